Source: an optimization exercise on an open RTL-to-GDS flow (aim: small area). Production flows keep margins and buffers that such runs may drop. RTL that was checked went through simulation tests only; none was proved equivalent to the original. Runs are listed by start time; runs that overlapped did not see each other's results, and the first one shown may already differ from the original design. Not every run is shown, and edits may drop behaviour that the tests do not exercise. The RTL of run 3 was laid out without a check of its function.

## run.sh

```bash
#!/bin/bash
# synth_recipe.tcl (not shown) runs the flow's synth.tcl, then flattens the netlist and writes it again
# the make line also repeats each setting of config.mk as NAME=value (left out here)
make -C /OpenROAD-flow-scripts/flow DESIGN_CONFIG=/design/flow/config.mk WORK_HOME=/design/flow/orfs CLKGATE_MAP_FILE= SYNTH_SCRIPT=/design/flow/synth_recipe.tcl finish
```

## config.mk

```make
export PLATFORM = sky130hd
export DESIGN_NAME = aes256_key_expand
export DESIGN_NICKNAME = aes256_key_expand
export VERILOG_FILES = /design/flow/design.v
export SDC_FILE = /design/flow/constraint.sdc
export NUM_CORES = 4
export LEC_CHECK = 0
export CAP_MARGIN = 20
export CORE_MARGIN = 2
export CORE_UTILIZATION = 25
export PLACE_DENSITY = 0.5
export SLEW_MARGIN = 20
```

## constraint.sdc

```tcl
create_clock -name core_clock -period 10.0 [get_ports {clk}]
set_input_delay 2.0000 -clock core_clock [delete_from_list [all_inputs] [get_ports {clk}]]
set_output_delay 2.0000 -clock core_clock [all_outputs]
set_load 0.01 [all_outputs]
```

## design.v

```verilog
`default_nettype none
package aes_pkg;
  localparam logic [7:0] RCON_INIT = 8'h01;
  localparam logic [2047:0] SBOX_TBL = {
    128'h637c777bf26b6fc53001672bfed7ab76,
    128'hca82c97dfa5947f0add4a2af9ca472c0,
    128'hb7fd9326363ff7cc34a5e5f171d83115,
    128'h04c723c31896059a071280e2eb27b275,
    128'h09832c1a1b6e5aa0523bd6b329e32f84,
    128'h53d100ed20fcb15b6acbbe394a4c58cf,
    128'hd0efaafb434d338545f9027f503c9fa8,
    128'h51a3408f929d38f5bcb6da2110fff3d2,
    128'hcd0c13ec5f974417c4a77e3d645d1973,
    128'h60814fdc222a908846eeb814de5e0bdb,
    128'he0323a0a4906245cc2d3ac629195e479,
    128'he7c8376d8dd54ea96c56f4ea657aae08,
    128'hba78252e1ca6b4c6e8dd741f4bbd8b8a,
    128'h703eb5664803f60e613557b986c11d9e,
    128'he1f8981169d98e949b1e87e9ce5528df,
    128'h8ca1890dbfe6426841992d0fb054bb16
  };
  typedef enum logic [1:0] {
    IDLE  = 2'd0,
    GEN   = 2'd1,
    DRAIN = 2'd2
  } state_t;
  function automatic logic [7:0] sbox(input logic [7:0] b);
    logic [10:0] idx;
    idx = {~b, 3'b000};
    sbox = SBOX_TBL[idx +: 8];
  endfunction
  function automatic logic [7:0] xtime(input logic [7:0] b);
    xtime = {b[6:0], 1'b0} ^ (b[7] ? 8'h1b : 8'h00);
  endfunction
  function automatic int nr_from_nk(input int nk);
    nr_from_nk = nk + 6;
  endfunction
endpackage
`default_nettype wire
`default_nettype none
module aes_subword
(
  input  logic [31:0] i_word,
  output logic [31:0] o_word
);
  for (genvar b = 0; b < 4; b++) begin : g_byte
    assign o_word[8*b +: 8] = aes_pkg::sbox(i_word[8*b +: 8]);
  end
endmodule
`default_nettype wire
`default_nettype none
module aes_key_expand
#(
  parameter int NK = 4
) (
  input  logic            clk,
  input  logic            reset,
  input  logic            start,
  input  logic [32*NK-1:0] key_in,
  output logic            busy,
  output logic            rk_valid,
  input  logic            rk_ready,
  output logic [3:0]      rk_round,
  output logic [31:0]     k0_out,
  output logic [31:0]     k1_out,
  output logic [31:0]     k2_out,
  output logic [31:0]     k3_out,
  output logic            done
);
  localparam int NR = aes_pkg::nr_from_nk(NK);
  localparam int NW = 4 * (NR + 1);
  aes_pkg::state_t            r_state;
  logic [32*NK-1:0]  r_win;
  logic [95:0]       r_asm;
  logic [5:0]        r_idx;
  logic [2:0]        r_mod;
  logic [3:0]        r_grp;
  logic [7:0]        r_rcon;
  logic [31:0] w_old, w_prev, w_sub_in, w_sub_out, w_temp, w_new;
  logic        w_copy, w_use_rcon, w_fourth, w_stall, w_adv;
  assign w_old      = r_win[32*NK-1 -: 32];
  assign w_prev     = r_win[31:0];
  assign w_copy     = (r_idx < 6'(NK));
  assign w_use_rcon = !w_copy && (r_mod == 3'd0);
  assign w_sub_in   = (r_mod == 3'd0) ? {w_prev[23:0], w_prev[31:24]} : w_prev;
  aes_subword u_subword (
    .i_word (w_sub_in),
    .o_word (w_sub_out)
  );
  always_comb begin
    w_temp = w_prev;
    if (w_use_rcon)
      w_temp = w_sub_out ^ {r_rcon, 24'h0};
    else if (NK == 8 && r_mod == 3'd4)
      w_temp = w_sub_out;
  end
  assign w_new    = w_copy ? w_old : (w_old ^ w_temp);
  assign w_fourth = (r_idx[1:0] == 2'd3);
  assign w_stall  = w_fourth && rk_valid && !rk_ready;
  assign w_adv    = (r_state == aes_pkg::GEN) && !w_stall;
  always_ff @(posedge clk) begin
    if (reset) begin
      r_state  <= aes_pkg::IDLE;
      r_win    <= '0;
      r_asm    <= '0;
      r_idx    <= '0;
      r_mod    <= '0;
      r_grp    <= '0;
      r_rcon   <= aes_pkg::RCON_INIT;
      busy     <= 1'b0;
      rk_valid <= 1'b0;
      rk_round <= '0;
      k0_out   <= '0;
      k1_out   <= '0;
      k2_out   <= '0;
      k3_out   <= '0;
      done     <= 1'b0;
    end else begin
      done <= 1'b0;
      if (rk_valid && rk_ready)
        rk_valid <= 1'b0;
      case (r_state)
        aes_pkg::IDLE: begin
          if (start) begin
            r_win   <= key_in;
            r_idx   <= '0;
            r_mod   <= '0;
            r_grp   <= '0;
            r_rcon  <= aes_pkg::RCON_INIT;
            busy    <= 1'b1;
            r_state <= aes_pkg::GEN;
          end
        end
        aes_pkg::GEN: begin
          if (w_adv) begin
            r_win <= {r_win[32*NK-33:0], w_new};
            r_idx <= r_idx + 6'd1;
            r_mod <= (r_mod == 3'(NK-1)) ? 3'd0 : r_mod + 3'd1;
            if (w_use_rcon)
              r_rcon <= aes_pkg::xtime(r_rcon);
            if (w_fourth) begin
              k0_out   <= r_asm[95:64];
              k1_out   <= r_asm[63:32];
              k2_out   <= r_asm[31:0];
              k3_out   <= w_new;
              rk_valid <= 1'b1;
              rk_round <= r_grp;
              r_grp    <= r_grp + 4'd1;
            end else begin
              r_asm <= {r_asm[63:0], w_new};
            end
            if (r_idx == 6'(NW-1))
              r_state <= aes_pkg::DRAIN;
          end
        end
        aes_pkg::DRAIN: begin
          if (rk_valid && rk_ready) begin
            busy    <= 1'b0;
            done    <= 1'b1;
            r_state <= aes_pkg::IDLE;
          end
        end
        default: r_state <= aes_pkg::IDLE;
      endcase
    end
  end
endmodule
`default_nettype wire
`default_nettype none
module aes256_key_expand (
  input  logic         clk,
  input  logic         reset,
  input  logic         start,
  input  logic [255:0] key_in,
  output logic         busy,
  output logic         rk_valid,
  input  logic         rk_ready,
  output logic [3:0]   rk_round,
  output logic [31:0]  k0_out,
  output logic [31:0]  k1_out,
  output logic [31:0]  k2_out,
  output logic [31:0]  k3_out,
  output logic         done
);
  aes_key_expand #(.NK(8)) u_core (
    .clk      (clk),
    .reset    (reset),
    .start    (start),
    .key_in   (key_in),
    .busy     (busy),
    .rk_valid (rk_valid),
    .rk_ready (rk_ready),
    .rk_round (rk_round),
    .k0_out   (k0_out),
    .k1_out   (k1_out),
    .k2_out   (k2_out),
    .k3_out   (k3_out),
    .done     (done)
  );
endmodule
`default_nettype wire
```

==> results.toml, run 1 <==
[critical_path]
start_kind = "register"
path_class = "reg -> reg"
critPathSlowestCell = "a2111oi_1"
crit_arrival_ps = 6940
crit_fanout = 30
max_stage_delay_ps = 770
setup.worst_path.end_class = "register"
crit_top_cell = "nor2_1"
path_cells = "inv_1 -> ha_2 -> nand2b_4 -> buf_4 -> mux2_2 -> inv_2 -> ha_1 -> mux2i_1 -> a2111oi_0 -> o311ai_1 -> a2111oi_1 -> a211oi_2 -> xor2_1 -> nor2_1 -> a2bb2oi_1 -> nor2_1"
required_ps = 10570

[sta]
rsz0062_at_grt = "false"
min_period_over_period_pct = 63.7
worst_slew_pin_slew_ps = 1220
finalMaxSlewViolations = 0
max_slew_margin_pct = 18.4
post-route-min-period_ps = 6370
tns_ps = 0
final-setup-viol-count = 0
fin_skew_ps = 31.5
fmax_mhz = 157
hold_violations = 0

[detailed_routing]
via_per_inst = 5.93
drc = 0
antenna_left = 0
avgRoutedWirePerCell_microns = 29.3
drt_pass1_iterations = 8
num_vias = 41130
wirelength_microns = 203000
first_iter_violations = 5890

[clocking]
clkSinkCount = 510
clk_pin_slew_ps = 70
hold_buffers = 0
root_buffer = "clkbuf_16"
post_cts_buffers = 0
post_cts_resized = 0
cts_tree = "done"
htreeDepth = 2
numCtsBuffers = 51
clock_latency_ps = 650
cts_buffer_depth = 3

[global_routing]
grt_use_total_pct = 26.9
grt_pass1_vias = 37748
grt_max_degree = 237
overflow = 0
antenna_found_initial = 15
grt_pass1_wl_microns = 286000

[yosys]
synth_area_sq_mm = 0.0350
yosysWarnings = 2
yosys.area.top_type = "dfxtp_1"
synthFlopType = "dfxtp_1"
synth_cell_types = 98
synth_area_per_cell_sq_um = 7.01
yosysSeqAreaShare_pct = 29.2
ys_top_cells_by_area = "dfxtp_1, nand2_1, a21oi_1, a311oi_1, nor2_1"
syn_inst = 4988
netlist_top_cells_count = "nand2_1, nor2_1, dfxtp_1"
syn_nets = 5285
ys_seq_elements = 510
synth.most_common_cell = "nand2_1"
synth_edf_count = 0
synth_top_area_share_pct = 29.2
synth-async-reset-ratio_pct = 0

[hold_path]
hold_class = "reg -> reg"

[floorplan]
row_count = 137
die_w_microns = 378
dieHeight_microns = 378
num_io_pins = 395
initial_core_util_pct = 25.1
core_area_sq_mm = 0.139
die_area_sq_mm = 0.143

[cells_and_area]
num_antenna_cells = 0
final_nets = 5322
drive_gt1_share_pct = 6.81
area_delta_synth_final_pct = 19.6

[placement]
gp_congestion = 0.999
dpl.hpwl_microns = 145000
io_buffers = 394

[job]
maxCapViolCount = 0

[status]
status = "no timing/DRC/antenna violations"
[critical path: cells and delay by family, from the launching register on]
kind	cells	cell delay, ps
flops	1	390
compound gates	5	1980
fa+ha+maj	2	960
xor+xnor	1	600
simple gates	3	460
mux	2	940
buf+inv	3	920
[metrics by stage]
step | instance area (sq um) | hold slack (ps) | worst slack [ps] | utilization (%) | cells
floorplan | 35000 | 432 | 6030 | - | 4988
global placement | 40100 | 441 | 3730 | 28.8 | 6847
detailed placement | 40100 | 445 | 3770 | 28.8 | 6848
CTS | 41900 | 454 | 3740 | 30.1 | 6941
global route | 41900 | 470 | 3430 | 30.1 | 6941
finish | 41900 | 449 | 3630 | 30.1 | 6941
[kinds of logic (layout without fill, tap and decap cells)]
group | Yosys count | count (layout) | synth area share [%]
buffers and inverters | 576 | 653 | 7.26
AND/OR/NAND/NOR | 2001 | 2001 | 24.2
multiplexers | 95 | 95 | 3.18
AO/OA/AOI/OAI | 1710 | 1710 | 33.4
adder cells (fa/ha/maj) | 37 | 37 | 1.32
flip-flops | 510 | 510 | 29.2
XOR/XNOR | 59 | 59 | 1.48
[flip-flops by register name, indices dropped and copies added, names as in the netlist]
register,cells
u_core.r_win,256
u_core.r_asm,96
u_core.k0_out,32
u_core.k1_out,32
u_core.k2_out,32
u_core.k3_out,32
u_core.r_rcon,8
u_core.r_idx,6
u_core.r_grp,4
u_core.rk_round,4
u_core.r_mod,3
u_core.r_state,2
u_core.busy,1
u_core.done,1
u_core.rk_valid,1
[cell type report]
| class | count | area, sq um |
|---|---|---|
| Clock buffer | 70 | 1480 |
| Fill cell | 15486 | 97300 |
| Timing Repair Buffer | 521 | 4960 |
| Clock inverter | 23 | 264 |
| Multi-Input combinational cell | 3902 | 22500 |
| Sequential cell | 510 | 10200 |
| Tap cell | 1876 | 2350 |
| Inverter | 39 | 146 |
[layout by cell type, fill, tap and decap left out, drive strengths merged, types with 20 or more instances in the layout]
| cell type | count |
|---|---|
| xnor2 | 27 |
| nand2b | 37 |
| a221oi | 46 |
| nor2 | 525 |
| inv | 43 |
| xor2 | 32 |
| o211ai | 92 |
| o311ai | 38 |
| dfxtp | 510 |
| clkbuf | 70 |
| o31ai | 27 |
| a311oi | 261 |
| mux2 | 31 |
| a21oi | 473 |
| nand3 | 107 |
| a211o | 27 |
| o2111ai | 33 |
| ha | 37 |
| a31oi | 78 |
| mux2i | 61 |
| o221ai | 42 |
| nand4 | 27 |
| o21ai | 300 |
| buf | 128 |
| o22ai | 24 |
| nand2 | 1086 |
| a211oi | 91 |
| clkdlybuf4s50 | 393 |
| a2111oi | 20 |
| nor3 | 72 |
[final timing paths]
path                                       from                             to  slack, ps  cells after the start
setup reg to reg   u_core.r_mod[0]$_SDFFE_PP0P_  u_core.r_win[15]$_SDFFE_PP0P_       3630                     16
setup / recovery   u_core.r_mod[0]$_SDFFE_PP0P_  u_core.r_win[15]$_SDFFE_PP0P_       3630                     16
hold reg to reg   u_core.r_asm[65]$_SDFFE_PP0P_  u_core.k0_out[1]$_SDFFE_PP0P_        450                      2
hold / removal    u_core.r_asm[65]$_SDFFE_PP0P_  u_core.k0_out[1]$_SDFFE_PP0P_        450                      2
[per-layer routing]
| layer | up-vias | track usage, % | share of wire (%) |
|---|---|---|---|
| met4 | 24 | 8.63 | 3.7 |
| met2 | 2326 | 42.0 | 44 |
| met1 | 20028 | 37.4 | 43 |
| li1 | 18311 | - | - |
| met5 | - | 0 | 0.089 |
| met3 | 441 | 4.61 | 8.5 |
Power of run 1 is not shown: the default activity estimate is doubtful for this run.
==> inputs of run 2 (changes only) <==
==> design.v (replaced) <==
`default_nettype none
package aes_pkg;
  localparam logic [7:0] RCON_INIT = 8'h01;
  localparam logic [2047:0] SBOX_TBL = {
    128'h637c777bf26b6fc53001672bfed7ab76,
    128'hca82c97dfa5947f0add4a2af9ca472c0,
    128'hb7fd9326363ff7cc34a5e5f171d83115,
    128'h04c723c31896059a071280e2eb27b275,
    128'h09832c1a1b6e5aa0523bd6b329e32f84,
    128'h53d100ed20fcb15b6acbbe394a4c58cf,
    128'hd0efaafb434d338545f9027f503c9fa8,
    128'h51a3408f929d38f5bcb6da2110fff3d2,
    128'hcd0c13ec5f974417c4a77e3d645d1973,
    128'h60814fdc222a908846eeb814de5e0bdb,
    128'he0323a0a4906245cc2d3ac629195e479,
    128'he7c8376d8dd54ea96c56f4ea657aae08,
    128'hba78252e1ca6b4c6e8dd741f4bbd8b8a,
    128'h703eb5664803f60e613557b986c11d9e,
    128'he1f8981169d98e949b1e87e9ce5528df,
    128'h8ca1890dbfe6426841992d0fb054bb16
  };
  typedef enum logic [1:0] {
    IDLE  = 2'd0,
    GEN   = 2'd1,
    DRAIN = 2'd2
  } state_t;
  function automatic logic [7:0] sbox(input logic [7:0] b);
    logic [10:0] idx;
    idx = {~b, 3'b000};
    sbox = SBOX_TBL[idx +: 8];
  endfunction
  function automatic logic [7:0] xtime(input logic [7:0] b);
    xtime = {b[6:0], 1'b0} ^ (b[7] ? 8'h1b : 8'h00);
  endfunction
  function automatic int nr_from_nk(input int nk);
    nr_from_nk = nk + 6;
  endfunction
endpackage
`default_nettype wire
`default_nettype none
module aes_subword
(
  input  logic [7:0] i_byte,
  output logic [7:0] o_byte
);
  function automatic logic [3:0] gm4(input logic [3:0] a, input logic [3:0] b);
    logic [3:0] p, x;
    p = 4'h0; x = a;
    for (int k = 0; k < 4; k++) begin
      if (b[k]) p = p ^ x;
      x = {x[2:0], 1'b0} ^ (x[3] ? 4'h3 : 4'h0);
    end
    gm4 = p;
  endfunction
  function automatic logic [3:0] gi4(input logic [3:0] a);
    case (a)
      4'h0: gi4 = 4'h0;
      4'h1: gi4 = 4'h1;
      4'h2: gi4 = 4'h9;
      4'h3: gi4 = 4'he;
      4'h4: gi4 = 4'hd;
      4'h5: gi4 = 4'hb;
      4'h6: gi4 = 4'h7;
      4'h7: gi4 = 4'h6;
      4'h8: gi4 = 4'hf;
      4'h9: gi4 = 4'h2;
      4'ha: gi4 = 4'hc;
      4'hb: gi4 = 4'h5;
      4'hc: gi4 = 4'ha;
      4'hd: gi4 = 4'h4;
      4'he: gi4 = 4'h3;
      4'hf: gi4 = 4'h8;
      default: gi4 = 4'h0;
    endcase
  endfunction
  logic [7:0] t, u;
  logic [3:0] a1, a0, d, di;
  assign t[0] = i_byte[0] ^ i_byte[4] ^ i_byte[6] ^ i_byte[7];
  assign t[1] = i_byte[1] ^ i_byte[2] ^ i_byte[4] ^ i_byte[6] ^ i_byte[7];
  assign t[2] = i_byte[4] ^ i_byte[6];
  assign t[3] = i_byte[3] ^ i_byte[4] ^ i_byte[5] ^ i_byte[7];
  assign t[4] = i_byte[4] ^ i_byte[5] ^ i_byte[6];
  assign t[5] = i_byte[1] ^ i_byte[4] ^ i_byte[6] ^ i_byte[7];
  assign t[6] = i_byte[2] ^ i_byte[3] ^ i_byte[5] ^ i_byte[7];
  assign t[7] = i_byte[5] ^ i_byte[7];
  assign o_byte[0] = ~(u[0] ^ u[2] ^ u[4]);
  assign o_byte[1] = ~(u[0] ^ u[1] ^ u[2] ^ u[3] ^ u[6] ^ u[7]);
  assign o_byte[2] = u[0] ^ u[3] ^ u[4] ^ u[5] ^ u[6] ^ u[7];
  assign o_byte[3] = u[0] ^ u[2] ^ u[4] ^ u[5] ^ u[6];
  assign o_byte[4] = u[0] ^ u[1] ^ u[3] ^ u[7];
  assign o_byte[5] = ~(u[1] ^ u[2] ^ u[3]);
  assign o_byte[6] = ~(u[4] ^ u[6] ^ u[7]);
  assign o_byte[7] = u[1] ^ u[2] ^ u[5] ^ u[6];
  assign a1 = t[7:4];
  assign a0 = t[3:0];
  logic [3:0] dl;
  assign dl[0] = a1[2] ^ a0[0] ^ a0[2];
  assign dl[1] = a1[1] ^ a1[2] ^ a1[3] ^ a0[2];
  assign dl[2] = a1[1] ^ a0[1] ^ a0[3];
  assign dl[3] = a1[0] ^ a1[2] ^ a1[3] ^ a0[3];
  assign d  = dl ^ gm4(a1, a0);
  assign di = gi4(d);
  assign u  = {gm4(a1, di), gm4(a0 ^ a1, di)};
endmodule
`default_nettype wire
`default_nettype none
module aes_key_expand
#(
  parameter int NK = 8
) (
  input  logic            clk,
  input  logic            reset,
  input  logic            start,
  input  logic [32*NK-1:0] key_in,
  output logic            busy,
  output logic            rk_valid,
  input  logic            rk_ready,
  output logic [3:0]      rk_round,
  output logic [31:0]     k0_out,
  output logic [31:0]     k1_out,
  output logic [31:0]     k2_out,
  output logic [31:0]     k3_out,
  output logic            done
);
  logic [255:0] r_win;
  logic [7:0]   r_cnt;
  logic [7:0] w_old, w_sub_in, w_sub_out, w_rcon, w_t, w_new;
  logic       w_copy, w_rot, w_sw, w_adv, w_last;
  assign w_old  = r_win[255:248];
  assign w_copy = (r_cnt[7:4] == 4'd0);
  assign w_rot  = !w_copy && (r_cnt[4:2] == 3'd4);    
  assign w_sw   = !w_copy && (r_cnt[4:2] == 3'd0);    
  always_comb begin
    if (w_rot)
      w_sub_in = (r_cnt[1:0] == 2'd3) ? r_win[55:48] : r_win[23:16];
    else
      w_sub_in = r_win[31:24];
  end
  aes_subword u_sbox (
    .i_byte (w_sub_in),
    .o_byte (w_sub_out)
  );
  assign w_rcon = (r_cnt[1:0] == 2'd0) ? (8'h01 << r_cnt[7:5]) : 8'h00;
  always_comb begin
    if (w_copy)
      w_t = 8'h00;
    else if (w_rot)
      w_t = w_sub_out ^ w_rcon;
    else if (w_sw)
      w_t = w_sub_out;
    else
      w_t = r_win[31:24];
  end
  assign w_new = w_old ^ w_t;
  assign rk_valid = busy && (r_cnt[3:0] == 4'd0);
  assign rk_round = r_cnt[7:4];
  assign {k0_out, k1_out, k2_out, k3_out} = r_win[127:0];
  assign w_adv  = busy && (!rk_valid || rk_ready);
  assign w_last = rk_valid && rk_ready && (r_cnt[7:4] == 4'd14);
  always_ff @(posedge clk) begin
    if (!busy) begin
      r_win <= {key_in[127:0], key_in[255:128]};
      r_cnt <= 8'd0;
    end else if (w_adv) begin
      r_win <= {r_win[247:0], w_new};
      r_cnt <= r_cnt + 8'd1;
    end
  end
  always_ff @(posedge clk) begin
    if (reset) begin
      busy <= 1'b0;
      done <= 1'b0;
    end else begin
      done <= w_last;
      if (!busy)
        busy <= start;
      else if (w_last)
        busy <= 1'b0;
    end
  end
endmodule
`default_nettype wire
`default_nettype none
module aes256_key_expand (
  input  logic         clk,
  input  logic         reset,
  input  logic         start,
  input  logic [255:0] key_in,
  output logic         busy,
  output logic         rk_valid,
  input  logic         rk_ready,
  output logic [3:0]   rk_round,
  output logic [31:0]  k0_out,
  output logic [31:0]  k1_out,
  output logic [31:0]  k2_out,
  output logic [31:0]  k3_out,
  output logic         done
);
  aes_key_expand #(.NK(8)) u_core (
    .clk      (clk),
    .reset    (reset),
    .start    (start),
    .key_in   (key_in),
    .busy     (busy),
    .rk_valid (rk_valid),
    .rk_ready (rk_ready),
    .rk_round (rk_round),
    .k0_out   (k0_out),
    .k1_out   (k1_out),
    .k2_out   (k2_out),
    .k3_out   (k3_out),
    .done     (done)
  );
endmodule
`default_nettype wire
==> run 2 against run 1 <==
Net effect:
- synthesized cell count fell by 78%
- final cell count fell by 69%
- first-iteration DRC count fell by 92%
- area after synthesis fell by 57%
- maximum frequency fell by 1.8%
- worst hold slack improved by 94 ps
- sequential share of layout area rose by 15 points
- non-clock buffer count fell by 117
- critical path type unchanged
==> results.toml, run 2 <==
[hold_path]
hold_start = "u_core.r_win[209]$_DFFE_PP_"
worstHoldEndpoint = "u_core.r_win[217]$_DFFE_PP_"
whs_path_depth = 1
hold_class = "reg -> reg"

[yosys]
synth_edf_count = 256
syn_nets = 1355
synth_area_sq_mm = 0.0150
ys_seq_elements = 266
yosysSeqAreaShare_pct = 52.6
synth.most_common_cell = "edfxtp_1"
synth-async-reset-ratio_pct = 0
syn_inst = 1085
ys_top_cells_by_area = "edfxtp_1, mux2_2, buf_4, xnor2_1, xor2_1"
synthFlopType = "edfxtp_1"
synth_cell_types = 81
yosysWarnings = 2
synth_top_area_share_pct = 51.3
synth_area_per_cell_sq_um = 13.8
netlist_top_cells_count = "edfxtp_1, mux2_2, buf_4"
yosys.area.top_type = "edfxtp_1"

[global_routing]
grt_pass1_wl_microns = 66100
grt_pass1_vias = 10019
use_met1_pct = 16.7
globalRouteMet3Util_pct = 4.65
top_usage_layer = "met2"
grt_max_degree = 78
grt_use_total_pct = 14.3
met2_usage_pct = 25.2
antenna_found_initial = 12
overflow = 0

[cells_and_area]
final_cell_mix = "clkdlybuf4s50_1, edfxtp_1, mux2_2"
final_common_cell = "clkdlybuf4s50_1"
drive_gt1_share_pct = 26.1
seq_area_sq_mm = 0.00789
fillers = 5861
area_delta_synth_final_pct = 32.1
final_nets = 1613
top_regs = "u_core.r_win (256), u_core.r_cnt (8)"
top_register = "u_core.r_win"
multiInputGateArea_sq_mm = 0.00582
largest_reg_flops = 256

[critical_path]
critPathSlowestCell = "nor3b_2"
required_ps = 10380
reg2reg_slack_ps = 3510
crit_arrival_ps = 6870
start_kind = "register"
path_class = "reg -> reg"
regToRegStartpoint = "u_core.r_cnt[4]$_SDFFE_PN0P_"
path_cells = "nor3b_2 -> nor2_1 -> a21o_1 -> xnor2_1 -> ha_1 -> xor2_1 -> xnor2_1 -> nand4_1 -> nand2_1 -> inv_1 -> ha_1 -> o21ai_1 -> a211o_1 -> nand3_1 -> mux2_2 -> and4bb_1 -> a211oi_2 -> xnor2_2 -> xnor3_1 -> xnor2_1 -> xnor2_1 -> o21a_1 -> or3_1 -> a31oi_1"
crit_fanout = 12
worst_r2r_path_depth = 24
crit_top_cell = "xnor2_1"
reg2reg_to = "u_core.r_win[2]$_DFFE_PP_"
max_stage_delay_ps = 820
setup.worst_path.end_class = "register"

[floorplan]
die_w_microns = 249
die_area_sq_mm = 0.0620
dieHeight_microns = 249
core_area_sq_mm = 0.0591
row_count = 89
num_io_pins = 395
initial_core_util_pct = 25.4

[detailed_routing]
drc = 0
wirelength_microns = 45200
avgRoutedWirePerCell_microns = 21.1
drt_pass1_iterations = 4
num_vias = 9347
first_iter_violations = 499
antenna_left = 0
via_per_inst = 4.36

[clocking]
clock_latency_ps = 540
root_buffer = "clkbuf_16"
clk_pin_slew_ps = 60
clkSinkCount = 266
post_cts_buffers = 0
cts_buffer_depth = 3
hold_buffers = 0
post_cts_resized = 0
htreeDepth = 2
numCtsBuffers = 34
cts_tree = "done"

[sta]
tns_ps = 0
final-setup-viol-count = 0
min_period_over_period_pct = 64.9
post-route-min-period_ps = 6490
finalMaxSlewViolations = 0
fmax_mhz = 154
worst_slew_pin_slew_ps = 1040
max_slew_margin_pct = 30.4
rsz0062_at_grt = "false"
fin_skew_ps = 15.0
hold_violations = 0

[status]
status = "no timing/DRC/antenna violations"

[placement]
io_buffers = 394
gp_congestion = 0.825
dpl.hpwl_microns = 33600

[job]
maxCapViolCount = 0
-- run 2: cells by family after synthesis --
group | share of synthesized area, %
multiplexers | 21.0
XOR/XNOR | 6.82
buffers and inverters | 8.65
AND/OR/NAND/NOR | 5.47
adder cells (fa/ha/maj) | 0.834
flip-flops | 52.6
AO/OA/AOI/OAI | 4.60
-- run 2: stage by stage --
step | util, % | setup WS, ps | hold WS (ps) | instances | cell area [sq um]
floorplan | - | 1030 | 516 | 1085 | 15000
global placement | 31.7 | 3690 | 526 | 2080 | 18700
detailed placement | 31.7 | 3470 | 530 | 2080 | 18700
CTS | 33.5 | 3450 | 546 | 2141 | 19800
global route | 33.5 | 2900 | 557 | 2143 | 19800
finish | 33.5 | 3510 | 543 | 2146 | 19800
-- run 2: metal layers --
metal	up-vias	routed length (microns)
met5	-	74
met2	303	22900
met4	12	936
li1	4406	-
met3	64	3270
met1	4562	18100
-- run 2: layout make-up --
type / count / area share [%]
diodes: 5 / 0.0632
clock buffers: 42 / 4.56
clock inverters: 19 / 0.752
inverters: 12 / 0.227
multi-input cells: 625 / 29.4
flip-flops and latches: 266 / 39.8
well taps: 773 / 4.88
repair buffers: 404 / 20.3
-- run 2: worst max-delay path by stage --
stage / slack, ps / depth (start not counted) / start / endpoint
2_1_floorplan: 1030 / 3 / rk_ready / u_core.r_cnt[1]$_SDFFE_PN0P_
3_3_place_gp: 3690 / 24 / u_core.r_cnt[4]$_SDFFE_PN0P_ / u_core.r_win[2]$_DFFE_PP_
3_5_place_dp: 3470 / 24 / u_core.r_cnt[4]$_SDFFE_PN0P_ / u_core.r_win[2]$_DFFE_PP_
4_1_cts: 3450 / 24 / u_core.r_cnt[4]$_SDFFE_PN0P_ / u_core.r_win[2]$_DFFE_PP_
5_1_grt: 2900 / 24 / u_core.r_cnt[4]$_SDFFE_PN0P_ / u_core.r_win[2]$_DFFE_PP_
6_report: 3510 / 24 / u_core.r_cnt[4]$_SDFFE_PN0P_ / u_core.r_win[2]$_DFFE_PP_
-- run 2: worst max-delay path, delay by kind of cell (launching register included) --
| family | cells | cell delay (ps) |
|---|---|---|
| fa+ha+maj | 2 | 600 |
| compound gates | 6 | 1250 |
| simple gates | 7 | 2000 |
| flops | 1 | 530 |
| mux | 1 | 290 |
| buf+inv | 1 | 90 |
| xor+xnor | 7 | 1560 |
Power of run 2 is not shown: the default activity estimate is doubtful for this run.
==> inputs of run 3 (changes only) <==
--- a/design.v
+++ b/design.v
@@ -158,12 +158,16 @@
   assign w_adv  = busy && (!rk_valid || rk_ready);
   assign w_last = rk_valid && rk_ready && (r_cnt[7:4] == 4'd14);
+  logic w_ld, w_sh, w_hd;
+  assign w_ld = !busy;
+  assign w_sh = w_adv;
+  assign w_hd = busy && !w_adv;
   always_ff @(posedge clk) begin
-    if (!busy) begin
-      r_win <= {key_in[127:0], key_in[255:128]};
+    r_win <= ({256{w_ld}} & {key_in[127:0], key_in[255:128]})
+           | ({256{w_sh}} & {r_win[247:0], w_new})
+           | ({256{w_hd}} & r_win);
+    if (!busy)
       r_cnt <= 8'd0;
-    end else if (w_adv) begin
-      r_win <= {r_win[247:0], w_new};
+    else if (w_adv)
       r_cnt <= r_cnt + 8'd1;
-    end
   end
   always_ff @(posedge clk) begin
==> flow/run.sh (new file) <==
#!/bin/bash
# Own flow: the standard ORFS layout with smaller port buffers and a
# lighter clock tree. Every tool's output goes to a log file in this folder.
set -euo pipefail
cat >> config.mk <<'EOC'
export BUFFER_PORTS_ARGS = -buffer_cell sky130_fd_sc_hd__buf_1
export CTS_ARGS = -sink_clustering_enable -repair_clock_nets -dont_use_dummy_load -buf_list {sky130_fd_sc_hd__clkbuf_2 sky130_fd_sc_hd__clkbuf_4 sky130_fd_sc_hd__clkbuf_8}
EOC
bash standard.sh finish > standard_flow.log 2>&1
==> standard.sh (new file) <==
#!/bin/bash
# synth_recipe.tcl (not shown) runs the flow's synth.tcl, then flattens the netlist and writes it again
# the make line also repeats each setting of config.mk as NAME=value (left out here)
make -C /OpenROAD-flow-scripts/flow DESIGN_CONFIG=/design/flow/config.mk WORK_HOME=/design/flow/orfs CLKGATE_MAP_FILE= SYNTH_SCRIPT=/design/flow/synth_recipe.tcl "${@:-finish}"
--- a/config.mk
+++ b/config.mk
@@ -11,2 +11,4 @@
 export PLACE_DENSITY = 0.5
 export SLEW_MARGIN = 20
+export BUFFER_PORTS_ARGS = -buffer_cell sky130_fd_sc_hd__buf_1
+export CTS_ARGS = -sink_clustering_enable -repair_clock_nets -dont_use_dummy_load -buf_list {sky130_fd_sc_hd__clkbuf_2 sky130_fd_sc_hd__clkbuf_4 sky130_fd_sc_hd__clkbuf_8}
removed: run.sh
==> run 3 against run 2 <==
Net effect:
- core utilization is 5.0 points lower
- still clean on timing, DRC and antenna
- critical endpoint is now u_core.r_win[4]$_DFF_P_
- largest cell class is now multi-input combinational cells
- first-iteration DRC count grew 85%
- worst hold slack worse by 66 ps
- critical path type unchanged
- maximum frequency down 5.2%
- clock-buffer cell count increased by 5
- sequential share of layout area is 5.2 points lower
- final cell count up 7.5%
- non-clock buffer count decreased by 2
==> results.toml, run 3 <==
[status]
status = "no timing/DRC/antenna violations"

[yosys]
ys_top_cells_by_area = "dfxtp_1, a221o_1, nor2b_1, buf_4, xnor2_1"
yosysSeqAreaShare_pct = 38.8
synth_top_area_share_pct = 38.8
ys_seq_elements = 266
netlist_top_cells_count = "dfxtp_1, nor2b_1, a221o_1"
yosysWarnings = 2
syn_inst = 1400
synth_edf_count = 0
synth_area_sq_mm = 0.0137
synth-async-reset-ratio_pct = 0
synthFlopType = "dfxtp_1"
yosys.area.top_type = "dfxtp_1"
synth_area_per_cell_sq_um = 9.81
syn_nets = 1670
synth_cell_types = 70
synth.most_common_cell = "dfxtp_1"

[floorplan]
initial_core_util_pct = 25.4
die_area_sq_mm = 0.0568
core_area_sq_mm = 0.0540
row_count = 85
num_io_pins = 395
dieHeight_microns = 238
die_w_microns = 238

[cells_and_area]
largest_reg_flops = 256
top_register = "u_core.r_win"
final_cell_mix = "buf_1, dfxtp_1, nor2b_1"
multiInputGateArea_sq_mm = 0.00694
area_delta_synth_final_pct = 11.9
fin_util_pct = 28.5
top_regs = "u_core.r_win (256), u_core.r_cnt (8)"
fillers = 5819
drive_gt1_share_pct = 5.97
final_common_cell = "buf_1"
seq_area_sq_mm = 0.00533
stdcell_count = 2306
final_nets = 1879

[critical_path]
crit_end = "u_core.r_win[4]$_DFF_P_"
worst_r2r_path_depth = 24
path_class = "reg -> reg"
regToRegStartpoint = "u_core.r_cnt[0]$_SDFFE_PN0P_"
required_ps = 10410
crit_arrival_ps = 7250
setup.worst_path.end_class = "register"
reg2reg_slack_ps = 3160
reg2reg_to = "u_core.r_win[4]$_DFF_P_"
cp-startpoint = "u_core.r_cnt[0]$_SDFFE_PN0P_"
crit_fanout = 14
start_kind = "register"

[sta]
whs_ps = 477
tns_ps = 0
fmax_mhz = 146
finalMaxSlewViolations = 0
hold_violations = 0
max_slew_margin_pct = 25.6
rsz0062_at_grt = "false"
post-route-min-period_ps = 6840
worst_slew_pin_slew_ps = 1120
final-setup-viol-count = 0
min_period_over_period_pct = 68.4
fin_skew_ps = 64.0

[global_routing]
overflow = 0
met2_usage_pct = 26.4
globalRouteMet3Util_pct = 3.76
grt_pass1_wl_microns = 69500
grt_max_degree = 98
antenna_found_initial = 11
use_met1_pct = 20.1
grt_use_total_pct = 15.9
top_usage_layer = "met2"
grt_pass1_vias = 11165

[clocking]
clock_latency_ps = 580
numCtsBuffers = 47
htreeDepth = 2
post_cts_resized = 0
cts_buffer_depth = 3
cts_tree = "done"
root_buffer = "clkbuf_8"
hold_buffers = 0
clk_pin_slew_ps = 60
clkSinkCount = 266
post_cts_buffers = 0

[detailed_routing]
first_iter_violations = 921
avgRoutedWirePerCell_microns = 20.4
drc = 0
wirelength_microns = 47000
drt_pass1_iterations = 5
num_vias = 11337
antenna_left = 0
via_per_inst = 4.92

[placement]
dp_cells = 2256
gp_congestion = 0.897
dpl.hpwl_microns = 34900
io_buffers = 394

[hold_path]
hold_class = "reg -> reg"

[job]
maxCapViolCount = 0
## run 3: worst max-delay path, stage by stage, from the launching register on
cell,delay [ps]
dfxtp_1,370
ha_1,540
inv_2,210
mux2i_1,420
xnor2_1,180
a21oi_1,390
inv_1,120
ha_1,300
xor2_1,170
xnor2_1,140
xnor2_1,150
xnor2_1,350
inv_1,120
ha_1,220
and2_1,150
a2111oi_2,510
a21o_1,310
nor2_1,90
xnor2_1,290
xnor2_2,180
xnor3_1,510
or4_1,490
a31oi_1,250
xnor2_1,160
o21ai_1,70
## run 3: kinds of logic (layout without fill, tap and decap cells)
kind of cell               Yosys count  in the layout  share of synthesized area [%]
DFF                                266            266                           38.8
adders and majority gates           10             10                          0.911
and+or+nand+nor                    411            411                           17.4
xor gates and xnor gates            86             86                           6.99
buffers and inverters              254            461                           10.8
other                                0              3                              0
muxes                               30             30                           2.30
AOI/OAI and AO/OA                  343            343                           22.8
## run 3: layout make-up
cell class                 count  share of cell area (%)
tap                          696                    5.66
sequential                   266                    34.6
clock buffer                  47                    4.21
inverter                      12                   0.293
antenna                        3                  0.0488
timing repair buffer         402                    10.0
multi-input combinational    880                    45.1
## run 3: through the flow
step           instance area [sq um]  setup WS [ps]
2_1_floorplan                  13700           4380
3_3_place_gp                   14700           3480
3_5_place_dp                   14700           3210
4_1_cts                        15400           3180
5_1_grt                        15400           2610
6_report                       15400           3160
## run 3: worst min-delay path by stage
stage	cells after the start	end	slack, ps	startpoint
after floorplan	1	u_core.r_win[136]$_DFF_P_	460	u_core.r_win[128]$_DFF_P_
after global placement	1	u_core.r_win[143]$_DFF_P_	460	u_core.r_win[135]$_DFF_P_
after detailed placement	1	u_core.r_win[198]$_DFF_P_	470	u_core.r_win[190]$_DFF_P_
after CTS	1	u_core.r_win[191]$_DFF_P_	470	u_core.r_win[183]$_DFF_P_
after global routing	1	u_core.r_win[191]$_DFF_P_	480	u_core.r_win[183]$_DFF_P_
final	1	u_core.r_win[245]$_DFF_P_	480	u_core.r_win[237]$_DFF_P_
## run 3: metal layers
metal | routed length [microns] | share of wire (%) | up-vias
met5 | 105 | 0.22 | -
met4 | 1360 | 2.9 | 16
met3 | 3060 | 6.5 | 85
met2 | 22300 | 47 | 372
met1 | 20200 | 43 | 5446
li1 | - | - | 5418
Power of run 3 is not shown: the default activity estimate is doubtful for this run.
==> inputs of run 4 (changes only) <==
--- a/design.v
+++ b/design.v
@@ -123,8 +123,10 @@
   output logic            done
 );
+  logic [127:0] r_lo, r_hin;
   logic [255:0] r_win;
   logic [7:0]   r_cnt;
   logic [7:0] w_old, w_sub_in, w_sub_out, w_rcon, w_t, w_new;
   logic       w_copy, w_rot, w_sw, w_adv, w_last;
+  assign r_win  = {~r_hin, r_lo};
   assign w_old  = r_win[255:248];
   assign w_copy = (r_cnt[7:4] == 4'd0);
@@ -163,7 +165,10 @@
   assign w_hd = busy && !w_adv;
   always_ff @(posedge clk) begin
-    r_win <= ({256{w_ld}} & {key_in[127:0], key_in[255:128]})
-           | ({256{w_sh}} & {r_win[247:0], w_new})
-           | ({256{w_hd}} & r_win);
+    r_hin <= ({128{w_ld}} & ~key_in[127:0])
+           | ({128{w_sh}} & {r_hin[119:0], ~r_lo[127:120]})
+           | ({128{w_hd}} & r_hin);
+    r_lo  <= ({128{w_ld}} & key_in[255:128])
+           | ({128{w_sh}} & {r_lo[119:0], w_new})
+           | ({128{w_hd}} & r_lo);
     if (!busy)
       r_cnt <= 8'd0;
==> flow/run.sh (replaced) <==
#!/bin/bash
# Own flow: the standard ORFS layout with smaller port buffers and a
# lighter clock tree. Every tool's output goes to a log file in this folder.
set -euo pipefail
cat >> config.mk <<'EOC'
export BUFFER_PORTS_ARGS = -buffer_cell sky130_fd_sc_hd__buf_1
export CTS_ARGS = -sink_clustering_enable -repair_clock_nets -dont_use_dummy_load -sink_clustering_size 16 -sink_clustering_max_diameter 60 -buf_list {sky130_fd_sc_hd__clkbuf_8}
EOC
bash standard.sh finish > standard_flow.log 2>&1
--- a/config.mk
+++ b/config.mk
@@ -12,3 +12,3 @@
 export SLEW_MARGIN = 20
 export BUFFER_PORTS_ARGS = -buffer_cell sky130_fd_sc_hd__buf_1
-export CTS_ARGS = -sink_clustering_enable -repair_clock_nets -dont_use_dummy_load -buf_list {sky130_fd_sc_hd__clkbuf_2 sky130_fd_sc_hd__clkbuf_4 sky130_fd_sc_hd__clkbuf_8}
+export CTS_ARGS = -sink_clustering_enable -repair_clock_nets -dont_use_dummy_load -sink_clustering_size 16 -sink_clustering_max_diameter 60 -buf_list {sky130_fd_sc_hd__clkbuf_8}
==> run 4 against run 3 <==
Net effect:
- clock-buffer cell count fell by 20
- sequential share of layout area increased by 1.8 points
- sequential cell count unchanged
- worst hold slack lost 1.8 ps
==> results.toml, run 4 <==
[clocking]
htreeDepth = 1
clock_latency_ps = 590
cts_tree = "done"
hold_buffers = 0
root_buffer = "clkbuf_8"
clkSinkCount = 266
cts_buffer_depth = 3
numCtsBuffers = 27
clk_pin_slew_ps = 70
post_cts_resized = 0
post_cts_buffers = 0

[global_routing]
grt_use_total_pct = 15.6
grt_max_degree = 110
antenna_found_initial = 8
grt_pass1_vias = 10524
overflow = 0
grt_pass1_wl_microns = 62400

[yosys]
ys_seq_elements = 266
yosys.area.top_type = "dfxtp_1"
syn_nets = 1506
synth_area_per_cell_sq_um = 9.97
synth_edf_count = 0
syn_inst = 1236
synth_area_sq_mm = 0.0123
ys_top_cells_by_area = "dfxtp_1, a221o_1, nor2b_1, nor2_1, clkbuf_1"
synth_top_area_share_pct = 43.2
synth_cell_types = 68
synth-async-reset-ratio_pct = 0
synth.most_common_cell = "dfxtp_1"
yosysSeqAreaShare_pct = 43.2
synthFlopType = "dfxtp_1"
netlist_top_cells_count = "dfxtp_1, a221o_1, nor2_1"
yosysWarnings = 2

[floorplan]
dieHeight_microns = 226
die_area_sq_mm = 0.0511
initial_core_util_pct = 25.2
row_count = 81
core_area_sq_mm = 0.0488
die_w_microns = 226
num_io_pins = 395

[sta]
post-route-min-period_ps = 6940
hold_violations = 0
final-setup-viol-count = 0
fmax_mhz = 144
max_slew_margin_pct = 26.5
min_period_over_period_pct = 69.4
tns_ps = 0
rsz0062_at_grt = "false"
worst_slew_pin_slew_ps = 1100
fin_skew_ps = 47.8
finalMaxSlewViolations = 0

[critical_path]
reg2reg_slack_ps = 3060
required_ps = 10430
start_kind = "register"
max_stage_delay_ps = 800
setup.worst_path.end_class = "register"
path_cells = "ha_1 -> mux2i_1 -> o21ai_1 -> xnor2_1 -> ha_1 -> xor2_1 -> xnor2_1 -> xor2_1 -> inv_1 -> ha_1 -> mux2i_1 -> mux2i_1 -> or4_1 -> o211ai_1 -> xnor2_2 -> xnor3_1 -> or4_1 -> nand3_1 -> xor2_1 -> o21ai_1"
path_class = "reg -> reg"
crit_fanout = 20
crit_arrival_ps = 7380
critPathSlowestCell = "ha_1"

[cells_and_area]
drive_gt1_share_pct = 4.14
final_common_cell = "buf_1"
seq_area_sq_mm = 0.00533
final_nets = 1818
area_delta_synth_final_pct = 18.6
top_regs = "u_core.r_hin (128), u_core.r_lo (128), u_core.r_cnt (8)"
multiInputGateArea_sq_mm = 0.00647
final_cell_mix = "buf_1, dfxtp_1, a221o_1"
fillers = 5336

[detailed_routing]
wl_met3_microns = 2510
wirelength_microns = 42200
drt_pass1_iterations = 5
drc = 0
antenna_left = 0
num_vias = 10919
first_iter_violations = 642
via_per_inst = 4.93
top_layer = "met5"
wl_met1_microns = 18700
wl_met2_microns = 19800
avgRoutedWirePerCell_microns = 19.0

[hold_path]
hold_class = "reg -> reg"

[status]
status = "no timing/DRC/antenna violations"

[job]
maxCapViolCount = 0

[placement]
gp_congestion = 0.867
io_buffers = 394
dpl.hpwl_microns = 30700
## run 4: cell count changes in the layout (fill, tap and decap cells not counted), sizes merged, moves of 8 or more
cell	change
xnor2	-10
xor2	+8
nor2	+111
nor2b	-124
o21ai	-15
clkbuf	-20
## run 4: final cells by class
cell class	instances	area share, %
multi-input cells	841	44.3
flip-flops and latches	266	36.5
repair buffers	402	10.7
well taps	664	5.68
clock buffers	27	2.54
inverters	10	0.257
diodes	7	0.120
## run 4: worst max-delay path, delay by kind of cell, from the launching register on
kind / cells / cell delay [ps]
buffers and inverters: 1 / 130
adder cells (fa/ha/maj): 3 / 1410
multiplexers: 3 / 1090
AO/OA/AOI/OAI: 3 / 960
flip-flops: 1 / 390
XOR/XNOR: 7 / 1940
AND/OR/NAND/NOR: 3 / 810
## run 4: cells by family (layout without fill, tap and decap cells)
logic type               after synthesis  after routing  share of synthesized area [%]
AND/OR/NAND/NOR                      388            388                           16.2
buffers and inverters                129            439                           4.38
flip-flops                           266            266                           43.2
XOR/XNOR                              89             89                           8.44
adder cells (fa/ha/maj)               10             10                           1.02
AO/OA/AOI/OAI                        329            329                           24.7
other                                  0              7                              0
multiplexers                          25             25                           2.08
## run 4: per-stage QoR
stage	cells	instance area (sq um)	setup slack, ps	hold WS, ps	util [%]
floorplan	1236	12300	4390	434	-
global placement	2182	14200	3450	452	29.1
detailed placement	2182	14200	3150	457	29.1
CTS	2209	14600	3110	478	29.8
global route	2215	14600	2500	496	29.9
finish	2217	14600	3060	475	29.9
## run 4: per-layer routing
layer / GRT usage, % / up-vias
li1: - / 5245
met1: 20.3 / 5300
met2: 25.4 / 303
met3: 3.32 / 67
met4: 5.50 / 4
met5: 0 / -
## run 4: path summary, 6_finish.rpt
check	start	to	cells after the start
worst max-delay path	u_core.r_cnt[1]$_SDFFE_PN0P_	u_core.r_lo[4]$_DFF_P_	20
worst min-delay path	u_core.r_hin[4]$_DFF_P_	u_core.r_hin[4]$_DFF_P_	2
worst max register to register	u_core.r_cnt[1]$_SDFFE_PN0P_	u_core.r_lo[4]$_DFF_P_	20
worst min register to register	u_core.r_hin[4]$_DFF_P_	u_core.r_hin[4]$_DFF_P_	2
Power of run 4 is not shown: the default activity estimate is doubtful for this run.
==> inputs of run 5 (changes only) <==
==> flow/run.sh (replaced) <==
#!/bin/bash
# Own flow: the standard ORFS layout with smaller port buffers and a
# lighter clock tree. Every tool's output goes to a log file in this folder.
set -euo pipefail
cat >> config.mk <<'EOC'
export BUFFER_PORTS_ARGS = -buffer_cell sky130_fd_sc_hd__buf_1
export CTS_ARGS = -sink_clustering_enable -repair_clock_nets -dont_use_dummy_load -sink_clustering_size 20 -sink_clustering_max_diameter 50 -buf_list {sky130_fd_sc_hd__clkbuf_8}
EOC
bash standard.sh finish > standard_flow.log 2>&1
==> config.mk (replaced) <==
export PLATFORM = sky130hd
export DESIGN_NAME = aes256_key_expand
export DESIGN_NICKNAME = aes256_key_expand
export VERILOG_FILES = /design/flow/design.v
export SDC_FILE = /design/flow/constraint.sdc
export NUM_CORES = 4
export LEC_CHECK = 0
export CAP_MARGIN = 20
export CORE_MARGIN = 2
export CORE_UTILIZATION = 50
export PLACE_DENSITY = 0.7
export SLEW_MARGIN = 20
export BUFFER_PORTS_ARGS = -buffer_cell sky130_fd_sc_hd__buf_1
export CTS_ARGS = -sink_clustering_enable -repair_clock_nets -dont_use_dummy_load -sink_clustering_size 20 -sink_clustering_max_diameter 50 -buf_list {sky130_fd_sc_hd__clkbuf_8}
==> run 5 against run 4 <==
Net effect:
- global-route usage is 13 points higher
- worst hold slack worse by 38 ps
- synthesized cell count stayed put
- sequential cell count stayed put
- first-iteration DRC count is 40% higher
- clock-buffer cell count is 1 higher
- non-clock buffer count is 1 lower
- cell area is 3.0% lower
- register-to-register slack better by 80 ps
- maximum frequency is 1.1% higher
- still clean
- area after synthesis stayed put
- final cell count is 15% lower
==> results.toml, run 5 <==
[yosys]
synth_area_per_cell_sq_um = 9.97
synth-async-reset-ratio_pct = 0
ys_seq_elements = 266
synth_top_area_share_pct = 43.2
syn_inst = 1236
yosysSeqAreaShare_pct = 43.2
synth_area_sq_mm = 0.0123
ys_top_cells_by_area = "dfxtp_1, a221o_1, nor2b_1, nor2_1, clkbuf_1"
syn_nets = 1506
synthFlopType = "dfxtp_1"
synth_cell_types = 68
synth_edf_count = 0
yosysWarnings = 2
yosys.area.top_type = "dfxtp_1"
netlist_top_cells_count = "dfxtp_1, a221o_1, nor2_1"
synth.most_common_cell = "dfxtp_1"

[critical_path]
crit_arrival_ps = 7270
start_kind = "register"
path_class = "reg -> reg"
crit_end = "u_core.r_lo[6]$_DFF_P_"
reg2reg_slack_ps = 3130
worst_r2r_path_depth = 20
crit_buf_inv = 2
required_ps = 10400
setup.worst_path.end_class = "register"
critPathSlowestCell = "nor3b_4"
reg2reg_to = "u_core.r_lo[6]$_DFF_P_"
path_delay_family = "XOR/XNOR gates"
cp-startpoint = "u_core.r_cnt[4]$_SDFFE_PN0P_"
path_depth = 20
path_cells = "nor3b_4 -> nor2_1 -> a21oi_1 -> inv_1 -> ha_1 -> xor2_1 -> xnor2_1 -> xor2_1 -> inv_1 -> ha_1 -> mux2i_1 -> mux2i_1 -> nor2_1 -> xor2_1 -> xnor2_1 -> xor3_1 -> nor4bb_2 -> nor3_2 -> xnor2_1 -> o21ai_1"
max_stage_delay_ps = 870
regToRegStartpoint = "u_core.r_cnt[4]$_SDFFE_PN0P_"
crit_fanout = 26

[detailed_routing]
first_iter_violations = 900
wirelength_microns = 39300
wl_met3_microns = 2770
wl_met2_microns = 19100
antenna_left = 0
drc = 0
via_per_inst = 5.87
top_layer = "met5"
avgRoutedWirePerCell_microns = 20.9
drt_pass1_iterations = 5
wl_met1_microns = 16200
num_vias = 11019

[sta]
rsz0062_at_grt = "false"
worst_slew_pin_slew_ps = 1030
tns_ps = 0
final-setup-viol-count = 0
max_slew_margin_pct = 31.3
post-route-min-period_ps = 6870
fmax_mhz = 146
finalMaxSlewViolations = 0
min_period_over_period_pct = 68.7
hold_violations = 0
fin_skew_ps = 90.4
setup_ws_ps = 3130

[clocking]
post_cts_buffers = 0
cts_buffer_depth = 3
post_cts_resized = 0
clock_latency_ps = 600
hold_buffers = 0
cts_tree = "done"
numCtsBuffers = 28
htreeDepth = 1
clk_pin_slew_ps = 100
clkSinkCount = 266
root_buffer = "clkbuf_8"

[global_routing]
overflow = 0
antenna_found_initial = 6
grt_max_degree = 101
grt_pass1_wl_microns = 59100
grt_use_total_pct = 28.6
grt_pass1_vias = 10421

[status]
status = "no timing/DRC/antenna violations"

[floorplan]
core_area_sq_mm = 0.0242
die_area_sq_mm = 0.0259
die_w_microns = 161
dieHeight_microns = 161
initial_core_util_pct = 50.8
row_count = 57
num_io_pins = 395

[placement]
io_buffers = 394
dpl.hpwl_microns = 28500
gp_congestion = 0.879
place_worst_setup_slack_ps = 3250

[hold_path]
hold_class = "reg -> reg"

[cells_and_area]
drive_gt1_share_pct = 4.14
top_regs = "u_core.r_hin (128), u_core.r_lo (128), u_core.r_cnt (8)"
final_cell_mix = "buf_1, dfxtp_1, a221o_1"
fillers = 2232
final_common_cell = "buf_1"
area_delta_synth_final_pct = 15.0
fin_util_pct = 58.5
final_nets = 1818

[job]
maxCapViolCount = 0
-- run 5: kinds of logic after synthesis --
kind of cell | Yosys count | synth area share, %
AND/OR/NAND/NOR | 388 | 16.2
AO/OA/AOI/OAI | 329 | 24.7
flip-flops | 266 | 43.2
buffers and inverters | 129 | 4.38
XOR/XNOR | 89 | 8.44
multiplexers | 25 | 2.08
adder cells (fa/ha/maj) | 10 | 1.02
-- run 5: how the worst min path moves through the flow --
stage | cells after the start | to | from | slack [ps]
final | 1 | u_core.r_hin[95]$_DFF_P_ | u_core.r_hin[87]$_DFF_P_ | 440
after CTS | 1 | u_core.r_hin[95]$_DFF_P_ | u_core.r_hin[87]$_DFF_P_ | 440
after global routing | 1 | u_core.r_hin[95]$_DFF_P_ | u_core.r_hin[87]$_DFF_P_ | 460
after floorplan | 2 | u_core.r_hin[0]$_DFF_P_ | u_core.r_hin[0]$_DFF_P_ | 430
after global placement | 2 | u_core.r_hin[6]$_DFF_P_ | u_core.r_hin[6]$_DFF_P_ | 450
after detailed placement | 2 | u_core.r_hin[4]$_DFF_P_ | u_core.r_hin[4]$_DFF_P_ | 470
-- run 5: metal layers --
metal	global-route usage [%]	vias to the layer above
met5	0	-
met4	9.70	4
met3	6.14	74
met2	48.8	386
met1	36.1	5319
li1	-	5236
-- run 5: cell type report --
class | count | area, sq um | share of cell area [%]
Tap cell | 324 | 405 | 2.86
Inverter | 10 | 37.5 | 0.265
Multi-Input combinational cell | 841 | 6470 | 45.6
Timing Repair Buffer | 401 | 1530 | 10.8
Sequential cell | 266 | 5330 | 37.6
Antenna cell | 7 | 17.5 | 0.124
Clock buffer | 28 | 385 | 2.72
-- run 5: stage by stage --
| step | area (sq um) | cells | hold WS (ps) |
|---|---|---|---|
| 2_1_floorplan | 12300 | 1236 | 434 |
| 3_3_place_gp | 13800 | 1842 | 445 |
| 3_5_place_dp | 13800 | 1842 | 466 |
| 4_1_cts | 14200 | 1870 | 440 |
| 5_1_grt | 14200 | 1872 | 463 |
| 6_report | 14200 | 1877 | 437 |
Power of run 5 is not shown: the default activity estimate is doubtful for this run.
==> inputs of run 6 (changes only) <==
==> flow/run.sh (replaced) <==
#!/bin/bash
# Own flow: the standard ORFS layout (standard.sh) with
#  - the standard synthesis script, but ABC mapping with an area-oriented
#    script (flow/area.abc) instead of ORFS's delay-oriented one; the
#    registers and their names are untouched,
#  - buf_1 port buffers instead of ORFS's default port buffer,
#  - a clock tree of clkbuf_8 leaf clusters without dummy loads.
# Every tool's output goes to a log file in this folder.
set -euo pipefail
W=$(pwd)
{
  head -n 1 synth_recipe.tcl
  cat <<EOS
proc abc {args} {
  set i [lsearch -exact \$args -script]
  if {\$i >= 0} { set args [lreplace \$args [expr {\$i+1}] [expr {\$i+1}] $W/flow/area.abc] }
  yosys abc {*}\$args
}
EOS
  tail -n +2 synth_recipe.tcl
} > synth_area.tcl
cat >> config.mk <<'EOC'
export BUFFER_PORTS_ARGS = -buffer_cell sky130_fd_sc_hd__buf_1
export CTS_ARGS = -sink_clustering_enable -repair_clock_nets -dont_use_dummy_load -sink_clustering_size 16 -sink_clustering_max_diameter 60 -buf_list {sky130_fd_sc_hd__clkbuf_8}
EOC
bash standard.sh SYNTH_SCRIPT=$W/synth_area.tcl finish > standard_flow.log 2>&1
==> flow/area.abc (new file) <==
strash
dch
map -a
strash
dch
map -a
topo
==> config.mk (replaced) <==
export PLATFORM = sky130hd
export DESIGN_NAME = aes256_key_expand
export DESIGN_NICKNAME = aes256_key_expand
export VERILOG_FILES = /design/flow/design.v
export SDC_FILE = /design/flow/constraint.sdc
export NUM_CORES = 4
export LEC_CHECK = 0
export CAP_MARGIN = 20
export CORE_MARGIN = 2
export CORE_UTILIZATION = 25
export PLACE_DENSITY = 0.5
export SLEW_MARGIN = 20
export BUFFER_PORTS_ARGS = -buffer_cell sky130_fd_sc_hd__buf_1
export CTS_ARGS = -sink_clustering_enable -repair_clock_nets -dont_use_dummy_load -sink_clustering_size 16 -sink_clustering_max_diameter 60 -buf_list {sky130_fd_sc_hd__clkbuf_8}
==> run 6 against run 5 <==
Net effect:
- area after synthesis down 13%
- still clean on timing, DRC and antenna
- first-iteration DRC count down 14%
- critical path depth up 17
- core utilization down 27 points
- wire length up 1.1%
- non-clock buffer count up 2
- critical path type unchanged
- global-route usage down 12 points
- maximum frequency down 13%
==> results.toml, run 6 <==
[status]
status = "no timing/DRC/antenna violations"

[critical_path]
crit_fanout = 16
crit_top_cell = "clkinv_1"
crit_arrival_ps = 8360
start_kind = "register"
worst_r2r_path_depth = 37
critPathSlowestCell = "o21ai_0"
max_stage_delay_ps = 470
path_class = "reg -> reg"
setup.worst_path.end_class = "register"
reg2reg_to = "u_core.r_lo[2]$_DFF_P_"
required_ps = 10490
regToRegStartpoint = "u_core.r_cnt[3]$_SDFFE_PN0P_"
reg2reg_slack_ps = 2130

[sta]
max_slew_margin_pct = 28.3
finalMaxSlewViolations = 0
post-route-min-period_ps = 7870
hold_violations = 0
setup_ws_ps = 2130
min_period_over_period_pct = 78.7
fmax_mhz = 127
worst_slew_pin_slew_ps = 1060
whs_ps = 412
final-setup-viol-count = 0
rsz0062_at_grt = "false"
fin_skew_ps = 77.7

[cells_and_area]
area_delta_synth_final_pct = 24.6
final_nets = 1903
drive_gt1_share_pct = 3.07
top_regs = "u_core.r_hin (128), u_core.r_lo (128), u_core.r_cnt (8)"
fin_util_pct = 31.7
stdcell_area_sq_mm = 0.0134
final_cell_mix = "buf_1, dfxtp_1, a22oi_1"
final_common_cell = "buf_1"

[placement]
io_buffers = 394
dpl.hpwl_microns = 28200
gp_congestion = 0.856
dpl_cell_area_sq_mm = 0.0130
place_worst_setup_slack_ps = 2270

[yosys]
yosys.area.top_type = "dfxtp_1"
synth.most_common_cell = "dfxtp_1"
synth_cell_types = 28
yosysSeqAreaShare_pct = 49.6
synthFlopType = "dfxtp_1"
synth_area_sq_mm = 0.0107
ys_top_cells_by_area = "dfxtp_1, a22oi_1, o21ai_0, nand2_1, clkinv_1"
netlist_top_cells_count = "dfxtp_1, a22oi_1, o21ai_0"
synth_top_area_share_pct = 49.6
syn_nets = 1474
synth_area_per_cell_sq_um = 8.91
yosysWarnings = 2
ys_seq_elements = 266
synth_edf_count = 0
syn_inst = 1204
synth-async-reset-ratio_pct = 0

[hold_path]
worstHoldEndpoint = "u_core.r_lo[98]$_DFF_P_"
hold_class = "reg -> reg"
hold_start = "u_core.r_lo[90]$_DFF_P_"
whs_path_depth = 2

[clocking]
htreeDepth = 1
clkSinkCount = 266
root_buffer = "clkbuf_8"
clock_latency_ps = 660
hold_buffers = 0
cts_tree = "done"
cts_buffer_depth = 3
post_cts_resized = 0
clk_pin_slew_ps = 90
numCtsBuffers = 29
post_cts_buffers = 0

[detailed_routing]
wl_met1_microns = 17600
num_vias = 10546
wl_met2_microns = 19000
avgRoutedWirePerCell_microns = 18.3
antenna_left = 0
via_per_inst = 4.86
first_iter_violations = 770
wl_met3_microns = 1900
top_layer = "met5"
drt_pass1_iterations = 5
drc = 0
wirelength_microns = 39700

[global_routing]
grt_pass1_vias = 9871
antenna_found_initial = 3
grt_use_total_pct = 16.8
grt_max_degree = 209
overflow = 0
grt_pass1_wl_microns = 58500

[floorplan]
initial_core_util_pct = 25.5
die_area_sq_mm = 0.0446
dieHeight_microns = 211
row_count = 75
core_area_sq_mm = 0.0421
die_w_microns = 211
num_io_pins = 395

[job]
maxCapViolCount = 0
==> run 6: cell types whose count changed in the layout (fill, tap and decap cells not counted), sizes merged, moves of 105 or more <==
cell and delta:
a22oi +247, a221o -241, o21ai +234, nor2b -132, nor2 -106, nand2 +105
==> run 6: cell type report <==
cell class              instances  area, sq um
multi-input cells             833         5030
clock buffers                  29          399
well taps                     539          674
repair buffers                403         1560
diodes                          2         5.00
fillers                      4596        28800
inverters                     100          380
flip-flops and latches        266         5330
==> run 6: kinds of logic (layout without fill, tap and decap cells) <==
group,count (synthesis),in the layout,synth area share (%)
adders and majority gates,10,10,1.17
muxes,2,2,0.198
other,0,2,0
and+or+nand+nor,215,215,7.95
AOI/OAI and AO/OA,537,537,31.6
buffers and inverters,105,532,3.81
xor gates and xnor gates,69,69,5.63
DFF,266,266,49.6
==> run 6: metrics by stage <==
stage | TNS, ps | std cells
after floorplan | -192110 | 1204
after global placement | 0 | 2141
after detailed placement | 0 | 2141
after CTS | 0 | 2170
after global routing | 0 | 2171
final | 0 | 2172
==> run 6: worst max path at each step <==
stage | from | to | slack, ps | depth (start not counted)
finish | u_core.r_cnt[3]$_SDFFE_PN0P_ | u_core.r_lo[2]$_DFF_P_ | 2130 | 37
global route | u_core.r_cnt[3]$_SDFFE_PN0P_ | u_core.r_lo[1]$_DFF_P_ | 1080 | 36
CTS | u_core.r_cnt[2]$_SDFFE_PN0P_ | u_core.r_lo[1]$_DFF_P_ | 2240 | 36
detailed placement | u_core.r_cnt[3]$_SDFFE_PN0P_ | u_core.r_lo[2]$_DFF_P_ | 2270 | 37
global placement | u_core.r_cnt[0]$_SDFFE_PN0P_ | u_core.r_lo[1]$_DFF_P_ | 2590 | 35
floorplan | rk_ready | u_core.r_cnt[7]$_SDFFE_PN0P_ | -3880 | 7
==> run 6: critical path: cells and delay by family, from the launching register on <==
kind	cells	cell delay, ps
xor+xnor	8	1920
buf+inv	9	1920
compound gates	8	1380
flops	1	340
fa+ha+maj	1	350
mux	1	60
simple gates	10	1790
==> run 6: metal layers <==
layer	track usage, %	vias to the layer above
met5	0	-
met4	5.00	2
met3	3.12	57
met2	28.0	229
met1	22.1	4981
li1	-	5277
Power of run 6 is not shown: the default activity estimate is doubtful for this run.
==> inputs of run 7 (changes only) <==
--- a/flow/run.sh
+++ b/flow/run.sh
@@ -22,5 +22,5 @@
 cat >> config.mk <<'EOC'
 export BUFFER_PORTS_ARGS = -buffer_cell sky130_fd_sc_hd__buf_1
-export CTS_ARGS = -sink_clustering_enable -repair_clock_nets -dont_use_dummy_load -sink_clustering_size 16 -sink_clustering_max_diameter 60 -buf_list {sky130_fd_sc_hd__clkbuf_8}
+export CTS_ARGS = -sink_clustering_enable -repair_clock_nets -dont_use_dummy_load -sink_clustering_size 10 -sink_clustering_max_diameter 50 -buf_list {sky130_fd_sc_hd__clkbuf_4}
 EOC
 bash standard.sh SYNTH_SCRIPT=$W/synth_area.tcl finish > standard_flow.log 2>&1
--- a/config.mk
+++ b/config.mk
@@ -12,3 +12,3 @@
 export SLEW_MARGIN = 20
 export BUFFER_PORTS_ARGS = -buffer_cell sky130_fd_sc_hd__buf_1
-export CTS_ARGS = -sink_clustering_enable -repair_clock_nets -dont_use_dummy_load -sink_clustering_size 16 -sink_clustering_max_diameter 60 -buf_list {sky130_fd_sc_hd__clkbuf_8}
+export CTS_ARGS = -sink_clustering_enable -repair_clock_nets -dont_use_dummy_load -sink_clustering_size 10 -sink_clustering_max_diameter 50 -buf_list {sky130_fd_sc_hd__clkbuf_4}
==> run 7 against run 6 <==
Net effect:
- via count grew 0.82%
- non-clock buffer count did not move
- sequential cell count unchanged
- clock-buffer cell count rose by 8
- final cell count grew 0.41%
- area after synthesis is the same
- maximum frequency is 0.13% higher
==> results.toml, run 7 <==
[status]
status = "no timing/DRC/antenna violations"

[sta]
rsz0062_at_grt = "false"
finalMaxSlewViolations = 0
hold_violations = 0
post-route-min-period_ps = 7860
setup_ws_ps = 2140
fin_skew_ps = 65.3
worst_slew_pin_slew_ps = 1050
final-setup-viol-count = 0
min_period_over_period_pct = 78.6
max_slew_margin_pct = 29.4
fmax_mhz = 127

[global_routing]
antenna_found_initial = 4
grt_pass1_vias = 9985
grt_pass1_wl_microns = 59000
grt_use_total_pct = 17.2
overflow = 0
grt_max_degree = 209

[floorplan]
die_w_microns = 211
row_count = 75
initial_core_util_pct = 25.5
dieHeight_microns = 211
die_area_sq_mm = 0.0446
num_io_pins = 395
core_area_sq_mm = 0.0421

[hold_path]
hold_class = "reg -> reg"

[cells_and_area]
final_nets = 1911
fillers = 4636
drive_gt1_share_pct = 3.54
area_delta_synth_final_pct = 23.5
top_regs = "u_core.r_hin (128), u_core.r_lo (128), u_core.r_cnt (8)"
final_common_cell = "buf_1"
final_cell_mix = "buf_1, dfxtp_1, a22oi_1"
stdcell_area_sq_mm = 0.0133

[yosys]
syn_nets = 1474
synthFlopType = "dfxtp_1"
synth_top_area_share_pct = 49.6
yosysSeqAreaShare_pct = 49.6
synth_area_sq_mm = 0.0107
synth_edf_count = 0
synth.most_common_cell = "dfxtp_1"
ys_top_cells_by_area = "dfxtp_1, a22oi_1, o21ai_0, nand2_1, clkinv_1"
synth_cell_types = 28
yosysWarnings = 2
synth-async-reset-ratio_pct = 0
syn_inst = 1204
yosys.area.top_type = "dfxtp_1"
synth_area_per_cell_sq_um = 8.91
ys_seq_elements = 266
netlist_top_cells_count = "dfxtp_1, a22oi_1, o21ai_0"

[detailed_routing]
first_iter_violations = 727
via_per_inst = 4.88
wirelength_microns = 39800
antenna_left = 0
avgRoutedWirePerCell_microns = 18.3
drt_pass1_iterations = 5
num_vias = 10633
drc = 0

[placement]
dpl.hpwl_microns = 28200
gp_congestion = 0.856
io_buffers = 394
dpl_cell_area_sq_mm = 0.0130
place_worst_setup_slack_ps = 2270

[clocking]
htreeDepth = 2
clock_latency_ps = 740
root_buffer = "clkbuf_4"
post_cts_resized = 0
cts_buffer_depth = 3
numCtsBuffers = 37
clkSinkCount = 266
cts_tree = "done"
clk_pin_slew_ps = 110
post_cts_buffers = 0
hold_buffers = 0

[critical_path]
crit_arrival_ps = 8400
crit_fanout = 16
required_ps = 10540
path_class = "reg -> reg"
setup.worst_path.end_class = "register"
path_depth = 36
start_kind = "register"
regToRegStartpoint = "u_core.r_cnt[2]$_SDFFE_PN0P_"
path_delay_family = "XOR/XNOR gates"
reg2reg_slack_ps = 2140
reg2reg_to = "u_core.r_lo[1]$_DFF_P_"
crit_end = "u_core.r_lo[1]$_DFF_P_"
crit_buf_inv = 9
crit_top_cell = "clkinv_1"
critPathSlowestCell = "o21ai_0"
cp-startpoint = "u_core.r_cnt[2]$_SDFFE_PN0P_"
worst_r2r_path_depth = 36
max_stage_delay_ps = 470

[job]
maxCapViolCount = 0
run 7: cell counts after synthesis:
Identical to the previous run, type by type.
run 7: cell type report:
class / instances / area (sq um) / share of cell area, %
antenna: 3 / 7.51 / 0.0566
tap: 539 / 674 / 5.09
clock buffer: 37 / 278 / 2.10
inverter: 100 / 380 / 2.87
multi-input combinational: 833 / 5030 / 37.9
sequential: 266 / 5330 / 40.2
timing repair buffer: 403 / 1560 / 11.8
run 7: how the worst min path moves through the flow:
stage,startpoint,to,slack [ps],cells after the start
floorplan,u_core.r_hin[112]$_DFF_P_,u_core.r_hin[120]$_DFF_P_,440,2
global placement,u_core.r_hin[112]$_DFF_P_,u_core.r_hin[120]$_DFF_P_,450,2
detailed placement,u_core.r_lo[14]$_DFF_P_,u_core.r_lo[22]$_DFF_P_,450,2
CTS,u_core.r_lo[90]$_DFF_P_,u_core.r_lo[98]$_DFF_P_,420,2
global route,u_core.r_lo[78]$_DFF_P_,u_core.r_lo[86]$_DFF_P_,440,2
finish,u_core.r_lo[78]$_DFF_P_,u_core.r_lo[86]$_DFF_P_,440,2
run 7: kinds of logic (layout without fill, tap and decap cells):
family	Yosys count	in the layout	synth area share, %
simple gates	215	215	7.95
compound gates	537	537	31.6
xor+xnor	69	69	5.63
other cells	0	3	0
buf+inv	105	540	3.81
mux	2	2	0.198
fa+ha+maj	10	10	1.17
flops	266	266	49.6
run 7: routing by layer:
| metal | vias up | track usage (%) | routed length, microns |
|---|---|---|---|
| met5 | - | 0 | 13 |
| met4 | 2 | 6.46 | 1120 |
| met3 | 64 | 3.43 | 2230 |
| met2 | 272 | 28.4 | 19300 |
| met1 | 4988 | 22.1 | 17200 |
| li1 | 5307 | - | - |
run 7: tightest hold or removal path, stage by stage, from the launching register on:
cell	delay, ps
dfxtp_1	330
nand2_1	70
nand2_1	40
run 7: per-stage QoR:
stage          std cells  utilization, %  hold WS, ps  setup TNS (ps)
2_1_floorplan       1204               -          436         -192110
3_3_place_gp        2141            30.8          452               0
3_5_place_dp        2141            30.8          454               0
4_1_cts             2178            31.4          421               0
5_1_grt             2180            31.5          444               0
6_report            2181            31.5          436               0
Power of run 7 is not shown: the default activity estimate is doubtful for this run.
==> inputs of run 8 (changes only) <==
==> design.v (replaced) <==
`default_nettype none
package aes_pkg;
  localparam logic [7:0] RCON_INIT = 8'h01;
  localparam logic [2047:0] SBOX_TBL = {
    128'h637c777bf26b6fc53001672bfed7ab76,
    128'hca82c97dfa5947f0add4a2af9ca472c0,
    128'hb7fd9326363ff7cc34a5e5f171d83115,
    128'h04c723c31896059a071280e2eb27b275,
    128'h09832c1a1b6e5aa0523bd6b329e32f84,
    128'h53d100ed20fcb15b6acbbe394a4c58cf,
    128'hd0efaafb434d338545f9027f503c9fa8,
    128'h51a3408f929d38f5bcb6da2110fff3d2,
    128'hcd0c13ec5f974417c4a77e3d645d1973,
    128'h60814fdc222a908846eeb814de5e0bdb,
    128'he0323a0a4906245cc2d3ac629195e479,
    128'he7c8376d8dd54ea96c56f4ea657aae08,
    128'hba78252e1ca6b4c6e8dd741f4bbd8b8a,
    128'h703eb5664803f60e613557b986c11d9e,
    128'he1f8981169d98e949b1e87e9ce5528df,
    128'h8ca1890dbfe6426841992d0fb054bb16
  };
  typedef enum logic [1:0] {
    IDLE  = 2'd0,
    GEN   = 2'd1,
    DRAIN = 2'd2
  } state_t;
  function automatic logic [7:0] sbox(input logic [7:0] b);
    logic [10:0] idx;
    idx = {~b, 3'b000};
    sbox = SBOX_TBL[idx +: 8];
  endfunction
  function automatic logic [7:0] xtime(input logic [7:0] b);
    xtime = {b[6:0], 1'b0} ^ (b[7] ? 8'h1b : 8'h00);
  endfunction
  function automatic int nr_from_nk(input int nk);
    nr_from_nk = nk + 6;
  endfunction
endpackage
`default_nettype wire
`default_nettype none
module aes_subword
(
  input  logic [7:0] i_byte,
  output logic [7:0] o_byte
);
  logic T1, T2, T3, T4, T5, T6, T7, T8, T9, T10, T11, T12, T13, T14, T15, T16, T17, T18, T19, T20, T21, T22, T23, T24, T25, T26, T27, M1, M2, M3, M4, M5, M6, M7, M8, M9, M10, M11, M12, M13, M14, M15, M16, M17, M18, M19, M20, M21, M22, M23, M24, M25, M26, M27, M28, M29, M30, M31, M32, M33, M34, M35, M36, M37, M38, M39, M40, M41, M42, M43, M44, M45, M46, M47, M48, M49, M50, M51, M52, M53, M54, M55, M56, M57, M58, M59, M60, M61, M62, M63, L0, L1, L2, L3, L4, L5, L6, L7, L8, L9, L10, L11, L12, L13, L14, L15, L16, L17, L18, L19, L20, L21, L22, L23, L24, L25, L26, L27, L28, L29;
  logic U0, U1, U2, U3, U4, U5, U6, U7;
  assign U0 = i_byte[7];
  assign U1 = i_byte[6];
  assign U2 = i_byte[5];
  assign U3 = i_byte[4];
  assign U4 = i_byte[3];
  assign U5 = i_byte[2];
  assign U6 = i_byte[1];
  assign U7 = i_byte[0];
  assign T1 = U0 ^ U3;
  assign T2 = U0 ^ U5;
  assign T3 = U0 ^ U6;
  assign T4 = U3 ^ U5;
  assign T5 = U4 ^ U6;
  assign T6 = T1 ^ T5;
  assign T7 = U1 ^ U2;
  assign T8 = U7 ^ T6;
  assign T9 = U7 ^ T7;
  assign T10 = T6 ^ T7;
  assign T11 = U1 ^ U5;
  assign T12 = U2 ^ U5;
  assign T13 = T3 ^ T4;
  assign T14 = T6 ^ T11;
  assign T15 = T5 ^ T11;
  assign T16 = T5 ^ T12;
  assign T17 = T9 ^ T16;
  assign T18 = U3 ^ U7;
  assign T19 = T7 ^ T18;
  assign T20 = T1 ^ T19;
  assign T21 = U6 ^ U7;
  assign T22 = T7 ^ T21;
  assign T23 = T2 ^ T22;
  assign T24 = T2 ^ T10;
  assign T25 = T20 ^ T17;
  assign T26 = T3 ^ T16;
  assign T27 = T1 ^ T12;
  assign M1 = T13 & T6;
  assign M2 = T23 & T8;
  assign M3 = T14 ^ M1;
  assign M4 = T19 & U7;
  assign M5 = M4 ^ M1;
  assign M6 = T3 & T16;
  assign M7 = T22 & T9;
  assign M8 = T26 ^ M6;
  assign M9 = T20 & T17;
  assign M10 = M9 ^ M6;
  assign M11 = T1 & T15;
  assign M12 = T4 & T27;
  assign M13 = M12 ^ M11;
  assign M14 = T2 & T10;
  assign M15 = M14 ^ M11;
  assign M16 = M3 ^ M2;
  assign M17 = M5 ^ T24;
  assign M18 = M8 ^ M7;
  assign M19 = M10 ^ M15;
  assign M20 = M16 ^ M13;
  assign M21 = M17 ^ M15;
  assign M22 = M18 ^ M13;
  assign M23 = M19 ^ T25;
  assign M24 = M22 ^ M23;
  assign M25 = M22 & M20;
  assign M26 = M21 ^ M25;
  assign M27 = M20 ^ M21;
  assign M28 = M23 ^ M25;
  assign M29 = M28 & M27;
  assign M30 = M26 & M24;
  assign M31 = M20 & M23;
  assign M32 = M27 & M31;
  assign M33 = M27 ^ M25;
  assign M34 = M21 & M22;
  assign M35 = M24 & M34;
  assign M36 = M24 ^ M25;
  assign M37 = M21 ^ M29;
  assign M38 = M32 ^ M33;
  assign M39 = M23 ^ M30;
  assign M40 = M35 ^ M36;
  assign M41 = M38 ^ M40;
  assign M42 = M37 ^ M39;
  assign M43 = M37 ^ M38;
  assign M44 = M39 ^ M40;
  assign M45 = M42 ^ M41;
  assign M46 = M44 & T6;
  assign M47 = M40 & T8;
  assign M48 = M39 & U7;
  assign M49 = M43 & T16;
  assign M50 = M38 & T9;
  assign M51 = M37 & T17;
  assign M52 = M42 & T15;
  assign M53 = M45 & T27;
  assign M54 = M41 & T10;
  assign M55 = M44 & T13;
  assign M56 = M40 & T23;
  assign M57 = M39 & T19;
  assign M58 = M43 & T3;
  assign M59 = M38 & T22;
  assign M60 = M37 & T20;
  assign M61 = M42 & T1;
  assign M62 = M45 & T4;
  assign M63 = M41 & T2;
  assign L0 = M61 ^ M62;
  assign L1 = M50 ^ M56;
  assign L2 = M46 ^ M48;
  assign L3 = M47 ^ M55;
  assign L4 = M54 ^ M58;
  assign L5 = M49 ^ M61;
  assign L6 = M62 ^ L5;
  assign L7 = M46 ^ L3;
  assign L8 = M51 ^ M59;
  assign L9 = M52 ^ M53;
  assign L10 = M53 ^ L4;
  assign L11 = M60 ^ L2;
  assign L12 = M48 ^ M51;
  assign L13 = M50 ^ L0;
  assign L14 = M52 ^ M61;
  assign L15 = M55 ^ L1;
  assign L16 = M56 ^ L0;
  assign L17 = M57 ^ L1;
  assign L18 = M58 ^ L8;
  assign L19 = M63 ^ L4;
  assign L20 = L0 ^ L1;
  assign L21 = L1 ^ L7;
  assign L22 = L3 ^ L12;
  assign L23 = L18 ^ L2;
  assign L24 = L15 ^ L9;
  assign L25 = L6 ^ L10;
  assign L26 = L7 ^ L9;
  assign L27 = L8 ^ L10;
  assign L28 = L11 ^ L14;
  assign L29 = L11 ^ L17;
  assign o_byte[7] = L6 ^ L24;
  assign o_byte[6] = ~(L16 ^ L26);
  assign o_byte[5] = ~(L19 ^ L28);
  assign o_byte[4] = L6 ^ L21;
  assign o_byte[3] = L20 ^ L22;
  assign o_byte[2] = L25 ^ L29;
  assign o_byte[1] = ~(L13 ^ L27);
  assign o_byte[0] = ~(L6 ^ L23);
endmodule
`default_nettype wire
`default_nettype none
module aes_key_expand
#(
  parameter int NK = 8
) (
  input  logic            clk,
  input  logic            reset,
  input  logic            start,
  input  logic [32*NK-1:0] key_in,
  output logic            busy,
  output logic            rk_valid,
  input  logic            rk_ready,
  output logic [3:0]      rk_round,
  output logic [31:0]     k0_out,
  output logic [31:0]     k1_out,
  output logic [31:0]     k2_out,
  output logic [31:0]     k3_out,
  output logic            done
);
  logic [127:0] r_hi, r_lon;
  logic [127:0] w_lo;
  logic [7:0]   r_cnt;
  logic [7:0] w_old, w_sub_in, w_sub_out, w_rcon, w_t, w_new;
  logic       w_rot, w_sw, w_adv, w_last;
  logic       w_ld, w_sh, w_hd;
  assign w_lo  = ~r_lon;
  assign w_old = r_hi[127:120];
  assign w_rot = (r_cnt[4:2] == 3'd0);    
  assign w_sw  = (r_cnt[4:2] == 3'd4);    
  always_comb begin
    if (w_rot)
      w_sub_in = (r_cnt[1:0] == 2'd3) ? w_lo[55:48] : w_lo[23:16];
    else
      w_sub_in = w_lo[31:24];
  end
  aes_subword u_sbox (
    .i_byte (w_sub_in),
    .o_byte (w_sub_out)
  );
  assign w_rcon = (r_cnt[1:0] == 2'd0) ? (8'h01 << r_cnt[7:5]) : 8'h00;
  always_comb begin
    if (w_rot)
      w_t = w_sub_out ^ w_rcon;
    else if (w_sw)
      w_t = w_sub_out;
    else
      w_t = w_lo[31:24];
  end
  assign w_new = w_old ^ w_t;
  assign rk_valid = busy && (r_cnt[3:0] == 4'd0);
  assign rk_round = r_cnt[7:4];
  assign {k0_out, k1_out, k2_out, k3_out} = r_hi;
  assign w_adv  = busy && (!rk_valid || rk_ready);
  assign w_last = rk_valid && rk_ready && (r_cnt[7:4] == 4'd14);
  assign w_ld = !busy;
  assign w_sh = w_adv;
  assign w_hd = busy && !w_adv;
  logic [127:0] w_hi_d, w_lon_d, w_hi_s, w_lon_s;
  assign w_hi_s  = {r_hi[119:0], w_lo[127:120]};
  assign w_lon_s = {r_lon[119:0], ~w_new};
  for (genvar b = 0; b < 128; b++) begin : g_win
    aes_win_hi u_hi (
      .ld (w_ld), .key (key_in[128+b]), .sh (w_sh), .s (w_hi_s[b]),
      .hd (w_hd), .q (r_hi[b]), .d (w_hi_d[b])
    );
    aes_win_lo u_lo (
      .busy (busy), .key (key_in[b]), .sh (w_sh), .s (w_lon_s[b]),
      .hd (w_hd), .q (r_lon[b]), .d (w_lon_d[b])
    );
  end
  always_ff @(posedge clk) begin
    r_hi  <= w_hi_d;
    r_lon <= w_lon_d;
    if (!busy)
      r_cnt <= 8'd0;
    else if (w_adv)
      r_cnt <= r_cnt + 8'd1;
  end
  always_ff @(posedge clk) begin
    if (reset) begin
      busy <= 1'b0;
      done <= 1'b0;
    end else begin
      done <= w_last;
      if (!busy)
        busy <= start;
      else if (w_last)
        busy <= 1'b0;
    end
  end
endmodule
module aes_win_hi (
  input  logic ld,
  input  logic key,
  input  logic sh,
  input  logic s,
  input  logic hd,
  input  logic q,
  output logic d
);
  logic m;
  assign m = ~((ld & key) | (sh & s) | (hd & q));
  assign d = ~m;
endmodule
module aes_win_lo (
  input  logic busy,
  input  logic key,
  input  logic sh,
  input  logic s,
  input  logic hd,
  input  logic q,
  output logic d
);
  logic m;
  assign m = ~((sh & s) | (hd & q));
  assign d = ~((busy | key) & m);
endmodule
`default_nettype wire
`default_nettype none
module aes256_key_expand (
  input  logic         clk,
  input  logic         reset,
  input  logic         start,
  input  logic [255:0] key_in,
  output logic         busy,
  output logic         rk_valid,
  input  logic         rk_ready,
  output logic [3:0]   rk_round,
  output logic [31:0]  k0_out,
  output logic [31:0]  k1_out,
  output logic [31:0]  k2_out,
  output logic [31:0]  k3_out,
  output logic         done
);
  aes_key_expand #(.NK(8)) u_core (
    .clk      (clk),
    .reset    (reset),
    .start    (start),
    .key_in   (key_in),
    .busy     (busy),
    .rk_valid (rk_valid),
    .rk_ready (rk_ready),
    .rk_round (rk_round),
    .k0_out   (k0_out),
    .k1_out   (k1_out),
    .k2_out   (k2_out),
    .k3_out   (k3_out),
    .done     (done)
  );
endmodule
`default_nettype wire
--- a/flow/run.sh
+++ b/flow/run.sh
@@ -22,5 +22,5 @@
 cat >> config.mk <<'EOC'
 export BUFFER_PORTS_ARGS = -buffer_cell sky130_fd_sc_hd__buf_1
-export CTS_ARGS = -sink_clustering_enable -repair_clock_nets -dont_use_dummy_load -sink_clustering_size 10 -sink_clustering_max_diameter 50 -buf_list {sky130_fd_sc_hd__clkbuf_4}
+export CTS_ARGS = -sink_clustering_enable -repair_clock_nets -dont_use_dummy_load -sink_clustering_size 40 -sink_clustering_max_diameter 80 -buf_list {sky130_fd_sc_hd__clkbuf_16}
 EOC
 bash standard.sh SYNTH_SCRIPT=$W/synth_area.tcl finish > standard_flow.log 2>&1
--- a/config.mk
+++ b/config.mk
@@ -12,3 +12,3 @@
 export SLEW_MARGIN = 20
 export BUFFER_PORTS_ARGS = -buffer_cell sky130_fd_sc_hd__buf_1
-export CTS_ARGS = -sink_clustering_enable -repair_clock_nets -dont_use_dummy_load -sink_clustering_size 10 -sink_clustering_max_diameter 50 -buf_list {sky130_fd_sc_hd__clkbuf_4}
+export CTS_ARGS = -sink_clustering_enable -repair_clock_nets -dont_use_dummy_load -sink_clustering_size 40 -sink_clustering_max_diameter 80 -buf_list {sky130_fd_sc_hd__clkbuf_16}
==> run 8 against run 7 <==
Net effect:
- still clean on timing, DRC and antenna
- sequential share of layout area is 0.58 points lower
- area after synthesis is 7.9% higher
- sequential cell count stayed put
- clock skew is 11 ps lower
- critical path type unchanged
- critical endpoint is now u_core.r_lon[2]$_DFF_P_
==> results.toml, run 8 <==
[clocking]
numCtsBuffers = 20
htreeDepth = 1
clkSinkCount = 266
root_buffer = "clkbuf_16"
clock_latency_ps = 550
cts_buffer_depth = 3
post_cts_resized = 0
hold_buffers = 0
post_cts_buffers = 0
clk_pin_slew_ps = 90
cts_tree = "done"

[sta]
final-setup-viol-count = 0
fmax_mhz = 139
fin_skew_ps = 54.2
rsz0062_at_grt = "false"
worst_slew_pin_slew_ps = 1060
setup_ws_ps = 2780
whs_ps = 442
post-route-min-period_ps = 7220
finalMaxSlewViolations = 0
min_period_over_period_pct = 72.2
max_slew_margin_pct = 29.3
hold_violations = 0
tns_ps = 0

[yosys]
synth_area_per_cell_sq_um = 8.63
yosys.area.top_type = "dfxtp_1"
ys_seq_elements = 266
synth_top_area_share_pct = 46.0
synth_area_sq_mm = 0.0116
synth-async-reset-ratio_pct = 0
syn_nets = 1607
synthFlopType = "dfxtp_1"
syn_inst = 1342
ys_top_cells_by_area = "dfxtp_1, a22oi_1, nand2_1, buf_4, o21ai_0"
netlist_top_cells_count = "nand2_1, dfxtp_1, a22oi_1"
synth.most_common_cell = "nand2_1"
synth_edf_count = 0
yosysSeqAreaShare_pct = 46.0
yosysWarnings = 1
synth_cell_types = 19

[cells_and_area]
area_delta_synth_final_pct = 16.2
fin_util_pct = 29.5
drive_gt1_share_pct = 2.93
fillers = 5078
final_nets = 1904
top_regs = "u_core.r_hi (128), u_core.r_lon (128), u_core.r_cnt (8)"
final_common_cell = "buf_1"
final_cell_mix = "buf_1, nand2_1, dfxtp_1"

[detailed_routing]
drc = 0
avgRoutedWirePerCell_microns = 17.4
wirelength_microns = 38900
first_iter_violations = 817
antenna_left = 0
num_vias = 10415
via_per_inst = 4.65
drt_pass1_iterations = 5

[status]
status = "no timing/DRC/antenna violations"

[critical_path]
start_kind = "register"
critPathSlowestCell = "o21ai_0"
max_stage_delay_ps = 490
path_class = "reg -> reg"
required_ps = 10370
reg2reg_slack_ps = 2780
crit_fanout = 16
reg2reg_to = "u_core.r_lon[2]$_DFF_P_"
crit_arrival_ps = 7590
crit_top_cell = "xor2_1"
worst_r2r_path_depth = 31
regToRegStartpoint = "u_core.r_cnt[2]$_SDFFE_PN0P_"
setup.worst_path.end_class = "register"

[global_routing]
grt_pass1_vias = 9959
grt_pass1_wl_microns = 57600
antenna_found_initial = 3
grt_use_total_pct = 15.3
grt_max_degree = 98
overflow = 0

[floorplan]
die_w_microns = 219
row_count = 78
die_area_sq_mm = 0.0480
dieHeight_microns = 219
core_area_sq_mm = 0.0456
initial_core_util_pct = 25.4
num_io_pins = 395

[hold_path]
whs_path_depth = 2
worstHoldEndpoint = "u_core.r_lon[123]$_DFF_P_"
hold_start = "u_core.r_lon[115]$_DFF_P_"
hold_class = "reg -> reg"

[placement]
io_buffers = 394
place_worst_setup_slack_ps = 2840
gp_congestion = 0.814
dpl.hpwl_microns = 28300

[job]
maxCapViolCount = 0
==> run 8: cell types whose count changed in the layout (fill, tap and decap cells not counted), moves of 20 or more <==
| cell | before | now |
|---|---|---|
| o21ai_0 | 245 | 142 |
| clkbuf_16 | 0 | 20 |
| clkinv_1 | 97 | 68 |
| clkbuf_4 | 37 | 0 |
| nand2_1 | 138 | 297 |
==> run 8: cell families (layout without fill, tap and decap cells) <==
family	count (synthesis)	after routing	synth area share, %
AOI/OAI and AO/OA	421	421	24.1
DFF	266	266	46.0
buffers and inverters	201	496	10.8
xor gates and xnor gates	82	82	6.20
and+or+nand+nor	367	367	12.4
other	0	2	0
adders and majority gates	5	5	0.540
==> run 8: worst max-delay path, delay by kind of cell, from the launching register on <==
kind / cells / cell delay (ps)
AOI/OAI and AO/OA: 4 / 1000
xor gates and xnor gates: 11 / 2800
adders and majority gates: 1 / 270
buffers and inverters: 5 / 970
DFF: 1 / 340
and+or+nand+nor: 10 / 1650
==> run 8: how the worst max path moves through the flow <==
stage / start / to / slack (ps)
after floorplan: rk_ready / u_core.r_cnt[7]$_SDFFE_PN0P_ / -4020
after global placement: u_core.r_cnt[3]$_SDFFE_PN0P_ / u_core.r_lon[2]$_DFF_P_ / 3030
after detailed placement: u_core.r_cnt[3]$_SDFFE_PN0P_ / u_core.r_lon[2]$_DFF_P_ / 2840
after CTS: u_core.r_cnt[3]$_SDFFE_PN0P_ / u_core.r_lon[2]$_DFF_P_ / 2780
after global routing: u_core.r_cnt[3]$_SDFFE_PN0P_ / u_core.r_lon[2]$_DFF_P_ / 1970
final: u_core.r_cnt[2]$_SDFFE_PN0P_ / u_core.r_lon[2]$_DFF_P_ / 2780
==> run 8: metrics by stage <==
stage               cell area, sq um  instances
floorplan                      11600       1342
global placement               12900       2217
detailed placement             12900       2217
CTS                            13400       2237
global route                   13400       2239
finish                         13400       2239
==> run 8: metal layers <==
layer  track usage, %  wire, microns  part of all wire [%]  vias to the layer above
met4             3.15            652                   1.7                        0
met3             2.40           1990                   5.1                       31
met5                0              0                     0                        -
met2             27.2          19300                    50                      286
li1                 -              -                     -                     5205
met1             19.5          17000                    44                     4893
==> run 8: final cells by class <==
cell class | count | area [sq um] | share of cell area (%)
multi-input combinational | 875 | 5020 | 37.3
sequential | 266 | 5330 | 39.6
tap | 600 | 751 | 5.58
clock buffer | 20 | 500 | 3.72
timing repair buffer | 407 | 1580 | 11.7
inverter | 69 | 264 | 1.96
antenna | 2 | 5.00 | 0.0372
Power of run 8 is not shown: default switching activity piles up to over one toggle a cycle in this logic, so the estimate is an artifact.
==> inputs of run 9 (changes only) <==
--- a/flow/run.sh
+++ b/flow/run.sh
@@ -22,5 +22,5 @@
 cat >> config.mk <<'EOC'
 export BUFFER_PORTS_ARGS = -buffer_cell sky130_fd_sc_hd__buf_1
-export CTS_ARGS = -sink_clustering_enable -repair_clock_nets -dont_use_dummy_load -sink_clustering_size 40 -sink_clustering_max_diameter 80 -buf_list {sky130_fd_sc_hd__clkbuf_16}
+export CTS_ARGS = -sink_clustering_enable -repair_clock_nets -dont_use_dummy_load -sink_clustering_size 10 -sink_clustering_max_diameter 50 -buf_list {sky130_fd_sc_hd__clkbuf_4}
 EOC
 bash standard.sh SYNTH_SCRIPT=$W/synth_area.tcl finish > standard_flow.log 2>&1
--- a/config.mk
+++ b/config.mk
@@ -12,3 +12,3 @@
 export SLEW_MARGIN = 20
 export BUFFER_PORTS_ARGS = -buffer_cell sky130_fd_sc_hd__buf_1
-export CTS_ARGS = -sink_clustering_enable -repair_clock_nets -dont_use_dummy_load -sink_clustering_size 40 -sink_clustering_max_diameter 80 -buf_list {sky130_fd_sc_hd__clkbuf_16}
+export CTS_ARGS = -sink_clustering_enable -repair_clock_nets -dont_use_dummy_load -sink_clustering_size 10 -sink_clustering_max_diameter 50 -buf_list {sky130_fd_sc_hd__clkbuf_4}
==> run 9 against run 8 <==
Net effect:
- still clean
- register-to-register slack improved by 80 ps
- clock skew up 73 ps
- sequential cell count did not move
- cell area fell by 1.4%
- critical path type unchanged
- largest cell class unchanged
==> results.toml, run 9 <==
[status]
status = "no timing/DRC/antenna violations"

[sta]
post-route-min-period_ps = 7140
whs_ps = 418
final-setup-viol-count = 0
finalMaxSlewViolations = 0
min_period_over_period_pct = 71.4
max_slew_margin_pct = 27.5
rsz0062_at_grt = "false"
fmax_mhz = 140
hold_violations = 0
worst_slew_pin_slew_ps = 1090
fin_skew_ps = 127
tns_ps = 0

[critical_path]
cp-startpoint = "u_core.r_cnt[3]$_SDFFE_PN0P_"
crit_fanout = 16
crit_top_cell = "xor2_1"
regToRegStartpoint = "u_core.r_cnt[3]$_SDFFE_PN0P_"
worst_r2r_path_depth = 31
crit_arrival_ps = 7710
max_stage_delay_ps = 490
critPathSlowestCell = "o21ai_0"
crit_buf_inv = 5
start_kind = "register"
path_delay_family = "XOR/XNOR gates"
required_ps = 10580
path_class = "reg -> reg"
setup.worst_path.end_class = "register"
path_depth = 31

[clocking]
clk_pin_slew_ps = 110
htreeDepth = 2
cts_buffer_depth = 3
root_buffer = "clkbuf_4"
clock_latency_ps = 780
post_cts_resized = 0
hold_buffers = 0
clkSinkCount = 266
numCtsBuffers = 42
post_cts_buffers = 0
cts_tree = "done"

[yosys]
ys_seq_elements = 266
syn_inst = 1342
synthSimpleGateAreaFrac_pct = 12.4
synth_xor_area_share_pct = 6.20
synth-async-reset-ratio_pct = 0
synth_compound_area_share_pct = 24.1
synth_edf_count = 0
syn_nets = 1607
yosys.area.top_type = "dfxtp_1"
synthAdderAreaFrac_pct = 0.540
synth_cell_types = 19
yosysSeqAreaShare_pct = 46.0
synth_area_sq_mm = 0.0116
synth_comb_area_leader = "compound AO/OA/AOI/OAI gates"
synth_mux_area_share_pct = 0
synth.most_common_cell = "nand2_1"
synth_top_area_share_pct = 46.0
synthFlopType = "dfxtp_1"
netlist_top_cells_count = "nand2_1, dfxtp_1, a22oi_1"
ys_top_cells_by_area = "dfxtp_1, a22oi_1, nand2_1, buf_4, o21ai_0"
synth_area_per_cell_sq_um = 8.63
yosysWarnings = 1

[detailed_routing]
drt_pass1_iterations = 5
wirelength_microns = 39300
avgRoutedWirePerCell_microns = 17.4
via_per_inst = 4.66
num_vias = 10547
drc = 0
first_iter_violations = 769
antenna_left = 0

[cells_and_area]
drive_gt1_share_pct = 4.22
final_nets = 1926
final_common_cell = "buf_1"
final_cell_mix = "buf_1, nand2_1, dfxtp_1"
fillers = 5115
top_regs = "u_core.r_hi (128), u_core.r_lon (128), u_core.r_cnt (8)"
stdcell_area_sq_mm = 0.0133
fin_util_pct = 29.1
area_delta_synth_final_pct = 14.6

[global_routing]
grt_pass1_vias = 10188
grt_max_degree = 98
grt_use_total_pct = 15.6
overflow = 0
antenna_found_initial = 2
grt_pass1_wl_microns = 58200

[hold_path]
hold_class = "reg -> reg"
whs_path_depth = 2
hold_start = "u_core.r_lon[94]$_DFF_P_"

[floorplan]
row_count = 78
die_w_microns = 219
core_area_sq_mm = 0.0456
initial_core_util_pct = 25.4
num_io_pins = 395
dieHeight_microns = 219
die_area_sq_mm = 0.0480

[placement]
dpl_cell_area_sq_mm = 0.0129
gp_congestion = 0.814
io_buffers = 394
dpl.hpwl_microns = 28300

[job]
maxCapViolCount = 0
run 9: cell types whose count changed in the layout (fill, tap and decap cells not counted):
| cell | delta |
|---|---|
| clkbuf_16 | -20 |
| clkbuf_4 | +42 |
run 9: path summary, 6_finish.rpt:
kind              slack (ps)                   endpoint
hold / removal           420  u_core.r_lon[102]$_DFF_P_
setup / recovery        2860    u_core.r_lon[2]$_DFF_P_
hold reg to reg          420  u_core.r_lon[102]$_DFF_P_
setup reg to reg        2860    u_core.r_lon[2]$_DFF_P_
run 9: metal layers:
layer  routed length (microns)  GRT usage [%]  vias to the layer above
met5                         0              0                        -
met4                       722           4.48                        0
met3                      2360           3.09                       51
met2                     19300           27.4                      310
met1                     16900           19.3                     4938
li1                          -              -                     5248
run 9: layout make-up:
class / count / area [sq um] / share of cell area [%]
antenna: 2 / 5.00 / 0.0377
clock buffer: 42 / 315 / 2.38
inverter: 69 / 264 / 1.99
multi-input combinational: 875 / 5020 / 37.9
sequential: 266 / 5330 / 40.2
tap: 600 / 751 / 5.66
timing repair buffer: 407 / 1580 / 11.9
run 9: metrics by stage:
step / setup WS [ps] / instances
final: 2860 / 2261
after global routing: 1990 / 2260
after CTS: 2840 / 2259
after detailed placement: 2840 / 2217
after global placement: 3030 / 2217
after floorplan: -4020 / 1342
run 9: logic make-up (layout without fill, tap and decap cells):
| kind of cell | Yosys count | in the layout |
|---|---|---|
| AO/OA/AOI/OAI | 421 | 421 |
| flip-flops | 266 | 266 |
| XOR/XNOR | 82 | 82 |
| adder cells (fa/ha/maj) | 5 | 5 |
| buffers and inverters | 201 | 518 |
| AND/OR/NAND/NOR | 367 | 367 |
| other | 0 | 2 |
run 9: tightest hold or removal path, delay by kind of cell, from the launching register on:
family          cells  cell delay, ps
compound gates      2             120
flops               1             330
Power of run 9 is left out for the same reason.
==> inputs of run 10 (changes only) <==
==> flow/run.sh (replaced) <==
#!/bin/bash
# Own flow: the standard ORFS layout (standard.sh) with
#  - the standard synthesis script, with ABC mapping done per module with
#    area-oriented scripts instead of ORFS's delay-oriented one: the window
#    bit-select modules (aes_win_hi, aes_win_lo) and the S-box
#    (aes_subword) are kept as modules through mapping and flattened
#    afterwards as usual; the registers and their names are untouched,
#  - buf_1 port buffers instead of ORFS's default port buffer,
#  - a clock tree of small leaf clusters without dummy loads.
# Every tool's output goes to a log file in this folder.
set -euo pipefail
W=$(pwd)
{
  head -n 1 synth_recipe.tcl
  cat <<EOS
proc abc {args} {
  set i [lsearch -exact \$args -script]
  set a_area [lreplace \$args [expr {\$i+1}] [expr {\$i+1}] $W/flow/area.abc]
  set a_amap [lreplace \$args [expr {\$i+1}] [expr {\$i+1}] $W/flow/amap.abc]
  yosys abc {*}\$a_amap aes_win_hi
  yosys abc {*}\$a_area aes_win_lo
  yosys abc {*}\$a_area aes_subword
  yosys abc {*}\$a_area aes256_key_expand
}
EOS
  tail -n +2 synth_recipe.tcl
} > synth_area.tcl
cat >> config.mk <<'EOC'
export SYNTH_KEEP_MODULES = aes_win_hi aes_win_lo aes_subword
export BUFFER_PORTS_ARGS = -buffer_cell sky130_fd_sc_hd__buf_1
export CTS_ARGS = -sink_clustering_enable -repair_clock_nets -dont_use_dummy_load -sink_clustering_size 12 -sink_clustering_max_diameter 40 -buf_list {sky130_fd_sc_hd__clkbuf_4}
EOC
bash standard.sh SYNTH_SCRIPT=$W/synth_area.tcl finish > standard_flow.log 2>&1
==> flow/amap.abc (new file) <==
strash
amap
topo
==> flow/area.abc (replaced) <==
strash
&get -n
&st
&dch
&nf -a -R 1000
&put
topo
--- a/config.mk
+++ b/config.mk
@@ -11,4 +11,5 @@
 export PLACE_DENSITY = 0.5
 export SLEW_MARGIN = 20
+export SYNTH_KEEP_MODULES = aes_win_hi aes_win_lo aes_subword
 export BUFFER_PORTS_ARGS = -buffer_cell sky130_fd_sc_hd__buf_1
-export CTS_ARGS = -sink_clustering_enable -repair_clock_nets -dont_use_dummy_load -sink_clustering_size 10 -sink_clustering_max_diameter 50 -buf_list {sky130_fd_sc_hd__clkbuf_4}
+export CTS_ARGS = -sink_clustering_enable -repair_clock_nets -dont_use_dummy_load -sink_clustering_size 12 -sink_clustering_max_diameter 40 -buf_list {sky130_fd_sc_hd__clkbuf_4}
==> run 10 against run 9 <==
Net effect:
- maximum frequency fell by 4.0%
- first-iteration DRC count increased by 46%
- core utilization rose by 0.20 points
- wire length is 8.3% lower
- via count decreased by 5.5%
- highest routed layer unchanged
- synthesized cell count shrank 15%
==> results.toml, run 10 <==
[placement]
io_buffers = 394
dpl.hpwl_microns = 25300
gp_congestion = 0.810
dpl_cell_area_sq_mm = 0.0126

[yosys]
syn_inst = 1142
syn_nets = 1406
ys_top_cells_by_area = "dfxtp_1, a222oi_1, a22oi_1, buf_4, o21ai_0"
synth_top_area_share_pct = 47.4
yosysSeqAreaShare_pct = 47.4
netlist_top_cells_count = "dfxtp_1, o21ai_0, clkinv_1"
synth_edf_count = 0
ys_seq_elements = 266
synthFlopType = "dfxtp_1"
yosysWarnings = 1
synth_area_sq_mm = 0.0112
synth_area_per_cell_sq_um = 9.84
synth.most_common_cell = "dfxtp_1"
yosys.area.top_type = "dfxtp_1"
synth-async-reset-ratio_pct = 0
synth_cell_types = 32

[sta]
finalMaxSlewViolations = 0
rsz0062_at_grt = "false"
min_period_over_period_pct = 74.3
fmax_mhz = 135
max_slew_margin_pct = 34.7
post-route-min-period_ps = 7430
final-setup-viol-count = 0
worst_slew_pin_slew_ps = 980
hold_violations = 0
fin_skew_ps = 75.6

[global_routing]
grt_pass1_wl_microns = 54100
grt_max_degree = 176
grt_use_total_pct = 14.6
grt_pass1_vias = 9441
overflow = 0
antenna_found_initial = 6

[floorplan]
initial_core_util_pct = 25.4
dieHeight_microns = 216
die_w_microns = 216
die_area_sq_mm = 0.0467
row_count = 77
num_io_pins = 395
core_area_sq_mm = 0.0443

[hold_path]
worstHoldEndpoint = "u_core.r_lon[77]$_DFF_P_"
whs_path_depth = 2
hold_class = "reg -> reg"
hold_start = "u_core.r_lon[69]$_DFF_P_"

[cells_and_area]
stdcell_area_sq_mm = 0.0130
final_cell_mix = "buf_1, dfxtp_1, o21ai_0"
drive_gt1_share_pct = 3.96
final_nets = 1731
final_common_cell = "buf_1"
fillers = 4901
top_regs = "u_core.r_hi (128), u_core.r_lon (128), u_core.r_cnt (8)"
area_delta_synth_final_pct = 15.6

[clocking]
clkSinkCount = 266
cts_tree = "done"
htreeDepth = 2
clock_latency_ps = 740
post_cts_resized = 0
root_buffer = "clkbuf_4"
post_cts_buffers = 0
hold_buffers = 0
cts_buffer_depth = 3
numCtsBuffers = 44
clk_pin_slew_ps = 120

[detailed_routing]
avgRoutedWirePerCell_microns = 17.4
via_per_inst = 4.83
drt_pass1_iterations = 8
drc = 0
antenna_left = 0
wirelength_microns = 36000
num_vias = 9970
first_iter_violations = 1126

[critical_path]
start_kind = "register"
reg2reg_to = "u_core.r_lon[2]$_DFF_P_"
reg2reg_slack_ps = 2570
crit_arrival_ps = 7980
crit_fanout = 24
worst_r2r_path_depth = 24
path_class = "reg -> reg"
setup.worst_path.end_class = "register"
regToRegStartpoint = "u_core.r_cnt[2]$_SDFFE_PN0P_"
required_ps = 10540

[job]
maxCapViolCount = 0

[status]
status = "no timing/DRC/antenna violations"
run 10: Yosys stat by module, one instance, submodules excluded:
| module | cells inside | copies in the design | cell area, sq um | flip-flops and latches |
|---|---|---|---|---|
| aes256_key_expand | 507 | 1 | 6960 | 266 |
| aes_subword | 123 | 1 | 912 | 0 |
| aes_win_hi | 2 | 128 | 13.8 | 0 |
| aes_win_lo | 2 | 128 | 12.5 | 0 |
run 10: cell type report:
class | instances | area (sq um) | area share (%)
sequential | 266 | 5330 | 41.0
multi-input combinational | 611 | 4470 | 34.4
timing repair buffer | 403 | 1570 | 12.1
tap | 592 | 741 | 5.70
inverter | 141 | 532 | 4.09
clock buffer | 44 | 330 | 2.54
antenna | 8 | 20.0 | 0.154
run 10: per-layer routing:
layer	global-route usage [%]	vias to the layer above	routed length, microns
li1	-	4859	-
met1	18.0	4716	15000
met2	25.1	328	18000
met3	3.13	67	2120
met4	5.46	0	928
met5	0	-	0
run 10: kinds of logic after synthesis:
group           Yosys count  synth area share, %
compound gates          420                 27.7
xor+xnor                 95                 7.41
fa+ha+maj                 4                0.445
buf+inv                 265                 13.0
flops                   266                 47.4
mux                       8                0.713
simple gates             84                 3.40
run 10: per-stage QoR:
| step | utilization (%) | setup slack, ps | setup TNS [ps] | std cells | hold WS, ps |
|---|---|---|---|---|---|
| after floorplan | - | -3080 | -765540 | 1142 | 445 |
| after global placement | 28.5 | 2750 | 0 | 2012 | 458 |
| after detailed placement | 28.5 | 2700 | 0 | 2012 | 461 |
| after CTS | 29.2 | 2600 | 0 | 2056 | 402 |
| after global routing | 29.3 | 1880 | 0 | 2063 | 438 |
| final | 29.3 | 2570 | 0 | 2065 | 408 |
run 10: worst max-delay path, cell delays in order (launching register included):
cell and delay [ps]:
dfxtp_1 370, or2_0 450, nor2_2 770, o21ai_0 490
xor2_1 560, xor2_1 390, xnor2_1 200, ha_1 270
xnor2_1 200, xnor2_1 160, xor2_1 420, o21ai_0 180
xor2_1 340, xnor2_1 170, xnor2_1 150, nor2b_1 150
xnor2_1 440, xnor2_1 280, xnor2_1 200, xnor2_1 240
xnor2_1 110, a221oi_1 340, xnor2_1 100, a22oi_1 130
o21ai_0 110
run 10: worst max path at each step:
stage / endpoint / slack (ps) / depth (start not counted) / startpoint
after floorplan: u_core.r_hi[0]$_DFF_P_ / -3080 / 4 / rk_ready
after global placement: u_core.r_lon[2]$_DFF_P_ / 2750 / 25 / u_core.r_cnt[2]$_SDFFE_PN0P_
after detailed placement: u_core.r_lon[2]$_DFF_P_ / 2700 / 24 / u_core.r_cnt[2]$_SDFFE_PN0P_
after CTS: u_core.r_lon[2]$_DFF_P_ / 2600 / 24 / u_core.r_cnt[2]$_SDFFE_PN0P_
after global routing: u_core.r_lon[2]$_DFF_P_ / 1880 / 24 / u_core.r_cnt[2]$_SDFFE_PN0P_
final: u_core.r_lon[2]$_DFF_P_ / 2570 / 24 / u_core.r_cnt[2]$_SDFFE_PN0P_
Power of run 10 is left out for the same reason.
==> inputs of run 11 (changes only) <==
--- a/design.v
+++ b/design.v
@@ -223,5 +223,10 @@
     .o_byte (w_sub_out)
   );
-  assign w_rcon = (r_cnt[1:0] == 2'd0) ? (8'h01 << r_cnt[7:5]) : 8'h00;
+  logic w_rc_en;
+  assign w_rc_en = (r_cnt[1:0] == 2'd0);
+  for (genvar k = 0; k < 7; k++) begin : g_rcon
+    assign w_rcon[k] = w_rc_en && (r_cnt[7:5] == 3'(k));
+  end
+  assign w_rcon[7] = 1'b0;
   always_comb begin
     if (w_rot)
==> run 11 against run 10 <==
Net effect:
- synthesized cell count is 0.26% lower
- clock-buffer cell count is 6 higher
- wire length is 1.4% lower
- non-clock buffer count stayed put
- die area is 0.16% lower
- area after synthesis is 0.17% lower
- global-route usage is 0.11 points lower
- core utilization is 0.095 points higher
- first-iteration DRC count is 5.7% lower
- cell area is 0.11% higher
- largest cell class unchanged
- worst hold slack better by 2.1 ps
==> results.toml, run 11 <==
[detailed_routing]
antenna_left = 0
wl_met2_microns = 17300
wl_met3_microns = 2260
num_vias = 10003
first_iter_violations = 1062
top_layer = "met4"
wirelength_microns = 35500
via_per_inst = 4.85
drc = 0
wl_met1_microns = 15200
avgRoutedWirePerCell_microns = 17.2
drt_pass1_iterations = 6

[critical_path]
crit_buf_inv = 1
reg2reg_slack_ps = 2860
max_stage_delay_ps = 580
regToRegStartpoint = "u_core.r_cnt[2]$_SDFFE_PN0P_"
setup.worst_path.end_class = "register"
worst_r2r_path_depth = 26
reg2reg_to = "u_core.r_lon[2]$_DFF_P_"
crit_arrival_ps = 7720
critPathSlowestCell = "o21ai_0"
start_kind = "register"
path_delay_family = "XOR/XNOR gates"
crit_top_cell = "xnor2_1"
required_ps = 10580
crit_fanout = 21
path_class = "reg -> reg"

[floorplan]
die_area_sq_mm = 0.0466
dieHeight_microns = 216
num_io_pins = 395
initial_core_util_pct = 25.4
row_count = 77
die_w_microns = 216
core_area_sq_mm = 0.0442

[hold_path]
hold_start = "u_core.r_lon[92]$_DFF_P_"
hold_class = "reg -> reg"
whs_path_depth = 2
worstHoldEndpoint = "u_core.r_lon[100]$_DFF_P_"

[global_routing]
grt_max_degree = 206
overflow = 0
grt_use_total_pct = 14.5
grt_pass1_vias = 9440
grt_pass1_wl_microns = 53900
antenna_found_initial = 2

[sta]
hold_violations = 0
worst_slew_pin_slew_ps = 1130
rsz0062_at_grt = "false"
min_period_over_period_pct = 71.4
setup_ws_ps = 2860
post-route-min-period_ps = 7140
max_slew_margin_pct = 24.5
fin_skew_ps = 98.6
fmax_mhz = 140
finalMaxSlewViolations = 0
final-setup-viol-count = 0

[status]
status = "no timing/DRC/antenna violations"

[cells_and_area]
top_regs = "u_core.r_hi (128), u_core.r_lon (128), u_core.r_cnt (8)"
drive_gt1_share_pct = 4.29
fin_util_pct = 29.4
final_common_cell = "buf_1"
final_nets = 1734
area_delta_synth_final_pct = 15.9
final_cell_mix = "buf_1, dfxtp_1, o21ai_0"

[yosys]
synthFlopType = "dfxtp_1"
synth.most_common_cell = "dfxtp_1"
synth_cell_types = 30
ys_top_cells_by_area = "dfxtp_1, a222oi_1, a22oi_1, buf_4, o21ai_0"
synth-async-reset-ratio_pct = 0
synth_area_per_cell_sq_um = 9.85
synth_top_area_share_pct = 47.5
synth_area_sq_mm = 0.0112
synth_edf_count = 0
ys_seq_elements = 266
netlist_top_cells_count = "dfxtp_1, o21ai_0, clkinv_1"
syn_nets = 1403
yosys.area.top_type = "dfxtp_1"
yosysWarnings = 1
syn_inst = 1139
yosysSeqAreaShare_pct = 47.5

[placement]
dpl.hpwl_microns = 24800
place_worst_setup_slack_ps = 2970
gp_congestion = 0.827
io_buffers = 394

[clocking]
root_buffer = "clkbuf_4"
numCtsBuffers = 50
post_cts_resized = 0
clk_pin_slew_ps = 120
post_cts_buffers = 0
cts_buffer_depth = 3
cts_tree = "done"
clock_latency_ps = 760
htreeDepth = 2
hold_buffers = 0
clkSinkCount = 266

[job]
maxCapViolCount = 0
-- run 11: routing by layer --
layer / GRT usage [%] / vias to the layer above
met3: 3.59 / 45
met2: 24.4 / 316
met4: 4.39 / 0
met5: 0 / -
met1: 18.3 / 4789
li1: - / 4853
-- run 11: logic make-up (layout without fill, tap and decap cells) --
logic type,after synthesis,in the layout,synth area share (%)
other,0,2,0
xor gates and xnor gates,95,95,7.42
muxes,8,8,0.714
buffers and inverters,265,594,13.0
DFF,266,266,47.5
adders and majority gates,4,4,0.446
and+or+nand+nor,82,82,3.26
AOI/OAI and AO/OA,419,419,27.7
-- run 11: how the worst max path moves through the flow --
stage,start,cells after the start,to
after floorplan,rk_ready,4,u_core.r_hi[0]$_DFF_P_
after global placement,u_core.r_cnt[2]$_SDFFE_PN0P_,26,u_core.r_lon[2]$_DFF_P_
after detailed placement,u_core.r_cnt[2]$_SDFFE_PN0P_,26,u_core.r_lon[2]$_DFF_P_
after CTS,u_core.r_cnt[2]$_SDFFE_PN0P_,26,u_core.r_lon[2]$_DFF_P_
after global routing,u_core.r_cnt[2]$_SDFFE_PN0P_,26,u_core.r_lon[2]$_DFF_P_
final,u_core.r_cnt[2]$_SDFFE_PN0P_,26,u_core.r_lon[2]$_DFF_P_
-- run 11: modules after synthesis (local to each module, per instance) --
module / flip-flops and latches / cells inside / copies in the design / area (sq um)
aes256_key_expand: 266 / 504 / 1 / 6940
aes_subword: 0 / 123 / 1 / 912
aes_win_hi: 0 / 2 / 128 / 13.8
aes_win_lo: 0 / 2 / 128 / 12.5
-- run 11: tightest hold or removal path: cells and delay by family (launching register included) --
| family | cells | cell delay [ps] |
|---|---|---|
| flops | 1 | 340 |
| compound gates | 2 | 130 |
-- run 11: cell type report --
type | count | area (sq um)
antenna | 2 | 5.00
fill | 4826 | 31200
timing repair buffer | 403 | 1570
sequential | 266 | 5330
multi-input combinational | 608 | 4450
tap | 592 | 741
inverter | 141 | 532
clock buffer | 50 | 375
-- run 11: per-stage QoR --
stage	instances	instance area [sq um]	hold slack, ps	TNS [ps]
global placement	2010	12600	458	0
CTS	2060	13000	376	0
finish	2062	13000	410	0
detailed placement	2010	12600	465	0
global route	2061	13000	413	0
floorplan	1139	11200	445	-765820
Power of run 11 is left out for the same reason.
==> inputs of run 12 (changes only) <==
--- a/flow/run.sh
+++ b/flow/run.sh
@@ -29,5 +29,5 @@
 export SYNTH_KEEP_MODULES = aes_win_hi aes_win_lo aes_subword
 export BUFFER_PORTS_ARGS = -buffer_cell sky130_fd_sc_hd__buf_1
-export CTS_ARGS = -sink_clustering_enable -repair_clock_nets -dont_use_dummy_load -sink_clustering_size 12 -sink_clustering_max_diameter 40 -buf_list {sky130_fd_sc_hd__clkbuf_4}
+export CTS_ARGS = -sink_clustering_enable -repair_clock_nets -dont_use_dummy_load -sink_clustering_size 10 -sink_clustering_max_diameter 40 -buf_list {sky130_fd_sc_hd__clkbuf_4}
 EOC
 bash standard.sh SYNTH_SCRIPT=$W/synth_area.tcl finish > standard_flow.log 2>&1
==> config.mk (replaced) <==
export PLATFORM = sky130hd
export DESIGN_NAME = aes256_key_expand
export DESIGN_NICKNAME = aes256_key_expand
export VERILOG_FILES = /design/flow/design.v
export SDC_FILE = /design/flow/constraint.sdc
export NUM_CORES = 4
export LEC_CHECK = 0
export CAP_MARGIN = 0
export CORE_MARGIN = 2
export CORE_UTILIZATION = 40
export PLACE_DENSITY = 0.65
export SLEW_MARGIN = 0
export SYNTH_KEEP_MODULES = aes_win_hi aes_win_lo aes_subword
export BUFFER_PORTS_ARGS = -buffer_cell sky130_fd_sc_hd__buf_1
export CTS_ARGS = -sink_clustering_enable -repair_clock_nets -dont_use_dummy_load -sink_clustering_size 10 -sink_clustering_max_diameter 40 -buf_list {sky130_fd_sc_hd__clkbuf_4}
==> run 12 against run 11 <==
Net effect:
- die area is 37% lower
- non-clock buffer count is the same
- clock-buffer cell count shrank 11
- sequential share of layout area rose by 1.2 points
- first-iteration DRC count grew 10%
- sequential cell count did not move
- area after synthesis unchanged
- maximum frequency is 0.14% higher
- setup slack better by 10 ps
==> results.toml, run 12 <==
[sta]
rsz0062_at_grt = "false"
max_slew_margin_pct = 20.1
worst_slew_pin_slew_ps = 1200
hold_violations = 0
final-setup-viol-count = 0
fmax_mhz = 140
post-route-min-period_ps = 7130
fin_skew_ps = 55.1
min_period_over_period_pct = 71.3
whs_ps = 420
finalMaxSlewViolations = 0

[clocking]
clk_pin_slew_ps = 100
htreeDepth = 2
root_buffer = "clkbuf_4"
post_cts_resized = 0
clock_latency_ps = 620
hold_buffers = 0
clkSinkCount = 266
cts_buffer_depth = 3
numCtsBuffers = 39
post_cts_buffers = 0
cts_tree = "done"

[yosys]
syn_inst = 1139
synth_compound_area_share_pct = 27.7
synthAdderAreaFrac_pct = 0.446
synthSimpleGateAreaFrac_pct = 3.26
synth_comb_area_leader = "compound AO/OA/AOI/OAI gates"
synth-async-reset-ratio_pct = 0
synthFlopType = "dfxtp_1"
ys_seq_elements = 266
synth_area_per_cell_sq_um = 9.85
ys_top_cells_by_area = "dfxtp_1, a222oi_1, a22oi_1, buf_4, o21ai_0"
yosysWarnings = 1
yosysSeqAreaShare_pct = 47.5
synth_xor_area_share_pct = 7.42
synth_mux_area_share_pct = 0.714
netlist_top_cells_count = "dfxtp_1, o21ai_0, clkinv_1"
syn_nets = 1403
synth.most_common_cell = "dfxtp_1"
synth_top_area_share_pct = 47.5
synth_edf_count = 0
yosys.area.top_type = "dfxtp_1"
synth_area_sq_mm = 0.0112
synth_cell_types = 30

[cells_and_area]
final_common_cell = "buf_1"
final_nets = 1723
stdcell_area_sq_mm = 0.0126
area_delta_synth_final_pct = 12.6
stdcell_count = 1838
fillers = 2826
top_regs = "u_core.r_hi (128), u_core.r_lon (128), u_core.r_cnt (8)"
drive_gt1_share_pct = 3.57
final_cell_mix = "buf_1, dfxtp_1, o21ai_0"

[floorplan]
die_area_sq_mm = 0.0294
num_io_pins = 395
initial_core_util_pct = 40.5
die_w_microns = 171
row_count = 61
dieHeight_microns = 171
core_area_sq_mm = 0.0277

[critical_path]
path_class = "reg -> reg"
critPathSlowestCell = "o21ai_0"
crit_buf_inv = 1
path_delay_family = "XOR/XNOR gates"
setup.worst_path.end_class = "register"
crit_arrival_ps = 7620
reg2reg_slack_ps = 2870
start_kind = "register"
crit_fanout = 21
crit_top_cell = "xnor2_1"
max_stage_delay_ps = 590
worst_r2r_path_depth = 26
regToRegStartpoint = "u_core.r_cnt[2]$_SDFFE_PN0P_"
required_ps = 10490
reg2reg_to = "u_core.r_lon[2]$_DFF_P_"

[placement]
io_buffers = 394
dpl_cell_area_sq_mm = 0.0123
dp_cells = 1796
gp_congestion = 0.854
dpl.hpwl_microns = 22400

[detailed_routing]
wirelength_microns = 31600
avgRoutedWirePerCell_microns = 17.2
drt_pass1_iterations = 8
via_per_inst = 5.41
antenna_left = 0
num_vias = 9946
drc = 0
first_iter_violations = 1173

[global_routing]
grt_max_degree = 112
grt_pass1_vias = 8880
grt_use_total_pct = 19.8
overflow = 0
grt_pass1_wl_microns = 46600
antenna_found_initial = 2

[job]
maxCapViolCount = 0

[hold_path]
hold_class = "reg -> reg"
worstHoldEndpoint = "u_core.r_lon[114]$_DFF_P_"
hold_start = "u_core.r_lon[106]$_DFF_P_"
whs_path_depth = 2

[status]
status = "no timing/DRC/antenna violations"
==> run 12: changes by cell type in the layout (fill, tap and decap cells not counted), sizes merged <==
cell / delta
diode: +1
clkbuf: -11
==> run 12: per-module statistics from Yosys (local to each module, per instance) <==
| module | flops+latches | area (sq um) | copies in the design |
|---|---|---|---|
| aes256_key_expand | 266 | 6940 | 1 |
| aes_subword | 0 | 912 | 1 |
| aes_win_hi | 0 | 13.8 | 128 |
| aes_win_lo | 0 | 12.5 | 128 |
==> run 12: how the worst max path moves through the flow <==
stage                                 start                 endpoint  slack [ps]  cells past startpoint
2_1_floorplan                      rk_ready   u_core.r_hi[0]$_DFF_P_       -3080                      4
3_3_place_gp   u_core.r_cnt[2]$_SDFFE_PN0P_  u_core.r_lon[2]$_DFF_P_        3040                     26
3_5_place_dp   u_core.r_cnt[2]$_SDFFE_PN0P_  u_core.r_lon[2]$_DFF_P_        2940                     26
4_1_cts        u_core.r_cnt[2]$_SDFFE_PN0P_  u_core.r_lon[2]$_DFF_P_        2890                     26
5_1_grt        u_core.r_cnt[2]$_SDFFE_PN0P_  u_core.r_lon[2]$_DFF_P_        1940                     26
6_report       u_core.r_cnt[2]$_SDFFE_PN0P_  u_core.r_lon[2]$_DFF_P_        2870                     26
==> run 12: per-layer routing <==
metal / wire [microns] / GRT usage, % / up-vias
met4: 678 / 6.45 / 0
met2: 15500 / 34.1 / 359
met5: 0 / 0 / -
met3: 2380 / 4.35 / 53
li1: - / - / 4841
met1: 13000 / 24.5 / 4693
==> run 12: cell families (layout without fill, tap and decap cells) <==
| logic type | count (synthesis) | count (layout) |
|---|---|---|
| and+or+nand+nor | 82 | 82 |
| other | 0 | 3 |
| AOI/OAI and AO/OA | 419 | 419 |
| adders and majority gates | 4 | 4 |
| muxes | 8 | 8 |
| xor gates and xnor gates | 95 | 95 |
| DFF | 266 | 266 |
| buffers and inverters | 265 | 583 |
==> run 12: cell type report <==
type,instances,area [sq um],area share [%]
clock buffers,39,293,2.32
diodes,3,7.51,0.0595
multi-input cells,608,4450,35.2
repair buffers,403,1550,12.2
well taps,378,473,3.75
flip-flops and latches,266,5330,42.2
inverters,141,532,4.21
==> run 12: worst register-to-register path, stage by stage, from the launching register on <==
cell	delay, ps
dfxtp_1	440
or2_0	410
nor2_1	130
buf_4	230
o21ai_0	600
xnor2_1	310
xnor2_1	460
xnor2_1	160
ha_1	340
xnor2_1	180
xnor2_1	120
xnor2_1	500
nand2b_1	210
o21ai_0	100
a21o_1	250
xnor2_1	280
xnor2_1	140
nor2b_1	160
xnor2_1	460
xnor2_1	300
xnor2_1	200
xnor2_1	240
xnor2_1	100
a221oi_1	350
xnor2_1	110
a22oi_1	130
o21ai_0	110
==> run 12: stage by stage <==
stage / TNS, ps / utilization [%] / setup slack, ps
finish: 0 / 45.6 / 2870
global placement: 0 / 44.5 / 3040
detailed placement: 0 / 44.5 / 2940
CTS: 0 / 45.5 / 2890
global route: 0 / 45.6 / 1940
floorplan: -765820 / - / -3080
Power of run 12 is left out for the same reason.
==> inputs of run 13 (changes only) <==
--- a/design.v
+++ b/design.v
@@ -44,142 +44,295 @@
   output logic [7:0] o_byte
 );
-  logic T1, T2, T3, T4, T5, T6, T7, T8, T9, T10, T11, T12, T13, T14, T15, T16, T17, T18, T19, T20, T21, T22, T23, T24, T25, T26, T27, M1, M2, M3, M4, M5, M6, M7, M8, M9, M10, M11, M12, M13, M14, M15, M16, M17, M18, M19, M20, M21, M22, M23, M24, M25, M26, M27, M28, M29, M30, M31, M32, M33, M34, M35, M36, M37, M38, M39, M40, M41, M42, M43, M44, M45, M46, M47, M48, M49, M50, M51, M52, M53, M54, M55, M56, M57, M58, M59, M60, M61, M62, M63, L0, L1, L2, L3, L4, L5, L6, L7, L8, L9, L10, L11, L12, L13, L14, L15, L16, L17, L18, L19, L20, L21, L22, L23, L24, L25, L26, L27, L28, L29;
-  logic U0, U1, U2, U3, U4, U5, U6, U7;
-  assign U0 = i_byte[7];
-  assign U1 = i_byte[6];
-  assign U2 = i_byte[5];
-  assign U3 = i_byte[4];
-  assign U4 = i_byte[3];
-  assign U5 = i_byte[2];
-  assign U6 = i_byte[1];
-  assign U7 = i_byte[0];
-  assign T1 = U0 ^ U3;
-  assign T2 = U0 ^ U5;
-  assign T3 = U0 ^ U6;
-  assign T4 = U3 ^ U5;
-  assign T5 = U4 ^ U6;
-  assign T6 = T1 ^ T5;
-  assign T7 = U1 ^ U2;
-  assign T8 = U7 ^ T6;
-  assign T9 = U7 ^ T7;
-  assign T10 = T6 ^ T7;
-  assign T11 = U1 ^ U5;
-  assign T12 = U2 ^ U5;
-  assign T13 = T3 ^ T4;
-  assign T14 = T6 ^ T11;
-  assign T15 = T5 ^ T11;
-  assign T16 = T5 ^ T12;
-  assign T17 = T9 ^ T16;
-  assign T18 = U3 ^ U7;
-  assign T19 = T7 ^ T18;
-  assign T20 = T1 ^ T19;
-  assign T21 = U6 ^ U7;
-  assign T22 = T7 ^ T21;
-  assign T23 = T2 ^ T22;
-  assign T24 = T2 ^ T10;
-  assign T25 = T20 ^ T17;
-  assign T26 = T3 ^ T16;
-  assign T27 = T1 ^ T12;
-  assign M1 = T13 & T6;
-  assign M2 = T23 & T8;
-  assign M3 = T14 ^ M1;
-  assign M4 = T19 & U7;
-  assign M5 = M4 ^ M1;
-  assign M6 = T3 & T16;
-  assign M7 = T22 & T9;
-  assign M8 = T26 ^ M6;
-  assign M9 = T20 & T17;
-  assign M10 = M9 ^ M6;
-  assign M11 = T1 & T15;
-  assign M12 = T4 & T27;
-  assign M13 = M12 ^ M11;
-  assign M14 = T2 & T10;
-  assign M15 = M14 ^ M11;
-  assign M16 = M3 ^ M2;
-  assign M17 = M5 ^ T24;
-  assign M18 = M8 ^ M7;
-  assign M19 = M10 ^ M15;
-  assign M20 = M16 ^ M13;
-  assign M21 = M17 ^ M15;
-  assign M22 = M18 ^ M13;
-  assign M23 = M19 ^ T25;
-  assign M24 = M22 ^ M23;
-  assign M25 = M22 & M20;
-  assign M26 = M21 ^ M25;
-  assign M27 = M20 ^ M21;
-  assign M28 = M23 ^ M25;
-  assign M29 = M28 & M27;
-  assign M30 = M26 & M24;
-  assign M31 = M20 & M23;
-  assign M32 = M27 & M31;
-  assign M33 = M27 ^ M25;
-  assign M34 = M21 & M22;
-  assign M35 = M24 & M34;
-  assign M36 = M24 ^ M25;
-  assign M37 = M21 ^ M29;
-  assign M38 = M32 ^ M33;
-  assign M39 = M23 ^ M30;
-  assign M40 = M35 ^ M36;
-  assign M41 = M38 ^ M40;
-  assign M42 = M37 ^ M39;
-  assign M43 = M37 ^ M38;
-  assign M44 = M39 ^ M40;
-  assign M45 = M42 ^ M41;
-  assign M46 = M44 & T6;
-  assign M47 = M40 & T8;
-  assign M48 = M39 & U7;
-  assign M49 = M43 & T16;
-  assign M50 = M38 & T9;
-  assign M51 = M37 & T17;
-  assign M52 = M42 & T15;
-  assign M53 = M45 & T27;
-  assign M54 = M41 & T10;
-  assign M55 = M44 & T13;
-  assign M56 = M40 & T23;
-  assign M57 = M39 & T19;
-  assign M58 = M43 & T3;
-  assign M59 = M38 & T22;
-  assign M60 = M37 & T20;
-  assign M61 = M42 & T1;
-  assign M62 = M45 & T4;
-  assign M63 = M41 & T2;
-  assign L0 = M61 ^ M62;
-  assign L1 = M50 ^ M56;
-  assign L2 = M46 ^ M48;
-  assign L3 = M47 ^ M55;
-  assign L4 = M54 ^ M58;
-  assign L5 = M49 ^ M61;
-  assign L6 = M62 ^ L5;
-  assign L7 = M46 ^ L3;
-  assign L8 = M51 ^ M59;
-  assign L9 = M52 ^ M53;
-  assign L10 = M53 ^ L4;
-  assign L11 = M60 ^ L2;
-  assign L12 = M48 ^ M51;
-  assign L13 = M50 ^ L0;
-  assign L14 = M52 ^ M61;
-  assign L15 = M55 ^ L1;
-  assign L16 = M56 ^ L0;
-  assign L17 = M57 ^ L1;
-  assign L18 = M58 ^ L8;
-  assign L19 = M63 ^ L4;
-  assign L20 = L0 ^ L1;
-  assign L21 = L1 ^ L7;
-  assign L22 = L3 ^ L12;
-  assign L23 = L18 ^ L2;
-  assign L24 = L15 ^ L9;
-  assign L25 = L6 ^ L10;
-  assign L26 = L7 ^ L9;
-  assign L27 = L8 ^ L10;
-  assign L28 = L11 ^ L14;
-  assign L29 = L11 ^ L17;
-  assign o_byte[7] = L6 ^ L24;
-  assign o_byte[6] = ~(L16 ^ L26);
-  assign o_byte[5] = ~(L19 ^ L28);
-  assign o_byte[4] = L6 ^ L21;
-  assign o_byte[3] = L20 ^ L22;
-  assign o_byte[2] = L25 ^ L29;
-  assign o_byte[1] = ~(L13 ^ L27);
-  assign o_byte[0] = ~(L6 ^ L23);
+  logic new_n17, new_n18, new_n19, new_n20, new_n21, new_n22, new_n23, new_n24;
+  logic new_n25, new_n26, new_n27, new_n28, new_n29, new_n30, new_n31, new_n32;
+  logic new_n33, new_n34, new_n35, new_n36, new_n37, new_n38, new_n39, new_n40;
+  logic new_n41, new_n42, new_n43, new_n44, new_n45, new_n46, new_n47, new_n48;
+  logic new_n49, new_n50, new_n51, new_n52, new_n53, new_n54, new_n55, new_n56;
+  logic new_n57, new_n58, new_n59, new_n60, new_n61, new_n62, new_n63, new_n64;
+  logic new_n65, new_n66, new_n67, new_n68, new_n69, new_n70, new_n71, new_n72;
+  logic new_n73, new_n74, new_n75, new_n76, new_n77, new_n78, new_n79, new_n80;
+  logic new_n81, new_n82, new_n83, new_n84, new_n85, new_n86, new_n87, new_n88;
+  logic new_n89, new_n90, new_n91, new_n92, new_n93, new_n94, new_n95, new_n96;
+  logic new_n97, new_n98, new_n99, new_n100, new_n101, new_n102, new_n103, new_n104;
+  logic new_n105, new_n106, new_n107, new_n108, new_n109, new_n110, new_n111, new_n112;
+  logic new_n113, new_n114, new_n115, new_n116, new_n117, new_n118, new_n119, new_n120;
+  logic new_n121, new_n122, new_n123, new_n124, new_n125, new_n126, new_n127, new_n128;
+  logic new_n129, new_n130, new_n131, new_n132, new_n133, new_n134, new_n135, new_n136;
+  logic new_n137, new_n138, new_n139, new_n140, new_n141, new_n142, new_n143, new_n144;
+  logic new_n145, new_n146, new_n147, new_n148, new_n149, new_n150, new_n151, new_n152;
+  logic new_n153, new_n154, new_n155, new_n156, new_n157, new_n158, new_n159, new_n160;
+  logic new_n161, new_n162, new_n163, new_n164, new_n165, new_n166, new_n167, new_n168;
+  logic new_n169, new_n170, new_n171, new_n172, new_n173, new_n174, new_n175, new_n176;
+  logic new_n177, new_n179, new_n180, new_n181, new_n182, new_n183, new_n184, new_n185;
+  logic new_n186, new_n187, new_n188, new_n189, new_n190, new_n191, new_n192, new_n193;
+  logic new_n194, new_n195, new_n197, new_n198, new_n199, new_n200, new_n201, new_n202;
+  logic new_n203, new_n204, new_n205, new_n206, new_n207, new_n208, new_n209, new_n210;
+  logic new_n211, new_n212, new_n213, new_n214, new_n215, new_n216, new_n217, new_n218;
+  logic new_n219, new_n220, new_n221, new_n222, new_n224, new_n225, new_n226, new_n227;
+  logic new_n228, new_n229, new_n230, new_n231, new_n232, new_n233, new_n234, new_n235;
+  logic new_n236, new_n238, new_n239, new_n240, new_n241, new_n242, new_n244, new_n245;
+  logic new_n246, new_n247, new_n248, new_n249, new_n250, new_n251, new_n252, new_n253;
+  logic new_n254, new_n255, new_n256, new_n257, new_n258, new_n260, new_n261, new_n262;
+  logic new_n263, new_n264, new_n265, new_n266, new_n267, new_n268, new_n270, new_n271;
+  logic new_n272, new_n273, new_n274;
+  assign new_n17 = ~i_byte[4] & ~i_byte[7];
+  assign new_n18 = i_byte[4] & i_byte[7];
+  assign new_n19 = ~new_n17 & ~new_n18;
+  assign new_n20 = ~i_byte[1] & ~i_byte[3];
+  assign new_n21 = i_byte[1] & i_byte[3];
+  assign new_n22 = ~new_n20 & ~new_n21;
+  assign new_n23 = i_byte[2] & ~new_n22;
+  assign new_n24 = ~i_byte[2] & new_n22;
+  assign new_n25 = ~new_n23 & ~new_n24;
+  assign new_n26 = ~i_byte[6] & ~new_n25;
+  assign new_n27 = i_byte[6] & new_n25;
+  assign new_n28 = ~new_n26 & ~new_n27;
+  assign new_n29 = new_n19 & ~new_n28;
+  assign new_n30 = ~i_byte[2] & ~i_byte[4];
+  assign new_n31 = i_byte[2] & i_byte[4];
+  assign new_n32 = ~new_n30 & ~new_n31;
+  assign new_n33 = ~i_byte[5] & ~i_byte[7];
+  assign new_n34 = i_byte[5] & i_byte[7];
+  assign new_n35 = ~new_n33 & ~new_n34;
+  assign new_n36 = new_n32 & ~new_n35;
+  assign new_n37 = new_n29 & ~new_n36;
+  assign new_n38 = ~new_n29 & new_n36;
+  assign new_n39 = ~new_n37 & ~new_n38;
+  assign new_n40 = i_byte[1] & ~i_byte[7];
+  assign new_n41 = ~i_byte[1] & i_byte[7];
+  assign new_n42 = ~new_n40 & ~new_n41;
+  assign new_n43 = ~i_byte[5] & ~new_n25;
+  assign new_n44 = i_byte[5] & new_n25;
+  assign new_n45 = ~new_n43 & ~new_n44;
+  assign new_n46 = new_n42 & new_n45;
+  assign new_n47 = ~i_byte[5] & ~i_byte[6];
+  assign new_n48 = i_byte[5] & i_byte[6];
+  assign new_n49 = ~new_n47 & ~new_n48;
+  assign new_n50 = i_byte[0] & ~new_n49;
+  assign new_n51 = ~i_byte[0] & new_n49;
+  assign new_n52 = ~new_n50 & ~new_n51;
+  assign new_n53 = ~i_byte[1] & ~new_n52;
+  assign new_n54 = ~new_n46 & ~new_n53;
+  assign new_n55 = new_n45 & ~new_n52;
+  assign new_n56 = ~i_byte[7] & new_n55;
+  assign new_n57 = ~new_n54 & ~new_n56;
+  assign new_n58 = new_n39 & new_n57;
+  assign new_n59 = ~new_n39 & ~new_n57;
+  assign new_n60 = ~new_n58 & ~new_n59;
+  assign new_n61 = new_n19 & ~new_n22;
+  assign new_n62 = ~new_n19 & new_n22;
+  assign new_n63 = ~new_n61 & ~new_n62;
+  assign new_n64 = ~i_byte[0] & ~new_n63;
+  assign new_n65 = i_byte[0] & new_n63;
+  assign new_n66 = ~new_n64 & ~new_n65;
+  assign new_n67 = ~i_byte[2] & ~i_byte[7];
+  assign new_n68 = i_byte[2] & i_byte[7];
+  assign new_n69 = ~new_n67 & ~new_n68;
+  assign new_n70 = i_byte[1] & new_n52;
+  assign new_n71 = ~new_n53 & ~new_n70;
+  assign new_n72 = ~new_n69 & ~new_n71;
+  assign new_n73 = new_n69 & new_n71;
+  assign new_n74 = ~new_n72 & ~new_n73;
+  assign new_n75 = ~new_n66 & ~new_n74;
+  assign new_n76 = new_n49 & new_n63;
+  assign new_n77 = ~new_n49 & ~new_n63;
+  assign new_n78 = ~new_n76 & ~new_n77;
+  assign new_n79 = new_n69 & ~new_n78;
+  assign new_n80 = ~new_n19 & new_n28;
+  assign new_n81 = ~new_n36 & ~new_n80;
+  assign new_n82 = ~new_n79 & ~new_n81;
+  assign new_n83 = ~new_n32 & ~new_n42;
+  assign new_n84 = new_n32 & new_n42;
+  assign new_n85 = ~new_n83 & ~new_n84;
+  assign new_n86 = ~new_n63 & ~new_n85;
+  assign new_n87 = new_n82 & ~new_n86;
+  assign new_n88 = ~new_n82 & new_n86;
+  assign new_n89 = ~new_n87 & ~new_n88;
+  assign new_n90 = new_n75 & new_n89;
+  assign new_n91 = ~new_n75 & ~new_n89;
+  assign new_n92 = ~new_n90 & ~new_n91;
+  assign new_n93 = new_n60 & new_n92;
+  assign new_n94 = ~new_n69 & new_n78;
+  assign new_n95 = ~new_n29 & new_n94;
+  assign new_n96 = ~new_n37 & ~new_n95;
+  assign new_n97 = ~i_byte[4] & ~new_n52;
+  assign new_n98 = i_byte[4] & new_n52;
+  assign new_n99 = ~new_n97 & ~new_n98;
+  assign new_n100 = i_byte[0] & ~new_n99;
+  assign new_n101 = new_n86 & ~new_n100;
+  assign new_n102 = ~new_n86 & new_n100;
+  assign new_n103 = ~new_n101 & ~new_n102;
+  assign new_n104 = new_n96 & new_n103;
+  assign new_n105 = ~new_n96 & ~new_n103;
+  assign new_n106 = ~new_n104 & ~new_n105;
+  assign new_n107 = new_n93 & ~new_n106;
+  assign new_n108 = i_byte[7] & new_n52;
+  assign new_n109 = ~i_byte[1] & ~new_n45;
+  assign new_n110 = ~new_n108 & new_n109;
+  assign new_n111 = ~new_n55 & ~new_n108;
+  assign new_n112 = ~new_n109 & ~new_n111;
+  assign new_n113 = ~new_n110 & ~new_n112;
+  assign new_n114 = new_n29 & ~new_n113;
+  assign new_n115 = ~new_n29 & new_n113;
+  assign new_n116 = ~new_n114 & ~new_n115;
+  assign new_n117 = new_n79 & new_n116;
+  assign new_n118 = ~new_n79 & ~new_n116;
+  assign new_n119 = ~new_n117 & ~new_n118;
+  assign new_n120 = ~new_n106 & new_n119;
+  assign new_n121 = ~new_n92 & ~new_n120;
+  assign new_n122 = ~new_n107 & ~new_n121;
+  assign new_n123 = ~new_n42 & ~new_n45;
+  assign new_n124 = ~new_n46 & ~new_n123;
+  assign new_n125 = new_n122 & new_n124;
+  assign new_n126 = new_n106 & ~new_n119;
+  assign new_n127 = ~new_n93 & new_n126;
+  assign new_n128 = ~new_n60 & new_n92;
+  assign new_n129 = ~new_n107 & ~new_n128;
+  assign new_n130 = new_n119 & new_n129;
+  assign new_n131 = ~new_n127 & ~new_n130;
+  assign new_n132 = ~new_n45 & new_n52;
+  assign new_n133 = ~new_n55 & ~new_n132;
+  assign new_n134 = new_n131 & ~new_n133;
+  assign new_n135 = ~new_n126 & new_n128;
+  assign new_n136 = new_n93 & new_n119;
+  assign new_n137 = new_n106 & ~new_n128;
+  assign new_n138 = ~new_n136 & new_n137;
+  assign new_n139 = ~new_n135 & ~new_n138;
+  assign new_n140 = ~new_n71 & new_n139;
+  assign new_n141 = new_n92 & ~new_n119;
+  assign new_n142 = new_n60 & ~new_n141;
+  assign new_n143 = new_n129 & ~new_n142;
+  assign new_n144 = ~new_n120 & ~new_n143;
+  assign new_n145 = new_n69 & new_n144;
+  assign new_n146 = new_n106 & new_n141;
+  assign new_n147 = ~new_n60 & new_n119;
+  assign new_n148 = ~new_n93 & ~new_n126;
+  assign new_n149 = ~new_n147 & new_n148;
+  assign new_n150 = ~new_n146 & ~new_n149;
+  assign new_n151 = ~new_n139 & ~new_n150;
+  assign new_n152 = new_n139 & new_n150;
+  assign new_n153 = ~new_n151 & ~new_n152;
+  assign new_n154 = new_n19 & new_n153;
+  assign new_n155 = new_n145 & ~new_n154;
+  assign new_n156 = ~new_n145 & new_n154;
+  assign new_n157 = ~new_n155 & ~new_n156;
+  assign new_n158 = new_n140 & ~new_n157;
+  assign new_n159 = ~new_n140 & new_n157;
+  assign new_n160 = ~new_n158 & ~new_n159;
+  assign new_n161 = new_n134 & new_n160;
+  assign new_n162 = ~new_n134 & ~new_n160;
+  assign new_n163 = ~new_n161 & ~new_n162;
+  assign new_n164 = ~new_n60 & ~new_n120;
+  assign new_n165 = ~new_n136 & ~new_n164;
+  assign new_n166 = ~new_n63 & new_n165;
+  assign new_n167 = ~new_n106 & ~new_n142;
+  assign new_n168 = ~new_n127 & ~new_n167;
+  assign new_n169 = i_byte[0] & new_n168;
+  assign new_n170 = ~new_n166 & new_n169;
+  assign new_n171 = new_n166 & ~new_n169;
+  assign new_n172 = ~new_n170 & ~new_n171;
+  assign new_n173 = new_n163 & ~new_n172;
+  assign new_n174 = ~new_n163 & new_n172;
+  assign new_n175 = ~new_n173 & ~new_n174;
+  assign new_n176 = new_n125 & new_n175;
+  assign new_n177 = ~new_n125 & ~new_n175;
+  assign o_byte[0] = ~(~new_n176 & ~new_n177);
+  assign new_n179 = ~new_n52 & new_n139;
+  assign new_n180 = ~new_n32 & new_n35;
+  assign new_n181 = ~new_n36 & ~new_n180;
+  assign new_n182 = new_n144 & ~new_n181;
+  assign new_n183 = ~new_n42 & new_n122;
+  assign new_n184 = ~new_n78 & new_n153;
+  assign new_n185 = new_n183 & ~new_n184;
+  assign new_n186 = ~new_n183 & new_n184;
+  assign new_n187 = ~new_n185 & ~new_n186;
+  assign new_n188 = new_n182 & new_n187;
+  assign new_n189 = ~new_n182 & ~new_n187;
+  assign new_n190 = ~new_n188 & ~new_n189;
+  assign new_n191 = new_n179 & ~new_n190;
+  assign new_n192 = ~new_n179 & new_n190;
+  assign new_n193 = ~new_n191 & ~new_n192;
+  assign new_n194 = new_n163 & new_n193;
+  assign new_n195 = ~new_n163 & ~new_n193;
+  assign o_byte[1] = ~(~new_n194 & ~new_n195);
+  assign new_n197 = ~i_byte[7] & ~new_n52;
+  assign new_n198 = ~new_n108 & ~new_n197;
+  assign new_n199 = new_n131 & ~new_n198;
+  assign new_n200 = new_n172 & new_n199;
+  assign new_n201 = ~new_n172 & ~new_n199;
+  assign new_n202 = ~new_n200 & ~new_n201;
+  assign new_n203 = ~new_n99 & new_n168;
+  assign new_n204 = new_n202 & ~new_n203;
+  assign new_n205 = ~new_n202 & new_n203;
+  assign new_n206 = ~new_n204 & ~new_n205;
+  assign new_n207 = ~new_n45 & new_n122;
+  assign new_n208 = ~new_n74 & new_n150;
+  assign new_n209 = new_n157 & ~new_n208;
+  assign new_n210 = ~new_n157 & new_n208;
+  assign new_n211 = ~new_n209 & ~new_n210;
+  assign new_n212 = new_n179 & new_n211;
+  assign new_n213 = ~new_n179 & ~new_n211;
+  assign new_n214 = ~new_n212 & ~new_n213;
+  assign new_n215 = ~new_n207 & new_n214;
+  assign new_n216 = new_n207 & ~new_n214;
+  assign new_n217 = ~new_n215 & ~new_n216;
+  assign new_n218 = new_n190 & ~new_n217;
+  assign new_n219 = ~new_n190 & new_n217;
+  assign new_n220 = ~new_n218 & ~new_n219;
+  assign new_n221 = new_n206 & new_n220;
+  assign new_n222 = ~new_n206 & ~new_n220;
+  assign o_byte[2] = ~(~new_n221 & ~new_n222);
+  assign new_n224 = new_n134 & ~new_n169;
+  assign new_n225 = ~new_n134 & new_n169;
+  assign new_n226 = ~new_n224 & ~new_n225;
+  assign new_n227 = ~new_n85 & new_n165;
+  assign new_n228 = ~new_n66 & new_n150;
+  assign new_n229 = new_n227 & ~new_n228;
+  assign new_n230 = ~new_n227 & new_n228;
+  assign new_n231 = ~new_n229 & ~new_n230;
+  assign new_n232 = ~new_n214 & new_n231;
+  assign new_n233 = new_n214 & ~new_n231;
+  assign new_n234 = ~new_n232 & ~new_n233;
+  assign new_n235 = new_n226 & new_n234;
+  assign new_n236 = ~new_n226 & ~new_n234;
+  assign o_byte[3] = ~(~new_n235 & ~new_n236);
+  assign new_n238 = new_n166 & new_n231;
+  assign new_n239 = ~new_n166 & ~new_n231;
+  assign new_n240 = ~new_n238 & ~new_n239;
+  assign new_n241 = new_n217 & new_n240;
+  assign new_n242 = ~new_n217 & ~new_n240;
+  assign o_byte[4] = ~new_n241 & ~new_n242;
+  assign new_n244 = ~new_n79 & ~new_n94;
+  assign new_n245 = new_n153 & new_n244;
+  assign new_n246 = new_n183 & ~new_n245;
+  assign new_n247 = ~new_n183 & new_n245;
+  assign new_n248 = ~new_n246 & ~new_n247;
+  assign new_n249 = ~new_n144 & ~new_n153;
+  assign new_n250 = new_n144 & new_n153;
+  assign new_n251 = ~new_n249 & ~new_n250;
+  assign new_n252 = ~new_n29 & ~new_n80;
+  assign new_n253 = new_n251 & new_n252;
+  assign new_n254 = new_n202 & ~new_n253;
+  assign new_n255 = ~new_n202 & new_n253;
+  assign new_n256 = ~new_n254 & ~new_n255;
+  assign new_n257 = new_n248 & new_n256;
+  assign new_n258 = ~new_n248 & ~new_n256;
+  assign o_byte[5] = ~new_n257 & ~new_n258;
+  assign new_n260 = ~new_n28 & new_n251;
+  assign new_n261 = new_n182 & ~new_n260;
+  assign new_n262 = ~new_n182 & new_n260;
+  assign new_n263 = ~new_n261 & ~new_n262;
+  assign new_n264 = ~new_n240 & new_n263;
+  assign new_n265 = new_n240 & ~new_n263;
+  assign new_n266 = ~new_n264 & ~new_n265;
+  assign new_n267 = new_n211 & new_n266;
+  assign new_n268 = ~new_n211 & ~new_n266;
+  assign o_byte[6] = ~new_n267 & ~new_n268;
+  assign new_n270 = new_n227 & ~new_n263;
+  assign new_n271 = ~new_n227 & new_n263;
+  assign new_n272 = ~new_n270 & ~new_n271;
+  assign new_n273 = new_n217 & new_n272;
+  assign new_n274 = ~new_n217 & ~new_n272;
+  assign o_byte[7] = ~(~new_n273 & ~new_n274);
 endmodule
 `default_nettype wire
==> run 13 against run 12 <==
Net effect:
- still clean on timing, DRC and antenna
- setup slack worse by 220 ps
- core utilization about the same
- die area down 0.12%
- worst hold slack better by 16 ps
- sequential cell count unchanged
- clock skew up 22 ps
- global-route usage about the same
- critical path depth unchanged
- maximum frequency down 3.0%
- cell area about the same
- non-clock buffer count unchanged
- first-iteration DRC count down 1.5%
==> results.toml, run 13 <==
[status]
status = "no timing/DRC/antenna violations"

[critical_path]
start_kind = "register"
crit_fanout = 23
critPathSlowestCell = "o21ai_0"
reg2reg_slack_ps = 2650
crit_top_cell = "xnor2_1"
max_stage_delay_ps = 830
path_class = "reg -> reg"
required_ps = 10440
crit_arrival_ps = 7790
setup.worst_path.end_class = "register"

[placement]
gp_congestion = 0.862
dpl.hpwl_microns = 22700
io_buffers = 394
dpl_cell_area_sq_mm = 0.0123
place_worst_setup_slack_ps = 2770

[clocking]
cts_buffer_depth = 3
post_cts_buffers = 0
post_cts_resized = 0
clk_pin_slew_ps = 100
clkSinkCount = 266
root_buffer = "clkbuf_4"
hold_buffers = 0
clock_latency_ps = 640
numCtsBuffers = 40
htreeDepth = 2
cts_tree = "done"

[sta]
min_period_over_period_pct = 73.5
fmax_mhz = 136
worst_slew_pin_slew_ps = 1060
hold_violations = 0
rsz0062_at_grt = "false"
setup_ws_ps = 2650
final-setup-viol-count = 0
finalMaxSlewViolations = 0
post-route-min-period_ps = 7350
fin_skew_ps = 76.8
max_slew_margin_pct = 29.0

[floorplan]
row_count = 61
die_w_microns = 171
initial_core_util_pct = 40.4
die_area_sq_mm = 0.0294
num_io_pins = 395
core_area_sq_mm = 0.0277
dieHeight_microns = 171

[cells_and_area]
top_regs = "u_core.r_hi (128), u_core.r_lon (128), u_core.r_cnt (8)"
final_nets = 1735
final_cell_mix = "buf_1, dfxtp_1, clkinv_1"
drive_gt1_share_pct = 3.69
fin_util_pct = 45.6
final_common_cell = "buf_1"
area_delta_synth_final_pct = 12.7
stdcell_area_sq_mm = 0.0126
fillers = 2850

[global_routing]
grt_pass1_vias = 8660
use_met1_pct = 24.4
grt_max_degree = 103
top_usage_layer = "met2"
grt_pass1_wl_microns = 46100
globalRouteMet3Util_pct = 4.42
antenna_found_initial = 3
met2_usage_pct = 33.4
grt_use_total_pct = 19.7
overflow = 0

[yosys]
ys_top_cells_by_area = "dfxtp_1, a222oi_1, a22oi_1, buf_4, o21ai_0"
synth_area_per_cell_sq_um = 9.80
yosysSeqAreaShare_pct = 47.5
syn_inst = 1143
yosys.area.top_type = "dfxtp_1"
yosysWarnings = 1
ys_seq_elements = 266
synth_top_area_share_pct = 47.5
synthAdderAreaFrac_pct = 1.23
synth_area_sq_mm = 0.0112
syn_nets = 1414
synthFlopType = "dfxtp_1"
synth_compound_area_share_pct = 27.8
synthSimpleGateAreaFrac_pct = 3.43
netlist_top_cells_count = "dfxtp_1, clkinv_1, o21ai_0"
synth-async-reset-ratio_pct = 0
synth_mux_area_share_pct = 0.715
synth_edf_count = 0
synth.most_common_cell = "dfxtp_1"
synth_xor_area_share_pct = 5.94
synth_comb_area_leader = "compound AO/OA/AOI/OAI gates"
synth_cell_types = 30

[detailed_routing]
wirelength_microns = 31800
via_per_inst = 5.38
num_vias = 9909
first_iter_violations = 1155
drc = 0
avgRoutedWirePerCell_microns = 17.2
drt_pass1_iterations = 10
antenna_left = 0

[job]
maxCapViolCount = 0

[hold_path]
hold_class = "reg -> reg"
run 13: cell count changes after synthesis, sizes merged, moves of 6 or more:
| cell | change |
|---|---|
| xnor2 | -20 |
| clkinv | +9 |
| ha | +7 |
| nor2 | +6 |
run 13: routing by layer:
layer  up-vias  part of all wire [%]
met5         -                 0.041
met4         2                   3.2
met3        63                   6.9
met2       373                    48
met1      4620                    42
li1       4851                     -
run 13: metrics by stage:
| step | hold WS [ps] | cells | TNS [ps] |
|---|---|---|---|
| floorplan | 445 | 1143 | -765820 |
| CTS | 439 | 1840 | 0 |
| detailed placement | 463 | 1800 | 0 |
| global placement | 454 | 1800 | 0 |
| global route | 473 | 1842 | 0 |
| finish | 436 | 1843 | 0 |
run 13: per-module statistics from Yosys (local to each module, per instance):
module | cell area, sq um | cells inside
aes_win_lo | 12.5 | 2
aes256_key_expand | 6940 | 504
aes_subword | 898 | 127
aes_win_hi | 13.8 | 2
run 13: worst max-delay path, delay by kind of cell (launching register included):
kind	cells	cell delay [ps]
AO/OA/AOI/OAI	6	2000
XOR/XNOR	13	3270
adder cells (fa/ha/maj)	1	180
buffers and inverters	2	270
flip-flops	1	430
AND/OR/NAND/NOR	4	1000
run 13: final cells by class:
class                           count  area [sq um]  share of cell area [%]
Inverter                          150           566                    4.48
Antenna cell                        3          7.51                  0.0595
Clock buffer                       40           300                    2.38
Timing Repair Buffer              403          1550                    12.3
Multi-Input combinational cell    603          4400                    34.9
Tap cell                          378           473                    3.75
Sequential cell                   266          5330                    42.2
run 13: cell families after synthesis:
kind of cell	count (synthesis)
adder cells (fa/ha/maj)	11
flip-flops	266
XOR/XNOR	76
AO/OA/AOI/OAI	421
multiplexers	8
AND/OR/NAND/NOR	87
buffers and inverters	274
run 13: final timing paths:
kind / startpoint / endpoint / cells after the start
max: u_core.r_cnt[2]$_SDFFE_PN0P_ / u_core.r_lon[4]$_DFF_P_ / 26
min: u_core.r_lon[78]$_DFF_P_ / u_core.r_lon[86]$_DFF_P_ / 2
max reg2reg: u_core.r_cnt[2]$_SDFFE_PN0P_ / u_core.r_lon[4]$_DFF_P_ / 26
min reg2reg: u_core.r_lon[78]$_DFF_P_ / u_core.r_lon[86]$_DFF_P_ / 2
Power of run 13 is not shown: the default activity estimate is doubtful for this run.
==> inputs of run 14 (changes only) <==
--- a/flow/run.sh
+++ b/flow/run.sh
@@ -6,4 +6,5 @@
 #    (aes_subword) are kept as modules through mapping and flattened
 #    afterwards as usual; the registers and their names are untouched,
+#  - no adder extraction (ADDER_MAP_FILE empty), so ABC maps XOR logic itself,
 #  - buf_1 port buffers instead of ORFS's default port buffer,
 #  - a clock tree of small leaf clusters without dummy loads.
@@ -28,6 +29,7 @@
 cat >> config.mk <<'EOC'
 export SYNTH_KEEP_MODULES = aes_win_hi aes_win_lo aes_subword
+export ADDER_MAP_FILE =
 export BUFFER_PORTS_ARGS = -buffer_cell sky130_fd_sc_hd__buf_1
-export CTS_ARGS = -sink_clustering_enable -repair_clock_nets -dont_use_dummy_load -sink_clustering_size 10 -sink_clustering_max_diameter 40 -buf_list {sky130_fd_sc_hd__clkbuf_4}
+export CTS_ARGS = -sink_clustering_enable -repair_clock_nets -dont_use_dummy_load -sink_clustering_size 20 -sink_clustering_max_diameter 60 -buf_list {sky130_fd_sc_hd__clkbuf_8}
 EOC
 bash standard.sh SYNTH_SCRIPT=$W/synth_area.tcl finish > standard_flow.log 2>&1
--- a/config.mk
+++ b/config.mk
@@ -12,4 +12,5 @@
 export SLEW_MARGIN = 0
 export SYNTH_KEEP_MODULES = aes_win_hi aes_win_lo aes_subword
+export ADDER_MAP_FILE =
 export BUFFER_PORTS_ARGS = -buffer_cell sky130_fd_sc_hd__buf_1
-export CTS_ARGS = -sink_clustering_enable -repair_clock_nets -dont_use_dummy_load -sink_clustering_size 10 -sink_clustering_max_diameter 40 -buf_list {sky130_fd_sc_hd__clkbuf_4}
+export CTS_ARGS = -sink_clustering_enable -repair_clock_nets -dont_use_dummy_load -sink_clustering_size 20 -sink_clustering_max_diameter 60 -buf_list {sky130_fd_sc_hd__clkbuf_8}
==> run 14 against run 13 <==
Net effect:
- still clean
- worst hold slack improved by 3.6 ps
- register-to-register slack got worse by 250 ps
- sequential share of layout area rose by 0.40 points
- wire length is essentially flat
- clock skew is 27 ps lower
- critical path depth decreased by 2
- maximum frequency decreased by 3.3%
- via count is 0.52% lower
- final cell count fell by 1.3%
==> results.toml, run 14 <==
[detailed_routing]
wl_met3_microns = 1730
wirelength_microns = 31800
top_layer = "met4"
drc = 0
antenna_left = 0
wl_met1_microns = 13700
avgRoutedWirePerCell_microns = 17.5
num_vias = 9857
first_iter_violations = 1211
drt_pass1_iterations = 8
via_per_inst = 5.42
wl_met2_microns = 15500

[yosys]
syn_nets = 1404
yosysSeqAreaShare_pct = 48.0
synth_area_sq_mm = 0.0111
synthFlopType = "dfxtp_1"
synth_area_per_cell_sq_um = 9.69
ys_seq_elements = 266
netlist_top_cells_count = "dfxtp_1, o21ai_0, clkinv_1"
yosys.area.top_type = "dfxtp_1"
ys_top_cells_by_area = "dfxtp_1, a222oi_1, a22oi_1, buf_4, o21ai_0"
synth_edf_count = 0
yosysWarnings = 1
synth_top_area_share_pct = 48.0
syn_inst = 1144
synth-async-reset-ratio_pct = 0
synth_cell_types = 28
synth.most_common_cell = "dfxtp_1"

[sta]
worst_slew_pin_slew_ps = 1170
max_slew_margin_pct = 21.8
hold_violations = 0
tns_ps = 0
min_period_over_period_pct = 76.0
post-route-min-period_ps = 7600
finalMaxSlewViolations = 0
fmax_mhz = 132
fin_skew_ps = 49.8
rsz0062_at_grt = "false"
final-setup-viol-count = 0

[floorplan]
row_count = 60
num_io_pins = 395
dieHeight_microns = 170
core_area_sq_mm = 0.0271
die_w_microns = 170
initial_core_util_pct = 40.9
die_area_sq_mm = 0.0291

[clocking]
clkSinkCount = 266
root_buffer = "clkbuf_8"
post_cts_resized = 0
clock_latency_ps = 570
cts_buffer_depth = 3
hold_buffers = 0
clk_pin_slew_ps = 110
htreeDepth = 1
post_cts_buffers = 0
numCtsBuffers = 24
cts_tree = "done"

[global_routing]
grt_use_total_pct = 20.3
grt_pass1_wl_microns = 47600
grt_pass1_vias = 8790
overflow = 0
grt_max_degree = 146
antenna_found_initial = 0

[cells_and_area]
drive_gt1_share_pct = 2.42
final_nets = 1707
area_delta_synth_final_pct = 12.8
final_common_cell = "buf_1"
fin_util_pct = 46.1
top_regs = "u_core.r_hi (128), u_core.r_lon (128), u_core.r_cnt (8)"
fillers = 2749
final_cell_mix = "buf_1, dfxtp_1, o21ai_0"

[critical_path]
critPathSlowestCell = "nor2_1"
required_ps = 10390
max_stage_delay_ps = 950
crit_fanout = 23
start_kind = "register"
path_cells = "or2_0 -> nor2_1 -> o21ai_0 -> xor2_1 -> xnor2_1 -> xor2_1 -> xnor2_1 -> nand2_1 -> xnor2_1 -> and2_0 -> nand2_1 -> a32o_1 -> xnor2_1 -> nand2_1 -> xor2_1 -> xnor2_1 -> xnor2_1 -> xor2_1 -> xor2_1 -> xor2_1 -> a221oi_1 -> xnor2_1 -> a22oi_1 -> o21ai_0"
crit_arrival_ps = 7990
setup.worst_path.end_class = "register"
path_class = "reg -> reg"
crit_top_cell = "xnor2_1"

[placement]
dpl.hpwl_microns = 22700
gp_congestion = 0.858
io_buffers = 394

[hold_path]
hold_class = "reg -> reg"

[job]
maxCapViolCount = 0

[status]
status = "no timing/DRC/antenna violations"
run 14: cell types whose count changed in the layout (fill, tap and decap cells not counted), moves of 2 or more:
cell / previous run / this run
o21ai_0: 144 / 150
ha_1: 11 / 0
clkbuf_4: 40 / 0
a21oi_1: 5 / 8
clkbuf_8: 0 / 24
nand2_1: 32 / 34
nor2_1: 26 / 45
clkinv_1: 149 / 139
nand2b_1: 3 / 1
xor2_1: 29 / 33
buf_4: 9 / 7
mux2i_1: 8 / 1
run 14: Yosys stat by module, one instance, submodules excluded:
module | flops+latches | cell area, sq um | cells | times used
aes256_key_expand | 266 | 6890 | 512 | 1
aes_win_lo | 0 | 12.5 | 2 | 128
aes_win_hi | 0 | 13.8 | 2 | 128
aes_subword | 0 | 828 | 120 | 1
run 14: cell type report:
type	count	area, sq um	share of cell area (%)
multi-input cells	613	4310	34.4
diodes	2	5.00	0.0400
flip-flops and latches	266	5330	42.6
well taps	372	465	3.72
clock buffers	24	330	2.64
inverters	141	539	4.31
repair buffers	401	1530	12.2
run 14: metrics by stage:
stage | cells | setup WS, ps | instance area (sq um) | hold WS, ps
floorplan | 1144 | 2040 | 11100 | 434
global placement | 1793 | 2750 | 12200 | 452
detailed placement | 1793 | 2520 | 12200 | 456
CTS | 1817 | 2470 | 12500 | 440
global route | 1817 | 1480 | 12500 | 480
finish | 1819 | 2400 | 12500 | 439
run 14: critical path: cells and delay by family, from the launching register on:
family | cells | cell delay (ps)
XOR/XNOR | 13 | 3810
AND/OR/NAND/NOR | 6 | 1970
flip-flops | 1 | 350
AO/OA/AOI/OAI | 5 | 1320
run 14: final timing paths:
| kind | start | end | slack, ps | depth (start not counted) |
|---|---|---|---|---|
| worst max-delay path | u_core.r_cnt[2]$_SDFFE_PN0P_ | u_core.r_lon[2]$_DFF_P_ | 2400 | 24 |
| worst min-delay path | u_core.r_lon[92]$_DFF_P_ | u_core.r_lon[100]$_DFF_P_ | 440 | 2 |
| worst max register to register | u_core.r_cnt[2]$_SDFFE_PN0P_ | u_core.r_lon[2]$_DFF_P_ | 2400 | 24 |
| worst min register to register | u_core.r_lon[92]$_DFF_P_ | u_core.r_lon[100]$_DFF_P_ | 440 | 2 |
run 14: cells by family after synthesis:
logic type,count (synthesis),share of synthesized area [%]
AO/OA/AOI/OAI,427,28.4
flip-flops,266,48.0
buffers and inverters,265,13.2
AND/OR/NAND/NOR,106,4.09
XOR/XNOR,79,6.24
multiplexers,1,0.0903
run 14: routing by layer:
metal,vias up,global-route usage (%)
met2,315,34.7
li1,4791,-
met1,4702,26.4
met5,-,0
met3,49,3.12
met4,0,6.02
Power of run 14 is not shown: the default activity estimate is doubtful for this run.
==> inputs of run 15 (changes only) <==
--- a/flow/run.sh
+++ b/flow/run.sh
@@ -31,5 +31,5 @@
 export ADDER_MAP_FILE =
 export BUFFER_PORTS_ARGS = -buffer_cell sky130_fd_sc_hd__buf_1
-export CTS_ARGS = -sink_clustering_enable -repair_clock_nets -dont_use_dummy_load -sink_clustering_size 20 -sink_clustering_max_diameter 60 -buf_list {sky130_fd_sc_hd__clkbuf_8}
+export CTS_ARGS = -sink_clustering_enable -repair_clock_nets -dont_use_dummy_load -sink_clustering_size 10 -sink_clustering_max_diameter 40 -buf_list {sky130_fd_sc_hd__clkbuf_4}
 EOC
 bash standard.sh SYNTH_SCRIPT=$W/synth_area.tcl finish > standard_flow.log 2>&1
--- a/config.mk
+++ b/config.mk
@@ -14,3 +14,3 @@
 export ADDER_MAP_FILE =
 export BUFFER_PORTS_ARGS = -buffer_cell sky130_fd_sc_hd__buf_1
-export CTS_ARGS = -sink_clustering_enable -repair_clock_nets -dont_use_dummy_load -sink_clustering_size 20 -sink_clustering_max_diameter 60 -buf_list {sky130_fd_sc_hd__clkbuf_8}
+export CTS_ARGS = -sink_clustering_enable -repair_clock_nets -dont_use_dummy_load -sink_clustering_size 10 -sink_clustering_max_diameter 40 -buf_list {sky130_fd_sc_hd__clkbuf_4}
==> run 15 against run 14 <==
Net effect:
- core utilization down 0.10 points
- global-route usage is 0.24 points higher
- final cell count grew 0.93%
- clock skew is 22 ps higher
- first-iteration DRC count decreased by 4.6%
==> results.toml, run 15 <==
[sta]
worst_slew_pin_slew_ps = 1170
finalMaxSlewViolations = 0
fmax_mhz = 132
whs_ps = 414
post-route-min-period_ps = 7570
rsz0062_at_grt = "false"
min_period_over_period_pct = 75.7
final-setup-viol-count = 0
hold_violations = 0
max_slew_margin_pct = 21.8
fin_skew_ps = 71.3
tns_ps = 0

[hold_path]
hold_class = "reg -> reg"

[critical_path]
start_kind = "register"
max_stage_delay_ps = 950
path_class = "reg -> reg"
path_cells = "or2_0 -> nor2_1 -> o21ai_0 -> xor2_1 -> xnor2_1 -> xor2_1 -> xnor2_1 -> nand2_1 -> xnor2_1 -> and2_0 -> nand2_1 -> a32o_1 -> xnor2_1 -> nand2_1 -> xor2_1 -> xnor2_1 -> xnor2_1 -> xor2_1 -> xor2_1 -> xor2_1 -> a221oi_1 -> xnor2_1 -> a22oi_1 -> o21ai_0"
crit_fanout = 23
critPathSlowestCell = "nor2_1"
crit_arrival_ps = 8020
reg2reg_slack_ps = 2430
setup.worst_path.end_class = "register"
crit_buf_inv = 0
path_delay_family = "XOR/XNOR gates"
crit_top_cell = "xnor2_1"
required_ps = 10450

[cells_and_area]
top_regs = "u_core.r_hi (128), u_core.r_lon (128), u_core.r_cnt (8)"
final_common_cell = "buf_1"
stdcell_count = 1836
drive_gt1_share_pct = 3.49
area_delta_synth_final_pct = 12.6
fin_util_pct = 46.0
final_nets = 1723
final_cell_mix = "buf_1, dfxtp_1, o21ai_0"

[yosys]
synth-async-reset-ratio_pct = 0
yosysWarnings = 1
ys_top_cells_by_area = "dfxtp_1, a222oi_1, a22oi_1, buf_4, o21ai_0"
syn_nets = 1404
synth_area_per_cell_sq_um = 9.69
synth_cell_types = 28
ys_seq_elements = 266
yosys.area.top_type = "dfxtp_1"
synth_mux_area_share_pct = 0.0903
yosysSeqAreaShare_pct = 48.0
synthFlopType = "dfxtp_1"
synth_compound_area_share_pct = 28.4
synthSimpleGateAreaFrac_pct = 4.09
synthAdderAreaFrac_pct = 0
synth_comb_area_leader = "compound AO/OA/AOI/OAI gates"
synth_xor_area_share_pct = 6.24
synth_edf_count = 0
netlist_top_cells_count = "dfxtp_1, o21ai_0, clkinv_1"
synth_top_area_share_pct = 48.0
syn_inst = 1144
synth.most_common_cell = "dfxtp_1"
synth_area_sq_mm = 0.0111

[clocking]
cts_tree = "done"
htreeDepth = 2
clkSinkCount = 266
numCtsBuffers = 40
post_cts_resized = 0
clk_pin_slew_ps = 100
cts_buffer_depth = 3
clock_latency_ps = 640
post_cts_buffers = 0
hold_buffers = 0
root_buffer = "clkbuf_4"

[placement]
dp_cells = 1793
gp_congestion = 0.858
dpl.hpwl_microns = 22700
io_buffers = 394

[detailed_routing]
antenna_left = 0
wirelength_microns = 31900
avgRoutedWirePerCell_microns = 17.4
num_vias = 9962
drc = 0
first_iter_violations = 1155
via_per_inst = 5.43
drt_pass1_iterations = 9

[global_routing]
grt_max_degree = 146
overflow = 0
antenna_found_initial = 1
grt_use_total_pct = 20.5
grt_pass1_vias = 8936
grt_pass1_wl_microns = 48000

[floorplan]
dieHeight_microns = 170
die_area_sq_mm = 0.0291
core_area_sq_mm = 0.0271
row_count = 60
num_io_pins = 395
die_w_microns = 170
initial_core_util_pct = 40.9

[job]
maxCapViolCount = 0

[status]
status = "no timing/DRC/antenna violations"
## run 15: per-stage QoR
stage          worst slack, ps  area, sq um
6_report                  2430        12500
5_1_grt                   1490        12500
3_5_place_dp              2520        12200
2_1_floorplan             2040        11100
4_1_cts                   2470        12500
3_3_place_gp              2750        12200
## run 15: routing by layer
| metal | share of wire (%) | track usage, % | wire length [microns] | vias to the layer above |
|---|---|---|---|---|
| li1 | - | - | - | 4838 |
| met4 | 2.2 | 6.80 | 699 | 0 |
| met3 | 6.3 | 3.86 | 2010 | 46 |
| met2 | 49 | 34.7 | 15500 | 331 |
| met1 | 43 | 26.4 | 13600 | 4747 |
| met5 | 0 | 0 | 0 | - |
## run 15: logic make-up after synthesis
| family | Yosys count |
|---|---|
| AND/OR/NAND/NOR | 106 |
| buffers and inverters | 265 |
| flip-flops | 266 |
| XOR/XNOR | 79 |
| multiplexers | 1 |
| AO/OA/AOI/OAI | 427 |
## run 15: worst paths after layout
kind                                                   start                        to  depth (start not counted)
worst max-delay path            u_core.r_cnt[2]$_SDFFE_PN0P_   u_core.r_lon[2]$_DFF_P_                         24
worst min-delay path                u_core.r_lon[64]$_DFF_P_  u_core.r_lon[72]$_DFF_P_                          2
worst max register to register  u_core.r_cnt[2]$_SDFFE_PN0P_   u_core.r_lon[2]$_DFF_P_                         24
worst min register to register      u_core.r_lon[64]$_DFF_P_  u_core.r_lon[72]$_DFF_P_                          2
## run 15: final cells by class
cell class / instances / area [sq um]
fillers: 2738 / 14600
flip-flops and latches: 266 / 5330
multi-input cells: 613 / 4310
repair buffers: 401 / 1530
inverters: 141 / 539
well taps: 372 / 465
clock buffers: 40 / 300
diodes: 3 / 7.51
## run 15: Yosys stat by module (local to each module, per instance)
module / cells / cell area (sq um) / flops+latches
aes256_key_expand: 512 / 6890 / 266
aes_subword: 120 / 828 / 0
aes_win_hi: 2 / 13.8 / 0
aes_win_lo: 2 / 12.5 / 0
## run 15: tightest hold or removal path, delay by kind of cell, from the launching register on
kind	cells	cell delay, ps
AOI/OAI and AO/OA	2	120
DFF	1	320
Power of run 15 is not shown: the default activity estimate is doubtful for this run.
==> inputs of run 16 (changes only) <==
--- a/design.v
+++ b/design.v
@@ -361,5 +361,5 @@
   logic [7:0] w_old, w_sub_in, w_sub_out, w_rcon, w_t, w_new;
   logic       w_rot, w_sw, w_adv, w_last;
-  logic       w_ld, w_sh, w_hd;
+  logic       w_ld, w_sh, w_hd, w_shn, w_hdn;
   assign w_lo  = ~r_lon;
   assign w_old = r_hi[127:120];
@@ -399,4 +399,6 @@
   assign w_sh = w_adv;
   assign w_hd = busy && !w_adv;
+  assign w_shn = !w_sh;
+  assign w_hdn = !w_hd;
   logic [127:0] w_hi_d, w_lon_d, w_hi_s, w_lon_s;
   assign w_hi_s  = {r_hi[119:0], w_lo[127:120]};
@@ -408,6 +410,6 @@
     );
     aes_win_lo u_lo (
-      .busy (busy), .key (key_in[b]), .sh (w_sh), .s (w_lon_s[b]),
-      .hd (w_hd), .q (r_lon[b]), .d (w_lon_d[b])
+      .ld (w_ld), .key (key_in[b]), .shn (w_shn), .s (w_lon_s[b]),
+      .hdn (w_hdn), .q (r_lon[b]), .d (w_lon_d[b])
     );
   end
@@ -447,15 +449,15 @@
 endmodule
 module aes_win_lo (
-  input  logic busy,
+  input  logic ld,
   input  logic key,
-  input  logic sh,
+  input  logic shn,
   input  logic s,
-  input  logic hd,
+  input  logic hdn,
   input  logic q,
   output logic d
 );
-  logic m;
-  assign m = ~((sh & s) | (hd & q));
-  assign d = ~((busy | key) & m);
+  logic p;
+  assign p = (shn | s) & (hdn | q);
+  assign d = ~((ld & key) | ~p);
 endmodule
 `default_nettype wire
==> run 16 against run 15 <==
Net effect:
- highest routed layer unchanged
- die area is 1.4% lower
- via count is 0.34% higher
- clock-buffer cell count is 2 lower
- wire length is 1.4% higher
- register-to-register slack better by 460 ps
- worst hold slack better by 48 ps
- first-iteration DRC count is 5.8% lower
==> results.toml, run 16 <==
[sta]
hold_violations = 0
finalMaxSlewViolations = 0
fmax_mhz = 141
rsz0062_at_grt = "false"
min_period_over_period_pct = 71.1
max_slew_margin_pct = 22.1
worst_slew_pin_slew_ps = 1160
fin_skew_ps = 57.4
whs_ps = 462
final-setup-viol-count = 0
post-route-min-period_ps = 7110

[yosys]
synth_edf_count = 0
synth_area_per_cell_sq_um = 9.54
synthFlopType = "dfxtp_1"
synth_top_area_share_pct = 48.7
synth-async-reset-ratio_pct = 0
yosysWarnings = 1
synth_cell_types = 27
syn_inst = 1145
yosys.area.top_type = "dfxtp_1"
ys_seq_elements = 266
netlist_top_cells_count = "dfxtp_1, clkinv_1, a21oi_1"
syn_nets = 1405
synth.most_common_cell = "dfxtp_1"
synth_area_sq_mm = 0.0109
ys_top_cells_by_area = "dfxtp_1, a222oi_1, buf_4, o22ai_1, a21oi_1"
yosysSeqAreaShare_pct = 48.7

[critical_path]
setup.worst_path.end_class = "register"
crit_buf_inv = 1
worst_r2r_path_depth = 26
critPathSlowestCell = "o21ai_0"
crit_top_cell = "xnor2_1"
reg2reg_to = "u_core.r_lon[2]$_DFF_P_"
crit_arrival_ps = 7660
path_depth = 26
reg2reg_slack_ps = 2890
path_delay_family = "XOR/XNOR gates"
regToRegStartpoint = "u_core.r_cnt[2]$_SDFFE_PN0P_"
required_ps = 10550
crit_fanout = 23
path_class = "reg -> reg"
start_kind = "register"
max_stage_delay_ps = 910

[detailed_routing]
first_iter_violations = 1088
antenna_left = 0
via_per_inst = 5.54
drc = 0
wirelength_microns = 32300
drt_pass1_iterations = 8
num_vias = 9996
avgRoutedWirePerCell_microns = 17.9

[global_routing]
grt_pass1_wl_microns = 48100
grt_use_total_pct = 20.8
grt_pass1_vias = 8872
antenna_found_initial = 1
overflow = 0
grt_max_degree = 100

[cells_and_area]
seq_area_sq_mm = 0.00533
final_cell_mix = "buf_1, dfxtp_1, clkinv_1"
top_regs = "u_core.r_hi (128), u_core.r_lon (128), u_core.r_cnt (8)"
multiInputGateArea_sq_mm = 0.00415
fillers = 2738
final_nets = 1723
fin_util_pct = 45.7
final_common_cell = "buf_1"
area_delta_synth_final_pct = 12.4
drive_gt1_share_pct = 3.49

[hold_path]
hold_class = "reg -> reg"
hold_start = "u_core.r_lon[45]$_DFF_P_"
worstHoldEndpoint = "u_core.r_lon[53]$_DFF_P_"
whs_path_depth = 2

[placement]
gp_congestion = 0.831
io_buffers = 394
dpl.hpwl_microns = 23100

[clocking]
post_cts_buffers = 0
cts_tree = "done"
clkSinkCount = 266
clk_pin_slew_ps = 100
htreeDepth = 2
cts_buffer_depth = 3
root_buffer = "clkbuf_4"
hold_buffers = 0
post_cts_resized = 0
clock_latency_ps = 640
numCtsBuffers = 38

[floorplan]
dieHeight_microns = 169
die_w_microns = 169
initial_core_util_pct = 40.7
row_count = 60
num_io_pins = 395
die_area_sq_mm = 0.0287
core_area_sq_mm = 0.0269

[status]
status = "no timing/DRC/antenna violations"

[job]
maxCapViolCount = 0
[run 16: changes by cell type in the layout (fill, tap and decap cells not counted), sizes merged, moves of 2 or more]
cell    before  now
a22oi      128    0
a21oi        8  136
diode        3    1
o21ai      150   21
o22ai        1  129
clkbuf      40   38
[run 16: modules after synthesis (local to each module, per instance)]
| module | cell area [sq um] | copies in the design | cells inside |
|---|---|---|---|
| aes256_key_expand | 6890 | 1 | 513 |
| aes_win_lo | 11.3 | 128 | 2 |
| aes_subword | 828 | 1 | 120 |
| aes_win_hi | 13.8 | 128 | 2 |
[run 16: worst min-delay path, stage by stage, from the launching register on]
cell	delay, ps
dfxtp_1	300
o22ai_1	120
a21oi_1	50
[run 16: worst max path at each step]
stage,from,slack [ps],to
4_1_cts,u_core.r_cnt[2]$_SDFFE_PN0P_,2950,u_core.r_lon[2]$_DFF_P_
2_1_floorplan,rk_ready,-2570,u_core.r_hi[0]$_DFF_P_
3_5_place_dp,u_core.r_cnt[2]$_SDFFE_PN0P_,2950,u_core.r_lon[2]$_DFF_P_
3_3_place_gp,u_core.r_cnt[2]$_SDFFE_PN0P_,3140,u_core.r_lon[2]$_DFF_P_
6_report,u_core.r_cnt[2]$_SDFFE_PN0P_,2890,u_core.r_lon[2]$_DFF_P_
5_1_grt,u_core.r_cnt[2]$_SDFFE_PN0P_,2260,u_core.r_lon[4]$_DFF_P_
[run 16: cell families (layout without fill, tap and decap cells)]
family	count (synthesis)	count (layout)	synth area share, %
AO/OA/AOI/OAI	426	426	27.3
buffers and inverters	266	582	13.4
multiplexers	1	1	0.0916
XOR/XNOR	79	79	6.33
other	0	1	0
AND/OR/NAND/NOR	107	107	4.18
flip-flops	266	266	48.7
[run 16: area by class of cell]
type | count | share of cell area, %
antenna | 1 | 0.0204
multi-input combinational | 613 | 33.8
sequential | 266 | 43.4
inverter | 142 | 4.44
tap | 341 | 3.48
clock buffer | 38 | 2.32
timing repair buffer | 402 | 12.5
[run 16: through the flow]
step	instance area, sq um	worst slack (ps)	setup TNS (ps)	std cells
CTS	12300	2950	0	1802
global placement	12000	3140	0	1764
global route	12300	2260	0	1803
finish	12300	2890	0	1803
detailed placement	12000	2950	0	1764
floorplan	10900	-2570	-329030	1145
[run 16: layer usage]
metal / GRT usage (%) / part of all wire, % / up-vias
li1: - / - / 4844
met1: 26.7 / 42 / 4706
met2: 35.6 / 49 / 388
met3: 4.01 / 7.4 / 58
met4: 5.87 / 2.2 / 0
met5: 0 / 0 / -
Power of run 16 is not shown: the default activity estimate is doubtful for this run.
==> inputs of run 17 (changes only) <==
--- a/design.v
+++ b/design.v
@@ -360,8 +360,9 @@
   logic [7:0]   r_cnt;
   logic [7:0] w_old, w_sub_in, w_sub_out, w_rcon, w_t, w_new;
-  logic       w_rot, w_sw, w_adv, w_last;
+  logic       w_rot, w_sw, w_adv, w_last, w_copy;
   logic       w_ld, w_sh, w_hd, w_shn, w_hdn;
   assign w_lo  = ~r_lon;
   assign w_old = r_hi[127:120];
+  assign w_copy = (r_cnt[7:4] == 4'd15);   
   assign w_rot = (r_cnt[4:2] == 3'd0);    
   assign w_sw  = (r_cnt[4:2] == 3'd4);    
@@ -390,6 +391,6 @@
       w_t = w_lo[31:24];
   end
-  assign w_new = w_old ^ w_t;
-  assign rk_valid = busy && (r_cnt[3:0] == 4'd0);
+  assign w_new = w_old ^ (w_copy ? 8'hff : w_t);
+  assign rk_valid = busy && !w_copy && (r_cnt[3:0] == 4'd0);
   assign rk_round = r_cnt[7:4];
   assign {k0_out, k1_out, k2_out, k3_out} = r_hi;
@@ -405,10 +406,10 @@
   assign w_lon_s = {r_lon[119:0], ~w_new};
   for (genvar b = 0; b < 128; b++) begin : g_win
-    aes_win_hi u_hi (
-      .ld (w_ld), .key (key_in[128+b]), .sh (w_sh), .s (w_hi_s[b]),
-      .hd (w_hd), .q (r_hi[b]), .d (w_hi_d[b])
+    aes_win_bit u_hi (
+      .ld (w_ld), .key (key_in[b]), .shn (w_shn), .s (w_hi_s[b]),
+      .hdn (w_hdn), .q (r_hi[b]), .d (w_hi_d[b])
     );
-    aes_win_lo u_lo (
-      .ld (w_ld), .key (key_in[b]), .shn (w_shn), .s (w_lon_s[b]),
+    aes_win_bit u_lo (
+      .ld (w_ld), .key (key_in[128+b]), .shn (w_shn), .s (w_lon_s[b]),
       .hdn (w_hdn), .q (r_lon[b]), .d (w_lon_d[b])
     );
@@ -418,5 +419,5 @@
     r_lon <= w_lon_d;
     if (!busy)
-      r_cnt <= 8'd0;
+      r_cnt <= 8'd240;
     else if (w_adv)
       r_cnt <= r_cnt + 8'd1;
@@ -435,18 +436,5 @@
   end
 endmodule
-module aes_win_hi (
-  input  logic ld,
-  input  logic key,
-  input  logic sh,
-  input  logic s,
-  input  logic hd,
-  input  logic q,
-  output logic d
-);
-  logic m;
-  assign m = ~((ld & key) | (sh & s) | (hd & q));
-  assign d = ~m;
-endmodule
-module aes_win_lo (
+module aes_win_bit (
   input  logic ld,
   input  logic key,
--- a/flow/run.sh
+++ b/flow/run.sh
@@ -2,6 +2,6 @@
 # Own flow: the standard ORFS layout (standard.sh) with
 #  - the standard synthesis script, with ABC mapping done per module with
-#    area-oriented scripts instead of ORFS's delay-oriented one: the window
-#    bit-select modules (aes_win_hi, aes_win_lo) and the S-box
+#    an area-oriented script (flow/area.abc) instead of ORFS's delay-oriented
+#    one: the window bit-select module (aes_win_bit) and the S-box
 #    (aes_subword) are kept as modules through mapping and flattened
 #    afterwards as usual; the registers and their names are untouched,
@@ -18,7 +18,5 @@
   set i [lsearch -exact \$args -script]
   set a_area [lreplace \$args [expr {\$i+1}] [expr {\$i+1}] $W/flow/area.abc]
-  set a_amap [lreplace \$args [expr {\$i+1}] [expr {\$i+1}] $W/flow/amap.abc]
-  yosys abc {*}\$a_amap aes_win_hi
-  yosys abc {*}\$a_area aes_win_lo
+  yosys abc {*}\$a_area aes_win_bit
   yosys abc {*}\$a_area aes_subword
   yosys abc {*}\$a_area aes256_key_expand
@@ -28,5 +26,5 @@
 } > synth_area.tcl
 cat >> config.mk <<'EOC'
-export SYNTH_KEEP_MODULES = aes_win_hi aes_win_lo aes_subword
+export SYNTH_KEEP_MODULES = aes_win_bit aes_subword
 export ADDER_MAP_FILE =
 export BUFFER_PORTS_ARGS = -buffer_cell sky130_fd_sc_hd__buf_1
--- a/config.mk
+++ b/config.mk
@@ -11,5 +11,5 @@
 export PLACE_DENSITY = 0.65
 export SLEW_MARGIN = 0
-export SYNTH_KEEP_MODULES = aes_win_hi aes_win_lo aes_subword
+export SYNTH_KEEP_MODULES = aes_win_bit aes_subword
 export ADDER_MAP_FILE =
 export BUFFER_PORTS_ARGS = -buffer_cell sky130_fd_sc_hd__buf_1
removed: flow/amap.abc
==> run 17 against run 16 <==
Net effect:
- wire length decreased by 5.3%
- sequential cell count unchanged
- maximum frequency about the same
- critical path type unchanged
- die area decreased by 2.6%
- largest cell class unchanged
- critical path depth decreased by 1
- clock-buffer cell count increased by 1
- register-to-register slack about the same
- global-route usage decreased by 0.24 points
- core utilization increased by 0.27 points
==> results.toml, run 17 <==
[critical_path]
setup.worst_path.end_class = "register"
crit_top_cell = "xnor2_1"
crit_fanout = 23
crit_end = "u_core.r_lon[2]$_DFF_P_"
worst_r2r_path_depth = 25
cp-startpoint = "u_core.r_cnt[4]$_SDFFE_PN1P_"
reg2reg_slack_ps = 2890
path_class = "reg -> reg"
critPathSlowestCell = "nor3_2"
regToRegStartpoint = "u_core.r_cnt[4]$_SDFFE_PN1P_"
required_ps = 10530
reg2reg_to = "u_core.r_lon[2]$_DFF_P_"
start_kind = "register"
max_stage_delay_ps = 900
crit_arrival_ps = 7650

[sta]
setup_ws_ps = 2890
worst_slew_pin_slew_ps = 1180
rsz0062_at_grt = "false"
hold_violations = 0
min_period_over_period_pct = 71.1
fmax_mhz = 141
max_slew_margin_pct = 20.2
tns_ps = 0
final-setup-viol-count = 0
finalMaxSlewViolations = 0
post-route-min-period_ps = 7110
fin_skew_ps = 73.6

[clocking]
numCtsBuffers = 39
clk_pin_slew_ps = 100
root_buffer = "clkbuf_4"
post_cts_buffers = 0
htreeDepth = 2
cts_tree = "done"
post_cts_resized = 0
clock_latency_ps = 660
cts_buffer_depth = 3
clkSinkCount = 266
hold_buffers = 0

[detailed_routing]
avgRoutedWirePerCell_microns = 17.0
first_iter_violations = 720
via_per_inst = 5.48
wirelength_microns = 30600
num_vias = 9858
drc = 0
antenna_left = 0
drt_pass1_iterations = 7

[status]
status = "no timing/DRC/antenna violations"

[yosys]
synth_top_area_share_pct = 50.1
synth_cell_types = 29
synth_area_per_cell_sq_um = 9.27
syn_nets = 1407
netlist_top_cells_count = "dfxtp_1, a21oi_1, o22ai_1"
ys_top_cells_by_area = "dfxtp_1, o22ai_1, a21oi_1, buf_4, xnor2_1"
synth_edf_count = 0
synth_area_sq_mm = 0.0106
syn_inst = 1147
yosysSeqAreaShare_pct = 50.1
synth.most_common_cell = "dfxtp_1"
synth-async-reset-ratio_pct = 0
ys_seq_elements = 266
yosysWarnings = 1
synthFlopType = "dfxtp_1"
yosys.area.top_type = "dfxtp_1"

[cells_and_area]
fillers = 2657
multiInputGateArea_sq_mm = 0.00436
drive_gt1_share_pct = 3.29
area_delta_synth_final_pct = 12.5
final_common_cell = "buf_1"
final_nets = 1723
seq_area_sq_mm = 0.00533
final_cell_mix = "buf_1, dfxtp_1, a21oi_1"
top_regs = "u_core.r_hi (128), u_core.r_lon (128), u_core.r_cnt (8)"
fin_util_pct = 45.9

[floorplan]
initial_core_util_pct = 40.8
core_area_sq_mm = 0.0261
row_count = 59
num_io_pins = 395
die_w_microns = 167
dieHeight_microns = 167
die_area_sq_mm = 0.0279

[global_routing]
grt_max_degree = 164
top_usage_layer = "met2"
grt_pass1_wl_microns = 47400
met2_usage_pct = 34.5
grt_pass1_vias = 8995
antenna_found_initial = 1
grt_use_total_pct = 20.5
globalRouteMet3Util_pct = 3.42
overflow = 0
use_met1_pct = 27.0

[job]
maxCapViolCount = 0

[placement]
dpl.hpwl_microns = 21200
gp_congestion = 0.871
io_buffers = 394
place_worst_setup_slack_ps = 3040

[hold_path]
hold_class = "reg -> reg"
==> run 17: cell types whose count changed after synthesis, moves of 7 or more <==
cell,previous run,this run
nor2_1,46,34
nand2_1,35,44
clkinv_1,142,10
a221oi_1,8,1
a21oi_1,136,263
a222oi_1,128,0
xnor2_1,46,53
o22ai_1,129,257
==> run 17: Yosys stat by module, one instance, submodules excluded <==
module             copies in the design  cells inside  flip-flops and latches  area (sq um)
aes_win_bit                         256             2                       0          11.3
aes_subword                           1           120                       0           828
aes256_key_expand                     1           515                     266          6930
==> run 17: final cells by class <==
class	count	area share [%]
sequential	266	44.5
multi-input combinational	747	36.5
timing repair buffer	399	12.7
tap	335	3.50
clock buffer	39	2.45
inverter	10	0.376
antenna	4	0.0836
==> run 17: logic make-up after synthesis <==
| group | count (synthesis) | share of synthesized area (%) |
|---|---|---|
| buffers and inverters | 134 | 9.10 |
| and+or+nand+nor | 110 | 4.53 |
| AOI/OAI and AO/OA | 556 | 29.6 |
| xor gates and xnor gates | 80 | 6.59 |
| muxes | 1 | 0.0941 |
| DFF | 266 | 50.1 |
==> run 17: worst min-delay path by stage <==
stage                                  from  slack, ps  depth (start not counted)                      endpoint
2_1_floorplan  u_core.r_cnt[0]$_SDFFE_PN0P_        440                          1  u_core.r_cnt[0]$_SDFFE_PN0P_
3_3_place_gp   u_core.r_cnt[0]$_SDFFE_PN0P_        460                          1  u_core.r_cnt[0]$_SDFFE_PN0P_
3_5_place_dp   u_core.r_cnt[0]$_SDFFE_PN0P_        460                          1  u_core.r_cnt[0]$_SDFFE_PN0P_
4_1_cts            u_core.r_lon[43]$_DFF_P_        480                          2      u_core.r_lon[51]$_DFF_P_
5_1_grt            u_core.r_lon[43]$_DFF_P_        510                          2      u_core.r_lon[51]$_DFF_P_
6_report           u_core.r_lon[43]$_DFF_P_        460                          2      u_core.r_lon[51]$_DFF_P_
==> run 17: per-layer routing <==
layer  up-vias  routed length (microns)
li1       4858                        -
met1      4542                    13100
met2       399                    14700
met3        59                     2020
met4         0                      818
met5         -                        0
==> run 17: per-stage QoR <==
| stage | std cells | hold slack [ps] | area (sq um) |
|---|---|---|---|
| floorplan | 1147 | 442 | 10600 |
| global placement | 1757 | 460 | 11700 |
| detailed placement | 1757 | 465 | 11700 |
| CTS | 1796 | 476 | 12000 |
| global route | 1799 | 514 | 12000 |
| finish | 1800 | 461 | 12000 |
==> run 17: critical path, delay by kind of cell, from the launching register on <==
family | cells | cell delay, ps
AOI/OAI and AO/OA | 5 | 1350
DFF | 1 | 420
and+or+nand+nor | 7 | 1690
xor gates and xnor gates | 13 | 3560
Power of run 17 is not shown: the default activity estimate is doubtful for this run.
==> inputs of run 18 (changes only) <==
--- a/flow/run.sh
+++ b/flow/run.sh
@@ -29,5 +29,5 @@
 export ADDER_MAP_FILE =
 export BUFFER_PORTS_ARGS = -buffer_cell sky130_fd_sc_hd__buf_1
-export CTS_ARGS = -sink_clustering_enable -repair_clock_nets -dont_use_dummy_load -sink_clustering_size 10 -sink_clustering_max_diameter 40 -buf_list {sky130_fd_sc_hd__clkbuf_4}
+export CTS_ARGS = -sink_clustering_enable -repair_clock_nets -dont_use_dummy_load -sink_clustering_size 12 -sink_clustering_max_diameter 40 -buf_list {sky130_fd_sc_hd__clkbuf_4}
 EOC
 bash standard.sh SYNTH_SCRIPT=$W/synth_area.tcl finish > standard_flow.log 2>&1
--- a/config.mk
+++ b/config.mk
@@ -14,3 +14,3 @@
 export ADDER_MAP_FILE =
 export BUFFER_PORTS_ARGS = -buffer_cell sky130_fd_sc_hd__buf_1
-export CTS_ARGS = -sink_clustering_enable -repair_clock_nets -dont_use_dummy_load -sink_clustering_size 10 -sink_clustering_max_diameter 40 -buf_list {sky130_fd_sc_hd__clkbuf_4}
+export CTS_ARGS = -sink_clustering_enable -repair_clock_nets -dont_use_dummy_load -sink_clustering_size 12 -sink_clustering_max_diameter 40 -buf_list {sky130_fd_sc_hd__clkbuf_4}
==> run 18 against run 17 <==
Net effect:
- clock skew up 19 ps
- register-to-register slack hardly changed
- clock-buffer cell count is 1 lower
- core utilization barely moved
- maximum frequency increased by 0.14%
- sequential share of layout area hardly changed
- cell area about the same
- first-iteration DRC count rose by 7.2%
- area after synthesis unchanged
- die area is the same
- synthesized cell count did not move
- critical path depth unchanged
- critical endpoint is now u_core.r_lon[4]$_DFF_P_
==> results.toml, run 18 <==
[floorplan]
initial_core_util_pct = 40.8
row_count = 59
core_area_sq_mm = 0.0261
num_io_pins = 395
dieHeight_microns = 167
die_w_microns = 167
die_area_sq_mm = 0.0279

[clocking]
post_cts_resized = 0
clock_latency_ps = 670
post_cts_buffers = 0
hold_buffers = 0
root_buffer = "clkbuf_4"
clkSinkCount = 266
cts_buffer_depth = 3
cts_tree = "done"
clk_pin_slew_ps = 100
numCtsBuffers = 38
htreeDepth = 2

[critical_path]
path_class = "reg -> reg"
setup.worst_path.end_class = "register"
start_kind = "register"
required_ps = 10500
crit_arrival_ps = 7600
crit_fanout = 23

[sta]
worst_slew_pin_slew_ps = 1200
rsz0062_at_grt = "false"
hold_violations = 0
finalMaxSlewViolations = 0
tns_ps = 0
max_slew_margin_pct = 19.3
fmax_mhz = 141
final-setup-viol-count = 0
min_period_over_period_pct = 71.0
post-route-min-period_ps = 7100
whs_ps = 463
fin_skew_ps = 92.7

[placement]
dpl.hpwl_microns = 21200
gp_congestion = 0.871
dp_cells = 1757
io_buffers = 394

[cells_and_area]
drive_gt1_share_pct = 3.22
stdcell_count = 1798
area_delta_synth_final_pct = 12.5
final_nets = 1722
fillers = 2660
final_common_cell = "buf_1"
top_regs = "u_core.r_hi (128), u_core.r_lon (128), u_core.r_cnt (8)"
final_cell_mix = "buf_1, dfxtp_1, a21oi_1"

[yosys]
syn_nets = 1407
synth_edf_count = 0
synthFlopType = "dfxtp_1"
ys_top_cells_by_area = "dfxtp_1, o22ai_1, a21oi_1, buf_4, xnor2_1"
yosysSeqAreaShare_pct = 50.1
syn_inst = 1147
synth_top_area_share_pct = 50.1
netlist_top_cells_count = "dfxtp_1, a21oi_1, o22ai_1"
yosys.area.top_type = "dfxtp_1"
synth.most_common_cell = "dfxtp_1"
synth_area_sq_mm = 0.0106
synth_cell_types = 29
yosysWarnings = 1
ys_seq_elements = 266
synth_area_per_cell_sq_um = 9.27
synth-async-reset-ratio_pct = 0

[status]
status = "no timing/DRC/antenna violations"

[detailed_routing]
via_per_inst = 5.48
drc = 0
antenna_left = 0
drt_pass1_iterations = 5
wirelength_microns = 30700
first_iter_violations = 772
avgRoutedWirePerCell_microns = 17.1
num_vias = 9852

[global_routing]
grt_pass1_wl_microns = 47500
grt_pass1_vias = 9013
overflow = 0
grt_max_degree = 164
antenna_found_initial = 1
grt_use_total_pct = 20.6

[hold_path]
hold_class = "reg -> reg"

[job]
maxCapViolCount = 0
[run 18: path summary, 6_finish.rpt]
path                                                   start                        to  slack (ps)  cells after the start
worst max-delay path            u_core.r_cnt[4]$_SDFFE_PN1P_   u_core.r_lon[4]$_DFF_P_        2900                     25
worst min-delay path                u_core.r_lon[43]$_DFF_P_  u_core.r_lon[51]$_DFF_P_         460                      2
worst max register to register  u_core.r_cnt[4]$_SDFFE_PN1P_   u_core.r_lon[4]$_DFF_P_        2900                     25
worst min register to register      u_core.r_lon[43]$_DFF_P_  u_core.r_lon[51]$_DFF_P_         460                      2
[run 18: stage by stage]
stage,utilization (%),area [sq um],worst slack (ps)
3_5_place_dp,44.8,11700,3040
4_1_cts,45.9,12000,2980
3_3_place_gp,44.8,11700,3200
6_report,45.9,12000,2900
2_1_floorplan,-,10600,1540
5_1_grt,45.9,12000,2100
[run 18: final cells by class]
| cell class | count | area, sq um | area share [%] |
|---|---|---|---|
| clock buffer | 38 | 285 | 2.38 |
| multi-input combinational | 747 | 4360 | 36.5 |
| tap | 335 | 419 | 3.50 |
| sequential | 266 | 5330 | 44.5 |
| antenna | 3 | 7.51 | 0.0628 |
| timing repair buffer | 399 | 1520 | 12.7 |
| inverter | 10 | 45.0 | 0.377 |
[run 18: logic make-up after synthesis]
family | share of synthesized area [%]
buf+inv | 9.10
simple gates | 4.53
mux | 0.0941
flops | 50.1
xor+xnor | 6.59
compound gates | 29.6
[run 18: Yosys stat by module, one instance, submodules excluded]
module             flip-flops and latches  area, sq um  copies in the design  cells
aes_subword                             0          828                     1    120
aes256_key_expand                     266         6930                     1    515
aes_win_bit                             0         11.3                   256      2
[run 18: layer usage]
layer	share of wire, %	track usage [%]	up-vias
li1	-	-	4862
met1	42	27.0	4561
met2	49	34.8	376
met3	6.7	3.40	53
met4	2.4	6.37	0
met5	0	0	-
[run 18: worst max-delay path, cell delays in order (launching register included)]
cell and delay [ps]:
dfxtp_1 420, nor3_2 890, o21ai_0 680, xor2_1 330, xnor2_1 450, xnor2_1 180
nand2_1 140, nand2_1 100, xor2_1 160, xnor2_1 400, and2_0 280, nand2_1 90
a32o_1 280, xnor2_1 360, nand2_1 120, xor2_1 270, xnor2_1 230, xnor2_1 220
xor2_1 390, xnor2_1 210, xnor2_1 150, nand2_1 70, o2111ai_1 160, xnor2_1 160
o22ai_1 100, a21oi_1 160
Power of run 18 is not shown: the default activity estimate is doubtful for this run.
==> inputs of run 19 (changes only) <==
--- a/flow/run.sh
+++ b/flow/run.sh
@@ -29,5 +29,5 @@
 export ADDER_MAP_FILE =
 export BUFFER_PORTS_ARGS = -buffer_cell sky130_fd_sc_hd__buf_1
-export CTS_ARGS = -sink_clustering_enable -repair_clock_nets -dont_use_dummy_load -sink_clustering_size 12 -sink_clustering_max_diameter 40 -buf_list {sky130_fd_sc_hd__clkbuf_4}
+export CTS_ARGS = -sink_clustering_enable -dont_use_dummy_load -sink_clustering_size 10 -sink_clustering_max_diameter 40 -buf_list {sky130_fd_sc_hd__clkbuf_4}
 EOC
 bash standard.sh SYNTH_SCRIPT=$W/synth_area.tcl finish > standard_flow.log 2>&1
--- a/config.mk
+++ b/config.mk
@@ -14,3 +14,3 @@
 export ADDER_MAP_FILE =
 export BUFFER_PORTS_ARGS = -buffer_cell sky130_fd_sc_hd__buf_1
-export CTS_ARGS = -sink_clustering_enable -repair_clock_nets -dont_use_dummy_load -sink_clustering_size 12 -sink_clustering_max_diameter 40 -buf_list {sky130_fd_sc_hd__clkbuf_4}
+export CTS_ARGS = -sink_clustering_enable -dont_use_dummy_load -sink_clustering_size 10 -sink_clustering_max_diameter 40 -buf_list {sky130_fd_sc_hd__clkbuf_4}
==> run 19 against run 18 <==
Net effect:
- sequential cell count is the same
- area after synthesis unchanged
- via count is essentially flat
- critical path depth unchanged
==> results.toml, run 19 <==
[status]
status = "no timing/DRC/antenna violations"

[floorplan]
die_area_sq_mm = 0.0279
core_area_sq_mm = 0.0261
num_io_pins = 395
row_count = 59
die_w_microns = 167
initial_core_util_pct = 40.8
dieHeight_microns = 167

[critical_path]
required_ps = 10530
crit_top_cell = "xnor2_1"
critPathSlowestCell = "nor3_2"
start_kind = "register"
max_stage_delay_ps = 900
crit_fanout = 23
crit_arrival_ps = 7650
path_class = "reg -> reg"
setup.worst_path.end_class = "register"

[cells_and_area]
final_cell_mix = "buf_1, dfxtp_1, a21oi_1"
seq_area_sq_mm = 0.00533
multiInputGateArea_sq_mm = 0.00436
final_common_cell = "buf_1"
drive_gt1_share_pct = 3.29
fillers = 2657
final_nets = 1723
stdcell_area_sq_mm = 0.0120
top_regs = "u_core.r_hi (128), u_core.r_lon (128), u_core.r_cnt (8)"
area_delta_synth_final_pct = 12.5

[yosys]
netlist_top_cells_count = "dfxtp_1, a21oi_1, o22ai_1"
synth_edf_count = 0
syn_nets = 1407
syn_inst = 1147
synth_top_area_share_pct = 50.1
synth-async-reset-ratio_pct = 0
synth_area_per_cell_sq_um = 9.27
yosysWarnings = 1
synth_cell_types = 29
ys_top_cells_by_area = "dfxtp_1, o22ai_1, a21oi_1, buf_4, xnor2_1"
synthFlopType = "dfxtp_1"
synth_area_sq_mm = 0.0106
synth.most_common_cell = "dfxtp_1"
yosys.area.top_type = "dfxtp_1"
yosysSeqAreaShare_pct = 50.1
ys_seq_elements = 266

[sta]
min_period_over_period_pct = 71.1
fin_skew_ps = 73.6
setup_ws_ps = 2890
worst_slew_pin_slew_ps = 1180
finalMaxSlewViolations = 0
max_slew_margin_pct = 20.2
post-route-min-period_ps = 7110
fmax_mhz = 141
rsz0062_at_grt = "false"
hold_violations = 0
tns_ps = 0
final-setup-viol-count = 0

[detailed_routing]
antenna_left = 0
drt_pass1_iterations = 7
drc = 0
avgRoutedWirePerCell_microns = 17.0
num_vias = 9858
via_per_inst = 5.48
first_iter_violations = 720
wirelength_microns = 30600

[clocking]
numCtsBuffers = 39
htreeDepth = 2
root_buffer = "clkbuf_4"
post_cts_buffers = 0
hold_buffers = 0
post_cts_resized = 0
cts_buffer_depth = 3
clk_pin_slew_ps = 100
clock_latency_ps = 660
cts_tree = "done"
clkSinkCount = 266

[placement]
place_worst_setup_slack_ps = 3040
dpl_cell_area_sq_mm = 0.0117
io_buffers = 394
gp_congestion = 0.871
dpl.hpwl_microns = 21200

[global_routing]
grt_use_total_pct = 20.5
grt_pass1_wl_microns = 47400
antenna_found_initial = 1
grt_pass1_vias = 8995
grt_max_degree = 164
overflow = 0

[job]
maxCapViolCount = 0

[hold_path]
hold_class = "reg -> reg"
[run 19: cell type report]
class                      count  area share [%]
sequential                   266            44.5
clock buffer                  39            2.45
inverter                      10           0.376
multi-input combinational    747            36.5
timing repair buffer         399            12.7
tap                          335            3.50
antenna                        4          0.0836
[run 19: layer usage]
metal | wire length, microns | part of all wire (%) | global-route usage (%)
met1 | 13100 | 43 | 27.0
met2 | 14700 | 48 | 34.5
met3 | 2020 | 6.6 | 3.42
met4 | 818 | 2.7 | 6.33
met5 | 0 | 0 | 0
[run 19: logic make-up after synthesis]
group | count (synthesis) | share of synthesized area [%]
AOI/OAI and AO/OA | 556 | 29.6
buffers and inverters | 134 | 9.10
DFF | 266 | 50.1
xor gates and xnor gates | 80 | 6.59
and+or+nand+nor | 110 | 4.53
muxes | 1 | 0.0941
[run 19: Yosys stat by module (local to each module, per instance)]
module,times used,flip-flops and latches
aes256_key_expand,1,266
aes_subword,1,0
aes_win_bit,256,0
[run 19: final timing paths]
| path | startpoint | endpoint | slack, ps | cells past startpoint |
|---|---|---|---|---|
| worst max-delay path | u_core.r_cnt[4]$_SDFFE_PN1P_ | u_core.r_lon[2]$_DFF_P_ | 2890 | 25 |
| worst min-delay path | u_core.r_lon[43]$_DFF_P_ | u_core.r_lon[51]$_DFF_P_ | 460 | 2 |
| worst max register to register | u_core.r_cnt[4]$_SDFFE_PN1P_ | u_core.r_lon[2]$_DFF_P_ | 2890 | 25 |
| worst min register to register | u_core.r_lon[43]$_DFF_P_ | u_core.r_lon[51]$_DFF_P_ | 460 | 2 |
[run 19: worst max-delay path: cells and delay by family, from the launching register on]
kind | cells | cell delay (ps)
AO/OA/AOI/OAI | 5 | 1350
XOR/XNOR | 13 | 3560
flip-flops | 1 | 420
AND/OR/NAND/NOR | 7 | 1690
[run 19: stage by stage]
stage | hold WS (ps) | cells | util [%]
detailed placement | 465 | 1757 | 44.8
finish | 461 | 1800 | 45.9
global placement | 460 | 1757 | 44.8
floorplan | 442 | 1147 | -
global route | 514 | 1799 | 45.9
CTS | 476 | 1796 | 45.9
Power of run 19 is not shown: the default activity estimate is doubtful for this run.
==> inputs of run 20 (changes only) <==
--- a/flow/run.sh
+++ b/flow/run.sh
@@ -29,5 +29,5 @@
 export ADDER_MAP_FILE =
 export BUFFER_PORTS_ARGS = -buffer_cell sky130_fd_sc_hd__buf_1
-export CTS_ARGS = -sink_clustering_enable -dont_use_dummy_load -sink_clustering_size 10 -sink_clustering_max_diameter 40 -buf_list {sky130_fd_sc_hd__clkbuf_4}
+export CTS_ARGS = -sink_clustering_enable -repair_clock_nets -dont_use_dummy_load -sink_clustering_size 10 -sink_clustering_max_diameter 60 -buf_list {sky130_fd_sc_hd__clkbuf_4}
 EOC
 bash standard.sh SYNTH_SCRIPT=$W/synth_area.tcl finish > standard_flow.log 2>&1
--- a/config.mk
+++ b/config.mk
@@ -14,3 +14,3 @@
 export ADDER_MAP_FILE =
 export BUFFER_PORTS_ARGS = -buffer_cell sky130_fd_sc_hd__buf_1
-export CTS_ARGS = -sink_clustering_enable -dont_use_dummy_load -sink_clustering_size 10 -sink_clustering_max_diameter 40 -buf_list {sky130_fd_sc_hd__clkbuf_4}
+export CTS_ARGS = -sink_clustering_enable -repair_clock_nets -dont_use_dummy_load -sink_clustering_size 10 -sink_clustering_max_diameter 60 -buf_list {sky130_fd_sc_hd__clkbuf_4}
==> run 20 against run 19 <==
Net effect:
- final cell count shrank 0.44%
- sequential cell count is the same
- global-route usage shrank 0.091 points
- first-iteration DRC count grew 3.9%
- clock skew grew 60 ps
- via count shrank 0.50%
- die area is the same
==> results.toml, run 20 <==
[global_routing]
grt_max_degree = 164
antenna_found_initial = 1
grt_pass1_wl_microns = 47600
overflow = 0
grt_use_total_pct = 20.4
grt_pass1_vias = 8951

[floorplan]
die_w_microns = 167
num_io_pins = 395
row_count = 59
die_area_sq_mm = 0.0279
core_area_sq_mm = 0.0261
initial_core_util_pct = 40.8
dieHeight_microns = 167

[yosys]
synth_edf_count = 0
syn_nets = 1407
syn_inst = 1147
yosysWarnings = 1
synth.most_common_cell = "dfxtp_1"
synth-async-reset-ratio_pct = 0
ys_seq_elements = 266
synth_top_area_share_pct = 50.1
netlist_top_cells_count = "dfxtp_1, a21oi_1, o22ai_1"
synth_area_sq_mm = 0.0106
yosysSeqAreaShare_pct = 50.1
yosys.area.top_type = "dfxtp_1"
synthFlopType = "dfxtp_1"
synth_area_per_cell_sq_um = 9.27
ys_top_cells_by_area = "dfxtp_1, o22ai_1, a21oi_1, buf_4, xnor2_1"
synth_cell_types = 29

[placement]
io_buffers = 394
gp_congestion = 0.871
dpl.hpwl_microns = 21200

[critical_path]
path_delay_family = "XOR/XNOR gates"
start_kind = "register"
crit_arrival_ps = 7810
crit_buf_inv = 0
crit_top_cell = "xnor2_1"
setup.worst_path.end_class = "register"
required_ps = 10680
critPathSlowestCell = "nor3_2"
max_stage_delay_ps = 900
crit_fanout = 23
path_class = "reg -> reg"

[clocking]
cts_tree = "done"
post_cts_resized = 0
clk_pin_slew_ps = 110
root_buffer = "clkbuf_4"
cts_buffer_depth = 3
htreeDepth = 1
clkSinkCount = 266
numCtsBuffers = 31
post_cts_buffers = 0
clock_latency_ps = 740
hold_buffers = 0

[sta]
tns_ps = 0
max_slew_margin_pct = 20.3
post-route-min-period_ps = 7120
fmax_mhz = 140
hold_violations = 0
finalMaxSlewViolations = 0
rsz0062_at_grt = "false"
final-setup-viol-count = 0
worst_slew_pin_slew_ps = 1180
min_period_over_period_pct = 71.2
fin_skew_ps = 134

[detailed_routing]
via_per_inst = 5.47
avgRoutedWirePerCell_microns = 17.1
drt_pass1_iterations = 5
drc = 0
num_vias = 9809
antenna_left = 0
wirelength_microns = 30700
first_iter_violations = 748

[status]
status = "no timing/DRC/antenna violations"

[cells_and_area]
final_cell_mix = "buf_1, dfxtp_1, a21oi_1"
final_nets = 1715
final_common_cell = "buf_1"
drive_gt1_share_pct = 2.75
area_delta_synth_final_pct = 12.0
top_regs = "u_core.r_hi (128), u_core.r_lon (128), u_core.r_cnt (8)"

[job]
maxCapViolCount = 0

[hold_path]
hold_class = "reg -> reg"
## run 20: path summary, 6_finish.rpt
kind / startpoint / endpoint / slack [ps] / depth (start not counted)
worst max register to register: u_core.r_cnt[4]$_SDFFE_PN1P_ / u_core.r_lon[2]$_DFF_P_ / 2880 / 25
worst max-delay path: u_core.r_cnt[4]$_SDFFE_PN1P_ / u_core.r_lon[2]$_DFF_P_ / 2880 / 25
worst min-delay path: u_core.r_hi[105]$_DFF_P_ / u_core.r_hi[113]$_DFF_P_ / 470 / 2
worst min register to register: u_core.r_hi[105]$_DFF_P_ / u_core.r_hi[113]$_DFF_P_ / 470 / 2
## run 20: final cells by class
class	instances	area (sq um)
Sequential cell	266	5330
Inverter	10	45.0
Multi-Input combinational cell	747	4360
Timing Repair Buffer	399	1520
Antenna cell	4	10.0
Tap cell	335	419
Fill cell	2680	14100
Clock buffer	31	233
## run 20: kinds of logic after synthesis
logic type / count (synthesis) / share of synthesized area, %
flip-flops: 266 / 50.1
XOR/XNOR: 80 / 6.59
buffers and inverters: 134 / 9.10
multiplexers: 1 / 0.0941
AO/OA/AOI/OAI: 556 / 29.6
AND/OR/NAND/NOR: 110 / 4.53
## run 20: modules after synthesis (local to each module, per instance)
module / cells inside / copies in the design / flops+latches / area [sq um]
aes256_key_expand: 515 / 1 / 266 / 6930
aes_subword: 120 / 1 / 0 / 828
aes_win_bit: 2 / 256 / 0 / 11.3
## run 20: routing by layer
layer,part of all wire (%),up-vias,routed length [microns],track usage [%]
li1,-,4852,-,-
met1,43,4558,13200,27.2
met2,49,334,14900,34.7
met3,5.7,65,1760,2.59
met4,2.5,0,782,6.03
met5,0,-,0,0
## run 20: worst min-delay path: stages, from the launching register on
cell and delay [ps]:
dfxtp_1 340, o22ai_1 130, a21oi_1 60
## run 20: metrics by stage
step	hold slack [ps]	utilization [%]	setup WS, ps	area [sq um]	std cells
2_1_floorplan	442	-	1540	10600	1147
3_3_place_gp	460	44.8	3200	11700	1757
3_5_place_dp	465	44.8	3040	11700	1757
4_1_cts	471	45.7	2980	11900	1788
5_1_grt	501	45.7	2070	11900	1790
6_report	470	45.7	2880	11900	1792
Power of run 20 is not shown: the default activity estimate is doubtful for this run.
==> inputs of run 21 (changes only) <==
--- a/flow/run.sh
+++ b/flow/run.sh
@@ -29,5 +29,5 @@
 export ADDER_MAP_FILE =
 export BUFFER_PORTS_ARGS = -buffer_cell sky130_fd_sc_hd__buf_1
-export CTS_ARGS = -sink_clustering_enable -repair_clock_nets -dont_use_dummy_load -sink_clustering_size 10 -sink_clustering_max_diameter 60 -buf_list {sky130_fd_sc_hd__clkbuf_4}
+export CTS_ARGS = -sink_clustering_enable -repair_clock_nets -dont_use_dummy_load -sink_clustering_size 11 -sink_clustering_max_diameter 80 -buf_list {sky130_fd_sc_hd__clkbuf_4}
 EOC
 bash standard.sh SYNTH_SCRIPT=$W/synth_area.tcl finish > standard_flow.log 2>&1
--- a/config.mk
+++ b/config.mk
@@ -14,3 +14,3 @@
 export ADDER_MAP_FILE =
 export BUFFER_PORTS_ARGS = -buffer_cell sky130_fd_sc_hd__buf_1
-export CTS_ARGS = -sink_clustering_enable -repair_clock_nets -dont_use_dummy_load -sink_clustering_size 10 -sink_clustering_max_diameter 60 -buf_list {sky130_fd_sc_hd__clkbuf_4}
+export CTS_ARGS = -sink_clustering_enable -repair_clock_nets -dont_use_dummy_load -sink_clustering_size 11 -sink_clustering_max_diameter 80 -buf_list {sky130_fd_sc_hd__clkbuf_4}
==> run 21 against run 20 <==
Net effect:
- global-route usage about the same
- cell area decreased by 0.21%
- clock-buffer cell count is 3 lower
- wire length is 0.10% lower
- non-clock buffer count unchanged
- synthesized cell count is the same
- sequential cell count did not move
- area after synthesis did not move
- final cell count shrank 0.22%
- highest routed layer unchanged
==> results.toml, run 21 <==
[detailed_routing]
drt_pass1_iterations = 5
via_per_inst = 5.45
avgRoutedWirePerCell_microns = 17.1
num_vias = 9748
wirelength_microns = 30600
antenna_left = 0
first_iter_violations = 771
drc = 0

[floorplan]
core_area_sq_mm = 0.0261
die_w_microns = 167
dieHeight_microns = 167
initial_core_util_pct = 40.8
row_count = 59
num_io_pins = 395
die_area_sq_mm = 0.0279

[yosys]
synth_mux_area_share_pct = 0.0941
yosys.area.top_type = "dfxtp_1"
synthFlopType = "dfxtp_1"
synth.most_common_cell = "dfxtp_1"
synth_compound_area_share_pct = 29.6
synth_area_per_cell_sq_um = 9.27
ys_top_cells_by_area = "dfxtp_1, o22ai_1, a21oi_1, buf_4, xnor2_1"
syn_nets = 1407
synthSimpleGateAreaFrac_pct = 4.53
synth_top_area_share_pct = 50.1
synth_xor_area_share_pct = 6.59
yosysSeqAreaShare_pct = 50.1
synth_cell_types = 29
yosysWarnings = 1
synth_comb_area_leader = "compound AO/OA/AOI/OAI gates"
synth-async-reset-ratio_pct = 0
synth_edf_count = 0
syn_inst = 1147
netlist_top_cells_count = "dfxtp_1, a21oi_1, o22ai_1"
synthAdderAreaFrac_pct = 0
synth_area_sq_mm = 0.0106
ys_seq_elements = 266

[cells_and_area]
area_delta_synth_final_pct = 11.8
final_cell_mix = "buf_1, dfxtp_1, a21oi_1"
top_regs = "u_core.r_hi (128), u_core.r_lon (128), u_core.r_cnt (8)"
multiInputGateArea_sq_mm = 0.00436
final_nets = 1712
drive_gt1_share_pct = 2.55
seq_area_sq_mm = 0.00533
final_common_cell = "buf_1"
fillers = 2673

[status]
status = "no timing/DRC/antenna violations"

[sta]
worst_slew_pin_slew_ps = 1200
fin_skew_ps = 68.2
min_period_over_period_pct = 71.3
rsz0062_at_grt = "false"
finalMaxSlewViolations = 0
final-setup-viol-count = 0
fmax_mhz = 140
max_slew_margin_pct = 19.4
tns_ps = 0
post-route-min-period_ps = 7130
hold_violations = 0

[critical_path]
setup.worst_path.end_class = "register"
path_class = "reg -> reg"
crit_fanout = 23
reg2reg_to = "u_core.r_lon[2]$_DFF_P_"
crit_arrival_ps = 7750
reg2reg_slack_ps = 2870
worst_r2r_path_depth = 25
regToRegStartpoint = "u_core.r_cnt[4]$_SDFFE_PN1P_"
start_kind = "register"
required_ps = 10610

[global_routing]
antenna_found_initial = 1
grt_pass1_wl_microns = 47500
grt_pass1_vias = 8924
grt_max_degree = 164
grt_use_total_pct = 20.4
overflow = 0

[clocking]
cts_tree = "done"
cts_buffer_depth = 3
clk_pin_slew_ps = 120
clock_latency_ps = 680
htreeDepth = 1
post_cts_resized = 0
root_buffer = "clkbuf_4"
numCtsBuffers = 28
post_cts_buffers = 0
hold_buffers = 0
clkSinkCount = 266

[hold_path]
hold_start = "u_core.r_hi[71]$_DFF_P_"
hold_class = "reg -> reg"
worstHoldEndpoint = "u_core.r_hi[79]$_DFF_P_"
whs_path_depth = 2

[placement]
io_buffers = 394
gp_congestion = 0.871
dpl.hpwl_microns = 21200

[job]
maxCapViolCount = 0
## run 21: metrics by stage
stage	instances	hold WS (ps)	area (sq um)	setup slack (ps)	utilization (%)
floorplan	1147	442	10600	1540	-
global placement	1757	460	11700	3200	44.8
detailed placement	1757	465	11700	3040	44.8
CTS	1785	466	11900	2980	45.6
global route	1787	505	11900	2060	45.6
finish	1788	464	11900	2870	45.6
## run 21: cell families (layout without fill, tap and decap cells)
group / Yosys count / count (layout)
AO/OA/AOI/OAI: 556 / 556
XOR/XNOR: 80 / 80
buffers and inverters: 134 / 437
flip-flops: 266 / 266
multiplexers: 1 / 1
other: 0 / 3
AND/OR/NAND/NOR: 110 / 110
## run 21: layout make-up
class | instances | area share [%]
Sequential cell | 266 | 44.8
Multi-Input combinational cell | 747 | 36.7
Timing Repair Buffer | 399 | 12.8
Tap cell | 335 | 3.53
Clock buffer | 28 | 1.77
Inverter | 10 | 0.379
Antenna cell | 3 | 0.0632
## run 21: per-layer routing
layer	GRT usage (%)	vias up	routed length, microns
met3	2.83	59	1790
met1	27.0	4514	13100
met4	6.07	0	905
li1	-	4829	-
met5	0	-	0
met2	34.8	346	14900
## run 21: modules after synthesis, one instance, submodules excluded
module,area [sq um],cells inside,times used,flops+latches
aes_win_bit,11.3,2,256,0
aes256_key_expand,6930,515,1,266
aes_subword,828,120,1,0
## run 21: worst max path at each step
stage,start,slack [ps],to,cells after the start
after floorplan,rk_ready,1540,u_core.r_hi[0]$_DFF_P_,4
after detailed placement,u_core.r_cnt[4]$_SDFFE_PN1P_,3040,u_core.r_lon[4]$_DFF_P_,25
final,u_core.r_cnt[4]$_SDFFE_PN1P_,2870,u_core.r_lon[2]$_DFF_P_,25
after global routing,u_core.r_cnt[4]$_SDFFE_PN1P_,2060,u_core.r_lon[2]$_DFF_P_,25
after global placement,u_core.r_cnt[4]$_SDFFE_PN1P_,3200,u_core.r_lon[2]$_DFF_P_,25
after CTS,u_core.r_cnt[4]$_SDFFE_PN1P_,2980,u_core.r_lon[2]$_DFF_P_,25
## run 21: critical path: stages, from the launching register on
cell and delay [ps]:
dfxtp_1 440, nor3_2 890, o21ai_0 680, xor2_1 330
xnor2_1 450, xnor2_1 180, nand2_1 140, nand2_1 90
xor2_1 150, xnor2_1 400, and2_0 280, nand2_1 90
a32o_1 280, xnor2_1 360, nand2_1 120, xor2_1 200
xnor2_1 300, xnor2_1 220, xor2_1 400, xor2_1 280
xnor2_1 150, nand2_1 70, o2111ai_1 160, xnor2_1 140
o22ai_1 90, a21oi_1 140
Power of run 21 is not shown: the default activity estimate is doubtful for this run.
==> inputs of run 22 (changes only) <==
--- a/design.v
+++ b/design.v
@@ -359,5 +359,5 @@
   logic [127:0] w_lo;
   logic [7:0]   r_cnt;
-  logic [7:0] w_old, w_sub_in, w_sub_out, w_rcon, w_t, w_new;
+  logic [7:0] w_old, w_sub_in, w_sub_out, w_rcon;
   logic       w_rot, w_sw, w_adv, w_last, w_copy;
   logic       w_ld, w_sh, w_hd, w_shn, w_hdn;
@@ -367,9 +367,13 @@
   assign w_rot = (r_cnt[4:2] == 3'd0);    
   assign w_sw  = (r_cnt[4:2] == 3'd4);    
-  always_comb begin
-    if (w_rot)
-      w_sub_in = (r_cnt[1:0] == 2'd3) ? w_lo[55:48] : w_lo[23:16];
-    else
-      w_sub_in = w_lo[31:24];
+  logic w_sel6, w_sel2, w_sel3;
+  assign w_sel6 = w_rot && (r_cnt[1:0] == 2'd3);
+  assign w_sel2 = w_rot && (r_cnt[1:0] != 2'd3);
+  assign w_sel3 = !w_rot;
+  for (genvar k = 0; k < 8; k++) begin : g_subsel
+    aes_sub_sel u_sel (
+      .sel6 (w_sel6), .b6n (r_lon[48+k]), .sel2 (w_sel2), .b2n (r_lon[16+k]),
+      .sel3 (w_sel3), .b3n (r_lon[24+k]), .y (w_sub_in[k])
+    );
   end
   aes_subword u_sbox (
@@ -378,18 +382,18 @@
   );
   logic w_rc_en;
-  assign w_rc_en = (r_cnt[1:0] == 2'd0);
+  assign w_rc_en = w_rot && (r_cnt[1:0] == 2'd0);
   for (genvar k = 0; k < 7; k++) begin : g_rcon
     assign w_rcon[k] = w_rc_en && (r_cnt[7:5] == 3'(k));
   end
   assign w_rcon[7] = 1'b0;
-  always_comb begin
-    if (w_rot)
-      w_t = w_sub_out ^ w_rcon;
-    else if (w_sw)
-      w_t = w_sub_out;
-    else
-      w_t = w_lo[31:24];
+  logic w_rs;
+  logic [7:0] w_s0;
+  assign w_rs = w_rot || w_sw;
+  for (genvar k = 0; k < 8; k++) begin : g_new
+    aes_new_bit u_new (
+      .rs (w_rs), .sb (w_sub_out[k]), .rc (w_rcon[k]), .b3n (r_lon[24+k]),
+      .old (w_old[k]), .copy (w_copy), .y (w_s0[k])
+    );
   end
-  assign w_new = w_old ^ (w_copy ? 8'hff : w_t);
   assign rk_valid = busy && !w_copy && (r_cnt[3:0] == 4'd0);
   assign rk_round = r_cnt[7:4];
@@ -404,5 +408,5 @@
   logic [127:0] w_hi_d, w_lon_d, w_hi_s, w_lon_s;
   assign w_hi_s  = {r_hi[119:0], w_lo[127:120]};
-  assign w_lon_s = {r_lon[119:0], ~w_new};
+  assign w_lon_s = {r_lon[119:0], w_s0};
   for (genvar b = 0; b < 128; b++) begin : g_win
     aes_win_bit u_hi (
@@ -436,4 +440,28 @@
   end
 endmodule
+module aes_sub_sel (
+  input  logic sel6,
+  input  logic b6n,
+  input  logic sel2,
+  input  logic b2n,
+  input  logic sel3,
+  input  logic b3n,
+  output logic y
+);
+  assign y = ~((sel6 & b6n) | (sel2 & b2n) | (sel3 & b3n));
+endmodule
+module aes_new_bit (
+  input  logic rs,
+  input  logic sb,
+  input  logic rc,
+  input  logic b3n,
+  input  logic old,
+  input  logic copy,
+  output logic y
+);
+  logic t;
+  assign t = rs ? (sb ^ rc) : ~b3n;
+  assign y = ~(old ^ (t | copy));
+endmodule
 module aes_win_bit (
   input  logic ld,
==> flow/run.sh (replaced) <==
#!/bin/bash
# Own flow: the standard ORFS layout (standard.sh) with
#  - the standard synthesis script, with ABC mapping done per module with
#    an area-oriented script (flow/area.abc) instead of ORFS's delay-oriented
#    one: the S-box (aes_subword) and the small per-bit modules (aes_win_bit,
#    aes_sub_sel, aes_new_bit) are kept as modules through mapping and
#    flattened afterwards as usual; the registers and their names are
#    untouched,
#  - no adder extraction (ADDER_MAP_FILE empty), so ABC maps XOR logic itself,
#  - buf_1 port buffers instead of ORFS's default port buffer,
#  - a clock tree of small leaf clusters without dummy loads.
# Every tool's output goes to a log file in this folder.
set -euo pipefail
W=$(pwd)
{
  head -n 1 synth_recipe.tcl
  cat <<EOS
proc abc {args} {
  set i [lsearch -exact \$args -script]
  set a_area [lreplace \$args [expr {\$i+1}] [expr {\$i+1}] $W/flow/area.abc]
  yosys abc {*}\$a_area aes_win_bit
  yosys abc {*}\$a_area aes_subword
  yosys abc {*}\$a_area aes_sub_sel
  yosys abc {*}\$a_area aes_new_bit
  yosys abc {*}\$a_area aes256_key_expand
}
EOS
  tail -n +2 synth_recipe.tcl
} > synth_area.tcl
cat >> config.mk <<'EOC'
export SYNTH_KEEP_MODULES = aes_win_bit aes_subword aes_sub_sel aes_new_bit
export ADDER_MAP_FILE =
export BUFFER_PORTS_ARGS = -buffer_cell sky130_fd_sc_hd__buf_1
export CTS_ARGS = -sink_clustering_enable -repair_clock_nets -dont_use_dummy_load -sink_clustering_size 10 -sink_clustering_max_diameter 60 -buf_list {sky130_fd_sc_hd__clkbuf_4}
EOC
bash standard.sh SYNTH_SCRIPT=$W/synth_area.tcl finish > standard_flow.log 2>&1
--- a/config.mk
+++ b/config.mk
@@ -11,6 +11,6 @@
 export PLACE_DENSITY = 0.65
 export SLEW_MARGIN = 0
-export SYNTH_KEEP_MODULES = aes_win_bit aes_subword
+export SYNTH_KEEP_MODULES = aes_win_bit aes_subword aes_sub_sel aes_new_bit
 export ADDER_MAP_FILE =
 export BUFFER_PORTS_ARGS = -buffer_cell sky130_fd_sc_hd__buf_1
-export CTS_ARGS = -sink_clustering_enable -repair_clock_nets -dont_use_dummy_load -sink_clustering_size 11 -sink_clustering_max_diameter 80 -buf_list {sky130_fd_sc_hd__clkbuf_4}
+export CTS_ARGS = -sink_clustering_enable -repair_clock_nets -dont_use_dummy_load -sink_clustering_size 10 -sink_clustering_max_diameter 60 -buf_list {sky130_fd_sc_hd__clkbuf_4}
==> run 22 against run 21 <==
Net effect:
- register-to-register slack lost 60 ps
- final cell count shrank 1.2%
- clock-buffer cell count grew 3
- critical endpoint is now u_core.r_lon[4]$_DFF_P_
- setup slack lost 63 ps
- non-clock buffer count grew 3
- first-iteration DRC count shrank 5.3%
- wire length grew 4.5%
- core utilization is essentially flat
- synthesized cell count shrank 2.3%
- highest routed layer unchanged
- area after synthesis shrank 0.69%
- maximum frequency shrank 0.88%
==> results.toml, run 22 <==
[clocking]
htreeDepth = 1
cts_buffer_depth = 3
post_cts_resized = 0
numCtsBuffers = 31
hold_buffers = 0
cts_tree = "done"
root_buffer = "clkbuf_4"
clkSinkCount = 266
post_cts_buffers = 0
clock_latency_ps = 710
clk_pin_slew_ps = 110

[yosys]
synth_edf_count = 0
synth.most_common_cell = "dfxtp_1"
ys_top_cells_by_area = "dfxtp_1, o22ai_1, a21oi_1, buf_4, xor2_1"
synth_compound_area_share_pct = 29.8
synth_area_per_cell_sq_um = 9.42
synth_top_area_share_pct = 50.4
synthSimpleGateAreaFrac_pct = 3.72
synth_area_sq_mm = 0.0106
synth_mux_area_share_pct = 0.0948
synthFlopType = "dfxtp_1"
synth_cell_types = 30
synth-async-reset-ratio_pct = 0
netlist_top_cells_count = "dfxtp_1, a21oi_1, o22ai_1"
synth_xor_area_share_pct = 6.72
syn_nets = 1381
ys_seq_elements = 266
yosysWarnings = 1
syn_inst = 1121
yosysSeqAreaShare_pct = 50.4
synth_comb_area_leader = "compound AO/OA/AOI/OAI gates"
synthAdderAreaFrac_pct = 0
yosys.area.top_type = "dfxtp_1"

[cells_and_area]
fin_util_pct = 45.6
final_nets = 1692
drive_gt1_share_pct = 2.94
final_cell_mix = "buf_1, dfxtp_1, a21oi_1"
top_regs = "u_core.r_hi (128), u_core.r_lon (128), u_core.r_cnt (8)"
fillers = 2698
area_delta_synth_final_pct = 12.2
final_common_cell = "buf_1"

[floorplan]
row_count = 59
die_w_microns = 167
num_io_pins = 395
die_area_sq_mm = 0.0277
initial_core_util_pct = 40.7
dieHeight_microns = 167
core_area_sq_mm = 0.0260

[placement]
io_buffers = 394
dpl.hpwl_microns = 22500
gp_congestion = 0.837

[critical_path]
required_ps = 10590
crit_fanout = 11
reg2reg_slack_ps = 2800
setup.worst_path.end_class = "register"
path_delay_family = "XOR/XNOR gates"
critPathSlowestCell = "a222oi_1"
crit_top_cell = "xnor2_1"
start_kind = "register"
path_class = "reg -> reg"
max_stage_delay_ps = 930
crit_arrival_ps = 7790
crit_buf_inv = 0

[global_routing]
grt_max_degree = 149
overflow = 0
grt_use_total_pct = 21.6
grt_pass1_vias = 9103
grt_pass1_wl_microns = 49600
antenna_found_initial = 1

[sta]
finalMaxSlewViolations = 0
min_period_over_period_pct = 72.0
whs_ps = 495
max_slew_margin_pct = 25.5
post-route-min-period_ps = 7200
fmax_mhz = 139
fin_skew_ps = 45.3
final-setup-viol-count = 0
worst_slew_pin_slew_ps = 1120
hold_violations = 0
rsz0062_at_grt = "false"
tns_ps = 0

[hold_path]
hold_class = "reg -> reg"

[detailed_routing]
via_per_inst = 5.60
num_vias = 9891
first_iter_violations = 730
wirelength_microns = 32000
drc = 0
drt_pass1_iterations = 6
avgRoutedWirePerCell_microns = 18.1
antenna_left = 0

[status]
status = "no timing/DRC/antenna violations"

[job]
maxCapViolCount = 0
==> run 22: through the flow <==
step                      instances  worst slack (ps)  cell area, sq um
after global routing           1766              2030             11800
after CTS                      1765              2870             11800
final                          1767              2800             11800
after detailed placement       1734              2960             11600
after floorplan                1121              1560             10600
after global placement         1734              3140             11600
==> run 22: worst reg2reg max path, cell delays in order (launching register included) <==
cell and delay, ps:
dfxtp_1 480, or3_1 400, nor2_1 240, a222oi_1 930, xor2_1 240, xnor2_1 460, xnor2_1 180, nand2_1 140
nand2_1 80, xor2_1 150, xnor2_1 450, and2_0 290, nand2_1 100, a32o_1 280, xnor2_1 430, nand2_1 130
xor2_1 270, xnor2_1 220, xnor2_1 220, xor2_1 410, xnor2_1 140, xor2_1 160, a211oi_1 280, xor2_1 180
o22ai_1 90, a21oi_1 140
==> run 22: final timing paths <==
kind	start	to	depth (start not counted)
worst max register to register	u_core.r_cnt[4]$_SDFFE_PN1P_	u_core.r_lon[4]$_DFF_P_	25
worst max-delay path	u_core.r_cnt[4]$_SDFFE_PN1P_	u_core.r_lon[4]$_DFF_P_	25
worst min register to register	u_core.r_lon[79]$_DFF_P_	u_core.r_lon[87]$_DFF_P_	2
worst min-delay path	u_core.r_lon[79]$_DFF_P_	u_core.r_lon[87]$_DFF_P_	2
==> run 22: logic make-up after synthesis <==
logic type | Yosys count
compound gates | 549
buf+inv | 135
xor+xnor | 81
mux | 1
flops | 266
simple gates | 88
other cells | 1
==> run 22: final cells by class <==
| cell class | count | area, sq um | area share (%) |
|---|---|---|---|
| multi-input combinational | 720 | 4280 | 36.1 |
| sequential | 266 | 5330 | 44.9 |
| antenna | 2 | 5.00 | 0.0422 |
| tap | 335 | 419 | 3.54 |
| clock buffer | 31 | 233 | 1.96 |
| timing repair buffer | 402 | 1540 | 13.0 |
| inverter | 11 | 48.8 | 0.412 |
==> run 22: modules after synthesis, one instance, submodules excluded <==
| module | flip-flops and latches | copies in the design | cells inside |
|---|---|---|---|
| aes256_key_expand | 266 | 1 | 449 |
| aes_subword | 0 | 1 | 120 |
| aes_new_bit | 0 | 8 | 4 |
| aes_win_bit | 0 | 256 | 2 |
| aes_sub_sel | 0 | 8 | 1 |
==> run 22: metal layers <==
| metal | GRT usage, % | vias up | wire [microns] |
|---|---|---|---|
| met2 | 36.6 | 364 | 15400 |
| met4 | 7.08 | 0 | 934 |
| met5 | 0 | - | 0 |
| met3 | 2.92 | 64 | 1830 |
| li1 | - | 4799 | - |
| met1 | 28.5 | 4664 | 13800 |
Power of run 22 is not shown: the default activity estimate is doubtful for this run.
==> inputs of run 23 (changes only) <==
--- a/config.mk
+++ b/config.mk
@@ -8,6 +8,6 @@
 export CAP_MARGIN = 0
 export CORE_MARGIN = 2
-export CORE_UTILIZATION = 40
-export PLACE_DENSITY = 0.65
+export CORE_UTILIZATION = 30
+export PLACE_DENSITY = 0.55
 export SLEW_MARGIN = 0
 export SYNTH_KEEP_MODULES = aes_win_bit aes_subword aes_sub_sel aes_new_bit
==> run 23 against run 22 <==
Net effect:
- worst hold slack lost 3.4 ps
- clock skew grew 5.4 ps
- critical path depth is the same
- first-iteration DRC count shrank 7.5%
- wire length grew 5.1%
- setup slack lost 180 ps
- register-to-register slack lost 180 ps
- synthesized cell count is the same
- clock-buffer cell count grew 3
- area after synthesis is the same
==> results.toml, run 23 <==
[status]
status = "no timing/DRC/antenna violations"

[cells_and_area]
stdcell_area_sq_mm = 0.0120
stdcell_count = 1888
area_delta_synth_final_pct = 13.7
fin_util_pct = 34.7
fillers = 3701
final_nets = 1694
final_cell_mix = "buf_1, dfxtp_1, a21oi_1"
seq_area_sq_mm = 0.00533
drive_gt1_share_pct = 3.07
multiInputGateArea_sq_mm = 0.00428
top_regs = "u_core.r_hi (128), u_core.r_lon (128), u_core.r_cnt (8)"
final_common_cell = "buf_1"

[sta]
finalMaxSlewViolations = 0
max_slew_margin_pct = 20.1
post-route-min-period_ps = 7380
hold_violations = 0
final-setup-viol-count = 0
rsz0062_at_grt = "false"
min_period_over_period_pct = 73.8
tns_ps = 0
fmax_mhz = 136
worst_slew_pin_slew_ps = 1200
fin_skew_ps = 50.7

[floorplan]
initial_core_util_pct = 30.5
die_area_sq_mm = 0.0367
dieHeight_microns = 192
die_w_microns = 192
row_count = 68
core_area_sq_mm = 0.0346
num_io_pins = 395

[critical_path]
worst_r2r_path_depth = 25
setup.worst_path.end_class = "register"
crit_arrival_ps = 7910
crit_fanout = 11
start_kind = "register"
path_class = "reg -> reg"
required_ps = 10530

[placement]
dpl.hpwl_microns = 23700
io_buffers = 394
dp_cells = 1853
dpl_cell_area_sq_mm = 0.0118
gp_congestion = 0.825

[clocking]
clock_latency_ps = 640
hold_buffers = 0
root_buffer = "clkbuf_4"
clk_pin_slew_ps = 110
cts_tree = "done"
clkSinkCount = 266
post_cts_buffers = 0
htreeDepth = 2
numCtsBuffers = 34
post_cts_resized = 0
cts_buffer_depth = 3

[yosys]
synthFlopType = "dfxtp_1"
yosysWarnings = 1
ys_top_cells_by_area = "dfxtp_1, o22ai_1, a21oi_1, buf_4, xor2_1"
synth_top_area_share_pct = 50.4
synth_edf_count = 0
synth_cell_types = 30
synth_area_sq_mm = 0.0106
ys_seq_elements = 266
syn_nets = 1381
synth-async-reset-ratio_pct = 0
synth_area_per_cell_sq_um = 9.42
yosys.area.top_type = "dfxtp_1"
netlist_top_cells_count = "dfxtp_1, a21oi_1, o22ai_1"
yosysSeqAreaShare_pct = 50.4
syn_inst = 1121
synth.most_common_cell = "dfxtp_1"

[detailed_routing]
avgRoutedWirePerCell_microns = 17.8
num_vias = 9734
via_per_inst = 5.16
drc = 0
first_iter_violations = 675
antenna_left = 0
drt_pass1_iterations = 5
wirelength_microns = 33600

[hold_path]
whs_path_depth = 2
hold_class = "reg -> reg"

[job]
maxCapViolCount = 0

[global_routing]
overflow = 0
grt_use_total_pct = 17.1
antenna_found_initial = 2
grt_pass1_wl_microns = 50100
grt_max_degree = 158
grt_pass1_vias = 9037
==> run 23: path summary, 6_finish.rpt <==
path | start | endpoint | slack (ps)
min reg2reg | u_core.r_lon[39]$_DFF_P_ | u_core.r_lon[47]$_DFF_P_ | 490
min | u_core.r_lon[39]$_DFF_P_ | u_core.r_lon[47]$_DFF_P_ | 490
max reg2reg | u_core.r_cnt[4]$_SDFFE_PN1P_ | u_core.r_lon[4]$_DFF_P_ | 2620
max | u_core.r_cnt[4]$_SDFFE_PN1P_ | u_core.r_lon[4]$_DFF_P_ | 2620
==> run 23: critical path, stage by stage (launching register included) <==
cell      delay (ps)
dfxtp_1          470
or3_1            380
nor2_1           230
a222oi_1         960
xor2_1           250
xnor2_1          490
xnor2_1          180
nand2_1          160
nand2_1          100
xor2_1           160
xnor2_1          470
and2_0           290
nand2_1           90
a32o_1           290
xnor2_1          470
nand2_1          130
xor2_1           280
xnor2_1          210
xnor2_1          220
xor2_1           440
xnor2_1          160
xor2_1           160
a211oi_1         290
xor2_1           180
o22ai_1          100
a21oi_1          120
==> run 23: logic make-up (layout without fill, tap and decap cells) <==
kind of cell	Yosys count	count (layout)	synth area share, %
AO/OA/AOI/OAI	549	549	29.8
flip-flops	266	266	50.4
buffers and inverters	135	446	9.20
AND/OR/NAND/NOR	88	88	3.72
XOR/XNOR	81	81	6.72
other	1	2	0.0355
multiplexers	1	1	0.0948
==> run 23: area by class of cell <==
type	instances	area share [%]
flip-flops and latches	266	44.3
multi-input cells	720	35.6
repair buffers	401	12.8
well taps	455	4.74
clock buffers	34	2.13
inverters	11	0.406
diodes	1	0.0208
==> run 23: Yosys stat by module, one instance, submodules excluded <==
| module | times used | flops+latches | area (sq um) |
|---|---|---|---|
| aes_subword | 1 | 0 | 828 |
| aes_new_bit | 8 | 0 | 28.8 |
| aes_sub_sel | 8 | 0 | 10.0 |
| aes_win_bit | 256 | 0 | 11.3 |
| aes256_key_expand | 1 | 266 | 6540 |
==> run 23: metal layers <==
metal  vias up  global-route usage, %  wire length [microns]
met2       259                   28.9                  16300
met1      4633                   22.1                  14700
met5         -                      0                      0
li1       4781                      -                      -
met4         0                   6.07                   1010
met3        61                   2.81                   1720
==> run 23: through the flow <==
step	hold WS [ps]	setup slack, ps
detailed placement	473	2830
floorplan	446	1560
finish	491	2620
CTS	466	2720
global route	510	1960
global placement	467	2990
Power of run 23 is not shown: the default activity estimate is doubtful for this run.
==> inputs of run 24 (changes only) <==
--- a/config.mk
+++ b/config.mk
@@ -8,6 +8,6 @@
 export CAP_MARGIN = 0
 export CORE_MARGIN = 2
-export CORE_UTILIZATION = 30
-export PLACE_DENSITY = 0.55
+export CORE_UTILIZATION = 50
+export PLACE_DENSITY = 0.75
 export SLEW_MARGIN = 0
 export SYNTH_KEEP_MODULES = aes_win_bit aes_subword aes_sub_sel aes_new_bit
==> run 24 against run 23 <==
Net effect:
- still clean
- sequential cell count unchanged
- core utilization increased by 22 points
- global-route usage increased by 8.4 points
- critical path depth unchanged
- die area decreased by 39%
- sequential share of layout area increased by 0.96 points
- first-iteration DRC count grew 28%
- clock-buffer cell count down 3
- worst hold slack lost 23 ps
- maximum frequency is 4.0% higher
- final cell count decreased by 9.7%
==> results.toml, run 24 <==
[clocking]
hold_buffers = 0
clk_pin_slew_ps = 110
clkSinkCount = 266
clock_latency_ps = 700
post_cts_buffers = 0
cts_buffer_depth = 3
numCtsBuffers = 31
root_buffer = "clkbuf_4"
cts_tree = "done"
post_cts_resized = 0
htreeDepth = 1

[sta]
rsz0062_at_grt = "false"
finalMaxSlewViolations = 0
post-route-min-period_ps = 7090
min_period_over_period_pct = 70.9
final-setup-viol-count = 0
fin_skew_ps = 97.4
hold_violations = 0
fmax_mhz = 141
max_slew_margin_pct = 26.6
tns_ps = 0
worst_slew_pin_slew_ps = 1100

[yosys]
netlist_top_cells_count = "dfxtp_1, a21oi_1, o22ai_1"
synth.most_common_cell = "dfxtp_1"
ys_top_cells_by_area = "dfxtp_1, o22ai_1, a21oi_1, buf_4, xor2_1"
yosysSeqAreaShare_pct = 50.4
syn_nets = 1381
synth_top_area_share_pct = 50.4
synth_area_sq_mm = 0.0106
synthFlopType = "dfxtp_1"
synth_area_per_cell_sq_um = 9.42
ys_seq_elements = 266
yosysWarnings = 1
syn_inst = 1121
synth_edf_count = 0
synth_cell_types = 30
yosys.area.top_type = "dfxtp_1"
synth-async-reset-ratio_pct = 0

[critical_path]
reg2reg_to = "u_core.r_lon[4]$_DFF_P_"
path_class = "reg -> reg"
start_kind = "register"
reg2reg_slack_ps = 2910
setup.worst_path.end_class = "register"
max_stage_delay_ps = 920
regToRegStartpoint = "u_core.r_cnt[4]$_SDFFE_PN1P_"
crit_buf_inv = 0
path_delay_family = "XOR/XNOR gates"
required_ps = 10590
critPathSlowestCell = "a222oi_1"
crit_arrival_ps = 7690
crit_top_cell = "xnor2_1"
worst_r2r_path_depth = 25
crit_fanout = 11

[cells_and_area]
fillers = 2024
area_delta_synth_final_pct = 11.3
top_regs = "u_core.r_hi (128), u_core.r_lon (128), u_core.r_cnt (8)"
final_nets = 1690
final_cell_mix = "buf_1, dfxtp_1, a21oi_1"
final_common_cell = "buf_1"
drive_gt1_share_pct = 2.80
fin_util_pct = 56.3

[detailed_routing]
via_per_inst = 5.76
wirelength_microns = 30900
first_iter_violations = 862
avgRoutedWirePerCell_microns = 18.1
drt_pass1_iterations = 5
drc = 0
antenna_left = 0
num_vias = 9823

[floorplan]
die_w_microns = 149
core_area_sq_mm = 0.0209
row_count = 53
initial_core_util_pct = 50.6
num_io_pins = 395
dieHeight_microns = 149
die_area_sq_mm = 0.0223

[global_routing]
antenna_found_initial = 2
overflow = 0
grt_pass1_wl_microns = 46300
grt_use_total_pct = 25.5
grt_pass1_vias = 8805
grt_max_degree = 147

[status]
status = "no timing/DRC/antenna violations"

[placement]
io_buffers = 394
dpl.hpwl_microns = 21800
gp_congestion = 0.867

[hold_path]
hold_start = "u_core.r_lon[1]$_DFF_P_"
worstHoldEndpoint = "u_core.r_lon[9]$_DFF_P_"
whs_path_depth = 2
hold_class = "reg -> reg"

[job]
maxCapViolCount = 0
==> run 24: cell counts after synthesis <==
Identical to the previous run, type by type.
==> run 24: cell families after synthesis <==
| logic type | share of synthesized area [%] |
|---|---|
| buffers and inverters | 9.20 |
| xor gates and xnor gates | 6.72 |
| DFF | 50.4 |
| muxes | 0.0948 |
| other | 0.0355 |
| and+or+nand+nor | 3.72 |
| AOI/OAI and AO/OA | 29.8 |
==> run 24: stage by stage <==
stage / hold slack, ps / setup slack (ps) / cells / instance area [sq um]
2_1_floorplan: 446 / 1560 / 1121 / 10600
3_3_place_gp: 464 / 3150 / 1672 / 11500
3_5_place_dp: 472 / 3030 / 1672 / 11500
4_1_cts: 471 / 2980 / 1703 / 11800
5_1_grt: 491 / 2210 / 1705 / 11800
6_report: 469 / 2910 / 1705 / 11800
==> run 24: worst max path at each step <==
stage / slack, ps / cells past startpoint / startpoint / endpoint
final: 2910 / 25 / u_core.r_cnt[4]$_SDFFE_PN1P_ / u_core.r_lon[4]$_DFF_P_
after global routing: 2210 / 26 / u_core.r_cnt[4]$_SDFFE_PN1P_ / u_core.r_lon[2]$_DFF_P_
after CTS: 2980 / 25 / u_core.r_cnt[4]$_SDFFE_PN1P_ / u_core.r_lon[4]$_DFF_P_
after detailed placement: 3030 / 25 / u_core.r_cnt[4]$_SDFFE_PN1P_ / u_core.r_lon[7]$_DFF_P_
after global placement: 3150 / 25 / u_core.r_cnt[4]$_SDFFE_PN1P_ / u_core.r_lon[7]$_DFF_P_
after floorplan: 1560 / 4 / rk_ready / u_core.r_hi[0]$_DFF_P_
==> run 24: Yosys stat by module, one instance, submodules excluded <==
module / copies in the design / flops+latches / cells / area (sq um)
aes_subword: 1 / 0 / 120 / 828
aes256_key_expand: 1 / 266 / 449 / 6540
aes_new_bit: 8 / 0 / 4 / 28.8
aes_sub_sel: 8 / 0 / 1 / 10.0
aes_win_bit: 256 / 0 / 2 / 11.3
==> run 24: layout make-up <==
type | instances | area [sq um] | share of cell area, %
diodes | 2 | 5.00 | 0.0426
clock buffers | 31 | 233 | 1.98
inverters | 11 | 46.3 | 0.394
multi-input cells | 720 | 4280 | 36.4
flip-flops and latches | 266 | 5330 | 45.3
well taps | 275 | 344 | 2.93
repair buffers | 400 | 1520 | 13.0
==> run 24: worst register-to-register path, stage by stage, from the launching register on <==
cell      delay [ps]
dfxtp_1          490
or3_1            380
nor2_1           220
a222oi_1         920
xor2_1           250
xnor2_1          460
xnor2_1          190
nand2_1          150
nand2_1           90
xor2_1           150
xnor2_1          430
and2_0           280
nand2_1          110
a32o_1           290
xnor2_1          400
nand2_1          120
xor2_1           280
xnor2_1          220
xnor2_1          220
xor2_1           360
xnor2_1          140
xor2_1           170
a211oi_1         300
xor2_1           180
o22ai_1          100
a21oi_1          140
==> run 24: routing by layer <==
layer / vias up / wire length, microns / track usage, %
met5: - / 0 / 0
met4: 0 / 949 / 8.52
met3: 67 / 2070 / 4.31
met2: 400 / 14800 / 42.2
met1: 4579 / 13000 / 33.9
li1: 4777 / - / -
Power of run 24 is not shown: the default activity estimate is doubtful for this run.
==> inputs of run 25 (changes only) <==
--- a/design.v
+++ b/design.v
@@ -359,5 +359,6 @@
   logic [127:0] w_lo;
   logic [7:0]   r_cnt;
-  logic [7:0] w_old, w_sub_in, w_sub_out, w_rcon;
+  logic [7:0] w_old, w_sub_in, w_sub_out;
+  logic [6:0] w_rcon;
   logic       w_rot, w_sw, w_adv, w_last, w_copy;
   logic       w_ld, w_sh, w_hd, w_shn, w_hdn;
@@ -386,9 +387,8 @@
     assign w_rcon[k] = w_rc_en && (r_cnt[7:5] == 3'(k));
   end
-  assign w_rcon[7] = 1'b0;
   logic w_rs;
   logic [7:0] w_s0;
   assign w_rs = w_rot || w_sw;
-  for (genvar k = 0; k < 8; k++) begin : g_new
+  for (genvar k = 0; k < 7; k++) begin : g_new
     aes_new_bit u_new (
       .rs (w_rs), .sb (w_sub_out[k]), .rc (w_rcon[k]), .b3n (r_lon[24+k]),
@@ -396,4 +396,8 @@
     );
   end
+  aes_new_bit7 u_new7 (
+    .rs (w_rs), .sb (w_sub_out[7]), .b3n (r_lon[31]),
+    .old (w_old[7]), .copy (w_copy), .y (w_s0[7])
+  );
   assign rk_valid = busy && !w_copy && (r_cnt[3:0] == 4'd0);
   assign rk_round = r_cnt[7:4];
@@ -464,4 +468,16 @@
   assign y = ~(old ^ (t | copy));
 endmodule
+module aes_new_bit7 (
+  input  logic rs,
+  input  logic sb,
+  input  logic b3n,
+  input  logic old,
+  input  logic copy,
+  output logic y
+);
+  logic t;
+  assign t = rs ? sb : ~b3n;
+  assign y = ~(old ^ (t | copy));
+endmodule
 module aes_win_bit (
   input  logic ld,
--- a/flow/run.sh
+++ b/flow/run.sh
@@ -3,8 +3,8 @@
 #  - the standard synthesis script, with ABC mapping done per module with
 #    an area-oriented script (flow/area.abc) instead of ORFS's delay-oriented
-#    one: the S-box (aes_subword) and the small per-bit modules (aes_win_bit,
-#    aes_sub_sel, aes_new_bit) are kept as modules through mapping and
-#    flattened afterwards as usual; the registers and their names are
-#    untouched,
+#    one: the S-box (aes_subword) and the small per-bit modules
+#    (aes_win_bit, aes_sub_sel, aes_new_bit, aes_new_bit7) are kept as
+#    modules through mapping and flattened afterwards as usual; the
+#    registers and their names are untouched,
 #  - no adder extraction (ADDER_MAP_FILE empty), so ABC maps XOR logic itself,
 #  - buf_1 port buffers instead of ORFS's default port buffer,
@@ -23,4 +23,5 @@
   yosys abc {*}\$a_area aes_sub_sel
   yosys abc {*}\$a_area aes_new_bit
+  yosys abc {*}\$a_area aes_new_bit7
   yosys abc {*}\$a_area aes256_key_expand
 }
@@ -29,5 +30,5 @@
 } > synth_area.tcl
 cat >> config.mk <<'EOC'
-export SYNTH_KEEP_MODULES = aes_win_bit aes_subword aes_sub_sel aes_new_bit
+export SYNTH_KEEP_MODULES = aes_win_bit aes_subword aes_sub_sel aes_new_bit aes_new_bit7
 export ADDER_MAP_FILE =
 export BUFFER_PORTS_ARGS = -buffer_cell sky130_fd_sc_hd__buf_1
--- a/config.mk
+++ b/config.mk
@@ -8,8 +8,8 @@
 export CAP_MARGIN = 0
 export CORE_MARGIN = 2
-export CORE_UTILIZATION = 50
-export PLACE_DENSITY = 0.75
+export CORE_UTILIZATION = 40
+export PLACE_DENSITY = 0.65
 export SLEW_MARGIN = 0
-export SYNTH_KEEP_MODULES = aes_win_bit aes_subword aes_sub_sel aes_new_bit
+export SYNTH_KEEP_MODULES = aes_win_bit aes_subword aes_sub_sel aes_new_bit aes_new_bit7
 export ADDER_MAP_FILE =
 export BUFFER_PORTS_ARGS = -buffer_cell sky130_fd_sc_hd__buf_1
==> run 25 against run 24 <==
Net effect:
- critical path depth unchanged
- area after synthesis down 0.13%
- highest routed layer is now met5
- register-to-register slack lost 350 ps
- setup slack lost 350 ps
- worst hold slack lost 9.4 ps
==> results.toml, run 25 <==
[sta]
hold_violations = 0
fin_skew_ps = 73.4
worst_slew_pin_slew_ps = 1090
min_period_over_period_pct = 74.5
finalMaxSlewViolations = 0
tns_ps = 0
max_slew_margin_pct = 27.5
final-setup-viol-count = 0
fmax_mhz = 134
post-route-min-period_ps = 7450
rsz0062_at_grt = "false"

[yosys]
netlist_top_cells_count = "dfxtp_1, a21oi_1, o22ai_1"
synth_top_area_share_pct = 50.5
synth_edf_count = 0
synth-async-reset-ratio_pct = 0
synth_area_per_cell_sq_um = 9.43
yosysWarnings = 1
synth_area_sq_mm = 0.0106
yosys.area.top_type = "dfxtp_1"
syn_nets = 1379
synth.most_common_cell = "dfxtp_1"
ys_seq_elements = 266
yosysSeqAreaShare_pct = 50.5
synthFlopType = "dfxtp_1"
synth_cell_types = 29
ys_top_cells_by_area = "dfxtp_1, o22ai_1, a21oi_1, buf_4, xor2_1"
syn_inst = 1119

[detailed_routing]
antenna_left = 0
drc = 0
avgRoutedWirePerCell_microns = 17.6
first_iter_violations = 711
drt_pass1_iterations = 5
via_per_inst = 5.47
wirelength_microns = 31100
num_vias = 9661

[cells_and_area]
final_common_cell = "buf_1"
final_nets = 1687
final_cell_mix = "buf_1, dfxtp_1, a21oi_1"
fillers = 2659
multiInputGateArea_sq_mm = 0.00427
area_delta_synth_final_pct = 12.2
drive_gt1_share_pct = 2.74
seq_area_sq_mm = 0.00533
top_regs = "u_core.r_hi (128), u_core.r_lon (128), u_core.r_cnt (8)"

[clocking]
cts_buffer_depth = 3
cts_tree = "done"
clkSinkCount = 266
hold_buffers = 0
post_cts_buffers = 0
root_buffer = "clkbuf_4"
htreeDepth = 1
post_cts_resized = 0
clk_pin_slew_ps = 110
clock_latency_ps = 730
numCtsBuffers = 31

[critical_path]
setup.worst_path.end_class = "register"
crit_arrival_ps = 8040
crit_buf_inv = 0
reg2reg_slack_ps = 2550
path_delay_family = "XOR/XNOR gates"
start_kind = "register"
regToRegStartpoint = "u_core.r_cnt[4]$_SDFFE_PN1P_"
required_ps = 10590
critPathSlowestCell = "a222oi_1"
crit_fanout = 11
max_stage_delay_ps = 990
reg2reg_to = "u_core.r_lon[4]$_DFF_P_"
path_class = "reg -> reg"
worst_r2r_path_depth = 25
crit_top_cell = "xnor2_1"

[global_routing]
antenna_found_initial = 2
grt_max_degree = 212
grt_pass1_wl_microns = 49100
grt_pass1_vias = 9419
grt_use_total_pct = 21.3
overflow = 0

[placement]
dpl.hpwl_microns = 21700
gp_congestion = 0.812
io_buffers = 394

[floorplan]
initial_core_util_pct = 40.6
core_area_sq_mm = 0.0260
die_w_microns = 166
num_io_pins = 395
row_count = 59
die_area_sq_mm = 0.0277
dieHeight_microns = 166

[hold_path]
hold_start = "u_core.r_lon[86]$_DFF_P_"
hold_class = "reg -> reg"
whs_path_depth = 2
worstHoldEndpoint = "u_core.r_lon[94]$_DFF_P_"

[job]
maxCapViolCount = 0

[status]
status = "no timing/DRC/antenna violations"
-- run 25: cell count changes after synthesis, sizes merged --
| cell | before | now |
|---|---|---|
| o21ai | 6 | 7 |
| conb | 1 | 0 |
| nor2 | 29 | 28 |
| xor2 | 43 | 41 |
| a21oi | 264 | 265 |
| xnor2 | 38 | 39 |
| a211oi | 9 | 8 |
-- run 25: cell families (layout without fill, tap and decap cells) --
| kind of cell | Yosys count | count (layout) | synth area share (%) |
|---|---|---|---|
| AOI/OAI and AO/OA | 550 | 550 | 29.9 |
| xor gates and xnor gates | 80 | 80 | 6.64 |
| buffers and inverters | 135 | 441 | 9.21 |
| DFF | 266 | 266 | 50.5 |
| muxes | 1 | 1 | 0.0949 |
| other | 0 | 5 | 0 |
| and+or+nand+nor | 87 | 87 | 3.69 |
-- run 25: per-stage QoR --
stage | setup WS (ps) | area [sq um] | hold slack (ps) | cells | util (%)
2_1_floorplan | 1560 | 10600 | 446 | 1119 | -
3_3_place_gp | 2770 | 11600 | 469 | 1729 | 44.6
3_5_place_dp | 2680 | 11600 | 484 | 1729 | 44.6
4_1_cts | 2650 | 11800 | 500 | 1760 | 45.5
5_1_grt | 1960 | 11800 | 508 | 1765 | 45.5
6_report | 2550 | 11800 | 459 | 1765 | 45.5
-- run 25: area by class of cell --
cell class,count,area share (%)
Timing Repair Buffer,399,12.9
Inverter,11,0.412
Tap cell,335,3.54
Antenna cell,5,0.106
Multi-Input combinational cell,718,36.0
Clock buffer,31,1.97
Sequential cell,266,45.0
-- run 25: worst max path at each step --
stage / startpoint / endpoint / slack, ps / depth (start not counted)
6_report: u_core.r_cnt[4]$_SDFFE_PN1P_ / u_core.r_lon[4]$_DFF_P_ / 2550 / 25
5_1_grt: u_core.r_cnt[4]$_SDFFE_PN1P_ / u_core.r_lon[4]$_DFF_P_ / 1960 / 25
4_1_cts: u_core.r_cnt[4]$_SDFFE_PN1P_ / u_core.r_lon[4]$_DFF_P_ / 2650 / 25
3_5_place_dp: u_core.r_cnt[4]$_SDFFE_PN1P_ / u_core.r_lon[4]$_DFF_P_ / 2680 / 25
3_3_place_gp: u_core.r_cnt[4]$_SDFFE_PN1P_ / u_core.r_lon[2]$_DFF_P_ / 2770 / 25
2_1_floorplan: rk_ready / u_core.r_hi[0]$_DFF_P_ / 1560 / 4
-- run 25: per-module statistics from Yosys, one instance, submodules excluded --
module             cell area [sq um]  cells  copies in the design  flops+latches
aes_new_bit7                    18.8      3                     1              0
aes_win_bit                     11.3      2                   256              0
aes_sub_sel                     10.0      1                     8              0
aes_subword                      828    120                     1              0
aes_new_bit                     28.8      4                     7              0
aes256_key_expand               6540    448                     1            266
-- run 25: worst reg2reg max path, delay by kind of cell, from the launching register on --
kind / cells / cell delay [ps]
AO/OA/AOI/OAI: 5 / 1820
XOR/XNOR: 13 / 3660
flip-flops: 1 / 470
AND/OR/NAND/NOR: 7 / 1360
-- run 25: metal layers --
| metal | part of all wire [%] | track usage [%] | wire [microns] |
|---|---|---|---|
| met1 | 42 | 26.5 | 13100 |
| met2 | 48 | 36.6 | 15000 |
| met3 | 6.1 | 4.03 | 1910 |
| met4 | 3.5 | 8.21 | 1090 |
| met5 | 0.042 | 0 | 13 |
Power of run 25 is not shown: the default activity estimate is doubtful for this run.

-- static timing again, ports no longer ideal --
No port has a modelled driver above. Below, the same layouts with a new extraction and two added sets of constraints.
Step 1 sets driving cells, clkbuf_16 on the clock port and buf_2 on the other inputs (assumed; they add their load-dependent delay and slew).
Step 2 times the ports against the registers' clock, not the clock port: input delays grow and output delays shrink by t, the midpoint of the rising clock arrivals with the driver on.
a / b / c = ideal / step 1 / step 2; a / b = the first two.
run | t (ns) | setup slack, ns | hold WS [ns]
run 1 | 0.695 | 3.629 / 3.629 / 3.629 | 0.449 / 0.449 / 0.449
run 2 | 0.585 | 3.514 / 3.514 / 3.514 | 0.543 / 0.543 / 0.543
run 3 | 0.602 | 3.158 / 3.158 / 3.158 | 0.477 / 0.477 / 0.477
run 4 | 0.632 | 3.056 / 3.056 / 3.056 | 0.475 / 0.475 / 0.475
run 5 | 0.593 | 3.132 / 3.132 / 3.132 | 0.437 / 0.437 / 0.437
run 6 | 0.643 | 2.134 / 2.134 / 2.134 | 0.412 / 0.412 / 0.412
run 7 | 0.745 | 2.145 / 2.145 / 2.145 | 0.436 / 0.436 / 0.436
run 8 | 0.570 | 2.782 / 2.782 / 2.782 | 0.442 / 0.442 / 0.442
run 9 | 0.757 | 2.863 / 2.863 / 2.863 | 0.418 / 0.418 / 0.418
run 10 | 0.755 | 2.568 / 2.568 / 2.568 | 0.408 / 0.408 / 0.408
run 11 | 0.752 | 2.858 / 2.858 / 2.858 | 0.410 / 0.410 / 0.410
run 12 | 0.641 | 2.868 / 2.868 / 2.868 | 0.420 / 0.420 / 0.420
run 13 | 0.644 | 2.649 / 2.649 / 2.649 | 0.436 / 0.436 / 0.436
run 14 | 0.589 | 2.397 / 2.397 / 2.397 | 0.439 / 0.439 / 0.439
run 15 | 0.646 | 2.429 / 2.429 / 2.429 | 0.414 / 0.414 / 0.414
run 16 | 0.651 | 2.891 / 2.891 / 2.891 | 0.462 / 0.462 / 0.462
run 17 | 0.666 | 2.885 / 2.885 / 2.885 | 0.461 / 0.461 / 0.461
run 18 | 0.671 | 2.895 / 2.895 / 2.895 | 0.463 / 0.463 / 0.463
run 19 | 0.666 | 2.885 / 2.885 / 2.885 | 0.461 / 0.461 / 0.461
run 20 | 0.726 | 2.879 / 2.879 / 2.879 | 0.470 / 0.470 / 0.470
run 21 | 0.707 | 2.866 / 2.866 / 2.866 | 0.464 / 0.464 / 0.464
run 22 | 0.720 | 2.803 / 2.803 / 2.803 | 0.495 / 0.495 / 0.495
run 23 | 0.654 | 2.622 / 2.622 / 2.622 | 0.491 / 0.491 / 0.491
run 24 | 0.694 | 2.906 / 2.906 / 2.906 | 0.469 / 0.469 / 0.469
run 25 | 0.743 | 2.551 / 2.551 / 2.551 | 0.459 / 0.459 / 0.459
After both steps every run listed still meets setup and hold.
